Context: an optimization exercise on an open-source flow, tuned for small area, a short achievable clock period and few clock cycles per item. The choices shown serve that exercise and are no tape-out recipe.
Where RTL was checked, it was by simulation tests only, not by an equivalence proof against the original.
Runs are listed by start time; runs that overlapped did not see each other's results, and the first one shown may already differ from the original design.
Not every run is shown, and edits may drop behaviour that the tests do not exercise.
No functional check of the RTL was part of runs 2 to 5.

<file path="design.v">
module psa_cell (
  input  wire       clk,
  input  wire       rst_n,
  input  wire [3:0] my_idx,
  input  wire [2:0] ctl_cmd,
  input  wire [3:0] ctl_idx,
  input  wire [3:0] ctl_base,
  input  wire [3:0] ctl_cur,
  input  wire [3:0] ctl_lv,
  input  wire [4:0] ctl_ord,
  input  wire [4:0] ctl_cnt,
  output wire       st_waiting,
  output wire       st_exec,
  output wire [3:0] st_base,
  output wire [3:0] st_cur,
  output wire [4:0] st_ord
);
  localparam [2:0] CC_NONE = 3'd0, CC_ENQ = 3'd1, CC_DEQ = 3'd2, CC_SELECT = 3'd3,
                   CC_AGE = 3'd4, CC_REQUEUE = 3'd5;
  localparam [3:0] LV_MAX = 4'd15;
  reg       waiting_r, waiting_nxt;
  reg       exec_r, exec_nxt;
  reg [3:0] base_r, base_nxt;
  reg [3:0] cur_r, cur_nxt;
  reg [4:0] ord_r, ord_nxt;
  wire      hit;
  wire      same_q;
  wire [3:0] my_q;
  assign hit    = (ctl_idx == my_idx);
  assign my_q   = (base_r == 4'd0) ? 4'd0 : cur_r;
  assign same_q = waiting_r && (my_q == ctl_lv);
  always @(*) begin
    waiting_nxt = waiting_r;
    exec_nxt    = exec_r;
    base_nxt    = base_r;
    cur_nxt     = cur_r;
    ord_nxt     = ord_r;
    case (ctl_cmd)
      CC_ENQ: begin
        if (hit) begin
          waiting_nxt = 1'b1;
          base_nxt    = ctl_base;
          cur_nxt     = ctl_cur;
          ord_nxt     = ctl_cnt;
        end
      end
      CC_REQUEUE: begin
        if (hit) begin
          waiting_nxt = 1'b1;
          ord_nxt     = ctl_cnt;
        end
      end
      CC_DEQ, CC_SELECT: begin
        if (hit) begin
          waiting_nxt = 1'b0;
          if (ctl_cmd == CC_SELECT) exec_nxt = 1'b1;
        end else if (same_q && ord_r > ctl_ord) begin
          ord_nxt = ord_r - 1'b1;
        end
      end
      CC_AGE: begin
        if (hit) begin
          waiting_nxt = 1'b0;
          if (exec_r) begin
            if (cur_r > base_r) cur_nxt = cur_r - 1'b1;
            else exec_nxt = 1'b0;
          end else if (cur_r < LV_MAX) begin
            cur_nxt = cur_r + 1'b1;
          end
        end
      end
      default: ;
    endcase
  end
  always @(posedge clk) begin
    if (!rst_n) begin
      waiting_r <= 1'b0;
      exec_r    <= 1'b0;
    end else begin
      waiting_r <= waiting_nxt;
      exec_r    <= exec_nxt;
    end
    base_r <= base_nxt;
    cur_r  <= cur_nxt;
    ord_r  <= ord_nxt;
  end
  assign st_waiting = waiting_r;
  assign st_exec    = exec_r;
  assign st_base    = base_r;
  assign st_cur     = cur_r;
  assign st_ord     = ord_r;
endmodule
module psa_ctrl (
  input  wire        clk,
  input  wire        rst_n,
  input  wire        in_valid,
  output wire        in_stall,
  input  wire [15:0] in_data,
  output wire        out_valid,
  input  wire        out_stall,
  output wire [9:0]  out_data,
  output reg  [2:0]  ctl_cmd,
  output reg  [3:0]  ctl_idx,
  output reg  [3:0]  ctl_base,
  output reg  [3:0]  ctl_cur,
  output reg  [3:0]  ctl_lv,
  output reg  [4:0]  ctl_ord,
  output reg  [4:0]  ctl_cnt,
  input  wire [15:0] st_waiting,
  input  wire [15:0] st_exec,
  input  wire [63:0] st_base,
  input  wire [63:0] st_cur,
  input  wire [79:0] st_ord
);
  localparam [1:0] OP_ADD = 2'd0, OP_REMOVE = 2'd1, OP_FINISH = 2'd2, OP_TICK = 2'd3;
  localparam [1:0] ST_DONE = 2'd0, ST_REJECT = 2'd1, ST_NOTFOUND = 2'd2;
  localparam [2:0] CC_NONE = 3'd0, CC_ENQ = 3'd1, CC_DEQ = 3'd2, CC_SELECT = 3'd3,
                   CC_AGE = 3'd4, CC_REQUEUE = 3'd5;
  localparam [4:0] S_IDLE = 5'd0, S_DECODE = 5'd1, S_ADD_DEQ = 5'd2, S_CNT = 5'd3,
                   S_ENQ = 5'd4, S_ADD_POST = 5'd5, S_PRE_CNT = 5'd6, S_PRE_ENQ = 5'd7,
                   S_SEL_SCAN = 5'd8, S_SEL_DO = 5'd9, S_AGE_SCAN = 5'd10,
                   S_AGE_DO = 5'd11, S_RQ_NEXT = 5'd12, S_RQ_CNT = 5'd13,
                   S_RQ_ENQ = 5'd14, S_RQ_POST = 5'd15, S_DONE = 5'd16;
  localparam [3:0] LV_MAX = 4'd15;
  reg  [4:0]  state_r, state_nxt;
  reg  [15:0] req_r;
  reg  [3:0]  idx_r, idx_nxt;           
  reg  [3:0]  lv_r, lv_nxt;             
  reg  [4:0]  cnt_r, cnt_nxt;           
  reg  [3:0]  k_r, k_nxt;               
  reg  [4:0]  run_id_r, run_id_nxt;
  reg  [3:0]  run_lv_r, run_lv_nxt;
  reg  [1:0]  tick_r, tick_nxt;
  reg  [1:0]  status_r, status_nxt;
  reg         pre_r, pre_nxt;
  reg         aged_r, aged_nxt;
  reg         enq_rq_r, enq_rq_nxt;     
  reg         in_age_r, in_age_nxt;     
  reg  [3:0]  list_r [0:15];
  reg  [4:0]  nlist_r, nlist_nxt;
  reg  [4:0]  j_r, j_nxt;
  reg  [3:0]  list_wr_idx;
  reg         list_we;
  reg  [3:0]  scan_lv_r, scan_lv_nxt;
  reg  [4:0]  scan_pos_r, scan_pos_nxt;
  reg         scan_hit_r, scan_hit_nxt;  
  reg  [9:0]  out_r;
  reg         out_valid_r, out_load;
  wire [1:0]  req_op   = req_r[15:14];
  wire [4:0]  req_id   = req_r[13:9];
  wire [3:0]  slv      = req_r[8:5];
  wire [3:0]  dlv      = req_r[4:1];
  wire        req_rdy  = req_r[0];
  function [3:0] queue_lv;
    input [3:0] b;
    input [3:0] c;
    queue_lv = (b == 4'd0) ? 4'd0 : c;
  endfunction
  wire        id_ok   = (req_id != 5'd0) && (req_id <= 5'd16);
  wire [4:0]  id_m1   = req_id - 5'd1;
  wire [3:0]  id_idx  = id_m1[3:0];
  wire [4:0]  run_m1  = run_id_r - 5'd1;
  wire [3:0]  run_idx = run_m1[3:0];
  wire [3:0]  j_idx   = j_r[3:0];
  wire [3:0]  lj      = list_r[j_idx];
  wire        last_k  = (k_r == 4'd15);
  wire [1:0]  tick_inc = tick_r + 2'd1;
  wire        sk_waiting = st_waiting[k_r];
  wire [3:0]  sk_base    = st_base[k_r*4 +: 4];
  wire [3:0]  sk_cur     = st_cur[k_r*4 +: 4];
  wire [4:0]  sk_ord     = st_ord[k_r*5 +: 5];
  wire [3:0]  sk_q       = queue_lv(sk_base, sk_cur);
  wire        ti_waiting = st_waiting[idx_r];
  wire [3:0]  ti_base    = st_base[idx_r*4 +: 4];
  wire [3:0]  ti_cur     = st_cur[idx_r*4 +: 4];
  wire [4:0]  ti_ord     = st_ord[idx_r*5 +: 5];
  wire        id_waiting = st_waiting[id_idx];
  wire [3:0]  id_base    = st_base[id_idx*4 +: 4];
  wire [3:0]  id_cur     = st_cur[id_idx*4 +: 4];
  wire [4:0]  id_ord     = st_ord[id_idx*5 +: 5];
  wire [3:0]  rn_base    = st_base[run_idx*4 +: 4];
  wire [3:0]  lj_base    = st_base[lj*4 +: 4];
  wire [3:0]  lj_cur     = st_cur[lj*4 +: 4];
  wire        age_hit = sk_waiting && (sk_q == scan_lv_r) && (sk_ord == scan_pos_r);
  wire        rm_hit  = id_ok && id_waiting && (id_cur == dlv);
  assign in_stall  = (state_r != S_IDLE);
  assign out_valid = out_valid_r;
  assign out_data  = out_r;
  always @(*) begin
    state_nxt = state_r;  idx_nxt = idx_r;  lv_nxt = lv_r;
    cnt_nxt = cnt_r;  k_nxt = k_r;  run_id_nxt = run_id_r;  run_lv_nxt = run_lv_r;
    tick_nxt = tick_r;  status_nxt = status_r;  pre_nxt = pre_r;  aged_nxt = aged_r;
    enq_rq_nxt = enq_rq_r;  in_age_nxt = in_age_r;
    nlist_nxt = nlist_r;  j_nxt = j_r;
    scan_lv_nxt = scan_lv_r;  scan_pos_nxt = scan_pos_r;  scan_hit_nxt = scan_hit_r;
    case (state_r)
      S_IDLE: begin
        if (in_valid) state_nxt = S_DECODE;
        status_nxt = ST_DONE;  pre_nxt = 1'b0;  aged_nxt = 1'b0;
        in_age_nxt = 1'b0;  enq_rq_nxt = 1'b0;
      end
      S_DECODE: begin
        idx_nxt = id_idx;
        k_nxt = 4'd0;  cnt_nxt = 5'd0;
        case (req_op)
          OP_ADD: begin
            if (!id_ok || !req_rdy || run_id_r == req_id) begin
              status_nxt = ST_REJECT;  state_nxt = S_DONE;
            end else begin
              state_nxt = S_ADD_DEQ;
            end
          end
          OP_REMOVE: begin
            if (!rm_hit) status_nxt = ST_NOTFOUND;
            state_nxt = S_DONE;
          end
          OP_FINISH: begin
            run_id_nxt = 5'd0;  run_lv_nxt = 4'd0;
            lv_nxt = LV_MAX;  state_nxt = S_SEL_SCAN;
          end
          default: begin
            if (tick_inc >= 2'd3) begin
              tick_nxt = 2'd0;  aged_nxt = 1'b1;  in_age_nxt = 1'b1;
              nlist_nxt = 5'd0;  scan_lv_nxt = 4'd1;  scan_pos_nxt = 5'd0;
              scan_hit_nxt = 1'b0;
              state_nxt = S_AGE_SCAN;
            end else begin
              tick_nxt = tick_inc;  state_nxt = S_DONE;
            end
          end
        endcase
      end
      S_ADD_DEQ: begin
        lv_nxt = queue_lv(slv, dlv);
        k_nxt = 4'd0;  cnt_nxt = 5'd0;  enq_rq_nxt = 1'b0;
        state_nxt = S_CNT;
      end
      S_CNT: begin
        if (sk_waiting && sk_q == lv_r) cnt_nxt = cnt_r + 5'd1;
        k_nxt = k_r + 4'd1;
        if (last_k) state_nxt = S_ENQ;
      end
      S_ENQ: begin
        state_nxt = S_ADD_POST;
      end
      S_ADD_POST: begin
        lv_nxt = LV_MAX;  k_nxt = 4'd0;
        if (ti_base == 4'd0) begin
          state_nxt = (run_id_r == 5'd0) ? S_SEL_SCAN : (in_age_r ? S_RQ_NEXT : S_DONE);
        end else if (run_id_r == 5'd0) begin
          state_nxt = S_SEL_SCAN;
        end else if (ti_cur > run_lv_r) begin
          pre_nxt = 1'b1;
          idx_nxt = run_idx;
          lv_nxt  = queue_lv(rn_base, run_lv_r);
          cnt_nxt = 5'd0;
          state_nxt = S_PRE_CNT;
        end else begin
          state_nxt = in_age_r ? S_RQ_NEXT : S_DONE;
        end
      end
      S_PRE_CNT: begin
        if (sk_waiting && sk_q == lv_r) cnt_nxt = cnt_r + 5'd1;
        k_nxt = k_r + 4'd1;
        if (last_k) state_nxt = S_PRE_ENQ;
      end
      S_PRE_ENQ: begin
        lv_nxt = LV_MAX;  k_nxt = 4'd0;
        state_nxt = S_SEL_SCAN;
      end
      S_SEL_SCAN: begin
        if (sk_waiting && sk_q == lv_r && sk_ord == 5'd0) begin
          idx_nxt = k_r;  state_nxt = S_SEL_DO;
        end else begin
          k_nxt = k_r + 4'd1;
          if (last_k) begin
            if (lv_r == 4'd0) state_nxt = in_age_r ? S_RQ_NEXT : S_DONE;
            else lv_nxt = lv_r - 4'd1;
          end
        end
      end
      S_SEL_DO: begin
        run_id_nxt = {1'b0, idx_r} + 5'd1;
        run_lv_nxt = ti_cur;
        state_nxt = in_age_r ? S_RQ_NEXT : S_DONE;
      end
      S_AGE_SCAN: begin
        if (age_hit) begin
          nlist_nxt = nlist_r + 5'd1;  scan_hit_nxt = 1'b1;
        end
        k_nxt = k_r + 4'd1;
        if (last_k) begin
          if ((!scan_hit_r && !age_hit) || scan_pos_r == 5'd15) begin
            scan_pos_nxt = 5'd0;
            if (scan_lv_r == LV_MAX) begin
              j_nxt = 5'd0;  state_nxt = S_AGE_DO;
            end else begin
              scan_lv_nxt = scan_lv_r + 4'd1;
            end
          end else begin
            scan_pos_nxt = scan_pos_r + 5'd1;
          end
          scan_hit_nxt = 1'b0;
        end
      end
      S_AGE_DO: begin
        if (j_r == nlist_r) begin
          j_nxt = 5'd0;  state_nxt = S_RQ_NEXT;
        end else begin
          j_nxt = j_r + 5'd1;
        end
      end
      S_RQ_NEXT: begin
        if (j_r == nlist_r) begin
          state_nxt = S_DONE;
        end else begin
          idx_nxt = lj;
          lv_nxt  = queue_lv(lj_base, lj_cur);
          j_nxt = j_r + 5'd1;  k_nxt = 4'd0;  cnt_nxt = 5'd0;  enq_rq_nxt = 1'b1;
          state_nxt = S_CNT;
        end
      end
      S_DONE: begin
        if (out_load) state_nxt = S_IDLE;
      end
      default: state_nxt = S_IDLE;
    endcase
  end
  always @(*) begin
    list_we = 1'b0;  list_wr_idx = k_r;
    out_load = 1'b0;
    ctl_cmd = CC_NONE;  ctl_idx = 4'd0;  ctl_base = 4'd0;  ctl_cur = 4'd0;
    ctl_lv = 4'd0;  ctl_ord = 5'd0;  ctl_cnt = 5'd0;
    case (state_r)
      S_DECODE: begin
        if (req_op == OP_REMOVE && rm_hit) begin
          ctl_cmd = CC_DEQ;  ctl_idx = id_idx;
          ctl_lv  = queue_lv(id_base, id_cur);
          ctl_ord = id_ord;
        end
      end
      S_ADD_DEQ: begin
        if (ti_waiting) begin
          ctl_cmd = CC_DEQ;  ctl_idx = idx_r;
          ctl_lv  = queue_lv(ti_base, ti_cur);
          ctl_ord = ti_ord;
        end
      end
      S_ENQ: begin
        ctl_cmd = enq_rq_r ? CC_REQUEUE : CC_ENQ;
        ctl_idx = idx_r;  ctl_base = slv;  ctl_cur = dlv;
        ctl_cnt = cnt_r;
      end
      S_PRE_ENQ: begin
        ctl_cmd = CC_ENQ;  ctl_idx = idx_r;
        ctl_base = ti_base;  ctl_cur = run_lv_r;
        ctl_cnt = cnt_r;
      end
      S_SEL_DO: begin
        ctl_cmd = CC_SELECT;  ctl_idx = idx_r;
        ctl_lv  = lv_r;  ctl_ord = 5'd0;
      end
      S_AGE_SCAN: begin
        if (age_hit) begin
          list_we = 1'b1;  list_wr_idx = nlist_r[3:0];
        end
      end
      S_AGE_DO: begin
        if (j_r != nlist_r) begin
          ctl_cmd = CC_AGE;  ctl_idx = lj;
        end
      end
      S_DONE: begin
        if (!out_valid_r || !out_stall) out_load = 1'b1;
      end
      default: ;
    endcase
  end
  always @(posedge clk) begin
    if (!rst_n) begin
      state_r <= S_IDLE;  run_id_r <= 5'd0;  run_lv_r <= 4'd0;  tick_r <= 2'd0;
      out_valid_r <= 1'b0;
    end else begin
      state_r <= state_nxt;  run_id_r <= run_id_nxt;  run_lv_r <= run_lv_nxt;
      tick_r <= tick_nxt;
      if (out_load) out_valid_r <= 1'b1;
      else if (!out_stall) out_valid_r <= 1'b0;
    end
    if (state_r == S_IDLE && in_valid) req_r <= in_data;
    if (out_load) out_r <= {(run_id_r != 5'd0), run_id_r, status_r, pre_r, aged_r};
    if (list_we) list_r[list_wr_idx] <= k_r;
    idx_r <= idx_nxt;  lv_r <= lv_nxt;  cnt_r <= cnt_nxt;
    k_r <= k_nxt;  status_r <= status_nxt;  pre_r <= pre_nxt;  aged_r <= aged_nxt;
    enq_rq_r <= enq_rq_nxt;
    in_age_r <= in_age_nxt;  nlist_r <= nlist_nxt;
    j_r <= j_nxt;  scan_lv_r <= scan_lv_nxt;  scan_pos_r <= scan_pos_nxt;
    scan_hit_r <= scan_hit_nxt;
  end
endmodule
module priority_scheduler_with_aging_top (
  input  wire        clk,
  input  wire        rst_n,
  input  wire        in_valid,
  output wire        in_stall,
  input  wire [15:0] in_data,
  output wire        out_valid,
  input  wire        out_stall,
  output wire [9:0]  out_data
);
  wire [2:0]  ctl_cmd;
  wire [3:0]  ctl_idx, ctl_base, ctl_cur, ctl_lv;
  wire [4:0]  ctl_ord, ctl_cnt;
  wire [15:0] st_waiting, st_exec;
  wire [63:0] st_base, st_cur;
  wire [79:0] st_ord;
  psa_ctrl u_ctrl (
    .clk(clk), .rst_n(rst_n), .in_valid(in_valid), .in_stall(in_stall),
    .in_data(in_data), .out_valid(out_valid), .out_stall(out_stall),
    .out_data(out_data), .ctl_cmd(ctl_cmd), .ctl_idx(ctl_idx), .ctl_base(ctl_base),
    .ctl_cur(ctl_cur), .ctl_lv(ctl_lv), .ctl_ord(ctl_ord), .ctl_cnt(ctl_cnt),
    .st_waiting(st_waiting), .st_exec(st_exec), .st_base(st_base), .st_cur(st_cur),
    .st_ord(st_ord)
  );
  genvar g;
  generate
    for (g = 0; g < 16; g = g + 1) begin : g_cell
      psa_cell u_cell (
        .clk(clk), .rst_n(rst_n), .my_idx(g[3:0]), .ctl_cmd(ctl_cmd), .ctl_idx(ctl_idx),
        .ctl_base(ctl_base), .ctl_cur(ctl_cur), .ctl_lv(ctl_lv), .ctl_ord(ctl_ord),
        .ctl_cnt(ctl_cnt), .st_waiting(st_waiting[g]), .st_exec(st_exec[g]),
        .st_base(st_base[g*4 +: 4]), .st_cur(st_cur[g*4 +: 4]), .st_ord(st_ord[g*5 +: 5])
      );
    end
  endgenerate
endmodule
</file>
<file path="run.sh">
#!/bin/bash
# synth_recipe.tcl (not shown) runs the flow's synth.tcl, then flattens the netlist and writes it again
# the make line also repeats each setting of config.mk as NAME=value (left out here)
make -C /OpenROAD-flow-scripts/flow DESIGN_CONFIG=/design/flow/config.mk WORK_HOME=/design/flow/orfs CLKGATE_MAP_FILE= SYNTH_SCRIPT=/design/flow/synth_recipe.tcl finish
</file>
<file path="config.mk">
export PLATFORM = sky130hd
export DESIGN_NAME = priority_scheduler_with_aging_top
export DESIGN_NICKNAME = priority_scheduler_with_aging_top
export VERILOG_FILES = /design/flow/design.v
export SDC_FILE = /design/flow/constraint.sdc
export NUM_CORES = 4
export LEC_CHECK = 0
export CAP_MARGIN = 20
export CORE_MARGIN = 2
export CORE_UTILIZATION = 40
export SLEW_MARGIN = 20
</file>
<file path="constraint.sdc">
create_clock -name core_clock -period 8.0 [get_ports {clk}]
set_input_delay 1.6000 -clock core_clock [delete_from_list [all_inputs] [get_ports {clk}]]
set_output_delay 1.6000 -clock core_clock [all_outputs]
set_load 0.01 [all_outputs]
</file>
==> results of run 1 <==
final cells by class:
class / count / share of cell area
well taps: 969 / 0.0367
repair buffers: 120 / 0.0312
inverters: 176 / 0.0200
clock inverters: 20 / 0.00719
flip-flops and latches: 393 / 0.341
clock buffers: 62 / 0.0366
multi-input cells: 2039 / 0.527
state kept, by name, indices dropped and copies added (netlist names), 2 cells and up, named ones only:
register and count:
u_ctrl.lv_r 4, u_ctrl.j_r 5, g_cell.u_cell.ord_r 80, u_ctrl.nlist_r 5
u_ctrl.k_r 4, u_ctrl.cnt_r 5, u_ctrl.idx_r 4, g_cell.u_cell.exec_r 16
u_ctrl.tick_r 2, u_ctrl.status_r 2, u_ctrl.run_lv_r 4, u_ctrl.scan_lv_r 4
g_cell.u_cell.waiting_r 16, g_cell.u_cell.base_r 64, u_ctrl.req_r 16, u_ctrl.state_r 5
u_ctrl.run_id_r 5, u_ctrl.list_r 64, g_cell.u_cell.cur_r 64, u_ctrl.scan_pos_r 5
u_ctrl.out_r 10
metal layers:
layer	global-route usage	vias to the layer above	routed length, um
li1	-	10700	-
met1	0.386	12500	43700
met2	0.458	1648	51000
met3	0.0530	366	12300
met4	0.155	0	6960
met5	0	-	0
through the flow:
stage | util | hold WS (ns) | instance area [um^2] | instances
3_5_place_dp | 0.425 | 0.419 | 31600 | 3696
5_1_grt | 0.445 | 0.449 | 33000 | 3779
4_1_cts | 0.444 | 0.433 | 33000 | 3778
2_1_floorplan | - | 0.400 | 30000 | 2788
3_3_place_gp | 0.424 | 0.416 | 31500 | 3693
6_report | 0.445 | 0.437 | 33000 | 3779
layout by cell type, fill, tap and decap left out, drive strengths merged, types with 20 or more instances in the layout:
cell type / synthesis / routed
clkdlybuf4s50: 0 / 31
a41oi: 22 / 22
nor4: 31 / 31
nor2: 179 / 179
nor3: 57 / 57
mux2i: 57 / 57
edfxtp: 340 / 340
nand4: 34 / 34
nand2b: 43 / 43
clkbuf: 115 / 63
and3: 28 / 28
buf: 65 / 88
nand2: 141 / 141
or4: 26 / 26
mux4: 195 / 195
xor2: 58 / 58
o21a: 29 / 29
a21o: 20 / 20
nor2b: 45 / 45
inv: 175 / 176
a22oi: 28 / 28
a21oi: 118 / 118
nand3: 76 / 76
dfxtp: 53 / 53
xnor2: 102 / 102
a31oi: 26 / 26
ha: 208 / 208
o21ai: 276 / 276
worst reg2reg max path, stage by stage (launching register included):
cell       delay, ns
edfxtp_1        0.41
inv_2           0.21
ha_2            0.74
inv_1           0.31
mux4_2          0.51
a2bb2oi_1       0.39
o21ai_0         0.37
xor2_1          0.29
nor4b_2         0.07
buf_4           0.20
a22oi_1         0.45
buf_4           0.33
ha_1            0.18
nor2b_1         0.13
o21a_1          0.11
o21ai_0         0.07
nand2b_1        0.07
a21oi_1         0.07
a311oi_1        0.78
a31oi_1         0.27
a311oi_2        0.78
cells by family after synthesis:
| group | count (synthesis) |
|---|---|
| multiplexers | 265 |
| XOR/XNOR | 160 |
| buffers and inverters | 356 |
| AO/OA/AOI/OAI | 681 |
| flip-flops | 393 |
| adder cells (fa/ha/maj) | 224 |
| AND/OR/NAND/NOR | 709 |
worst max path at each step:
| stage | start | to | cells past startpoint |
|---|---|---|---|
| after floorplan | u_ctrl.idx_r[0] | g_cell[13].u_cell.ord_r[0] | 18 |
| after global placement | u_ctrl.req_r[9] | g_cell[5].u_cell.ord_r[1] | 20 |
| after detailed placement | u_ctrl.req_r[9] | g_cell[5].u_cell.ord_r[4] | 20 |
| after CTS | u_ctrl.req_r[9] | g_cell[5].u_cell.ord_r[4] | 20 |
| after global routing | u_ctrl.req_r[9] | g_cell[5].u_cell.ord_r[2] | 20 |
| final | u_ctrl.req_r[9] | g_cell[5].u_cell.ord_r[4] | 20 |
==> run summary, run 1 <==
- Multi-input logic area: 0.0174 mm^2
- DR iter-0 viols: 3,189
- Crit-path cells: inv_2 > ha_2 > inv_1 > mux4_2 > a2bb2oi_1 > o21ai_0 > xor2_1 > nor4b_2 > buf_4 > a22oi_1 > buf_4 > ha_1 > nor2b_1 > o21a_1 > o21ai_0 > nand2b_1 > a21oi_1 > a311oi_1 > a31oi_1 > a311oi_2
- PostCTS Resize Cnt: 0
- WL per Instance: 30.2 um
- Final hold vios: 0
- First drt pass iteration count: 7
- Mapped Area: 0.0300 mm^2
- Max FO, Critical Path: 23
- Syn_nets: 3,032
- Global route overflow: 0
- CTS Buffer Depth: 3
- Asr flop ratio synth: 0
- RSZ-0062 raised after global routing: no
- Simple-gate share of the synthesized area: 0.119
- R2R Path Start: u_ctrl.req_r[9]
- Root buf cell: clkbuf_16
- Final Wtd Congestion: 0.998
- Max_slew headroom: 0.180
- Tmin final: 7.14 ns
- Initial Utilization: 0.404
- Worst Hold Endpoint: u_ctrl.out_r[2]
- Slowest cell on crit path: a311oi_1
- Final period util: 0.893
- Top cells by count, synth: edfxtp_1 (340), o21ai_0 (272), ha_1 (208)
- Top_reg_cell synth: edfxtp_1
- Cells after Synth: 2,788
- Top delay family on crit path: compound AO/OA/AOI/OAI gates
- Postcts setup bufs: 0
- # nets final: 3,018
- Hold Buf Count CTS: 0
- Initial antenna violation count: 1
- Routed WL: 114,000 um
- Kind of critical path: flop to flop
- Synth top area share: 0.340
- TritonCTS Sinks: 393
- Synth cell types: 88
- Vias in the first global route: 24,700
- Post-DR vias/cell: 6.69
- Max frequency: 140 MHz
- Die span in y: 278 um
- Setup ws final: 0.858 ns
- DRC Markers: 0
- Via total after detailed routing: 25,300
- Area Growth Syn to Fin: 10.1%
- Required @ worst endpoint: 8.23 ns
- Hold Path Class: flop to flop
- Total I/O pin count: 32
- Crit path buf inv count: 4
- FF-to-FF End: g_cell[5].u_cell.ord_r[4]
- Reg2reg path depth: 20
- DPL Wire Length: 84,100 um
- Startpoint type of the worst setup path: flop
- DRT antenna net count: 0
- Reg-to-reg setup timing slack: 0.86 ns
- Antenna cells: 0
- Post-synth EDFFs: 340
- Compound-gate portion of the synthesized area: 0.144
- Leading area contributor after synthesis: edfxtp_1
- Final setup viols: 0
- Fin. max-slew vios: 0
- Combinational family with the most area after synthesis: multiplexers
- Status: timing/DRC/antenna clean
- Top cells by area, synth: edfxtp_1 (34%), mux4_2 (15%), ha_1 (8.7%)
- Worst Hold Depth: 0
- Share of cells above drive strength 1: 0.144
- Die Wd: 278 um
- Fraction of synthesized cell area in xor and xnor cells: 0.0476
- Mux cell area share after synthesis: 0.170
- Die ar.: 0.0773 mm^2
- Warnings from Yosys: 2
- Syn Area/Cell: 10.8 um^2
- Worst-Margin Slew: 1.22 ns
- Sequential cell area fraction in the yosys report: 0.375
- Crit path arrival time: 7.37 ns
- Dpl ws: 1.11 ns
- Largest net degree at the start of global routing: 60
- Reg clk slew, reported paths: 0.07 ns
- Adder-Cell Fraction of Synth Area: 0.0974
- Clock latency (worst-skew pair): 0.61 ns
- CTS tree: done
- PortBufs: 31
- Core Area: 0.0743 mm^2
- Fillers: 6,962
- Max-capacitance violation count: 0
- Row cnt: 100
- Reg area: 0.0113 mm^2
- TNS Setup: 0 ns
- CP max stage delay: 0.78 ns
- First-pass GRT wire length: 168,000 um
- H-tree Lvls: 2
- Crit end category: flop
- Inserted Clock Buffers: 44
- Synth Register Bits: 393
- Top-count cell post-synth: edfxtp_1
- Clk_skew: 0.0205 ns
- GRT Overall Usage: 0.292
- Hold Startpoint: u_ctrl.status_r[0]
Testbench counts, summed over its fixed seeds: cycles 227,176, items 3,200.
Power of run 1 is not shown: the default activity estimate is doubtful for this run.
==> run 2: changes to the inputs <==
==> design.v (replaced) <==
module psa_cell (
  input  wire       clk,
  input  wire       rst_n,
  input  wire       ld,         
  input  wire [3:0] slv,
  input  wire [3:0] dlv,
  input  wire       slv_nz,
  input  wire       dlv_nz,
  input  wire       age,        
  input  wire       set_w,      
  input  wire       clr_w,      
  input  wire       set_ran,    
  output reg        w,
  output reg        ran,
  output reg        qnz,        
  output reg  [3:0] cur,
  output wire       riser,      
  output wire       dropper,    
  output wire       stayer      
);
  reg  [3:0] base;
  wire listed = w & qnz;
  assign riser   = listed & ~ran & ~(&cur);
  assign dropper = listed & ran & (cur > base);
  assign stayer  = listed & ~riser & ~dropper;
  wire up = age & riser;
  wire dn = age & dropper;
  wire [3:0] tg;
  assign tg[0] = up | dn;
  assign tg[1] = (up & cur[0]) | (dn & ~cur[0]);
  assign tg[2] = (up & cur[0] & cur[1]) | (dn & ~cur[0] & ~cur[1]);
  assign tg[3] = (up & cur[0] & cur[1] & cur[2]) | (dn & ~cur[0] & ~cur[1] & ~cur[2]);
  always @(posedge clk) begin
    if (!rst_n) begin
      w   <= 1'b0;
      ran <= 1'b0;
    end else begin
      if (set_w) w <= 1'b1;
      else if (clr_w) w <= 1'b0;
      if (set_ran) ran <= 1'b1;
      else if (age & listed & ran & ~dropper) ran <= 1'b0;
    end
    if (ld) begin
      base <= slv;
      cur  <= dlv;
      qnz  <= slv_nz & dlv_nz;
    end else begin
      cur  <= cur ^ tg;
    end
  end
endmodule
module psa_ctrl (
  input  wire        clk,
  input  wire        rst_n,
  input  wire        in_valid,
  output wire        in_stall,
  input  wire [15:0] in_data,
  output reg         out_valid,
  input  wire        out_stall,
  output wire [9:0]  out_data,
  output reg  [15:0] req,
  output wire        go,            
  output wire        done,          
  input  wire        hold,          
  input  wire [5:0]  run_fields,    
  input  wire [3:0]  result         
);
  reg       req_v;
  reg [3:0] res_r;
  assign go       = req_v & (~out_valid | ~out_stall);
  assign done     = go & ~hold;
  assign in_stall = req_v & ~done;
  assign out_data = {run_fields, res_r};
  always @(posedge clk) begin
    if (!rst_n) begin
      req_v     <= 1'b0;
      out_valid <= 1'b0;
    end else begin
      if (in_valid & ~in_stall) req_v <= 1'b1;
      else if (done) req_v <= 1'b0;
      if (done) out_valid <= 1'b1;
      else if (~out_stall) out_valid <= 1'b0;
    end
    if (in_valid & ~in_stall) req <= in_data;
    if (done) res_r <= result;
  end
endmodule
module priority_scheduler_with_aging_top (
  input  wire        clk,
  input  wire        rst_n,
  input  wire        in_valid,
  output wire        in_stall,
  input  wire [15:0] in_data,
  output wire        out_valid,
  input  wire        out_stall,
  output wire [9:0]  out_data
);
  localparam [1:0] OP_ADD = 2'd0, OP_REMOVE = 2'd1, OP_FINISH = 2'd2, OP_TICK = 2'd3;
  wire [15:0] req;
  wire        go, done;
  reg         pend;          
  reg  [15:0] b1_r;
  wire [3:0]  result;
  reg  [15:0] run;           
  reg  [3:0]  run_lv;        
  reg  [1:0]  tick;
  reg  [4:0]  run_id;
  integer k;
  always @(*) begin
    run_id = 5'd0;
    for (k = 0; k < 16; k = k + 1)
      run_id = run_id | ({5{run[k]}} & (k + 1));
  end
  psa_ctrl u_ctrl (
    .clk(clk), .rst_n(rst_n), .in_valid(in_valid), .in_stall(in_stall),
    .in_data(in_data), .out_valid(out_valid), .out_stall(out_stall),
    .out_data(out_data), .req(req), .go(go), .done(done), .hold(hold),
    .run_fields({|run, run_id}), .result(result)
  );
  wire [1:0] op  = req[15:14];
  wire [4:0] id  = req[13:9];
  wire [3:0] slv = req[8:5];
  wire [3:0] dlv = req[4:1];
  wire       rdy = req[0];
  wire [15:0] w, ran, qnz, riser, dropper, stayer;
  wire [3:0]  cur [0:15];
  wire        id_ok   = id[4] ? (id[3:0] == 4'd0) : (id[3:0] != 4'd0);
  wire [3:0]  idx     = id[3:0] - 4'd1;
  wire        is_add  = (op == OP_ADD);
  wire        is_rm   = (op == OP_REMOVE);
  wire        is_fin  = (op == OP_FINISH);
  wire        is_tck  = (op == OP_TICK);
  wire        aging   = is_tck & (tick == 2'd2);
  wire        aging_x = done & aging;
  wire        run_none = ~(|run);
  reg  [15:0] sel;
  always @(*)
    for (k = 0; k < 16; k = k + 1)
      sel[k] = id_ok & (idx == k);
  always @(*) begin
    run_lv = 4'd0;
    for (k = 0; k < 16; k = k + 1)
      run_lv = run_lv | ({4{run[k]}} & cur[k]);
  end
  wire [3:0]  id_cur = cur[idx];
  wire        id_w   = |(w & sel);
  wire add_ok   = is_add & id_ok & rdy & ~(|(run & sel));
  wire add_pre  = add_ok & ~run_none & (slv != 4'd0) & (dlv > run_lv);
  wire add_run  = add_ok & (run_none | add_pre);
  wire add_wait = add_ok & ~add_run;
  wire rm_ok    = is_rm & id_ok & id_w & (id_cur == dlv);
  reg  [15:0] e2, e1, e0;
  reg  [15:0] q3, q2, q1, q0;
  reg  [3:0]  qmax;
  always @(*) begin
    for (k = 0; k < 16; k = k + 1) begin
      q3[k] = qnz[k] & cur[k][3];
      q2[k] = qnz[k] & cur[k][2];
      q1[k] = qnz[k] & cur[k][1];
      q0[k] = qnz[k] & cur[k][0];
    end
    qmax[3] = |(w & q3);
    e2 = w  & ~({16{qmax[3]}} & ~q3);
    qmax[2] = |(e2 & q2);
    e1 = e2 & ~({16{qmax[2]}} & ~q2);
    qmax[1] = |(e1 & q1);
    e0 = e1 & ~({16{qmax[1]}} & ~q1);
    qmax[0] = |(e0 & q0);
  end
  wire [15:0] top   = e0 & ~({16{qmax[0]}} & ~q0);
  wire [15:0] lv_eq = top & {16{qmax == run_lv}};
  wire [15:0] cand_age = riser & lv_eq;
  wire [15:0] cand = top & (is_fin ? 16'hffff : (riser & {16{qmax == run_lv}}));
  reg  [15:0] older [0:15];      
  reg  [15:0] xo;                
  wire [119:0] m;
  integer i, j;
  always @(*) begin
    for (i = 0; i < 16; i = i + 1)
      for (j = 0; j < 16; j = j + 1)
        if (i == j) older[i][j] = 1'b0;
        else if (i < j) older[i][j] = m[j*(j-1)/2 + i];
        else older[i][j] = ~m[i*(i-1)/2 + j];
    for (j = 0; j < 16; j = j + 1) begin
      xo[j] = 1'b0;
      for (i = 0; i < 16; i = i + 1)
        xo[j] = xo[j] | (cand[i] & older[i][j]);
    end
  end
  wire [15:0] pick = cand & ~xo;
  wire age_pre = aging & (|cand_age);
  wire pre_any = add_pre | age_pre;
  wire need2 = aging & (|stayer) & ((|dropper) | (|cand_age));
  wire hold  = pend & ~(is_rm | (is_tck & ~aging));
  wire [15:0] picked  = pick & {16{done & (is_fin | aging)}};
  wire [15:0] set_ran = (sel & {16{done & add_run}}) | picked;
  wire [15:0] clr_w   = set_ran | (sel & {16{done & rm_ok}});
  wire [15:0] set_w   = (sel & {16{done & add_wait}}) | (run & {16{done & pre_any}});
  wire [15:0] ld      = sel & {16{done & add_ok}};
  genvar g;
  generate
    for (g = 0; g < 16; g = g + 1) begin : g_cell
      psa_cell u_cell (
        .clk(clk), .rst_n(rst_n), .ld(ld[g]), .slv(slv), .dlv(dlv),
        .slv_nz(slv != 4'd0), .dlv_nz(dlv != 4'd0), .age(aging_x),
        .set_w(set_w[g]), .clr_w(clr_w[g]), .set_ran(set_ran[g]),
        .w(w[g]), .ran(ran[g]), .qnz(qnz[g]), .cur(cur[g]),
        .riser(riser[g]), .dropper(dropper[g]), .stayer(stayer[g])
      );
    end
  endgenerate
  wire [15:0] b_add = (sel & {16{add_wait}}) | (run & {16{add_pre}});
  wire [15:0] b_age = (|stayer) ? stayer : (dropper | (run & {16{age_pre}}));
  wire [15:0] b = pend ? ({16{go}} & b1_r) :
                  ({16{done}} & (is_add ? b_add : aging ? b_age : 16'd0));
  always @(posedge clk) begin
    if (!rst_n) pend <= 1'b0;
    else if (go) pend <= done & need2;
    if (done & need2) b1_r <= dropper | (stayer & lv_eq & xo) | (run & {16{age_pre}});
  end
  genvar gi, gj;
  generate
    for (gj = 1; gj < 16; gj = gj + 1) begin : g_row
      for (gi = 0; gi < gj; gi = gi + 1) begin : g_bit
        reg mb;
        always @(posedge clk) mb <= (mb & ~b[gi]) | (mb & b[gj]) | (~b[gi] & b[gj]);
        assign m[gj*(gj-1)/2 + gi] = mb;
      end
    end
  endgenerate
  wire [1:0] status = (is_add & ~add_ok) ? 2'd1 : (is_rm & ~rm_ok) ? 2'd2 : 2'd0;
  assign result = {status, pre_any, aging};
  always @(posedge clk) begin
    if (!rst_n) begin
      run  <= 16'd0;
      tick <= 2'd0;
    end else if (done) begin
      if (add_run) run <= sel;
      else if (is_fin | age_pre) run <= pick;
      if (is_tck) tick <= aging ? 2'd0 : tick + 2'd1;
    end
  end
endmodule
--- a/config.mk
+++ b/config.mk
@@ -8,4 +8,4 @@
 export CAP_MARGIN = 20
 export CORE_MARGIN = 2
-export CORE_UTILIZATION = 40
+export CORE_UTILIZATION = 30
 export SLEW_MARGIN = 20
==> run 2 against run 1 <==
Against the previous run: core utilization fell by 9.6 points; register-to-register slack lost 0.06 ns; critical path type unchanged; still clean on timing, DRC and antenna; final cell count fell by 0.56%; highest routed layer is now met5.
==> run summary, run 2 <==
- Status: timing/DRC/antenna clean
- Required @ worst endpoint: 8.48 ns (+0.25 ns)
- DPL Wire Length: 95,400 um (+13%)
- PostCTS Resize Cnt: 0 (unchanged)
- Via total after detailed routing: 24,700 (-2.3%)
- Kind of critical path: flop to flop
- Syn_nets: 2,786 (-8.1%)
- Global route overflow: 0 (unchanged)
- TritonCTS Sinks: 353 (-10%)
- Max frequency: 139 MHz (-0.90%)
- Combinational family with the most area after synthesis: compound AO/OA/AOI/OAI gates
- Crit path arrival time: 7.69 ns (+0.32 ns)
- Clk_skew: 0.0760 ns (+0.0555 ns)
- Core Area: 0.0756 mm^2 (+1.7%)
- Simple-gate share of the synthesized area: 0.193 (+0.0741)
- RSZ-0062 raised after global routing: no
- Die ar.: 0.0783 mm^2 (+1.3%)
- First-pass GRT wire length: 179,000 um (+6.2%)
- Sequential cell area fraction in the yosys report: 0.361 (-0.0147)
- Largest net degree at the start of global routing: 44 (-27%)
- Leading area contributor after synthesis: dfxtp_1
- Final Wtd Congestion: 1.08 (+8.4%)
- Synth cell types: 107 (+22%)
- Inserted Clock Buffers: 42 (-4.5%)
- Adder-Cell Fraction of Synth Area: 0.0867 (-0.0107)
- CTS tree: done
- Hold WS: 0.497 ns (+0.0599 ns)
- Area Growth Syn to Fin: 15.6%
- Cells after Synth: 2,697 (-3.3%)
- Clock latency (worst-skew pair): 0.64 ns (+0.03 ns)
- H-tree Lvls: 2 (unchanged)
- Syn Area/Cell: 8.46 um^2 (-21%)
- Fraction of synthesized cell area in xor and xnor cells: 0.0269 (-0.0207)
- Row cnt: 101 (+1.0%)
- Mux cell area share after synthesis: 0.00603 (-0.164)
- # nets final: 2,833 (-6.1%)
- DRT antenna net count: 0 (unchanged)
- Startpoint type of the worst setup path: flop
- Final hold vios: 0 (unchanged)
- Asr flop ratio synth: 0 (unchanged)
- Synth Register Bits: 353 (-10%)
- Die span in y: 280 um (+0.64%)
- Post-synth EDFFs: 116 (-66%)
- Vias in the first global route: 22,800 (-7.9%)
- DRC Markers: 0 (unchanged)
- Hold Buf Count CTS: 0 (unchanged)
- Routed WL: 128,000 um (+12%)
- Fillers: 7,857 (+13%)
- Register with the most flip-flops: g_row.g_bit.mb
- GRT Overall Usage: 0.319 (+0.0265)
- WL per Instance: 34.1 um (+13%)
- PortBufs: 31 (unchanged)
- Fin. max-slew vios: 0 (unchanged)
- Die Wd: 280 um (+0.64%)
- Warnings from Yosys: 5 (+3)
- Commonest non-fill, non-tap cell in the layout: nand2_1
- Share of cells above drive strength 1: 0.116 (-0.0286)
- Postcts setup bufs: 0 (unchanged)
- Max FO, Critical Path: 34 (+48%)
- Top cells by count, synth: nand2_1 (295), dfxtp_1 (237), a21oi_1 (148)
- Initial antenna violation count: 4 (+3)
- Mapped Area: 0.0228 mm^2 (-24%)
- Root buf cell: clkbuf_16
- First drt pass iteration count: 6 (-1)
- Reg clk slew, reported paths: 0.07 ns (about the same)
- Fin cells: 3,758 (-0.56%)
- Max reg flops: 120 (+50%)
- TNS Setup: 0 ns (unchanged)
- Synth top area share: 0.208 (-0.132)
- Tmin final: 7.21 ns (+0.0650 ns)
- DR iter-0 viols: 3,976 (+25%)
- Worst-Margin Slew: 0.992 ns (-0.227 ns)
- Top cells by area, synth: dfxtp_1 (21%), edfxtp_1 (15%), nand2_1 (4.9%)
- Initial Utilization: 0.302 (-0.102)
- Top-count cell post-synth: nand2_1
- Most frequent cells in the layout: nand2_1 (295), dfxtp_1 (237), buf_4 (180)
- Final core utilization: 0.349 (-0.0957)
- Final setup viols: 0 (unchanged)
- Max-capacitance violation count: 0 (unchanged)
- Compound-gate portion of the synthesized area: 0.265 (+0.121)
- Top flop regs: g_row.g_bit.mb: 120 flops, g_cell.u_cell.base: 64 flops, g_cell.u_cell.cur: 64 flops
- Crit end category: flop
- Final period util: 0.901 (+0.00812)
- Placed Cells: 3,678 (-0.49%)
- Post-DR vias/cell: 6.57 (-1.8%)
- CTS Buffer Depth: 3 (unchanged)
- Total I/O pin count: 32 (unchanged)
- Max_slew headroom: 0.335 (+0.155)
- Top_reg_cell synth: dfxtp_1
- Hold Path Class: flop to flop
-- run 2: final timing paths --
| kind | startpoint | to | slack, ns | depth (start not counted) |
|---|---|---|---|---|
| hold reg to reg | tick[1] | tick[1] | 0.50 | 2 |
| hold / removal | tick[1] | tick[1] | 0.50 | 2 |
| setup reg to reg | g_cell[14].u_cell.w | g_cell[8].u_cell.w | 0.79 | 18 |
| setup / recovery | g_cell[14].u_cell.w | g_cell[8].u_cell.w | 0.79 | 18 |
-- run 2: worst max-delay path, stage by stage (launching register included) --
cell	delay, ns
dfxtp_1	0.71
nand3_1	0.33
nand4_1	0.25
nor4_4	0.07
buf_4	0.25
nor2_1	0.32
o211ai_1	0.21
o211ai_2	0.53
nand2_1	0.37
a2111oi_4	0.62
nand4bb_2	0.45
nor2_1	0.19
buf_4	0.27
a21oi_1	0.69
o221ai_1	0.24
nor4_1	0.51
nand4_1	0.25
o311ai_0	0.63
a21oi_1	0.14
-- run 2: area by class of cell --
| type | count | area (um^2) | area share |
|---|---|---|---|
| antenna | 2 | 5.00 | 0.000190 |
| clock inverter | 21 | 265 | 0.0101 |
| clock buffer | 57 | 1220 | 0.0463 |
| sequential | 353 | 8230 | 0.312 |
| tap | 978 | 1220 | 0.0464 |
| timing repair buffer | 212 | 1670 | 0.0632 |
| multi-input combinational | 1998 | 13200 | 0.502 |
| inverter | 137 | 514 | 0.0195 |
-- run 2: kinds of logic after synthesis --
logic type               Yosys count
AND/OR/NAND/NOR                  891
AO/OA/AOI/OAI                    844
flip-flops                       353
buffers and inverters            346
adder cells (fa/ha/maj)          180
XOR/XNOR                          70
multiplexers                      13
-- run 2: layer usage --
layer | share of wire | GRT usage
met2 | 0.40 | 0.458
met5 | 0.0012 | 0
met3 | 0.12 | 0.0961
met1 | 0.39 | 0.406
met4 | 0.088 | 0.222
-- run 2: through the flow --
| step | worst slack, ns | area (um^2) |
|---|---|---|
| 2_1_floorplan | 2.77 | 22800 |
| 3_3_place_gp | 0.849 | 24800 |
| 3_5_place_dp | 1.22 | 24900 |
| 4_1_cts | 1.23 | 26300 |
| 5_1_grt | 0.819 | 26400 |
| 6_report | 0.793 | 26400 |
Power of run 2 is not shown: the default activity estimate is doubtful for this run.
==> run 3: changes to the inputs <==
--- a/config.mk
+++ b/config.mk
@@ -9,3 +9,4 @@
 export CORE_MARGIN = 2
 export CORE_UTILIZATION = 30
+export SETUP_SLACK_MARGIN = 3
 export SLEW_MARGIN = 20
==> run 3 against run 2 <==
Against the previous run: hold slack gained 0.020 ns; setup slack gained 1.8 ns; critical path depth grew 7; synthesized cell count is the same; first-iteration DRC count grew 25%; design area grew 18%; final cell count grew 5.9%; sequential cell count is the same.
==> run summary, run 3 <==
- Syn_nets: 2,786 (unchanged)
- DPL Wire Length: 92,500 um (-3.0%)
- H-tree Lvls: 2 (unchanged)
- Top-count cell post-synth: nand2_1
- Tmin final: 5.38 ns (-1.82 ns)
- Row cnt: 101 (unchanged)
- Reg-to-reg setup timing slack: 2.62 ns (+1.82 ns)
- Share of cells above drive strength 1: 0.300 (+0.185)
- Mapped Area: 0.0228 mm^2 (unchanged)
- Synth cell types: 107 (unchanged)
- Max_slew headroom: 0.0473 (-0.287)
- Slowest cell on crit path: nor2_2
- TNS Setup: 0 ns (unchanged)
- Clock latency (worst-skew pair): 0.64 ns (about the same)
- Critical Path Source: g_cell[9].u_cell.qnz
- Top flop regs: g_row.g_bit.mb: 120 flops, g_cell.u_cell.base: 64 flops, g_cell.u_cell.cur: 64 flops
- Cells after Synth: 2,697 (unchanged)
- Largest net degree at the start of global routing: 33 (-25%)
- Startpoint type of the worst setup path: flop
- Fin. max-slew vios: 0 (unchanged)
- Hold Path Class: flop to flop
- Reg clk slew, reported paths: 0.08 ns (about the same)
- Worst-Margin Slew: 1.43 ns (+0.436 ns)
- Final Wtd Congestion: 1.11 (+2.6%)
- Syn Area/Cell: 8.46 um^2 (unchanged)
- Crit path depth: 25 (+7)
- Crit path buf inv count: 9 (+7)
- Reg area: 0.00828 mm^2 (+0.58%)
- Status: timing/DRC/antenna clean
- Crit path arrival time: 5.86 ns (-1.83 ns)
- Max-capacitance violation count: 0 (unchanged)
- Global route overflow: 0 (unchanged)
- Commonest non-fill, non-tap cell in the layout: buf_4
- Register with the most flip-flops: g_row.g_bit.mb
- Die span in y: 280 um (unchanged)
- Top cells by count, synth: nand2_1 (295), dfxtp_1 (237), a21oi_1 (148)
- CTS tree: done
- Max frequency: 186 MHz (+34%)
- Synth top area share: 0.208 (unchanged)
- Max reg flops: 120 (unchanged)
- DRC Markers: 0 (unchanged)
- CP max stage delay: 0.50 ns (-0.21 ns)
- Initial antenna violation count: 9 (+5)
- Final hold vios: 0 (unchanged)
- Most frequent cells in the layout: buf_4 (282), nand2_1 (281), dfxtp_1 (209)
- Top cells by area, synth: dfxtp_1 (21%), edfxtp_1 (15%), nand2_1 (4.9%)
- Die ar.: 0.0783 mm^2 (unchanged)
- # nets final: 3,048 (+7.6%)
- TritonCTS Sinks: 353 (unchanged)
- Vias in the first global route: 23,700 (+4.1%)
- DRT antenna net count: 0 (unchanged)
- WL per Instance: 33.7 um (-1.1%)
- Final setup viols: 0 (unchanged)
- Top delay family on crit path: simple AND/OR/NAND/NOR gates
- CTS Buffer Depth: 3 (unchanged)
- Kind of critical path: flop to flop
- Required @ worst endpoint: 8.48 ns (about the same)
- Root buf cell: clkbuf_16
- RSZ-0062 raised after global routing: yes
- FF-to-FF End: g_cell[12].u_cell.w
- Final period util: 0.673 (-0.228)
- First-pass GRT wire length: 179,000 um (+0.22%)
- Multi-input logic area: 0.0155 mm^2 (+17%)
- Sequential cell area fraction in the yosys report: 0.361 (unchanged)
- First drt pass iteration count: 14 (+8)
- Core Area: 0.0756 mm^2 (unchanged)
- Most frequent cell on the critical path: buf_6
- R2R Path Start: g_cell[9].u_cell.qnz
- Worst setup path endpoint: g_cell[12].u_cell.w
- Inserted Clock Buffers: 42 (unchanged)
- Crit end category: flop
- Post-synth EDFFs: 116 (unchanged)
- Post-DR vias/cell: 6.72 (+2.4%)
- PortBufs: 31 (unchanged)
- Leading area contributor after synthesis: dfxtp_1
- GRT Overall Usage: 0.316 (-0.00220)
- Top_reg_cell synth: dfxtp_1
- Synth Register Bits: 353 (unchanged)
- Routed WL: 134,000 um (+4.7%)
- Area Growth Syn to Fin: 36.0%
- Reg2reg path depth: 25 (+7)
- Asr flop ratio synth: 0 (unchanged)
- Max FO, Critical Path: 5 (-85%)
- DR iter-0 viols: 4,963 (+25%)
- Warnings from Yosys: 5 (unchanged)
- Clk_skew: 0.0523 ns (-0.0236 ns)
- Total I/O pin count: 32 (unchanged)
- Fillers: 7,452 (-5.2%)
- Initial Utilization: 0.302 (unchanged)
- Via total after detailed routing: 26,700 (+8.4%)
- Die Wd: 280 um (unchanged)
run 3: worst min path at each step:
| stage | start | end | slack, ns | cells past startpoint |
|---|---|---|---|---|
| after floorplan | g_cell[7].u_cell.ran | g_cell[7].u_cell.ran | 0.46 | 2 |
| after global placement | tick[1] | tick[1] | 0.48 | 2 |
| after detailed placement | g_row[15].g_bit[12].mb | g_row[15].g_bit[12].mb | 0.49 | 1 |
| after CTS | tick[1] | tick[1] | 0.51 | 2 |
| after global routing | tick[1] | tick[1] | 0.54 | 2 |
| final | tick[0] | tick[0] | 0.52 | 2 |
run 3: layout make-up:
type,count,share of cell area
clock inverter,17,0.00786
tap,978,0.0394
multi-input combinational,2006,0.500
antenna,7,0.000564
sequential,353,0.267
inverter,137,0.0174
clock buffer,61,0.0414
timing repair buffer,419,0.126
run 3: routing by layer:
layer | vias up | wire length (um) | track usage
met4 | 8 | 13100 | 0.215
li1 | 10700 | - | -
met1 | 12600 | 49500 | 0.405
met3 | 866 | 19400 | 0.105
met2 | 2475 | 52100 | 0.448
met5 | - | 121 | 0
run 3: worst register-to-register path, cell delays in order, from the launching register on:
cell and delay (ns):
edfxtp_1 0.46, buf_6 0.15, nand3_2 0.07, nand4_1 0.15, nor4_4 0.31, buf_6 0.20, buf_6 0.12, buf_6 0.11
buf_6 0.09, o211ai_1 0.08, buf_4 0.19, buf_4 0.13, o22a_1 0.23, o2111ai_1 0.18, o21ai_0 0.16, o221ai_1 0.13
nand4bb_4 0.29, buf_12 0.14, buf_16 0.11, nor3_4 0.05, nor2_2 0.50, o32ai_1 0.26, nor4_4 0.43, nand4_1 0.23
a21oi_2 0.34, o22ai_1 0.12
run 3: stage by stage:
stage,setup slack (ns),utilization,instances,area (um^2),hold WS [ns]
6_report,2.62,0.411,3978,31000,0.518
5_1_grt,2.63,0.410,3972,31000,0.536
4_1_cts,2.92,0.375,3848,28300,0.514
3_5_place_dp,1.35,0.327,3658,24700,0.493
3_3_place_gp,1.31,0.327,3658,24700,0.482
2_1_floorplan,3.33,-,2697,22800,0.458
run 3: timing repair:
| item | CTS | global route |
|---|---|---|
| hold buffers | 0 | 0 |
| setup buffers | 106 | 103 |
| pin swaps | 54 | 179 |
| gates cloned | 6 | 20 |
| setup endpoints to repair | 202 | 185 |
| resized for setup | 263 | 382 |
run 3: cell families after synthesis:
logic type | after synthesis | share of synthesized area
AO/OA/AOI/OAI | 844 | 0.265
XOR/XNOR | 70 | 0.0269
adder cells (fa/ha/maj) | 180 | 0.0867
buffers and inverters | 346 | 0.0618
flip-flops | 353 | 0.361
multiplexers | 13 | 0.00603
AND/OR/NAND/NOR | 891 | 0.193
Power of run 3 is not shown: the default activity estimate is doubtful for this run.
==> run 4: changes to the inputs <==
--- a/config.mk
+++ b/config.mk
@@ -6,4 +6,5 @@
 export NUM_CORES = 4
 export LEC_CHECK = 0
+export ABC_AREA = 1
 export CAP_MARGIN = 20
 export CORE_MARGIN = 2
==> run 4 against run 3 <==
Against the previous run: critical path depth is 18 higher; largest cell class unchanged; clock skew down 0.017 ns; clock-buffer cell count is 5 lower; first-iteration DRC count down 42%; hold slack got worse by 0.068 ns; setup slack better by 0.15 ns.
==> run summary, run 4 <==
- Startpoint type of the worst setup path: flop
- Hold Startpoint: g_row[15].g_bit[3].mb
- Synth cell types: 54 (-50%)
- Crit end category: flop
- Top flop regs: g_row.g_bit.mb: 120 flops, g_cell.u_cell.base: 64 flops, g_cell.u_cell.cur: 64 flops
- Leading area contributor after synthesis: dfxtp_1
- Register with the most flip-flops: g_row.g_bit.mb
- Die span in y: 280 um (about the same)
- Status: timing/DRC/antenna clean
- Max frequency: 191 MHz (+2.9%)
- Kind of critical path: flop to flop
- Total I/O pin count: 32 (unchanged)
- Routed WL: 104,000 um (-22%)
- TritonCTS Sinks: 353 (unchanged)
- Required @ worst endpoint: 8.54 ns (+0.06 ns)
- Antenna cells: 0 (-7)
- RSZ-0062 raised after global routing: yes
- Final period util: 0.654 (-0.0187)
- Via total after detailed routing: 25,500 (-4.6%)
- Tmin final: 5.23 ns (-0.150 ns)
- Critical Path Source: g_cell[1].u_cell.qnz
- Commonest non-fill, non-tap cell in the layout: nand2_1
- CTS tree: done
- Sequential cell area fraction in the yosys report: 0.361 (+0.000654)
- Max reg flops: 120 (unchanged)
- Vias in the first global route: 23,500 (-0.78%)
- GRT Overall Usage: 0.256 (-0.0601)
- Slowest cell on crit path: edfxtp_1
- Hold Path Class: flop to flop
- Warnings from Yosys: 5 (unchanged)
- Inserted Clock Buffers: 42 (unchanged)
- Initial Utilization: 0.301 (-0.000546)
- TNS Setup: 0 ns (unchanged)
- Post-DR vias/cell: 5.42 (-19%)
- Max-capacitance violation count: 0 (unchanged)
- Mapped Area: 0.0228 mm^2 (-0.18%)
- Crit path buf inv count: 7 (-2)
- Die ar.: 0.0781 mm^2 (-0.18%)
- Area Growth Syn to Fin: 31.3%
- Top delay family on crit path: simple AND/OR/NAND/NOR gates
- WL per Instance: 22.1 um (-34%)
- DR iter-0 viols: 2,881 (-42%)
- Post-synth EDFFs: 116 (unchanged)
- Crit path arrival time: 5.77 ns (-0.09 ns)
- Most frequent cells in the layout: nand2_1 (1,002), inv_1 (508), nor2_1 (228)
- CTS Buffer Depth: 3 (unchanged)
- Max FO, Critical Path: 8 (+3)
- H-tree Lvls: 2 (unchanged)
- R2R Path Start: g_cell[1].u_cell.qnz
- Fin. max-slew vios: 0 (unchanged)
- Most frequent cell on the critical path: nand2_1
- Top-count cell post-synth: nand2_1
- Row cnt: 101 (unchanged)
- PortBufs: 31 (unchanged)
- Synth top area share: 0.208 (+0.000377)
- Top_reg_cell synth: dfxtp_1
- Clock latency (worst-skew pair): 0.61 ns (-0.03 ns)
- Max_slew headroom: 0.208 (+0.161)
- Syn Area/Cell: 6.63 um^2 (-22%)
- Core Area: 0.0756 mm^2 (unchanged)
- Final hold vios: 0 (unchanged)
- Reg-to-reg setup timing slack: 2.77 ns (+0.15 ns)
- Share of cells above drive strength 1: 0.211 (-0.0889)
- Final Wtd Congestion: 1.03 (-7.5%)
- Synth Register Bits: 353 (unchanged)
- Top cells by area, synth: dfxtp_1 (21%), nand2_1 (19%), edfxtp_1 (15%)
- Final setup viols: 0 (unchanged)
- Global route overflow: 0 (unchanged)
- DPL Wire Length: 74,200 um (-20%)
- Top cells by count, synth: nand2_1 (1,149), inv_1 (527), nor2_1 (283)
- Largest net degree at the start of global routing: 50 (+52%)
- Clk_skew: 0.0356 ns (-0.0168 ns)
- Root buf cell: clkbuf_16
- Reg clk slew, reported paths: 0.06 ns (-0.02 ns)
- First drt pass iteration count: 6 (-8)
- Initial antenna violation count: 2 (-7)
- # nets final: 3,786 (+24%)
- Syn_nets: 3,522 (+26%)
- Asr flop ratio synth: 0 (unchanged)
- Die Wd: 280 um (about the same)
- Cells after Synth: 3,433 (+27%)
- First-pass GRT wire length: 150,000 um (-16%)
- CP max stage delay: 0.44 ns (-0.06 ns)
- DRC Markers: 0 (unchanged)
- Worst-Margin Slew: 1.18 ns (-0.249 ns)
- DRT antenna net count: 0 (unchanged)
## run 4: cell types whose count changed in the layout (fill, tap and decap cells not counted), moves of 43 or more
cell / delta
inv_1: +379
maj3_1: -43
o21a_1: -46
a21oi_1: -46
nand2_2: +103
o21ai_0: +48
xnor2_1: -45
nand2_4: +53
nand3_2: +44
maj3_2: -68
nor2_1: +102
nand2_1: +721
buf_4: -101
## run 4: area by class of cell
cell class                      count  area, um^2
Fill cell                        7889       45700
Multi-Input combinational cell   2453       13800
Sequential cell                   353        8300
Timing Repair Buffer              291        2850
Inverter                          553        2230
Clock buffer                       56        1240
Tap cell                          978        1220
Clock inverter                     22         205
Timing Repair inverter              3        25.0
## run 4: worst reg2reg max path: cells and delay by family (launching register included)
family / cells / cell delay, ns
flip-flops: 1 / 0.44
AND/OR/NAND/NOR: 35 / 3.58
buffers and inverters: 7 / 1.03
AO/OA/AOI/OAI: 1 / 0.12
## run 4: per-layer routing
metal | track usage | share of wire | wire length (um) | vias up
met4 | 0.130 | 0.060 | 6290 | 2
li1 | - | - | - | 11700
met1 | 0.344 | 0.41 | 43100 | 11900
met2 | 0.391 | 0.42 | 44200 | 1468
met3 | 0.0508 | 0.10 | 10600 | 380
met5 | 0 | 0.00012 | 13 | -
## run 4: final timing paths
| kind | endpoint | cells after the start |
|---|---|---|
| max | g_row[6].g_bit[2].mb | 43 |
| max reg2reg | g_row[6].g_bit[2].mb | 43 |
| min | g_row[15].g_bit[3].mb | 2 |
| min reg2reg | g_row[15].g_bit[3].mb | 2 |
## run 4: cell families (layout without fill, tap and decap cells)
logic type | after synthesis | count (layout) | synth area share
xor gates and xnor gates | 46 | 46 | 0.0177
AOI/OAI and AO/OA | 497 | 497 | 0.131
and+or+nand+nor | 1831 | 1841 | 0.340
buffers and inverters | 637 | 925 | 0.112
adders and majority gates | 69 | 69 | 0.0379
DFF | 353 | 353 | 0.361
## run 4: per-stage QoR
step / worst slack (ns) / cell area, um^2 / hold WS, ns / std cells / util
floorplan: 3.70 / 22800 / 0.426 / 3433 / -
global placement: 1.03 / 24200 / 0.436 / 4405 / 0.320
detailed placement: 1.20 / 24200 / 0.439 / 4405 / 0.320
CTS: 2.87 / 28500 / 0.451 / 4654 / 0.377
global route: 2.58 / 29900 / 0.466 / 4709 / 0.396
finish: 2.77 / 29900 / 0.450 / 4709 / 0.396
## run 4: what timing repair did
action / in CTS / in global routing
pin swaps: 126 / 154
hold buffers: 0 / 0
setup endpoints to repair: 319 / 277
gates resized for setup: 375 / 256
gates cloned: 10 / 4
setup buffers: 161 / 49
Power of run 4 is not shown: the default activity estimate is doubtful for this run.
==> run 5: changes to the inputs <==
--- a/design.v
+++ b/design.v
@@ -22,5 +22,8 @@
   wire listed = w & qnz;
   assign riser   = listed & ~ran & ~(&cur);
-  assign dropper = listed & ran & (cur > base);
+  wire [3:0] gtb = cur & ~base;
+  wire [3:0] eqb = ~(cur ^ base);
+  wire cur_gt = gtb[3] | (eqb[3] & (gtb[2] | (eqb[2] & (gtb[1] | (eqb[1] & gtb[0])))));
+  assign dropper = listed & ran & cur_gt;
   assign stayer  = listed & ~riser & ~dropper;
   wire up = age & riser;
@@ -143,5 +146,10 @@
       run_lv = run_lv | ({4{run[k]}} & cur[k]);
   end
-  wire [3:0]  id_cur = cur[idx];
+  reg  [3:0]  id_cur;
+  always @(*) begin
+    id_cur = 4'd0;
+    for (k = 0; k < 16; k = k + 1)
+      id_cur = id_cur | ({4{sel[k]}} & cur[k]);
+  end
   wire        id_w   = |(w & sel);
   wire add_ok   = is_add & id_ok & rdy & ~(|(run & sel));
@@ -150,7 +158,7 @@
   wire add_wait = add_ok & ~add_run;
   wire rm_ok    = is_rm & id_ok & id_w & (id_cur == dlv);
-  reg  [15:0] e2, e1, e0;
   reg  [15:0] q3, q2, q1, q0;
   reg  [3:0]  qmax;
+  reg  [15:0] top, eh, h3, h2, h1, h0, l3, l2, l1, l0;
   always @(*) begin
     for (k = 0; k < 16; k = k + 1) begin
@@ -160,13 +168,17 @@
       q0[k] = qnz[k] & cur[k][0];
     end
-    qmax[3] = |(w & q3);
-    e2 = w  & ~({16{qmax[3]}} & ~q3);
-    qmax[2] = |(e2 & q2);
-    e1 = e2 & ~({16{qmax[2]}} & ~q2);
-    qmax[1] = |(e1 & q1);
-    e0 = e1 & ~({16{qmax[1]}} & ~q1);
-    qmax[0] = |(e0 & q0);
-  end
-  wire [15:0] top   = e0 & ~({16{qmax[0]}} & ~q0);
+    h3 = w & q3 & q2;
+    h2 = w & q3 & ~q2;
+    h1 = w & ~q3 & q2;
+    h0 = w & ~q3 & ~q2;
+    qmax[3:2] = (|h3) ? 2'd3 : (|h2) ? 2'd2 : (|h1) ? 2'd1 : 2'd0;
+    eh = (|h3) ? h3 : (|h2) ? h2 : (|h1) ? h1 : h0;
+    l3 = eh & q1 & q0;
+    l2 = eh & q1 & ~q0;
+    l1 = eh & ~q1 & q0;
+    l0 = eh & ~q1 & ~q0;
+    qmax[1:0] = (|l3) ? 2'd3 : (|l2) ? 2'd2 : (|l1) ? 2'd1 : 2'd0;
+    top = (|l3) ? l3 : (|l2) ? l2 : (|l1) ? l1 : l0;
+  end
   wire [15:0] lv_eq = top & {16{qmax == run_lv}};
   wire [15:0] cand_age = riser & lv_eq;
==> run 5 against run 4 <==
Against the previous run: sequential cell count unchanged; die area up 1.7%; via count up 1.8%; routed wire length up 5.0%; final cell count up 1.2%; critical path type unchanged.
==> run summary, run 5 <==
- Status: timing/DRC/antenna clean
- Most frequent cells in the layout: nand2_1 (1,256), inv_1 (447), nor2_1 (217)
- Most frequent cell on the critical path: nand2_1
- Critical Path Source: g_cell[12].u_cell.qnz
- DRT antenna net count: 0 (unchanged)
- Vias in the first global route: 23,300 (-0.91%)
- Synth cell types: 51 (-5.6%)
- Post-synth EDFFs: 116 (unchanged)
- Antenna cells: 0 (unchanged)
- Max frequency: 199 MHz (+4.2%)
- GRT Overall Usage: 0.263 (+0.00643)
- Sequential cell area fraction in the yosys report: 0.355 (-0.00624)
- Startpoint type of the worst setup path: flop
- Max_slew headroom: 0.173 (-0.0354)
- Core Area: 0.0762 mm^2 (+0.84%)
- PortBufs: 31 (unchanged)
- First-pass GRT wire length: 155,000 um (+3.2%)
- Die ar.: 0.0795 mm^2 (+1.7%)
- Final period util: 0.628 (-0.0263)
- Syn Area/Cell: 6.49 um^2 (-2.2%)
- Area Growth Syn to Fin: 22.0%
- # nets final: 3,776 (-0.26%)
- Largest net degree at the start of global routing: 33 (-34%)
- Post-DR vias/cell: 5.45 (+0.63%)
- Synth Register Bits: 353 (unchanged)
- Row cnt: 101 (unchanged)
- Via total after detailed routing: 26,000 (+1.8%)
- CTS Buffer Depth: 3 (unchanged)
- Top flop regs: g_row.g_bit.mb: 120 flops, g_cell.u_cell.base: 64 flops, g_cell.u_cell.cur: 64 flops
- Worst-Margin Slew: 1.23 ns (+0.0538 ns)
- Register with the most flip-flops: g_row.g_bit.mb
- Final Wtd Congestion: 1.07 (+4.0%)
- Mapped Area: 0.0232 mm^2 (+1.8%)
- DR iter-0 viols: 3,516 (+22%)
- Hold Startpoint: g_row[15].g_bit[3].mb
- DRC Markers: 0 (unchanged)
- CP max stage delay: 0.43 ns (about the same)
- Root buf cell: clkbuf_16
- Required @ worst endpoint: 8.48 ns (-0.06 ns)
- Crit end category: flop
- Top_reg_cell synth: dfxtp_1
- Die Wd: 282 um (+0.86%)
- Fillers: 8,148 (+3.3%)
- TNS Setup: 0 ns (unchanged)
- Hold Buf Count CTS: 0 (unchanged)
- Top-count cell post-synth: nand2_1
- Kind of critical path: flop to flop
- R2R Path Start: g_cell[12].u_cell.qnz
- Syn_nets: 3,645 (+3.5%)
- Clk_skew: 0.0454 ns (+0.00986 ns)
- CTS tree: done
- Leading area contributor after synthesis: nand2_1
- Initial Utilization: 0.304 (+0.00276)
- Routed WL: 109,000 um (+5.0%)
- Asr flop ratio synth: 0 (unchanged)
- WL per Instance: 22.9 um (+3.7%)
- DPL Wire Length: 78,800 um (+6.2%)
- Synth top area share: 0.217 (+0.00855)
- Clock latency (worst-skew pair): 0.62 ns (about the same)
- Global route overflow: 0 (unchanged)
- Tmin final: 5.02 ns (-0.210 ns)
- Warnings from Yosys: 5 (unchanged)
- Fin. max-slew vios: 0 (unchanged)
- Inserted Clock Buffers: 44 (+4.8%)
- Max-capacitance violation count: 0 (unchanged)
- Total I/O pin count: 32 (unchanged)
- Slowest cell on crit path: edfxtp_1
- Max FO, Critical Path: 8 (unchanged)
- RSZ-0062 raised after global routing: yes
- Final setup viols: 0 (unchanged)
- Die span in y: 282 um (+0.86%)
- Top cells by count, synth: nand2_1 (1,339), inv_1 (458), nor2_1 (247)
- First drt pass iteration count: 7 (+1)
- Max reg flops: 120 (unchanged)
- Cells after Synth: 3,572 (+4.0%)
- Share of cells above drive strength 1: 0.143 (-0.0683)
- H-tree Lvls: 2 (unchanged)
- Crit path arrival time: 5.50 ns (-0.27 ns)
- Reg clk slew, reported paths: 0.07 ns (about the same)
- Final hold vios: 0 (unchanged)
- Commonest non-fill, non-tap cell in the layout: nand2_1
- Top cells by area, synth: nand2_1 (22%), dfxtp_1 (20%), edfxtp_1 (15%)
- TritonCTS Sinks: 353 (unchanged)
- Hold Path Class: flop to flop
- Initial antenna violation count: 1 (-1)
run 5: worst paths after layout:
| kind | to | slack, ns | cells past startpoint |
|---|---|---|---|
| max | g_row[6].g_bit[2].mb | 2.98 | 36 |
| min | g_row[15].g_bit[3].mb | 0.47 | 2 |
| max reg2reg | g_row[6].g_bit[2].mb | 2.98 | 36 |
| min reg2reg | g_row[15].g_bit[3].mb | 0.47 | 2 |
run 5: what timing repair did:
| item | CTS | global route |
|---|---|---|
| setup buffers | 32 | 66 |
| pin swaps | 9 | 36 |
| gates resized for setup | 122 | 232 |
| gates cloned | 4 | 15 |
| endpoints found under the setup margin | 206 | 315 |
run 5: cell type report:
type / count / area (um^2) / area share
Multi-Input combinational cell: 2624 / 13700 / 0.486
Inverter: 500 / 1970 / 0.0698
Timing Repair Buffer: 179 / 1540 / 0.0545
Timing Repair inverter: 1 / 8.76 / 0.000310
Sequential cell: 353 / 8280 / 0.293
Clock buffer: 62 / 1240 / 0.0439
Clock inverter: 17 / 204 / 0.00721
Tap cell: 1030 / 1290 / 0.0456
run 5: per-layer routing:
metal / part of all wire / vias to the layer above / wire length, um / GRT usage
li1: - / 11900 / - / -
met5: 0 / - / 0 / 0
met3: 0.10 / 319 / 10900 / 0.0435
met4: 0.068 / 0 / 7420 / 0.149
met1: 0.42 / 12200 / 45600 / 0.356
met2: 0.42 / 1612 / 45500 / 0.395
run 5: worst max-delay path: cells and delay by family (launching register included):
kind          cells  cell delay [ns]
simple gates     31             3.80
flops             1             0.43
buf+inv           5             0.67
run 5: cell families after synthesis:
kind of cell / count (synthesis) / share of synthesized area
and+or+nand+nor: 2054 / 0.371
adders and majority gates: 53 / 0.0286
AOI/OAI and AO/OA: 434 / 0.114
xor gates and xnor gates: 66 / 0.0249
buffers and inverters: 612 / 0.106
DFF: 353 / 0.355
run 5: stage by stage:
| step | std cells | cell area [um^2] | hold slack, ns | util | setup slack, ns |
|---|---|---|---|---|---|
| 2_1_floorplan | 3572 | 23200 | 0.426 | - | 3.63 |
| 3_3_place_gp | 4569 | 24600 | 0.445 | 0.322 | 1.55 |
| 3_5_place_dp | 4569 | 24600 | 0.449 | 0.322 | 1.52 |
| 4_1_cts | 4684 | 26700 | 0.461 | 0.351 | 2.98 |
| 5_1_grt | 4766 | 28300 | 0.481 | 0.371 | 2.83 |
| 6_report | 4766 | 28300 | 0.465 | 0.371 | 2.98 |
Power of run 5 is not shown: the default activity estimate is doubtful for this run.
==> run 6: changes to the inputs <==
--- a/design.v
+++ b/design.v
@@ -222,6 +222,6 @@
     end
   endgenerate
-  wire [15:0] b_add = (sel & {16{add_wait}}) | (run & {16{add_pre}});
-  wire [15:0] b_age = (|stayer) ? stayer : (dropper | (run & {16{age_pre}}));
+  wire [15:0] b_add = (sel & {16{add_ok}}) | run;
+  wire [15:0] b_age = (|stayer) ? stayer : (dropper | run);
   wire [15:0] b = pend ? ({16{go}} & b1_r) :
                   ({16{done}} & (is_add ? b_add : aging ? b_age : 16'd0));
@@ -229,5 +229,5 @@
     if (!rst_n) pend <= 1'b0;
     else if (go) pend <= done & need2;
-    if (done & need2) b1_r <= dropper | (stayer & lv_eq & xo) | (run & {16{age_pre}});
+    if (done & need2) b1_r <= dropper | (stayer & lv_eq & xo) | run;
   end
   genvar gi, gj;
==> run 6 against run 5 <==
Against the previous run: final cell count shrank 4.7%; clock-buffer cell count shrank 6; global-route usage down 0.36 points.
==> run summary, run 6 <==
- Hold Path Class: flop to flop
- CTS Buffer Depth: 3 (unchanged)
- Most frequent cell on the critical path: nand2_1
- Global route overflow: 0 (unchanged)
- DRT antenna net count: 0 (unchanged)
- CTS tree: done
- Commonest non-fill, non-tap cell in the layout: nand2_1
- Share of cells above drive strength 1: 0.0909 (-0.0523)
- GRT Overall Usage: 0.259 (-0.00361)
- DR iter-0 viols: 2,733 (-22%)
- Core Area: 0.0761 mm^2 (-0.17%)
- Synth cell types: 54 (+5.9%)
- Mapped Area: 0.0231 mm^2 (-0.39%)
- Required @ worst endpoint: 8.45 ns (-0.03 ns)
- Root buf cell: clkbuf_16
- TritonCTS Sinks: 353 (unchanged)
- DRC Markers: 0 (unchanged)
- PortBufs: 31 (unchanged)
- Multi-input logic area: 0.0128 mm^2 (-6.7%)
- Status: timing/DRC/antenna clean
- Max FO, Critical Path: 16 (+8)
- Fillers: 8,301 (+1.9%)
- # nets final: 3,548 (-6.0%)
- Die Wd: 281 um (-0.20%)
- Startpoint type of the worst setup path: flop
- Register with the most flip-flops: g_row.g_bit.mb
- Final hold vios: 0 (unchanged)
- Initial antenna violation count: 5 (+4)
- Top_reg_cell synth: dfxtp_1
- Row cnt: 101 (unchanged)
- Die ar.: 0.0792 mm^2 (-0.39%)
- Sequential cell area fraction in the yosys report: 0.357 (+0.00141)
- Final setup viols: 0 (unchanged)
- Most frequent cells in the layout: nand2_1 (1,016), inv_1 (465), nor2_1 (313)
- Fin. max-slew vios: 0 (unchanged)
- Tmin final: 4.92 ns (-0.101 ns)
- Top cells by count, synth: nand2_1 (1,036), inv_1 (473), nor2_1 (332)
- Post-DR vias/cell: 5.35 (-1.9%)
- Top flop regs: g_row.g_bit.mb: 120 flops, g_cell.u_cell.base: 64 flops, g_cell.u_cell.cur: 64 flops
- Routed WL: 105,000 um (-4.1%)
- Top-count cell post-synth: nand2_1
- Synth Register Bits: 353 (unchanged)
- Kind of critical path: flop to flop
- Syn_nets: 3,495 (-4.1%)
- Warnings from Yosys: 5 (unchanged)
- Cells after Synth: 3,422 (-4.2%)
- Die span in y: 281 um (-0.20%)
- First-pass GRT wire length: 150,000 um (-3.1%)
- Leading area contributor after synthesis: dfxtp_1
- Inserted Clock Buffers: 42 (-4.5%)
- WL per Instance: 23.1 um (+0.65%)
- Via total after detailed routing: 24,300 (-6.6%)
- Max reg flops: 120 (unchanged)
- Vias in the first global route: 22,000 (-5.5%)
- Initial Utilization: 0.303 (-0.000696)
- Max-capacitance violation count: 0 (unchanged)
- Reg area: 0.00824 mm^2 (-0.54%)
- Max_slew headroom: 0.135 (-0.0375)
- Syn Area/Cell: 6.74 um^2 (+4.0%)
- Top cells by area, synth: dfxtp_1 (21%), nand2_1 (17%), edfxtp_1 (15%)
- Slowest cell on crit path: o21ai_1
- Crit end category: flop
- Clock latency (worst-skew pair): 0.60 ns (-0.02 ns)
- Synth top area share: 0.206 (-0.0113)
- Clk_skew: 0.0191 ns (-0.0264 ns)
- RSZ-0062 raised after global routing: no
- First drt pass iteration count: 8 (+1)
- Final Wtd Congestion: 1.12 (+5.1%)
- Reg2reg path depth: 29 (-19%)
- H-tree Lvls: 2 (unchanged)
- Total I/O pin count: 32 (unchanged)
- Largest net degree at the start of global routing: 38 (+15%)
- Post-synth EDFFs: 116 (unchanged)
- Crit path arrival time: 5.38 ns (-0.12 ns)
- CP max stage delay: 0.51 ns (+0.08 ns)
- TNS Setup: 0 ns (unchanged)
- Asr flop ratio synth: 0 (unchanged)
- Final period util: 0.615 (-0.0126)
- Reg clk slew, reported paths: 0.06 ns (about the same)
- DPL Wire Length: 79,000 um (+0.18%)
- Worst Hold Depth: 2 (unchanged)
- Area Growth Syn to Fin: 16.2%
- Max frequency: 203 MHz (+2.0%)
- Worst-Margin Slew: 1.29 ns (+0.0559 ns)
==> run 6: cell count changes in the layout (fill, tap and decap cells not counted), moves of 39 or more <==
cell / before / now
maj3_1: 0 / 62
nand2_2: 61 / 22
nor2_1: 217 / 313
buf_4: 133 / 73
nand2_1: 1256 / 1016
o21ai_0: 115 / 179
nand4_1: 99 / 52
a21oi_1: 119 / 171
==> run 6: logic make-up after synthesis <==
logic type                 after synthesis  synth area share
xor gates and xnor gates                64            0.0243
DFF                                    353             0.357
buffers and inverters                  607             0.109
muxes                                    3           0.00130
AOI/OAI and AO/OA                      531             0.135
adders and majority gates              115            0.0556
and+or+nand+nor                       1749             0.318
==> run 6: worst paths after layout <==
kind                        end                    start  slack (ns)
max reg2reg  g_cell[5].u_cell.w  g_cell[3].u_cell.cur[3]        3.08
max          g_cell[5].u_cell.w  g_cell[3].u_cell.cur[3]        3.08
min reg2reg             tick[0]                  tick[0]        0.46
min                     tick[0]                  tick[0]        0.46
==> run 6: critical path: cells and delay by family (launching register included) <==
kind / cells / cell delay [ns]
DFF: 1 / 0.50
AOI/OAI and AO/OA: 3 / 0.66
and+or+nand+nor: 22 / 2.91
buffers and inverters: 4 / 0.69
==> run 6: layer usage <==
metal | GRT usage | part of all wire | vias up
met5 | 0 | 0.00025 | -
met4 | 0.156 | 0.068 | 4
met3 | 0.0428 | 0.091 | 314
met2 | 0.396 | 0.43 | 1303
met1 | 0.343 | 0.41 | 11400
li1 | - | - | 11300
==> run 6: final cells by class <==
cell class,instances,area share
multi-input combinational,2464,0.478
sequential,353,0.307
inverter,494,0.0699
tap,1030,0.0481
timing repair buffer,120,0.0446
clock buffer,56,0.0430
clock inverter,22,0.00938
antenna,1,0.0000933
==> run 6: what timing repair did <==
action | CTS | global route
setup buffers | 17 | 36
resized for setup | 57 | 67
setup endpoints to repair | 204 | 194
hold buffers | 0 | 0
pin swaps | 6 | 16
endpoints found under the hold margin | 0 | 0
cloned | 2 | 2
==> run 6: through the flow <==
| stage | hold slack [ns] | utilization | cells | area [um^2] | setup slack (ns) |
|---|---|---|---|---|---|
| final | 0.464 | 0.353 | 4540 | 26800 | 3.08 |
| after global routing | 0.500 | 0.353 | 4539 | 26800 | 2.98 |
| after CTS | 0.466 | 0.345 | 4501 | 26200 | 3.01 |
| after detailed placement | 0.457 | 0.320 | 4404 | 24300 | 1.97 |
| after global placement | 0.460 | 0.320 | 4404 | 24300 | 1.97 |
| after floorplan | 0.444 | - | 3422 | 23100 | 3.55 |
Testbench counts for the RTL of run 6, summed over its fixed seeds: cycles 3,241, items 3,200.
Power of run 6 is not shown: the default activity estimate is doubtful for this run.
==> run 7: changes to the inputs <==
--- a/config.mk
+++ b/config.mk
@@ -10,4 +10,4 @@
 export CORE_MARGIN = 2
 export CORE_UTILIZATION = 30
-export SETUP_SLACK_MARGIN = 3
+export SETUP_SLACK_MARGIN = 4
 export SLEW_MARGIN = 20
==> run 7 against run 6 <==
Against the previous run: first-iteration DRC count rose by 13%; critical path depth rose by 3; maximum frequency up 7.1%; clock-buffer cell count fell by 3; synthesized area did not move; clock skew increased by 0.013 ns; register-to-register slack improved by 0.33 ns; via count rose by 7.9%; design area grew 17%; largest cell class unchanged.
==> run summary, run 7 <==
- Die Wd: 281 um (unchanged)
- Reg area: 0.00831 mm^2 (+0.84%)
- DRT antenna net count: 0 (unchanged)
- Root buf cell: clkbuf_16
- Mapped Area: 0.0231 mm^2 (unchanged)
- First-pass GRT wire length: 162,000 um (+7.8%)
- Fin. max-slew vios: 0 (unchanged)
- Max_slew headroom: 0.182 (+0.0465)
- CTS Buffer Depth: 3 (unchanged)
- Most frequent cell on the critical path: nand2_1
- Warnings from Yosys: 5 (unchanged)
- Required @ worst endpoint: 8.36 ns (-0.09 ns)
- Tmin final: 4.60 ns (-0.326 ns)
- Total I/O pin count: 32 (unchanged)
- Initial Utilization: 0.303 (unchanged)
- Synth cell types: 54 (unchanged)
- Routed WL: 117,000 um (+12%)
- Fin cells: 4,733 (+4.3%)
- Clock latency (worst-skew pair): 0.62 ns (+0.02 ns)
- First drt pass iteration count: 6 (-2)
- Global route overflow: 0 (unchanged)
- Final core utilization: 0.412 (+0.0596)
- Clk_skew: 0.0320 ns (+0.0130 ns)
- Max FO, Critical Path: 8 (-8)
- Die ar.: 0.0792 mm^2 (unchanged)
- DPL Wire Length: 81,300 um (+3.0%)
- Fillers: 7,866 (-5.2%)
- Post-synth EDFFs: 116 (unchanged)
- Crit path arrival time: 4.96 ns (-0.42 ns)
- Cells after Synth: 3,422 (unchanged)
- Top cells by count, synth: nand2_1 (1,036), inv_1 (473), nor2_1 (332)
- Reg-to-reg setup timing slack: 3.40 ns (+0.33 ns)
- Final hold vios: 0 (unchanged)
- Die span in y: 281 um (unchanged)
- Final period util: 0.575 (-0.0407)
- Multi-input logic area: 0.0154 mm^2 (+20%)
- Kind of critical path: flop to flop
- Largest net degree at the start of global routing: 38 (unchanged)
- Placed Cells: 4,408 (+0.091%)
- DR iter-0 viols: 3,099 (+13%)
- Top-count cell post-synth: nand2_1
- Top_reg_cell synth: dfxtp_1
- PortBufs: 31 (unchanged)
- Inserted Clock Buffers: 41 (-2.4%)
- Final setup viols: 0 (unchanged)
- Syn Area/Cell: 6.74 um^2 (unchanged)
- Row cnt: 101 (unchanged)
- Leading area contributor after synthesis: dfxtp_1
- Top cells by area, synth: dfxtp_1 (21%), nand2_1 (17%), edfxtp_1 (15%)
- Synth top area share: 0.206 (unchanged)
- Most frequent cells in the layout: nand2_1 (821), inv_1 (437), nor2_1 (240)
- Top flop regs: g_row.g_bit.mb: 120 flops, g_cell.u_cell.base: 64 flops, g_cell.u_cell.cur: 64 flops
- Hold Path Class: flop to flop
- Area Growth Syn to Fin: 35.9%
- Commonest non-fill, non-tap cell in the layout: nand2_1
- Via total after detailed routing: 26,200 (+7.9%)
- WL per Instance: 24.7 um (+7.1%)
- Syn_nets: 3,495 (unchanged)
- Sequential cell area fraction in the yosys report: 0.357 (unchanged)
- Reg clk slew, reported paths: 0.06 ns (about the same)
- Final Wtd Congestion: 1.10 (-2.1%)
- Crit end category: flop
- Synth Register Bits: 353 (unchanged)
- Post-DR vias/cell: 5.53 (+3.5%)
- H-tree Lvls: 2 (unchanged)
- Register with the most flip-flops: g_row.g_bit.mb
- Max-capacitance violation count: 0 (unchanged)
- RSZ-0062 raised after global routing: yes
- Startpoint type of the worst setup path: flop
- Slowest cell on crit path: edfxtp_1
- TNS Setup: 0 ns (unchanged)
- Share of cells above drive strength 1: 0.268 (+0.177)
- Core Area: 0.0761 mm^2 (unchanged)
- Max frequency: 218 MHz (+7.1%)
- Status: timing/DRC/antenna clean
- CP max stage delay: 0.44 ns (-0.07 ns)
- DRC Markers: 0 (unchanged)
- Initial antenna violation count: 2 (-3)
- # nets final: 3,741 (+5.4%)
- Asr flop ratio synth: 0 (unchanged)
- Worst-Margin Slew: 1.22 ns (-0.0692 ns)
- GRT Overall Usage: 0.282 (+0.0228)
- TritonCTS Sinks: 353 (unchanged)
- Max reg flops: 120 (unchanged)
- CTS tree: done
- Vias in the first global route: 23,600 (+7.3%)
[run 7: cell families (layout without fill, tap and decap cells)]
group                      after synthesis  in the layout  share of synthesized area
AOI/OAI and AO/OA                      531            531                      0.135
xor gates and xnor gates                64             64                     0.0243
adders and majority gates              115            115                     0.0556
buffers and inverters                  607            869                      0.109
DFF                                    353            353                      0.357
muxes                                    3              3                    0.00130
other                                    0              3                          0
and+or+nand+nor                       1749           1765                      0.318
[run 7: path summary, 6_finish.rpt]
| check | start | to | depth (start not counted) |
|---|---|---|---|
| min | tick[0] | tick[0] | 2 |
| max | g_cell[7].u_cell.qnz | b1_r[3] | 32 |
| max reg2reg | g_cell[7].u_cell.qnz | b1_r[3] | 32 |
| min reg2reg | tick[0] | tick[0] | 2 |
[run 7: critical path: cells and delay by family, from the launching register on]
| kind | cells | cell delay (ns) |
|---|---|---|
| and+or+nand+nor | 23 | 2.70 |
| AOI/OAI and AO/OA | 1 | 0.07 |
| buffers and inverters | 8 | 1.10 |
| DFF | 1 | 0.44 |
[run 7: area by class of cell]
type,count,area share
Clock inverter,22,0.00658
Tap cell,1030,0.0411
Multi-Input combinational cell,2478,0.491
Timing Repair Buffer,298,0.0968
Clock buffer,53,0.0361
Sequential cell,353,0.265
Inverter,494,0.0627
Antenna cell,3,0.000239
Timing Repair inverter,2,0.000638
[run 7: per-stage QoR]
step	cell area [um^2]	hold slack, ns	worst slack (ns)
2_1_floorplan	23100	0.444	4.00
3_3_place_gp	24400	0.455	1.79
6_report	31400	0.472	3.40
5_1_grt	31300	0.508	3.27
3_5_place_dp	24400	0.465	1.87
4_1_cts	28700	0.474	3.70
[run 7: what timing repair did]
action,4_1_cts,5_1_grt
gates resized for setup,408,456
pin swaps,76,145
gates cloned,18,6
endpoints found under the setup margin,369,342
setup buffers,128,95
hold buffers,0,0
[run 7: layer usage]
layer | part of all wire | global-route usage | vias to the layer above
met5 | 0 | 0 | -
met4 | 0.078 | 0.174 | 0
met3 | 0.11 | 0.0592 | 484
met2 | 0.43 | 0.432 | 1677
met1 | 0.39 | 0.362 | 12300
li1 | - | - | 11700
Power of run 7 is not shown: the default activity estimate is doubtful for this run.
==> run 8: changes to the inputs <==
--- a/config.mk
+++ b/config.mk
@@ -10,4 +10,5 @@
 export CORE_MARGIN = 2
 export CORE_UTILIZATION = 30
-export SETUP_SLACK_MARGIN = 4
+export PLACE_DENSITY = 0.75
+export SETUP_SLACK_MARGIN = 3
 export SLEW_MARGIN = 20
==> run 8 against run 7 <==
Against the previous run: sequential cell count stayed put; core utilization is 5.9 points lower; clock skew up 0.0041 ns; register-to-register slack lost 0.38 ns; via count fell by 4.9%; non-clock buffer count is 179 lower; maximum frequency is 7.7% lower; synthesized cell count unchanged; die area did not move; critical path depth shrank 1; critical path type unchanged; critical endpoint is now g_cell[3].u_cell.w; highest routed layer is now met5.
==> run summary, run 8 <==
- Via total after detailed routing: 24,900 (-4.9%)
- Warnings from Yosys: 5 (unchanged)
- Hold Buf Count CTS: 0 (unchanged)
- Final setup viols: 0 (unchanged)
- Top_reg_cell synth: dfxtp_1
- Leading area contributor after synthesis: dfxtp_1
- Area Growth Syn to Fin: 16.5%
- Register with the most flip-flops: g_row.g_bit.mb
- Core Area: 0.0761 mm^2 (unchanged)
- Initial Utilization: 0.303 (unchanged)
- Crit path arrival time: 5.44 ns (+0.48 ns)
- GRT Overall Usage: 0.257 (-0.0249)
- Startpoint type of the worst setup path: flop
- DRC Markers: 0 (unchanged)
- # nets final: 3,549 (-5.1%)
- Most frequent cell on the critical path: nand2_1
- Kind of critical path: flop to flop
- Final Wtd Congestion: 1.09 (-0.68%)
- Top-count cell post-synth: nand2_1
- First-pass GRT wire length: 150,000 um (-7.5%)
- Largest net degree at the start of global routing: 38 (unchanged)
- Reg area: 0.00824 mm^2 (-0.84%)
- Global route overflow: 0 (unchanged)
- Vias in the first global route: 22,600 (-4.4%)
- Crit end category: flop
- Multi-input logic area: 0.0130 mm^2 (-16%)
- Setup ws final: 3.02 ns (-0.385 ns)
- Clk_skew: 0.0361 ns (+0.00406 ns)
- Worst-Margin Slew: 1.24 ns (+0.0226 ns)
- Max_slew headroom: 0.167 (-0.0152)
- Synth Register Bits: 353 (unchanged)
- Reg clk slew, reported paths: 0.06 ns (about the same)
- Status: timing/DRC/antenna clean
- Most frequent cells in the layout: nand2_1 (1,015), inv_1 (468), nor2_1 (301)
- Commonest non-fill, non-tap cell in the layout: nand2_1
- Final period util: 0.623 (+0.0481)
- Top cells by count, synth: nand2_1 (1,036), inv_1 (473), nor2_1 (332)
- RSZ-0062 raised after global routing: no
- DRT antenna net count: 0 (unchanged)
- TritonCTS Sinks: 353 (unchanged)
- Max reg flops: 120 (unchanged)
- CP max stage delay: 0.49 ns (+0.05 ns)
- DR iter-0 viols: 3,427 (+11%)
- Die ar.: 0.0792 mm^2 (unchanged)
- Synth top area share: 0.206 (unchanged)
- Dpl ws: 2.22 ns (+0.350 ns)
- Fin. max-slew vios: 0 (unchanged)
- Mapped Area: 0.0231 mm^2 (unchanged)
- Asr flop ratio synth: 0 (unchanged)
- Fillers: 8,197 (+4.2%)
- Total I/O pin count: 32 (unchanged)
- DPL Wire Length: 78,200 um (-3.9%)
- Final hold vios: 0 (unchanged)
- Max-capacitance violation count: 0 (unchanged)
- Sequential cell area fraction in the yosys report: 0.357 (unchanged)
- Routed WL: 105,000 um (-10%)
- Max FO, Critical Path: 16 (+8)
- Initial antenna violation count: 2 (unchanged)
- Synth cell types: 54 (unchanged)
- Post-synth EDFFs: 116 (unchanged)
- Die Wd: 281 um (unchanged)
- Clock latency (worst-skew pair): 0.61 ns (about the same)
- Antenna cells: 0 (-3)
- Tmin final: 4.98 ns (+0.385 ns)
- Die span in y: 281 um (unchanged)
- Top flop regs: g_row.g_bit.mb: 120 flops, g_cell.u_cell.base: 64 flops, g_cell.u_cell.cur: 64 flops
- Post-DR vias/cell: 5.49 (-0.80%)
- Cells after Synth: 3,422 (unchanged)
- Syn_nets: 3,495 (unchanged)
- PortBufs: 31 (unchanged)
- WL per Instance: 23.1 um (-6.4%)
- Required @ worst endpoint: 8.46 ns (+0.10 ns)
- Inserted Clock Buffers: 42 (+2.4%)
- H-tree Lvls: 2 (unchanged)
- Top cells by area, synth: dfxtp_1 (21%), nand2_1 (17%), edfxtp_1 (15%)
- Row cnt: 101 (unchanged)
- Share of cells above drive strength 1: 0.0949 (-0.173)
- Root buf cell: clkbuf_16
- Slowest cell on crit path: dfxtp_1
- CTS Buffer Depth: 3 (unchanged)
- TNS Setup: 0 ns (unchanged)
- CTS tree: done
- Max frequency: 201 MHz (-7.7%)
- Syn Area/Cell: 6.74 um^2 (unchanged)
- Hold Path Class: flop to flop
- First drt pass iteration count: 7 (+1)
run 8: metrics by stage:
step                      instance area, um^2   util  std cells  hold slack, ns
final                                   26900  0.353       4539           0.461
after global routing                    26900  0.353       4539           0.502
after CTS                               26200  0.344       4502           0.465
after detailed placement                24300  0.320       4405           0.456
after global placement                  24300  0.320       4405           0.453
after floorplan                         23100      -       3422           0.444
run 8: final cells by class:
class / count / share of cell area
Multi-Input combinational cell: 2466 / 0.482
Timing Repair Buffer: 119 / 0.0430
Sequential cell: 353 / 0.306
Clock inverter: 21 / 0.00721
Clock buffer: 56 / 0.0441
Tap cell: 1030 / 0.0479
Inverter: 494 / 0.0696
run 8: cells by family (layout without fill, tap and decap cells):
group	Yosys count	in the layout	share of synthesized area
compound gates	531	531	0.135
xor+xnor	64	64	0.0243
fa+ha+maj	115	115	0.0556
buf+inv	607	690	0.109
flops	353	353	0.357
mux	3	3	0.00130
simple gates	1749	1753	0.318
run 8: routing by layer:
metal	wire, um	vias up	GRT usage
met5	30	-	0
met2	44000	1695	0.388
met1	41400	11600	0.342
met3	12400	339	0.0458
li1	-	11200	-
met4	7190	4	0.153
run 8: worst paths after layout:
path | start | endpoint | slack, ns | cells past startpoint
setup / recovery | g_cell[0].u_cell.w | g_cell[3].u_cell.w | 3.02 | 31
hold / removal | tick[0] | tick[0] | 0.46 | 2
setup reg to reg | g_cell[0].u_cell.w | g_cell[3].u_cell.w | 3.02 | 31
hold reg to reg | tick[0] | tick[0] | 0.46 | 2
run 8: critical path: cells and delay by family (launching register included):
family	cells	cell delay, ns
AO/OA/AOI/OAI	2	0.17
buffers and inverters	3	0.37
flip-flops	1	0.49
AND/OR/NAND/NOR	26	3.78
run 8: what timing repair did:
action                     4_1_cts  5_1_grt
gates cloned                     1        4
resized for setup               42       97
setup buffers                   19       33
pin swaps                        8       13
setup endpoints to repair      167      267
hold endpoints to repair         0        0
Power of run 8 is not shown: the default activity estimate is doubtful for this run.
==> run 9: changes to the inputs <==
--- a/config.mk
+++ b/config.mk
@@ -10,5 +10,4 @@
 export CORE_MARGIN = 2
 export CORE_UTILIZATION = 30
-export PLACE_DENSITY = 0.75
-export SETUP_SLACK_MARGIN = 3
+export SETUP_SLACK_MARGIN = 2.5
 export SLEW_MARGIN = 20
==> run 9 against run 8 <==
Against the previous run: first-iteration DRC count fell by 17%; critical path depth down 3; synthesized cell count did not move; routed wire length decreased by 1.2%; maximum frequency is 8.4% lower; setup slack lost 0.46 ns; sequential share of layout area is 0.87 points higher; sequential cell count did not move; critical path type unchanged; synthesized area unchanged.
==> run summary, run 9 <==
- Status: timing/DRC/antenna clean
- Final Wtd Congestion: 1.12 (+2.9%)
- Max-capacitance violation count: 0 (unchanged)
- Core Area: 0.0761 mm^2 (unchanged)
- R2R Path Start: g_cell[0].u_cell.cur[3]
- DR iter-0 viols: 2,828 (-17%)
- First-pass GRT wire length: 149,000 um (-0.42%)
- Hold Path Class: flop to flop
- Commonest non-fill, non-tap cell in the layout: nand2_1
- Row cnt: 101 (unchanged)
- Cells after Synth: 3,422 (unchanged)
- Initial Utilization: 0.303 (unchanged)
- Final setup viols: 0 (unchanged)
- Crit path arrival time: 5.89 ns (+0.45 ns)
- CP max stage delay: 0.52 ns (+0.03 ns)
- Warnings from Yosys: 5 (unchanged)
- Max FO, Critical Path: 16 (unchanged)
- Share of cells above drive strength 1: 0.0689 (-0.0260)
- Fin. max-slew vios: 0 (unchanged)
- Inserted Clock Buffers: 42 (unchanged)
- Syn_nets: 3,495 (unchanged)
- Leading area contributor after synthesis: dfxtp_1
- Total I/O pin count: 32 (unchanged)
- Clock latency (worst-skew pair): 0.60 ns (about the same)
- Max reg flops: 120 (unchanged)
- Top flop regs: g_row.g_bit.mb: 120 flops, g_cell.u_cell.base: 64 flops, g_cell.u_cell.cur: 64 flops
- WL per Instance: 23.0 um (-0.37%)
- PortBufs: 31 (unchanged)
- Reg-to-reg setup timing slack: 2.56 ns (-0.46 ns)
- Crit end category: flop
- First drt pass iteration count: 6 (-1)
- Area Growth Syn to Fin: 13.2%
- Most frequent cells in the layout: nand2_1 (1,026), inv_1 (470), nor2_1 (322)
- Slowest cell on crit path: o21ai_1
- Required @ worst endpoint: 8.45 ns (about the same)
- Reg clk slew, reported paths: 0.06 ns (about the same)
- RSZ-0062 raised after global routing: no
- Top_reg_cell synth: dfxtp_1
- Worst-Margin Slew: 1.19 ns (-0.0478 ns)
- Root buf cell: clkbuf_16
- Worst setup path endpoint: g_cell[7].u_cell.w
- Vias in the first global route: 21,900 (-3.2%)
- GRT Overall Usage: 0.257 (about the same)
- Die Wd: 281 um (unchanged)
- DRT antenna net count: 0 (unchanged)
- Die span in y: 281 um (unchanged)
- TNS Setup: 0 ns (unchanged)
- Synth cell types: 54 (unchanged)
- Final hold vios: 0 (unchanged)
- Top cells by count, synth: nand2_1 (1,036), inv_1 (473), nor2_1 (332)
- Mapped Area: 0.0231 mm^2 (unchanged)
- Via total after detailed routing: 24,000 (-3.8%)
- FF-to-FF End: g_cell[7].u_cell.w
- Sequential cell area fraction in the yosys report: 0.357 (unchanged)
- Clk_skew: 0.0175 ns (-0.0186 ns)
- Asr flop ratio synth: 0 (unchanged)
- Post-synth EDFFs: 116 (unchanged)
- Register with the most flip-flops: g_row.g_bit.mb
- Synth top area share: 0.206 (unchanged)
- Reg2reg path depth: 28 (-9.7%)
- Top-count cell post-synth: nand2_1
- Synth Register Bits: 353 (unchanged)
- Critical Path Source: g_cell[0].u_cell.cur[3]
- CTS Buffer Depth: 3 (unchanged)
- Kind of critical path: flop to flop
- Tmin final: 5.44 ns (+0.455 ns)
- Post-DR vias/cell: 5.33 (-2.9%)
- Max_slew headroom: 0.199 (+0.0321)
- Max frequency: 184 MHz (-8.4%)
- DPL Wire Length: 79,000 um (+1.0%)
- Initial antenna violation count: 2 (unchanged)
- Global route overflow: 0 (unchanged)
- Most frequent cell on the critical path: nand2_1
- Final period util: 0.680 (+0.0569)
- Startpoint type of the worst setup path: flop
- Routed WL: 104,000 um (-1.2%)
- Largest net degree at the start of global routing: 38 (unchanged)
- TritonCTS Sinks: 353 (unchanged)
- H-tree Lvls: 2 (unchanged)
- Syn Area/Cell: 6.74 um^2 (unchanged)
- DRC Markers: 0 (unchanged)
- Die ar.: 0.0792 mm^2 (unchanged)
- Top cells by area, synth: dfxtp_1 (21%), nand2_1 (17%), edfxtp_1 (15%)
- CTS tree: done
- # nets final: 3,507 (-1.2%)
[run 9: cell counts after synthesis]
Identical to the previous run, type by type.
[run 9: logic make-up after synthesis]
| group | Yosys count | synth area share |
|---|---|---|
| buf+inv | 607 | 0.109 |
| compound gates | 531 | 0.135 |
| fa+ha+maj | 115 | 0.0556 |
| simple gates | 1749 | 0.318 |
| mux | 3 | 0.00130 |
| flops | 353 | 0.357 |
| xor+xnor | 64 | 0.0243 |
[run 9: cell type report]
| type | instances | area (um^2) |
|---|---|---|
| fillers | 8357 | 50000 |
| multi-input cells | 2462 | 12500 |
| flip-flops and latches | 353 | 8230 |
| inverters | 494 | 1870 |
| well taps | 1030 | 1290 |
| clock buffers | 56 | 1150 |
| repair buffers | 81 | 811 |
| clock inverters | 22 | 251 |
| diodes | 1 | 2.50 |
[run 9: stage by stage]
stage                     hold WS [ns]  instances   util  area [um^2]  setup WS (ns)
after floorplan                  0.444       3422      -        23100           3.55
after global placement           0.460       4404  0.320        24300           1.97
after detailed placement         0.457       4404  0.320        24300           1.97
after CTS                        0.466       4485  0.339        25800           2.51
after global routing             0.500       4498  0.343        26100           2.48
final                            0.463       4499  0.343        26100           2.56
[run 9: critical path: cells and delay by family (launching register included)]
family | cells | cell delay [ns]
AND/OR/NAND/NOR | 22 | 3.47
flip-flops | 1 | 0.44
buffers and inverters | 3 | 0.67
AO/OA/AOI/OAI | 3 | 0.70
[run 9: worst min-delay path by stage]
stage	from	cells after the start	slack (ns)	to
final	tick[0]	2	0.46	tick[0]
after global routing	tick[1]	2	0.50	tick[1]
after CTS	tick[0]	2	0.47	tick[0]
after detailed placement	tick[0]	2	0.46	tick[0]
after global placement	tick[0]	2	0.46	tick[0]
after floorplan	tick[0]	2	0.44	tick[0]
[run 9: repair_timing]
item                       in CTS  in global routing
setup buffers                   3                 12
resized for setup              18                 27
gates cloned                    0                  1
hold buffers                    0                  0
pin swaps                       1                  5
setup endpoints to repair     156                182
[run 9: layer usage]
layer,global-route usage,vias up,wire [um],part of all wire
li1,-,11200,-,-
met1,0.340,11300,43400,0.42
met2,0.394,1230,44300,0.43
met3,0.0429,297,8980,0.087
met4,0.152,0,7060,0.068
met5,0,-,0,0
Power of run 9 is not shown: the default activity estimate is doubtful for this run.
==> run 10: changes to the inputs <==
--- a/config.mk
+++ b/config.mk
@@ -9,5 +9,5 @@
 export CAP_MARGIN = 20
 export CORE_MARGIN = 2
-export CORE_UTILIZATION = 30
-export SETUP_SLACK_MARGIN = 2.5
+export CORE_UTILIZATION = 40
+export SETUP_SLACK_MARGIN = 3
 export SLEW_MARGIN = 20
==> run 10 against run 9 <==
Against the previous run: die area is 25% lower; highest routed layer is now met5; clock-buffer cell count is 6 higher; clock skew is 0.014 ns higher; maximum frequency is 7.1% higher; routed wire length is 6.5% higher.
==> run summary, run 10 <==
- Status: timing/DRC/antenna clean
- Die span in y: 244 um (-13%)
- Mapped Area: 0.0231 mm^2 (unchanged)
- Largest net degree at the start of global routing: 33 (-13%)
- CTS tree: done
- DR iter-0 viols: 3,816 (+35%)
- Initial antenna violation count: 7 (+5)
- Final instance area: 0.0272 mm^2 (+4.0%)
- Inserted Clock Buffers: 44 (+4.8%)
- Crit path arrival time: 5.55 ns (-0.34 ns)
- Syn Area/Cell: 6.74 um^2 (unchanged)
- Most frequent cells in the layout: nand2_1 (1,004), inv_1 (462), nor2_1 (296)
- Max FO, Critical Path: 12 (-4)
- Synth top area share: 0.206 (unchanged)
- Die ar.: 0.0596 mm^2 (-25%)
- # nets final: 3,581 (+2.1%)
- Max_slew headroom: 0.280 (+0.0811)
- Clock latency (worst-skew pair): 0.62 ns (+0.02 ns)
- Top cells by count, synth: nand2_1 (1,036), inv_1 (473), nor2_1 (332)
- Placed inst area: 0.0241 mm^2 (-1.0%)
- Reg clk slew, reported paths: 0.06 ns (about the same)
- Fin. max-slew vios: 0 (unchanged)
- First-pass GRT wire length: 155,000 um (+4.0%)
- Die Wd: 244 um (-13%)
- Top flop regs: g_row.g_bit.mb: 120 flops, g_cell.u_cell.base: 64 flops, g_cell.u_cell.cur: 64 flops
- DRC Markers: 0 (unchanged)
- Cells after Synth: 3,422 (unchanged)
- Post-DR vias/cell: 5.78 (+8.4%)
- Row cnt: 88 (-13%)
- Hold Path Class: flop to flop
- Via total after detailed routing: 24,900 (+3.8%)
- Area Growth Syn to Fin: 17.7%
- Sequential cell area fraction in the yosys report: 0.357 (unchanged)
- Worst-Margin Slew: 1.07 ns (-0.121 ns)
- Synth Register Bits: 353 (unchanged)
- CTS Buffer Depth: 3 (unchanged)
- Max frequency: 197 MHz (+7.1%)
- Required @ worst endpoint: 8.47 ns (+0.02 ns)
- Warnings from Yosys: 5 (unchanged)
- H-tree Lvls: 2 (unchanged)
- Routed WL: 110,000 um (+6.5%)
- Leading area contributor after synthesis: dfxtp_1
- PortBufs: 31 (unchanged)
- Syn_nets: 3,495 (unchanged)
- TNS Setup: 0 ns (unchanged)
- Initial Utilization: 0.402 (+0.0990)
- Vias in the first global route: 22,000 (+0.68%)
- RSZ-0062 raised after global routing: yes
- WL per Instance: 25.6 um (+11%)
- Post-synth EDFFs: 116 (unchanged)
- TritonCTS Sinks: 353 (unchanged)
- Tmin final: 5.07 ns (-0.363 ns)
- Max-capacitance violation count: 0 (unchanged)
- Global route overflow: 0 (unchanged)
- DRT antenna net count: 0 (unchanged)
- Hold WS: 0.467 ns (+0.00472 ns)
- Final Wtd Congestion: 1.11 (-1.5%)
- Clk_skew: 0.0310 ns (+0.0135 ns)
- Fillers: 5,923 (-29%)
- Asr flop ratio synth: 0 (unchanged)
- Startpoint type of the worst setup path: flop
- Share of cells above drive strength 1: 0.116 (+0.0468)
- Final hold vios: 0 (unchanged)
- Root buf cell: clkbuf_16
- Hold Buf Count CTS: 0 (unchanged)
- First drt pass iteration count: 6 (unchanged)
- Crit end category: flop
- Kind of critical path: flop to flop
- Setup ws final: 2.93 ns (+0.363 ns)
- Core Area: 0.0574 mm^2 (-25%)
- Total I/O pin count: 32 (unchanged)
- Commonest non-fill, non-tap cell in the layout: nand2_1
- Register with the most flip-flops: g_row.g_bit.mb
- Synth cell types: 54 (unchanged)
- Top_reg_cell synth: dfxtp_1
- Max reg flops: 120 (unchanged)
- Final period util: 0.634 (-0.0453)
- GRT Overall Usage: 0.357 (+0.100)
- Top cells by area, synth: dfxtp_1 (21%), nand2_1 (17%), edfxtp_1 (15%)
- Dpl ws: 2.03 ns (+0.0636 ns)
- DPL Wire Length: 82,300 um (+4.2%)
- Top-count cell post-synth: nand2_1
- Final setup viols: 0 (unchanged)
## run 10: cell families (layout without fill, tap and decap cells)
family	after synthesis	count (layout)	share of synthesized area
AND/OR/NAND/NOR	1749	1755	0.318
buffers and inverters	607	723	0.109
AO/OA/AOI/OAI	531	531	0.135
flip-flops	353	353	0.357
adder cells (fa/ha/maj)	115	115	0.0556
XOR/XNOR	64	64	0.0243
multiplexers	3	3	0.00130
other	0	1	0
## run 10: final timing paths
kind | startpoint | endpoint | slack, ns | cells past startpoint
worst min register to register | tick[0] | tick[0] | 0.47 | 2
worst max register to register | g_cell[1].u_cell.cur[1] | g_row[6].g_bit[1].mb | 2.93 | 20
worst min-delay path | tick[0] | tick[0] | 0.47 | 2
worst max-delay path | g_cell[1].u_cell.cur[1] | g_row[6].g_bit[1].mb | 2.93 | 20
## run 10: cell type report
cell class,count,area [um^2],area share
Timing Repair Buffer,147,1420,0.0522
Tap cell,765,957,0.0352
Multi-Input combinational cell,2468,13200,0.488
Antenna cell,1,2.50,0.0000921
Clock buffer,62,1260,0.0464
Sequential cell,353,8250,0.304
Inverter,494,1880,0.0691
Clock inverter,20,149,0.00548
## run 10: stage by stage
| stage | util | instances |
|---|---|---|
| global route | 0.473 | 4309 |
| CTS | 0.455 | 4256 |
| finish | 0.473 | 4310 |
| detailed placement | 0.420 | 4150 |
| floorplan | - | 3422 |
| global placement | 0.420 | 4150 |
## run 10: per-layer routing
layer	GRT usage	vias to the layer above	share of wire
met1	0.509	11600	0.42
met5	0.00163	-	0.00034
met2	0.516	1582	0.41
li1	-	11300	-
met3	0.0737	327	0.12
met4	0.159	8	0.051
## run 10: critical path, cell delays in order (launching register included)
cell	delay, ns
dfxtp_1	0.61
ha_1	0.21
a21o_1	0.10
a21o_1	0.11
a21oi_1	0.12
nor3_1	0.71
inv_1	0.29
nand3_1	0.32
nand2_1	0.08
inv_1	0.06
nand4_1	0.17
nor2_4	0.35
buf_4	0.26
inv_1	0.29
nor3_1	0.22
o21ai_0	0.09
o311ai_0	0.18
nand2_2	0.31
clkinvlp_4	0.18
buf_4	0.15
o21ai_0	0.09
## run 10: repair_timing
action | in CTS | in global routing
setup buffers | 22 | 48
pin swaps | 8 | 21
gates cloned | 2 | 5
endpoints found under the setup margin | 198 | 191
gates resized for setup | 85 | 123
Power of run 10 is not shown: the default activity estimate is doubtful for this run.
==> run 11: changes to the inputs <==
--- a/config.mk
+++ b/config.mk
@@ -9,5 +9,6 @@
 export CAP_MARGIN = 20
 export CORE_MARGIN = 2
-export CORE_UTILIZATION = 40
+export CORE_UTILIZATION = 30
+export CTS_BUF_LIST = sky130_fd_sc_hd__clkbuf_4 sky130_fd_sc_hd__clkbuf_8
 export SETUP_SLACK_MARGIN = 3
 export SLEW_MARGIN = 20
==> run 11 against run 10 <==
Against the previous run: still clean on timing, DRC and antenna; maximum frequency rose by 1.4%; via count fell by 1.6%; setup slack improved by 0.068 ns; global-route usage fell by 9.5 points; non-clock buffer count fell by 30; core utilization fell by 12 points; clock skew rose by 0.016 ns; die area rose by 33%; sequential share of layout area rose by 0.32 points; synthesized cell count did not move; synthesized area did not move; sequential cell count did not move.
==> run summary, run 11 <==
- Status: timing/DRC/antenna clean
- Initial Utilization: 0.303 (-0.0990)
- TNS Setup: 0 ns (unchanged)
- Top-count cell post-synth: nand2_1
- Worst-Margin Slew: 1.23 ns (+0.154 ns)
- Syn_nets: 3,495 (unchanged)
- Final setup viols: 0 (unchanged)
- CTS Buffer Depth: 3 (unchanged)
- Max FO, Critical Path: 16 (+4)
- Inserted Clock Buffers: 66 (+50%)
- Slowest cell on crit path: o21ai_1
- Cells after Synth: 3,422 (unchanged)
- Reg area: 0.00823 mm^2 (-0.23%)
- Asr flop ratio synth: 0 (unchanged)
- RSZ-0062 raised after global routing: yes
- Top cells by area, synth: dfxtp_1 (21%), nand2_1 (17%), edfxtp_1 (15%)
- Max_slew headroom: 0.177 (-0.103)
- Clk_skew: 0.0472 ns (+0.0163 ns)
- Vias in the first global route: 22,300 (+1.4%)
- Required @ worst endpoint: 8.55 ns (+0.08 ns)
- Clock latency (worst-skew pair): 0.70 ns (+0.08 ns)
- Core Area: 0.0761 mm^2 (+33%)
- DR iter-0 viols: 2,798 (-27%)
- Hold Path Class: flop to flop
- Die span in y: 281 um (+15%)
- WL per Instance: 23.0 um (-10%)
- Startpoint type of the worst setup path: flop
- Top cells by count, synth: nand2_1 (1,036), inv_1 (473), nor2_1 (332)
- Met1 Use GR: 0.344 (-0.165)
- Row cnt: 101 (+15%)
- Synth top area share: 0.206 (unchanged)
- Share of cells above drive strength 1: 0.101 (-0.0143)
- Fin cells: 4,581 (+6.3%)
- Max-capacitance violation count: 0 (unchanged)
- Root buf cell: clkbuf_8
- Final period util: 0.626 (-0.00854)
- Final hold vios: 0 (unchanged)
- Final Wtd Congestion: 1.12 (+1.5%)
- Routed WL: 105,000 um (-4.6%)
- Top_reg_cell synth: dfxtp_1
- Max frequency: 200 MHz (+1.4%)
- Most used routing layer in global routing: met2
- DPL Wire Length: 79,000 um (-4.1%)
- Tmin final: 5.01 ns (-0.0683 ns)
- Die Wd: 281 um (+15%)
- DRC Markers: 0 (unchanged)
- Global route overflow: 0 (unchanged)
- GRT met3 Usage: 0.0426 (-0.0312)
- Crit end category: flop
- H-tree Lvls: 3 (+1)
- Top flop regs: g_row.g_bit.mb: 120 flops, g_cell.u_cell.base: 64 flops, g_cell.u_cell.cur: 64 flops
- Register with the most flip-flops: g_row.g_bit.mb
- CP max stage delay: 0.51 ns (-0.20 ns)
- Warnings from Yosys: 5 (unchanged)
- Fin. max-slew vios: 0 (unchanged)
- Kind of critical path: flop to flop
- Leading area contributor after synthesis: dfxtp_1
- Die ar.: 0.0792 mm^2 (+33%)
- Most frequent cells in the layout: nand2_1 (1,016), inv_1 (466), nor2_1 (310)
- PortBufs: 31 (unchanged)
- Commonest non-fill, non-tap cell in the layout: nand2_1
- Mapped Area: 0.0231 mm^2 (unchanged)
- DRT antenna net count: 0 (unchanged)
- Initial antenna violation count: 3 (-4)
- Largest net degree at the start of global routing: 38 (+15%)
- Post-synth EDFFs: 116 (unchanged)
- Reg clk slew, reported paths: 0.06 ns (about the same)
- GRT Overall Usage: 0.261 (-0.0955)
- Sequential cell area fraction in the yosys report: 0.357 (unchanged)
- First drt pass iteration count: 6 (unchanged)
- Area Growth Syn to Fin: 16.2%
- Fillers: 8,317 (+40%)
- Via total after detailed routing: 24,500 (-1.6%)
- Max reg flops: 120 (unchanged)
- # nets final: 3,568 (-0.36%)
- Crit path arrival time: 5.56 ns (about the same)
- Placed Cells: 4,404 (+6.1%)
- Met2 Track Usage GR: 0.396 (-0.121)
- Most frequent cell on the critical path: nand2_1
- CTS tree: done
- Total I/O pin count: 32 (unchanged)
- Synth Register Bits: 353 (unchanged)
- Syn Area/Cell: 6.74 um^2 (unchanged)
- Synth cell types: 54 (unchanged)
- TritonCTS Sinks: 353 (unchanged)
- Post-DR vias/cell: 5.35 (-7.4%)
- First-pass GRT wire length: 152,000 um (-2.4%)
- Multi-input logic area: 0.0128 mm^2 (-3.1%)
run 11: metrics by stage:
step | setup slack [ns] | utilization | hold slack (ns) | area [um^2]
floorplan | 3.55 | - | 0.444 | 23100
CTS | 3.00 | 0.344 | 0.467 | 26200
global route | 2.87 | 0.352 | 0.501 | 26800
finish | 2.99 | 0.352 | 0.466 | 26800
global placement | 1.97 | 0.320 | 0.460 | 24300
detailed placement | 1.97 | 0.320 | 0.457 | 24300
run 11: area by class of cell:
cell class	instances	area share
clock inverters	31	0.00793
multi-input cells	2463	0.479
flip-flops and latches	353	0.307
diodes	2	0.000187
clock buffers	91	0.0437
repair buffers	117	0.0446
inverters	494	0.0699
well taps	1030	0.0481
run 11: cell families (layout without fill, tap and decap cells):
family                     count (synthesis)  count (layout)  share of synthesized area
AOI/OAI and AO/OA                        531             531                      0.135
xor gates and xnor gates                  64              64                     0.0243
adders and majority gates                115             115                     0.0556
buffers and inverters                    607             733                      0.109
DFF                                      353             353                      0.357
muxes                                      3               3                    0.00130
other                                      0               2                          0
and+or+nand+nor                         1749            1750                      0.318
run 11: layer usage:
metal / part of all wire / wire [um]
met1: 0.41 / 43600
met2: 0.43 / 44800
met3: 0.089 / 9330
met4: 0.072 / 7590
met5: 0 / 0
run 11: timing repair:
| action | 4_1_cts | 5_1_grt |
|---|---|---|
| setup endpoints to repair | 205 | 189 |
| setup buffers | 16 | 34 |
| cloned | 2 | 1 |
| hold buffers | 0 | 0 |
| pin swaps | 5 | 13 |
| endpoints found under the hold margin | 0 | 0 |
| resized for setup | 60 | 64 |
run 11: worst paths after layout:
kind / from / to / slack (ns) / depth (start not counted)
worst min register to register: tick[0] / tick[0] / 0.47 / 2
worst max-delay path: g_cell[0].u_cell.cur[3] / g_cell[5].u_cell.w / 2.99 / 28
worst max register to register: g_cell[0].u_cell.cur[3] / g_cell[5].u_cell.w / 2.99 / 28
worst min-delay path: tick[0] / tick[0] / 0.47 / 2
run 11: worst max-delay path: cells and delay by family, from the launching register on:
kind                   cells  cell delay, ns
flip-flops                 1            0.44
AND/OR/NAND/NOR           22            3.14
buffers and inverters      3            0.59
AO/OA/AOI/OAI              3            0.67
Power of run 11 is not shown: the default activity estimate is doubtful for this run.
==> run 12: changes to the inputs <==
--- a/design.v
+++ b/design.v
@@ -11,5 +11,6 @@
   input  wire       clr_w,      
   input  wire       set_ran,    
-  output reg        w,
+  input  wire       running,    
+  output wire       w,          
   output reg        ran,
   output reg        qnz,        
@@ -20,4 +21,6 @@
 );
   reg  [3:0] base;
+  reg        w_r;
+  assign w = w_r & ~running;
   wire listed = w & qnz;
   assign riser   = listed & ~ran & ~(&cur);
@@ -36,9 +39,9 @@
   always @(posedge clk) begin
     if (!rst_n) begin
-      w   <= 1'b0;
+      w_r <= 1'b0;
       ran <= 1'b0;
     end else begin
-      if (set_w) w <= 1'b1;
-      else if (clr_w) w <= 1'b0;
+      if (set_w) w_r <= 1'b1;
+      else if (clr_w) w_r <= 1'b0;
       if (set_ran) ran <= 1'b1;
       else if (age & listed & ran & ~dropper) ran <= 1'b0;
@@ -205,7 +208,6 @@
   wire need2 = aging & (|stayer) & ((|dropper) | (|cand_age));
   wire hold  = pend & ~(is_rm | (is_tck & ~aging));
-  wire [15:0] picked  = pick & {16{done & (is_fin | aging)}};
-  wire [15:0] set_ran = (sel & {16{done & add_run}}) | picked;
-  wire [15:0] clr_w   = set_ran | (sel & {16{done & rm_ok}});
+  wire [15:0] set_ran = (sel & {16{done & add_run}}) | (run & {16{done & (is_fin | pre_any)}});
+  wire [15:0] clr_w   = (sel & {16{done & (add_run | rm_ok)}}) | (run & {16{done & is_fin}});
   wire [15:0] set_w   = (sel & {16{done & add_wait}}) | (run & {16{done & pre_any}});
   wire [15:0] ld      = sel & {16{done & add_ok}};
@@ -216,5 +218,5 @@
         .clk(clk), .rst_n(rst_n), .ld(ld[g]), .slv(slv), .dlv(dlv),
         .slv_nz(slv != 4'd0), .dlv_nz(dlv != 4'd0), .age(aging_x),
-        .set_w(set_w[g]), .clr_w(clr_w[g]), .set_ran(set_ran[g]),
+        .set_w(set_w[g]), .clr_w(clr_w[g]), .set_ran(set_ran[g]), .running(run[g]),
         .w(w[g]), .ran(ran[g]), .qnz(qnz[g]), .cur(cur[g]),
         .riser(riser[g]), .dropper(dropper[g]), .stayer(stayer[g])
--- a/config.mk
+++ b/config.mk
@@ -10,5 +10,4 @@
 export CORE_MARGIN = 2
 export CORE_UTILIZATION = 30
-export CTS_BUF_LIST = sky130_fd_sc_hd__clkbuf_4 sky130_fd_sc_hd__clkbuf_8
 export SETUP_SLACK_MARGIN = 3
 export SLEW_MARGIN = 20
==> run 12 against run 11 <==
Against the previous run: critical path depth fell by 9; synthesized cell count rose by 4.5%; maximum frequency fell by 0.59%; die area rose by 2.9%; sequential cell count did not move; largest cell class unchanged; synthesized area rose by 2.9%; still clean; highest routed layer unchanged; global-route usage rose by 1.1 points; register-to-register slack got worse by 0.03 ns.
==> run summary, run 12 <==
- Top_reg_cell synth: dfxtp_1
- Row cnt: 103 (+2.0%)
- Placed Cells: 4,597 (+4.4%)
- Top cells by count, synth: nand2_1 (853), inv_1 (506), nand3_1 (408)
- Crit end category: flop
- Final setup viols: 0 (unchanged)
- Root buf cell: clkbuf_16
- Most frequent cell on the critical path: nor2_1
- Max-capacitance violation count: 0 (unchanged)
- Max_slew headroom: 0.217 (+0.0408)
- Top-count cell post-synth: nand2_1
- Top cells by area, synth: dfxtp_1 (20%), edfxtp_1 (15%), nand2_1 (13%)
- DPL Wire Length: 85,500 um (+8.3%)
- Synth top area share: 0.200 (-0.00587)
- Commonest non-fill, non-tap cell in the layout: nand2_1
- First-pass GRT wire length: 164,000 um (+8.5%)
- Clock latency (worst-skew pair): 0.59 ns (-0.11 ns)
- Required @ worst endpoint: 8.47 ns (-0.08 ns)
- Post-synth EDFFs: 116 (unchanged)
- Tmin final: 5.04 ns (+0.0297 ns)
- Initial antenna violation count: 1 (-2)
- DRT antenna net count: 0 (unchanged)
- Inserted Clock Buffers: 43 (-35%)
- Final Wtd Congestion: 1.05 (-6.2%)
- Critical Path Source: g_cell[10].u_cell.cur[0]
- Total I/O pin count: 32 (unchanged)
- Max FO, Critical Path: 14 (-2)
- PortBufs: 31 (unchanged)
- Synth cell types: 58 (+7.4%)
- Global route overflow: 0 (unchanged)
- # nets final: 3,723 (+4.3%)
- Initial Utilization: 0.302 (-0.00166)
- CTS Buffer Depth: 3 (unchanged)
- Sequential cell area fraction in the yosys report: 0.346 (-0.0102)
- R2R Path Start: g_cell[10].u_cell.cur[0]
- Reg clk slew, reported paths: 0.06 ns (about the same)
- Syn Area/Cell: 6.64 um^2 (-1.5%)
- TNS Setup: 0 ns (unchanged)
- Status: timing/DRC/antenna clean
- Area Growth Syn to Fin: 16.6%
- Synth Register Bits: 353 (unchanged)
- Core Area: 0.0787 mm^2 (+3.5%)
- Die Wd: 285 um (+1.4%)
- Reg-to-reg setup timing slack: 2.96 ns (-0.03 ns)
- Die span in y: 285 um (+1.4%)
- Mapped Area: 0.0238 mm^2 (+2.9%)
- Largest net degree at the start of global routing: 40 (+5.3%)
- Reg2reg path depth: 19 (-32%)
- Worst setup path endpoint: g_row[9].g_bit[4].mb
- Syn_nets: 3,649 (+4.4%)
- Register with the most flip-flops: g_row.g_bit.mb
- Post-DR vias/cell: 5.58 (+4.3%)
- Final period util: 0.629 (+0.00371)
- FF-to-FF End: g_row[9].g_bit[4].mb
- Antenna cells: 0 (-2)
- Fin cells: 4,734 (+3.3%)
- Crit path arrival time: 5.51 ns (-0.05 ns)
- Via total after detailed routing: 26,400 (+7.8%)
- WL per Instance: 24.4 um (+5.9%)
- Die ar.: 0.0815 mm^2 (+2.9%)
- Max reg flops: 120 (unchanged)
- GRT Overall Usage: 0.272 (+0.0106)
- Warnings from Yosys: 5 (unchanged)
- Final core utilization: 0.352 (-0.000574)
- Top flop regs: g_row.g_bit.mb: 120 flops, g_cell.u_cell.base: 64 flops, g_cell.u_cell.cur: 64 flops
- Worst-Margin Slew: 1.17 ns (-0.0618 ns)
- Fin. max-slew vios: 0 (unchanged)
- Share of cells above drive strength 1: 0.0985 (-0.00290)
- Cells after Synth: 3,576 (+4.5%)
- Most frequent cells in the layout: nand2_1 (831), inv_1 (491), nand3_1 (397)
- Vias in the first global route: 24,000 (+7.5%)
- CP max stage delay: 0.58 ns (+0.07 ns)
- Startpoint type of the worst setup path: flop
- DR iter-0 viols: 3,495 (+25%)
- Clk_skew: 0.0192 ns (-0.0280 ns)
- Final hold vios: 0 (unchanged)
- Leading area contributor after synthesis: dfxtp_1
- Asr flop ratio synth: 0 (unchanged)
- Hold WS: 0.477 ns (+0.0116 ns)
- Routed WL: 115,000 um (+9.4%)
- TritonCTS Sinks: 353 (unchanged)
- First drt pass iteration count: 8 (+2)
- Crit-path cells: inv_1 > nor2_1 > a21o_1 > a21o_1 > a21oi_1 > nor2_1 > nor3_1 > nor4_1 > nand4_1 > nor2_4 > buf_4 > inv_2 > nand2_1 > nand3_1 > nand3_1 > nand2_1 > nor2_1 > inv_2 > maj3_1
- DRC Markers: 0 (unchanged)
- RSZ-0062 raised after global routing: no
- Fillers: 8,484 (+2.0%)
- CTS tree: done
- Slowest cell on crit path: nor4_1
- Max frequency: 199 MHz (-0.59%)
- Hold Path Class: flop to flop
- H-tree Lvls: 2 (-1)
- Kind of critical path: flop to flop
run 12: what timing repair did:
| action | 4_1_cts | 5_1_grt |
|---|---|---|
| setup buffers | 20 | 33 |
| hold buffers | 0 | 0 |
| resized for setup | 58 | 96 |
| endpoints found under the hold margin | 0 | 0 |
| endpoints found under the setup margin | 195 | 182 |
| pin swaps | 6 | 12 |
| cloned | 3 | 2 |
run 12: area by class of cell:
| class | count | area, um^2 | area share |
|---|---|---|---|
| multi-input combinational | 2580 | 13500 | 0.486 |
| sequential | 353 | 8250 | 0.298 |
| inverter | 537 | 2080 | 0.0750 |
| tap | 1050 | 1310 | 0.0474 |
| clock buffer | 67 | 1260 | 0.0454 |
| timing repair buffer | 135 | 1240 | 0.0447 |
| clock inverter | 12 | 103 | 0.00370 |
run 12: layer usage:
metal | track usage | wire length [um] | up-vias
met2 | 0.406 | 47800 | 1717
met3 | 0.0530 | 12700 | 381
met1 | 0.368 | 47100 | 12300
met5 | 0 | 0 | -
li1 | - | - | 12000
met4 | 0.151 | 7680 | 0
run 12: critical path, delay by kind of cell, from the launching register on:
| family | cells | cell delay (ns) |
|---|---|---|
| compound gates | 3 | 0.32 |
| simple gates | 11 | 2.70 |
| flops | 1 | 0.53 |
| fa+ha+maj | 1 | 0.41 |
| buf+inv | 4 | 0.93 |
run 12: cells by family after synthesis:
kind of cell               count (synthesis)  share of synthesized area
and+or+nand+nor                         1856                      0.344
buffers and inverters                    648                      0.109
AOI/OAI and AO/OA                        574                      0.137
DFF                                      353                      0.346
adders and majority gates                 81                     0.0397
xor gates and xnor gates                  60                     0.0221
muxes                                      4                    0.00169
run 12: worst min path at each step:
stage,from,end,slack (ns),cells past startpoint
floorplan,tick[1],tick[1],0.45,2
global placement,tick[1],tick[1],0.46,2
detailed placement,tick[1],tick[1],0.47,2
CTS,tick[1],tick[1],0.47,2
global route,tick[1],tick[1],0.52,2
finish,tick[1],tick[1],0.48,2
run 12: through the flow:
stage | cell area (um^2) | setup slack, ns
global placement | 25200 | 2.12
floorplan | 23800 | 3.67
finish | 27700 | 2.96
detailed placement | 25200 | 2.07
global route | 27700 | 2.95
CTS | 27000 | 2.98
Testbench counts for the RTL of run 12, summed over its fixed seeds: cycles 3,241, items 3,200.
Power of run 12 is not shown: the default activity estimate is doubtful for this run.
==> run 13: changes to the inputs <==
--- a/design.v
+++ b/design.v
@@ -11,6 +11,5 @@
   input  wire       clr_w,      
   input  wire       set_ran,    
-  input  wire       running,    
-  output wire       w,          
+  output reg        w,
   output reg        ran,
   output reg        qnz,        
@@ -21,6 +20,4 @@
 );
   reg  [3:0] base;
-  reg        w_r;
-  assign w = w_r & ~running;
   wire listed = w & qnz;
   assign riser   = listed & ~ran & ~(&cur);
@@ -39,9 +36,9 @@
   always @(posedge clk) begin
     if (!rst_n) begin
-      w_r <= 1'b0;
+      w   <= 1'b0;
       ran <= 1'b0;
     end else begin
-      if (set_w) w_r <= 1'b1;
-      else if (clr_w) w_r <= 1'b0;
+      if (set_w) w <= 1'b1;
+      else if (clr_w) w <= 1'b0;
       if (set_ran) ran <= 1'b1;
       else if (age & listed & ran & ~dropper) ran <= 1'b0;
@@ -208,6 +205,7 @@
   wire need2 = aging & (|stayer) & ((|dropper) | (|cand_age));
   wire hold  = pend & ~(is_rm | (is_tck & ~aging));
-  wire [15:0] set_ran = (sel & {16{done & add_run}}) | (run & {16{done & (is_fin | pre_any)}});
-  wire [15:0] clr_w   = (sel & {16{done & (add_run | rm_ok)}}) | (run & {16{done & is_fin}});
+  wire [15:0] picked  = pick & {16{done & (is_fin | aging)}};
+  wire [15:0] set_ran = (sel & {16{done & add_run}}) | picked;
+  wire [15:0] clr_w   = set_ran | (sel & {16{done & rm_ok}});
   wire [15:0] set_w   = (sel & {16{done & add_wait}}) | (run & {16{done & pre_any}});
   wire [15:0] ld      = sel & {16{done & add_ok}};
@@ -218,5 +216,5 @@
         .clk(clk), .rst_n(rst_n), .ld(ld[g]), .slv(slv), .dlv(dlv),
         .slv_nz(slv != 4'd0), .dlv_nz(dlv != 4'd0), .age(aging_x),
-        .set_w(set_w[g]), .clr_w(clr_w[g]), .set_ran(set_ran[g]), .running(run[g]),
+        .set_w(set_w[g]), .clr_w(clr_w[g]), .set_ran(set_ran[g]),
         .w(w[g]), .ran(ran[g]), .qnz(qnz[g]), .cur(cur[g]),
         .riser(riser[g]), .dropper(dropper[g]), .stayer(stayer[g])
--- a/config.mk
+++ b/config.mk
@@ -10,4 +10,6 @@
 export CORE_MARGIN = 2
 export CORE_UTILIZATION = 30
+export CTS_CLUSTER_DIAMETER = 60
+export CTS_CLUSTER_SIZE = 16
 export SETUP_SLACK_MARGIN = 3
 export SLEW_MARGIN = 20
==> run 13 against run 12 <==
Against the previous run: synthesized cell count shrank 4.3%; setup slack gained 0.093 ns; maximum frequency grew 1.9%; clock-buffer cell count shrank 25; hold slack lost 0.014 ns; sequential cell count is the same; sequential share of layout area grew 1.1 points; critical path depth grew 15; critical endpoint is now g_cell[5].u_cell.w; first-iteration DRC count shrank 20%; register-to-register slack gained 0.09 ns; clock skew grew 0.018 ns; via count shrank 8.4%.
==> run summary, run 13 <==
- Final core utilization: 0.351 (-0.000889)
- Fin. max-slew vios: 0 (unchanged)
- CTS Buffer Depth: 3 (unchanged)
- Register with the most flip-flops: g_row.g_bit.mb
- Asr flop ratio synth: 0 (unchanged)
- Synth cell types: 54 (-6.9%)
- Initial Utilization: 0.303 (+0.00166)
- Most frequent cells in the layout: nand2_1 (1,017), inv_1 (466), nor2_1 (311)
- TritonCTS Sinks: 353 (unchanged)
- Global route overflow: 0 (unchanged)
- Top cells by area, synth: dfxtp_1 (21%), nand2_1 (17%), edfxtp_1 (15%)
- Final Wtd Congestion: 1.12 (+6.6%)
- Area Growth Syn to Fin: 15.7%
- Placed Cells: 4,404 (-4.2%)
- Worst-Margin Slew: 1.26 ns (+0.0989 ns)
- Clock latency (worst-skew pair): 0.61 ns (+0.02 ns)
- Row cnt: 101 (-1.9%)
- Final setup viols: 0 (unchanged)
- # nets final: 3,553 (-4.6%)
- Vias in the first global route: 22,000 (-8.4%)
- DPL Wire Length: 79,000 um (-7.7%)
- Most frequent cell on the critical path: nand2_1
- FF-to-FF End: g_cell[5].u_cell.w
- DRT antenna net count: 0 (unchanged)
- H-tree Lvls: 2 (unchanged)
- First drt pass iteration count: 6 (-2)
- First-pass GRT wire length: 151,000 um (-8.3%)
- Hold Startpoint: tick[0]
- Via total after detailed routing: 24,200 (-8.4%)
- Setup ws final: 3.06 ns (+0.0933 ns)
- R2R Path Start: g_cell[6].u_cell.cur[3]
- Crit end category: flop
- Max FO, Critical Path: 14 (unchanged)
- Status: timing/DRC/antenna clean
- Sequential cell area fraction in the yosys report: 0.357 (+0.0102)
- Top flop regs: g_row.g_bit.mb: 120 flops, g_cell.u_cell.base: 64 flops, g_cell.u_cell.cur: 64 flops
- Tmin final: 4.94 ns (-0.0933 ns)
- Mapped Area: 0.0231 mm^2 (-2.9%)
- PortBufs: 31 (unchanged)
- Slowest cell on crit path: dfxtp_1
- Top-count cell post-synth: nand2_1
- DR iter-0 viols: 2,797 (-20%)
- Die ar.: 0.0792 mm^2 (-2.8%)
- Fin cells: 4,537 (-4.2%)
- Largest net degree at the start of global routing: 38 (-5.0%)
- Synth top area share: 0.206 (+0.00587)
- CTS tree: done
- Max-capacitance violation count: 0 (unchanged)
- Share of cells above drive strength 1: 0.0904 (-0.00814)
- CP max stage delay: 0.57 ns (about the same)
- Initial antenna violation count: 2 (+1)
- Crit path arrival time: 5.40 ns (-0.11 ns)
- Required @ worst endpoint: 8.46 ns (about the same)
- Commonest non-fill, non-tap cell in the layout: nand2_1
- DRC Markers: 0 (unchanged)
- WL per Instance: 23.1 um (-5.0%)
- Multi-input logic area: 0.0128 mm^2 (-5.0%)
- Reg clk slew, reported paths: 0.07 ns (about the same)
- Hold Path Class: flop to flop
- TNS Setup: 0 ns (unchanged)
- RSZ-0062 raised after global routing: yes
- Startpoint type of the worst setup path: flop
- Leading area contributor after synthesis: dfxtp_1
- Top cells by count, synth: nand2_1 (1,036), inv_1 (473), nor2_1 (332)
- Synth Register Bits: 353 (unchanged)
- GRT Overall Usage: 0.260 (-0.0122)
- Die Wd: 281 um (-1.4%)
- Top_reg_cell synth: dfxtp_1
- Fillers: 8,331 (-1.8%)
- Syn Area/Cell: 6.74 um^2 (+1.5%)
- Final hold vios: 0 (unchanged)
- Warnings from Yosys: 5 (unchanged)
- Antenna cells: 0 (unchanged)
- Total I/O pin count: 32 (unchanged)
- Post-DR vias/cell: 5.33 (-4.4%)
- Reg area: 0.00823 mm^2 (-0.21%)
- Max frequency: 202 MHz (+1.9%)
- Kind of critical path: flop to flop
- Syn_nets: 3,495 (-4.2%)
- Final period util: 0.618 (-0.0117)
- Worst Hold Depth: 2 (unchanged)
- Dpl ws: 1.97 ns (-0.103 ns)
- Routed WL: 105,000 um (-9.0%)
- Reg2reg path depth: 34 (+15)
- Inserted Clock Buffers: 36 (-16%)
- Core Area: 0.0761 mm^2 (-3.4%)
- Root buf cell: clkbuf_16
- Max_slew headroom: 0.152 (-0.0657)
- Post-synth EDFFs: 116 (unchanged)
- Max reg flops: 120 (unchanged)
- Reg-to-reg setup timing slack: 3.06 ns (+0.09 ns)
- Cells after Synth: 3,422 (-4.3%)
- Worst Hold Endpoint: tick[0]
- Die span in y: 281 um (-1.4%)
- Clk_skew: 0.0372 ns (+0.0179 ns)
==> run 13: how the worst max path moves through the flow <==
stage / from / to / depth (start not counted)
after floorplan: out_stall / in_stall / 8
after global placement: u_ctrl.req[10] / g_cell[9].u_cell.w / 23
after detailed placement: u_ctrl.req[10] / g_cell[2].u_cell.w / 23
after CTS: g_cell[5].u_cell.cur[3] / g_cell[13].u_cell.w / 31
after global routing: g_cell[14].u_cell.qnz / b1_r[3] / 33
final: g_cell[6].u_cell.cur[3] / g_cell[5].u_cell.w / 34
==> run 13: through the flow <==
stage	area [um^2]	hold WS (ns)
finish	26700	0.464
global route	26700	0.502
CTS	26100	0.467
detailed placement	24300	0.457
global placement	24300	0.460
floorplan	23100	0.444
==> run 13: area by class of cell <==
cell class,instances,area share
Multi-Input combinational cell,2463,0.479
Sequential cell,353,0.308
Inverter,494,0.0704
Tap cell,1030,0.0483
Timing Repair Buffer,132,0.0481
Clock buffer,42,0.0357
Clock inverter,23,0.0104
==> run 13: routing by layer <==
| metal | vias up | part of all wire | global-route usage |
|---|---|---|---|
| met3 | 324 | 0.092 | 0.0402 |
| li1 | 11200 | - | - |
| met5 | - | 0 | 0 |
| met2 | 1335 | 0.42 | 0.396 |
| met4 | 0 | 0.072 | 0.160 |
| met1 | 11300 | 0.41 | 0.345 |
==> run 13: kinds of logic (layout without fill, tap and decap cells) <==
family	count (synthesis)	in the layout	synth area share
AO/OA/AOI/OAI	531	531	0.135
XOR/XNOR	64	64	0.0243
adder cells (fa/ha/maj)	115	115	0.0556
buffers and inverters	607	691	0.109
flip-flops	353	353	0.357
multiplexers	3	3	0.00130
AND/OR/NAND/NOR	1749	1750	0.318
==> run 13: worst max-delay path: cells and delay by family, from the launching register on <==
kind	cells	cell delay (ns)
AO/OA/AOI/OAI	1	0.06
buffers and inverters	4	0.46
flip-flops	1	0.57
AND/OR/NAND/NOR	29	3.65
==> run 13: timing repair <==
item                                    4_1_cts  5_1_grt
setup buffers                                17       48
endpoints found under the setup margin      204      206
cloned                                        2        1
hold endpoints to repair                      0        0
hold buffers                                  0        0
pin swaps                                     5       17
resized for setup                            58       59
Testbench counts for the RTL of run 13, summed over its fixed seeds: cycles 3,241, items 3,200.
Power of run 13 is not shown: the default activity estimate is doubtful for this run.
==> run 14: changes to the inputs <==
--- a/config.mk
+++ b/config.mk
@@ -10,6 +10,4 @@
 export CORE_MARGIN = 2
 export CORE_UTILIZATION = 30
-export CTS_CLUSTER_DIAMETER = 60
-export CTS_CLUSTER_SIZE = 16
-export SETUP_SLACK_MARGIN = 3
+export SETUP_SLACK_MARGIN = 3.5
 export SLEW_MARGIN = 20
==> run 14 against run 13 <==
Against the previous run: critical path depth shrank 3; clock-buffer cell count grew 14; hold slack is essentially flat; first-iteration DRC count grew 13%; non-clock buffer count grew 60; synthesized area is the same; routed wire length grew 4.0%; register-to-register slack gained 0.41 ns; clock skew shrank 0.017 ns; via count grew 3.2%; die area is the same.
==> run summary, run 14 <==
- Post-DR vias/cell: 5.40 (+1.2%)
- Most frequent cells in the layout: nand2_1 (958), inv_1 (454), nor2_1 (271)
- H-tree Lvls: 2 (unchanged)
- Root buf cell: clkbuf_16
- Reg-to-reg setup timing slack: 3.47 ns (+0.41 ns)
- Max_slew headroom: 0.122 (-0.0295)
- Warnings from Yosys: 5 (unchanged)
- # nets final: 3,632 (+2.2%)
- Clk_skew: 0.0198 ns (-0.0174 ns)
- Top cells by count, synth: nand2_1 (1,036), inv_1 (473), nor2_1 (332)
- Post-synth EDFFs: 116 (unchanged)
- Top-count cell post-synth: nand2_1
- CP max stage delay: 0.46 ns (-0.11 ns)
- Inserted Clock Buffers: 42 (+17%)
- Tmin final: 4.53 ns (-0.410 ns)
- DPL Wire Length: 79,000 um (unchanged)
- Hold Path Class: flop to flop
- Reg clk slew, reported paths: 0.06 ns (about the same)
- TritonCTS Sinks: 353 (unchanged)
- RSZ-0062 raised after global routing: yes
- Total I/O pin count: 32 (unchanged)
- Leading area contributor after synthesis: dfxtp_1
- Crit path arrival time: 4.88 ns (-0.52 ns)
- Kind of critical path: flop to flop
- GRT Overall Usage: 0.263 (+0.00276)
- R2R Path Start: g_cell[0].u_cell.qnz
- DRT antenna net count: 0 (unchanged)
- PortBufs: 31 (unchanged)
- Most frequent cell on the critical path: nand2_1
- Sequential cell area fraction in the yosys report: 0.357 (unchanged)
- Final hold vios: 0 (unchanged)
- Top flop regs: g_row.g_bit.mb: 120 flops, g_cell.u_cell.base: 64 flops, g_cell.u_cell.cur: 64 flops
- Initial antenna violation count: 5 (+3)
- Global route overflow: 0 (unchanged)
- Max-capacitance violation count: 0 (unchanged)
- Worst-Margin Slew: 1.31 ns (+0.0439 ns)
- Asr flop ratio synth: 0 (unchanged)
- Die span in y: 281 um (unchanged)
- DRC Markers: 0 (unchanged)
- Die ar.: 0.0792 mm^2 (unchanged)
- Max reg flops: 120 (unchanged)
- Routed WL: 109,000 um (+4.0%)
- Commonest non-fill, non-tap cell in the layout: nand2_1
- Cells after Synth: 3,422 (unchanged)
- CTS tree: done
- Via total after detailed routing: 25,000 (+3.2%)
- Crit end category: flop
- Vias in the first global route: 22,400 (+2.0%)
- Final period util: 0.567 (-0.0512)
- Top_reg_cell synth: dfxtp_1
- Startpoint type of the worst setup path: flop
- Reg2reg path depth: 31 (-8.8%)
- Slowest cell on crit path: edfxtp_1
- Synth Register Bits: 353 (unchanged)
- First drt pass iteration count: 6 (unchanged)
- Core Area: 0.0761 mm^2 (unchanged)
- Register with the most flip-flops: g_row.g_bit.mb
- Max frequency: 221 MHz (+9.0%)
- Share of cells above drive strength 1: 0.164 (+0.0738)
- TNS Setup: 0 ns (unchanged)
- Fin. max-slew vios: 0 (unchanged)
- CTS Buffer Depth: 3 (unchanged)
- Mapped Area: 0.0231 mm^2 (unchanged)
- Die Wd: 281 um (unchanged)
- Top cells by area, synth: dfxtp_1 (21%), nand2_1 (17%), edfxtp_1 (15%)
- Status: timing/DRC/antenna clean
- Hold Startpoint: tick[0]
- Fillers: 8,118 (-2.6%)
- Area Growth Syn to Fin: 24.0%
- FF-to-FF End: b1_r[4]
- Synth cell types: 54 (unchanged)
- Worst Hold Depth: 2 (unchanged)
- Hold Buf Count CTS: 0 (unchanged)
- Max FO, Critical Path: 9 (-5)
- Largest net degree at the start of global routing: 38 (unchanged)
- Syn Area/Cell: 6.74 um^2 (unchanged)
- Worst Hold Endpoint: tick[0]
- WL per Instance: 23.6 um (+2.0%)
- Row cnt: 101 (unchanged)
- Final setup viols: 0 (unchanged)
- DR iter-0 viols: 3,148 (+13%)
- Clock latency (worst-skew pair): 0.60 ns (about the same)
- Initial Utilization: 0.303 (unchanged)
- Final Wtd Congestion: 1.12 (unchanged)
- Syn_nets: 3,495 (unchanged)
- Required @ worst endpoint: 8.35 ns (-0.11 ns)
- First-pass GRT wire length: 153,000 um (+1.2%)
- Synth top area share: 0.206 (unchanged)
[run 14: how the worst max path moves through the flow]
| stage | end | startpoint | cells past startpoint | slack, ns |
|---|---|---|---|---|
| after floorplan | in_stall | out_stall | 8 | 3.55 |
| after global placement | g_cell[9].u_cell.w | u_ctrl.req[10] | 23 | 1.97 |
| after detailed placement | g_cell[2].u_cell.w | u_ctrl.req[10] | 23 | 1.97 |
| after CTS | out_data[9] | run[9] | 5 | 3.39 |
| after global routing | run[14] | u_ctrl.req[10] | 23 | 3.25 |
| final | b1_r[4] | g_cell[0].u_cell.qnz | 31 | 3.47 |
[run 14: worst max-delay path, delay by kind of cell (launching register included)]
kind	cells	cell delay, ns
buf+inv	6	0.77
simple gates	25	3.03
flops	1	0.46
[run 14: repair_timing]
item,CTS,global route
cloned,5,13
setup buffers,65,58
pin swaps,27,42
setup endpoints to repair,349,323
resized for setup,154,245
[run 14: cell type report]
type	instances	area (um^2)	area share
multi-input cells	2475	13900	0.486
flip-flops and latches	353	8270	0.289
inverters	494	1890	0.0661
repair buffers	192	1850	0.0648
well taps	1030	1290	0.0450
clock buffers	56	1150	0.0403
clock inverters	22	251	0.00879
repair inverters	1	5.00	0.000175
diodes	2	5.00	0.000175
[run 14: kinds of logic (layout without fill, tap and decap cells)]
logic type,count (synthesis),after routing,share of synthesized area
AO/OA/AOI/OAI,531,531,0.135
XOR/XNOR,64,64,0.0243
adder cells (fa/ha/maj),115,115,0.0556
buffers and inverters,607,765,0.109
flip-flops,353,353,0.357
multiplexers,3,3,0.00130
other,0,2,0
AND/OR/NAND/NOR,1749,1762,0.318
[run 14: per-stage QoR]
step           cell area (um^2)   util  hold slack [ns]  std cells  setup slack, ns
2_1_floorplan             23100      -            0.444       3422             3.55
3_3_place_gp              24300  0.320            0.460       4404             1.97
3_5_place_dp              24300  0.320            0.457       4404             1.97
4_1_cts                   27000  0.354            0.466       4552             3.39
5_1_grt                   28600  0.376            0.503       4623             3.25
6_report                  28600  0.376            0.464       4625             3.47
[run 14: metal layers]
| metal | vias to the layer above | part of all wire | track usage |
|---|---|---|---|
| li1 | 11400 | - | - |
| met2 | 1547 | 0.42 | 0.400 |
| met4 | 4 | 0.074 | 0.161 |
| met5 | - | 0.00021 | 0 |
| met1 | 11600 | 0.40 | 0.348 |
| met3 | 373 | 0.11 | 0.0422 |
Power of run 14 is not shown: the default activity estimate is doubtful for this run.

-- what the ideal ports hide --
In the flow no input, the clock included, has a driving cell. The finished layouts below were timed again as built, in two steps. Step 1 assumes that a clkbuf_16 drives the clock port and a buf_2 every other input. Step 2, shift: input delay + t, output delay - t, t = (earliest + latest rising clock arrival at the registers) / 2. This alone moves slack from input paths to output paths. Slacks: no drivers / after step 1 / after step 2; pairs: no drivers / after step 1.
| run | t, ns | setup slack, ns | worst setup path at the end | latest minus earliest clock arrival (ns) |
|---|---|---|---|---|
| run 1 | 0.666 | 0.858 / 0.858 / 0.858 | register to register | 0.021 / 0.020 |
| run 2 | 0.665 | 0.793 / 0.793 / 0.793 | register to register | 0.076 / 0.076 |
| run 3 | 0.676 | 2.617 / 2.617 / 2.617 | register to register | 0.052 / 0.052 |
| run 4 | 0.653 | 2.767 / 2.767 / 2.767 | register to register | 0.036 / 0.036 |
| run 5 | 0.668 | 2.977 / 2.977 / 2.789 | input to register | 0.046 / 0.046 |
| run 6 | 0.655 | 3.078 / 3.077 / 3.028 | input to register | 0.019 / 0.019 |
| run 7 | 0.668 | 3.403 / 3.403 / 3.403 | register to register | 0.032 / 0.032 |
| run 8 | 0.657 | 3.018 / 3.018 / 2.865 | input to register | 0.036 / 0.036 |
| run 9 | 0.651 | 2.563 / 2.557 / 2.557 | input to output | 0.017 / 0.018 |
| run 10 | 0.667 | 2.926 / 2.926 / 2.926 | register to register | 0.031 / 0.031 |
| run 11 | 0.739 | 2.994 / 2.994 / 2.994 | register to register | 0.048 / 0.048 |
| run 12 | 0.649 | 2.964 / 2.964 / 2.964 | register to register | 0.019 / 0.019 |
| run 13 | 0.657 | 3.058 / 3.058 / 3.058 | register to register | 0.037 / 0.038 |
| run 14 | 0.652 | 3.467 / 3.467 / 3.090 | input to register | 0.020 / 0.020 |
After both steps every run listed still meets setup and hold. The setup slack of run 14, which loses most, moves by 0.000 ns with the drivers and by -0.377 ns with both steps.
